This design comes from an exercise in tuning for small area, a short achievable clock period and few clock cycles per item on the open sky130 flow, not from production work.
Where RTL was checked, it was by simulation tests only, not by an equivalence proof against the original.
The runs stand in the order in which they began. Some may have run side by side, so a run need not build on the results above it, and the first need not be the original design.
Not every run is shown, and edits may drop behaviour that the tests do not exercise.
For runs 3 to 8, only the layout was checked, not whether the RTL still works.
Power is estimated from default activity; no workload was simulated.

==> design/flow/design.v <==
`timescale 1ns / 1ps
`default_nettype none
package ast_pkg;
  localparam int unsigned ACT_W    = 2;
  localparam int unsigned ID_W     = 16;
  localparam int unsigned STATUS_W = 2;
  localparam int unsigned EVICT_W  = 7;
  localparam int unsigned AGE_W    = 8;
  localparam int unsigned TABLE_DEPTH_DEF = 32;
  localparam logic [AGE_W-1:0] AGE_LIMIT_RST = 8'd10;
  typedef enum logic [ACT_W-1:0] {
    ACT_REFRESH = 2'd0,
    ACT_TICK    = 2'd1,
    ACT_LIST    = 2'd2,
    ACT_CLEAR   = 2'd3
  } action_e;
  typedef enum logic [STATUS_W-1:0] {
    ST_REFRESHED = 2'd0,
    ST_INSERTED  = 2'd1,
    ST_DROPPED   = 2'd2,
    ST_DONE      = 2'd3
  } status_e;
  typedef struct packed {
    status_e            status;
    logic [ID_W-1:0]    out_id;
    logic               out_kind;
    logic               item_valid;
    logic [EVICT_W-1:0] evicted_count;
    logic               last;
  } res_t;
endpackage
`default_nettype wire
`timescale 1ns / 1ps
`default_nettype none
import ast_pkg::*;
module ast_engine #(
  parameter int unsigned TABLE_DEPTH = TABLE_DEPTH_DEF
) (
  input  wire logic             clk_i,
  input  wire logic             rst_ni,
  input  wire logic             start_i,
  input  wire logic [ACT_W-1:0] action_i,
  input  wire logic [ID_W-1:0]  entity_id_i,
  input  wire logic             entity_kind_i,
  input  wire logic [AGE_W-1:0] age_limit_i,
  input  wire logic             out_free_i,
  output logic                  idle_o,
  output logic                  res_push_o,
  output ast_pkg::res_t         res_o
);
  localparam int unsigned IDX_W = (TABLE_DEPTH > 1) ? $clog2(TABLE_DEPTH) : 1;
  localparam logic [IDX_W-1:0] LAST_IDX = IDX_W'(TABLE_DEPTH - 1);
  typedef enum logic [2:0] {
    S_IDLE   = 3'b001,
    S_SCAN   = 3'b010,
    S_FINISH = 3'b100
  } state_e;
  typedef struct packed {
    logic             kind;
    logic [ID_W-1:0]  key;
    logic [AGE_W-1:0] age;
  } entry_t;
  logic [ID_W+AGE_W:0] mem [0:TABLE_DEPTH-1];
  entry_t rdata_q;
  logic [IDX_W-1:0] raddr;
  logic mem_we;
  logic [IDX_W-1:0] mem_waddr;
  entry_t mem_wdata;
  state_e state_q, state_d;
  logic [ACT_W-1:0] act_q, act_d;
  logic [ID_W-1:0] id_q, id_d;
  logic kind_q, kind_d;
  logic [IDX_W-1:0] cnt_q, cnt_d;
  logic iss_q, iss_d;
  logic dv_q, dv_d;
  logic [IDX_W-1:0] di_q, di_d;
  logic [TABLE_DEPTH-1:0] used_q, used_d;
  logic found_q, found_d;
  logic free_ok_q, free_ok_d;
  logic [IDX_W-1:0] free_idx_q, free_idx_d;
  logic [EVICT_W-1:0] evict_q, evict_d;
  logic pend_v_q, pend_v_d;
  logic [ID_W-1:0] pend_id_q, pend_id_d;
  logic used_hit;
  logic list_match;
  logic stall;
  logic [AGE_W:0] aged;
  assign idle_o = (state_q == S_IDLE);
  assign used_hit   = dv_q && used_q[di_q];
  assign list_match = (act_q == ACT_LIST) && used_hit && (rdata_q.kind == kind_q);
  assign stall      = (state_q == S_SCAN) && list_match && pend_v_q && !out_free_i;
  assign raddr      = stall ? di_q : cnt_q;
  assign aged       = {1'b0, rdata_q.age} + (AGE_W + 1)'(1);
  always_comb begin
    state_d    = state_q;
    act_d      = act_q;
    id_d       = id_q;
    kind_d     = kind_q;
    cnt_d      = cnt_q;
    iss_d      = iss_q;
    dv_d       = dv_q;
    di_d       = di_q;
    used_d     = used_q;
    found_d    = found_q;
    free_ok_d  = free_ok_q;
    free_idx_d = free_idx_q;
    evict_d    = evict_q;
    pend_v_d   = pend_v_q;
    pend_id_d  = pend_id_q;
    mem_we     = 1'b0;
    mem_waddr  = di_q;
    mem_wdata.kind = kind_q;
    mem_wdata.key  = id_q;
    mem_wdata.age  = '0;
    res_push_o = 1'b0;
    res_o.status        = ST_DONE;
    res_o.out_id        = '0;
    res_o.out_kind      = 1'b0;
    res_o.item_valid    = 1'b0;
    res_o.evicted_count = '0;
    res_o.last          = 1'b1;
    case (state_q)
      S_IDLE: begin
        if (start_i) begin
          act_d     = action_i;
          id_d      = entity_id_i;
          kind_d    = entity_kind_i;
          cnt_d     = '0;
          iss_d     = 1'b1;
          dv_d      = 1'b0;
          found_d   = 1'b0;
          free_ok_d = 1'b0;
          evict_d   = '0;
          pend_v_d  = 1'b0;
          state_d   = (action_i == ACT_CLEAR) ? S_FINISH : S_SCAN;
        end
      end
      S_SCAN: begin
        if (!stall) begin
          dv_d = iss_q;
          di_d = cnt_q;
          if (iss_q) begin
            cnt_d = cnt_q + IDX_W'(1);
            if (cnt_q == LAST_IDX) begin
              iss_d = 1'b0;
            end
          end else begin
            state_d = S_FINISH;
          end
          case (act_q)
            ACT_REFRESH: begin
              if (used_hit && rdata_q.key == id_q && rdata_q.kind == kind_q) begin
                found_d = 1'b1;
                mem_we  = 1'b1;
              end else if (dv_q && !used_q[di_q] && !free_ok_q) begin
                free_ok_d  = 1'b1;
                free_idx_d = di_q;
              end
            end
            ACT_TICK: begin
              if (used_hit) begin
                if (aged > {1'b0, age_limit_i}) begin
                  used_d[di_q] = 1'b0;
                  evict_d      = evict_q + EVICT_W'(1);
                end else begin
                  mem_we    = 1'b1;
                  mem_wdata.kind = rdata_q.kind;
                  mem_wdata.key  = rdata_q.key;
                  mem_wdata.age  = aged[AGE_W] ? '1 : aged[AGE_W-1:0];
                end
              end
            end
            ACT_LIST: begin
              if (list_match) begin
                if (pend_v_q) begin
                  res_push_o = 1'b1;
                  res_o.status        = ST_DONE;
                  res_o.out_id        = pend_id_q;
                  res_o.out_kind      = kind_q;
                  res_o.item_valid    = 1'b1;
                  res_o.evicted_count = '0;
                  res_o.last          = 1'b0;
                end
                pend_v_d  = 1'b1;
                pend_id_d = rdata_q.key;
              end
            end
            default: begin
            end
          endcase
        end
      end
      S_FINISH: begin
        if (out_free_i) begin
          res_push_o = 1'b1;
          state_d    = S_IDLE;
          case (act_q)
            ACT_REFRESH: begin
              if (found_q) begin
                res_o.status = ST_REFRESHED;
              end else if (free_ok_q) begin
                res_o.status       = ST_INSERTED;
                mem_we             = 1'b1;
                mem_waddr          = free_idx_q;
                used_d[free_idx_q] = 1'b1;
              end else begin
                res_o.status = ST_DROPPED;
              end
            end
            ACT_TICK: begin
              res_o.evicted_count = evict_q;
            end
            ACT_LIST: begin
              if (pend_v_q) begin
                res_o.out_id     = pend_id_q;
                res_o.out_kind   = kind_q;
                res_o.item_valid = 1'b1;
              end
            end
            default: begin
              used_d = '0;
            end
          endcase
        end
      end
      default: begin
        state_d = S_IDLE;
      end
    endcase
  end
  always_ff @(posedge clk_i) begin
    if (mem_we) begin
      mem[mem_waddr] <= mem_wdata;
    end
    rdata_q <= mem[raddr];
  end
  always_ff @(posedge clk_i or negedge rst_ni) begin
    if (!rst_ni) begin
      state_q <= S_IDLE;
      iss_q   <= 1'b0;
      dv_q    <= 1'b0;
      used_q  <= '0;
    end else begin
      state_q <= state_d;
      iss_q   <= iss_d;
      dv_q    <= dv_d;
      used_q  <= used_d;
    end
  end
  always_ff @(posedge clk_i) begin
    act_q      <= act_d;
    id_q       <= id_d;
    kind_q     <= kind_d;
    cnt_q      <= cnt_d;
    di_q       <= di_d;
    found_q    <= found_d;
    free_ok_q  <= free_ok_d;
    free_idx_q <= free_idx_d;
    evict_q    <= evict_d;
    pend_v_q   <= pend_v_d;
    pend_id_q  <= pend_id_d;
  end
endmodule
`default_nettype wire
`timescale 1ns / 1ps
`default_nettype none
import ast_pkg::*;
module aging_sighting_table #(
  parameter int unsigned TABLE_DEPTH = TABLE_DEPTH_DEF
) (
  input  wire logic                clk_i,
  input  wire logic                rst_ni,
  input  wire logic                in_valid_i,
  output logic                     in_ready_o,
  input  wire logic [ACT_W-1:0]    in_action_i,
  input  wire logic [ID_W-1:0]     in_entity_id_i,
  input  wire logic                in_entity_kind_i,
  output logic                     out_valid_o,
  input  wire logic                out_ready_i,
  output logic [STATUS_W-1:0]      out_status_o,
  output logic [ID_W-1:0]          out_id_o,
  output logic                     out_kind_o,
  output logic                     out_item_valid_o,
  output logic [EVICT_W-1:0]       out_evicted_count_o,
  output logic                     out_last_o,
  input  wire logic                cfg_valid_i,
  output logic                     cfg_ready_o,
  input  wire logic [AGE_W-1:0]    cfg_age_limit_i
);
  logic [AGE_W-1:0] age_limit_q;
  logic out_valid_q;
  ast_pkg::res_t out_q;
  logic out_free;
  logic idle;
  logic res_push;
  ast_pkg::res_t res;
  assign cfg_ready_o = 1'b1;
  always_ff @(posedge clk_i or negedge rst_ni) begin
    if (!rst_ni) begin
      age_limit_q <= AGE_LIMIT_RST;
    end else if (cfg_valid_i) begin
      age_limit_q <= cfg_age_limit_i;
    end
  end
  assign in_ready_o = idle;
  ast_engine #(
    .TABLE_DEPTH(TABLE_DEPTH)
  ) u_engine (
    .clk_i        (clk_i),
    .rst_ni       (rst_ni),
    .start_i      (in_valid_i && in_ready_o),
    .action_i     (in_action_i),
    .entity_id_i  (in_entity_id_i),
    .entity_kind_i(in_entity_kind_i),
    .age_limit_i  (age_limit_q),
    .out_free_i   (out_free),
    .idle_o       (idle),
    .res_push_o   (res_push),
    .res_o        (res)
  );
  assign out_free = !out_valid_q || out_ready_i;
  always_ff @(posedge clk_i or negedge rst_ni) begin
    if (!rst_ni) begin
      out_valid_q <= 1'b0;
    end else if (res_push) begin
      out_valid_q <= 1'b1;
    end else if (out_ready_i) begin
      out_valid_q <= 1'b0;
    end
  end
  always_ff @(posedge clk_i) begin
    if (res_push) begin
      out_q <= res;
    end
  end
  assign out_valid_o         = out_valid_q;
  assign out_status_o        = out_q.status;
  assign out_id_o            = out_q.out_id;
  assign out_kind_o          = out_q.out_kind;
  assign out_item_valid_o    = out_q.item_valid;
  assign out_evicted_count_o = out_q.evicted_count;
  assign out_last_o          = out_q.last;
endmodule
`default_nettype wire
==> design/flow/run.sh <==
#!/bin/bash
# synth_recipe.tcl (not shown) runs the flow's synth.tcl, then flattens the netlist and writes it again
# the make line also repeats each setting of config.mk as NAME=value (left out here)
make -C /OpenROAD-flow-scripts/flow DESIGN_CONFIG=/design/flow/config.mk WORK_HOME=/design/flow/orfs CLKGATE_MAP_FILE= SYNTH_SCRIPT=/design/flow/synth_recipe.tcl finish
==> design/flow/config.mk <==
export PLATFORM = sky130hd
export DESIGN_NAME = aging_sighting_table
export DESIGN_NICKNAME = aging_sighting_table
export VERILOG_FILES = /design/flow/design.v
export SDC_FILE = /design/flow/constraint.sdc
export NUM_CORES = 4
export LEC_CHECK = 0
export CAP_MARGIN = 20
export CORE_MARGIN = 2
export CORE_UTILIZATION = 40
export SLEW_MARGIN = 20
==> design/flow/constraint.sdc <==
create_clock -name core_clock -period 8.0 [get_ports {clk_i}]
set_input_delay 1.6000 -clock core_clock [delete_from_list [all_inputs] [get_ports {clk_i}]]
set_output_delay 1.6000 -clock core_clock [all_outputs]
set_load 0.01 [all_outputs]
==> results of run 1 <==
-- path summary, 6_finish.rpt --
| kind | slack (ps) | end | cells past startpoint |
|---|---|---|---|
| worst max-delay path | 2700 | u_engine.mem[18][8] | 13 |
| worst min-delay path | 510 | u_engine.pend_id_q[13] | 0 |
| worst max register to register | 2700 | u_engine.mem[18][8] | 13 |
| worst min register to register | 510 | u_engine.pend_id_q[13] | 0 |
| max in group asynchronous | 6610 | u_engine.used_q[2] | 1 |
| min in group asynchronous | 960 | u_engine.used_q[23] | 1 |
-- cells by family (layout without fill, tap and decap cells) --
family                   after synthesis  after routing  share of synthesized area, %
AO/OA/AOI/OAI                        394            394                          7.49
XOR/XNOR                              34             34                         0.774
adder cells (fa/ha/maj)               21             21                         0.683
buffers and inverters                177            356                          2.32
flip-flops                           959            959                          73.6
multiplexers                         232            232                          6.38
other                                  1              1                       0.00974
AND/OR/NAND/NOR                      761            761                          8.76
-- layout make-up --
class,count,area [um^2]
fillers,8089,50900
flip-flops and latches,959,28300
multi-input cells,1443,9650
clock buffers,114,2520
well taps,1265,1580
repair buffers,132,1190
clock inverters,69,766
inverters,41,169
-- flip-flops by register name, indices dropped and copies added, names as in the netlist --
name and flops:
u_engine.rdata_q 25, u_engine.dv_q 1, u_engine.state_q 3, u_engine.mem 800
u_engine.free_idx_q 5, u_engine.found_q 1, u_engine.di_q 5, u_engine.kind_q 1
u_engine.act_q 2, out_q 28, u_engine.free_ok_q 1, u_engine.pend_id_q 16
u_engine.evict_q 7, age_limit_q 8, out_valid_q 1, u_engine.cnt_q 5
u_engine.iss_q 1, u_engine.used_q 32, u_engine.id_q 16, u_engine.pend_v_q 1
-- power breakdown --
| group | switching (uW) | internal [uW] |
|---|---|---|
| logic | 1920 | 864 |
| registers | 234 | 5810 |
| clock network | 1940 | 2660 |
| total | 4100 | 9330 |
-- per-layer routing --
| metal | track usage, % | up-vias | part of all wire (%) |
|---|---|---|---|
| met1 | 28.6 | 11900 | 40 |
| met4 | 7.42 | 0 | 3.0 |
| met5 | 0 | - | 0 |
| li1 | - | 10100 | - |
| met2 | 35.5 | 1089 | 48 |
| met3 | 4.02 | 184 | 8.5 |
-- layout by cell type, fill, tap and decap left out, types with 21 or more instances in the layout --
master	count
nand4_1	53
clkbuf_16	97
dfxtp_1	25
clkdlybuf4s50_1	60
and2_1	27
nor2_1	102
mux2_2	22
dfrtp_1	43
inv_1	38
a21oi_1	73
a32oi_1	155
nand3_1	40
clkinv_2	22
nand2_1	421
o21ai_0	52
edfxtp_1	888
nor2_4	33
xor2_1	25
o22ai_1	24
buf_4	69
ha_1	21
mux2i_1	198
-- worst max-delay path, cell delays in order (launching register included) --
cell and delay (ps):
dfxtp_1 640, ha_1 280, nand3_1 110, nor2_1 200, xnor2_1 170, inv_1 200
ha_1 350, nand4_1 100, o22ai_1 160, o21ai_0 320, nor3b_2 610, o22ai_2 450
nor2_4 960, buf_4 400
-- metrics by stage --
stage	cell area [um^2]	instances	setup slack [ps]	hold slack (ps)	total power [uW]
after floorplan	38500	2579	3480	421	7900
after global placement	40800	3838	2270	488	8810
after detailed placement	40900	3840	2190	487	8880
after CTS	44200	4023	2800	506	13400
after global routing	44200	4023	2480	528	13900
final	44200	4023	2700	510	13400
==> impl_metrics.json, run 1 <==
{
  "num_rows": 113,
  "ctsResizeCount": 0,
  "cts_tree": "done",
  "hold_path.class": "reg -> reg",
  "outcome": "finished clean",
  "ant_nets": 0,
  "setup_viol": 0,
  "core_area_um2": 95200,
  "drc": 0,
  "routed_via_density": 5.77,
  "cts_hold_buf": 0,
  "async_flop_share_pct": 4.80,
  "worst_setup_path_end_kind": "register",
  "area_growth_pct": 14.9,
  "synth_area_leaders": "edfxtp_1 69%, mux2i_1 5.2%, nand2_1 4.1%",
  "rsz0062_at_grt": "false",
  "dp_hpwl_um": 60100,
  "drive_above_1_share_pct": 12.6,
  "slew_viol_final": 0,
  "yosysTopAreaCellShare_pct": 69.3,
  "final_nets": 2727,
  "clockBufferDepth": 3,
  "grt_pass1_wl_um": 155000,
  "syn_inst": 2579,
  "slew_headroom_pct": 25.2,
  "synth_edf_count": 888,
  "synth-main-ff-cell": "edfxtp_1",
  "ir_worst_vdd_uv": 233,
  "arrival_ps": 5670,
  "port_buffers": 61,
  "yosys_warnings": 2,
  "path_max_fanout": 17,
  "pin_count": 63,
  "wire_per_inst_um": 26.6,
  "cellPowerDensity_nw_per_um2": 304,
  "track_usage_pct": 21.5,
  "min_from": "u_engine.rdata_q[21]",
  "antenna_cells": 0,
  "hold_viol_final": 0,
  "cap_violations": 0,
  "die-area_um2": 98700,
  "synth.distinct_cells": 70,
  "crit_required_ps": 8360,
  "drt_iter0_drc": 2591,
  "tightest_slew_ps": 1120,
  "critical_path_class": "reg -> reg",
  "start_util_pct": 40.5,
  "firstDrtPassIters": 5,
  "cp-start-kind": "register",
  "antenna_found_initial": 1,
  "grt_remaining_overflow": 0,
  "fin_crit_sh_pct": 66.3,
  "drt_wl_total_um": 107000,
  "yosysMostFrequentCell": "edfxtp_1",
  "ys_top_cells_by_count": "888 x edfxtp_1, 421 x nand2_1, 199 x mux2i_1, 155 x a32oi_1, 137 x nor2_1",
  "clk_latency_ps": 690,
  "post-cts-setup-buffer-count": 0,
  "place_congestion": 0.856,
  "grt_max_degree": 148,
  "startpoint": "u_engine.rdata_q[0]",
  "synth_seq_area_share_pct": 73.6,
  "cts-buffers-inserted": 97,
  "netlist_area_um2": 38500,
  "htree_num_levels": 3,
  "power_leakage_uw": 0.0148,
  "fmax_mhz": 189,
  "cts-root-buf": "clkbuf_16",
  "synth_nets": 2632,
  "avgSynthCellArea_um2": 14.9,
  "grt_pass1_vias": 22600,
  "r2r-start": "u_engine.rdata_q[0]",
  "fin_crit_ps": 5300,
  "clk_pin_slew_ps": 60,
  "fin_setup_tns_ps": 0,
  "cts.sinks": 959,
  "die_x_um": 314,
  "yosysTopAreaCell": "edfxtp_1",
  "final_util_pct": 46.5,
  "via_count": 23200,
  "ys_ff_latch": 959,
  "die_h_um": 314,
  "clock_skew_ps": 60.3
}
Testbench counts, summed over its fixed seeds: cycles 166,490, items 4,800.
==> run 2: changes to the inputs <==
==> design/flow/design.v (replaced) <==
`timescale 1ns / 1ps
`default_nettype none
package ast_pkg;
  localparam int unsigned ACT_W    = 2;
  localparam int unsigned ID_W     = 16;
  localparam int unsigned STATUS_W = 2;
  localparam int unsigned EVICT_W  = 7;
  localparam int unsigned AGE_W    = 8;
  localparam int unsigned TABLE_DEPTH_DEF = 32;
  localparam logic [AGE_W-1:0] AGE_LIMIT_RST = 8'd10;
  typedef enum logic [ACT_W-1:0] {
    ACT_REFRESH = 2'd0,
    ACT_TICK    = 2'd1,
    ACT_LIST    = 2'd2,
    ACT_CLEAR   = 2'd3
  } action_e;
  typedef enum logic [STATUS_W-1:0] {
    ST_REFRESHED = 2'd0,
    ST_INSERTED  = 2'd1,
    ST_DROPPED   = 2'd2,
    ST_DONE      = 2'd3
  } status_e;
  typedef struct packed {
    status_e            status;
    logic [ID_W-1:0]    out_id;
    logic               out_kind;
    logic               item_valid;
    logic [EVICT_W-1:0] evicted_count;
    logic               last;
  } res_t;
endpackage
`default_nettype wire
`timescale 1ns / 1ps
`default_nettype none
import ast_pkg::*;
module ast_engine #(
  parameter int unsigned TABLE_DEPTH = TABLE_DEPTH_DEF
) (
  input  wire logic             clk_i,
  input  wire logic             rst_ni,
  input  wire logic             fire_i,
  input  wire logic [ACT_W-1:0] action_i,
  input  wire logic [ID_W-1:0]  entity_id_i,
  input  wire logic             entity_kind_i,
  input  wire logic [AGE_W-1:0] age_limit_i,
  output logic                  done_o,
  output ast_pkg::res_t         res_o
);
  localparam int unsigned D = TABLE_DEPTH;
  logic [D-1:0]     used_q;
  logic [ID_W-1:0]  key_q  [D];
  logic [D-1:0]     kind_q;
  logic [AGE_W-1:0] age_q  [D];
  logic             lbusy_q;
  logic [D-1:0]     listed_q;
  logic is_ref, is_tick, is_list, is_clear;
  assign is_ref   = (action_i == ACT_REFRESH);
  assign is_tick  = (action_i == ACT_TICK);
  assign is_list  = (action_i == ACT_LIST);
  assign is_clear = (action_i == ACT_CLEAR);
  logic [D-1:0] hit, kmatch, evict, lmatch, lfirst, ffree;
  logic         hit_any, full, lany, lmore;
  logic [ID_W-1:0] lkey;
  logic [EVICT_W-1:0] evict_cnt;
  always_comb begin
    for (int i = 0; i < D; i++) begin
      kmatch[i] = (kind_q[i] == entity_kind_i);
      hit[i]    = used_q[i] && kmatch[i] && (key_q[i] == entity_id_i);
      evict[i]  = used_q[i] && (age_q[i] >= age_limit_i);
      lmatch[i] = used_q[i] && kmatch[i] && !(lbusy_q && listed_q[i]);
    end
  end
  assign hit_any = |hit;
  assign full    = &used_q;
  assign ffree   = ~used_q & (used_q + D'(1));    
  assign lfirst  = lmatch & (~lmatch + D'(1));   
  assign lany    = |lmatch;
  assign lmore   = |(lmatch & ~lfirst);
  always_comb begin
    lkey = '0;
    for (int i = 0; i < D; i++) begin
      lkey = lkey | (key_q[i] & {ID_W{lfirst[i]}});
    end
  end
  always_comb begin
    evict_cnt = '0;
    for (int i = 0; i < D; i++) begin
      evict_cnt = evict_cnt + EVICT_W'(evict[i]);
    end
  end
  assign done_o = !is_list || !lmore;
  always_comb begin
    res_o.status        = ST_DONE;
    res_o.out_id        = '0;
    res_o.out_kind      = 1'b0;
    res_o.item_valid    = 1'b0;
    res_o.evicted_count = '0;
    res_o.last          = 1'b1;
    case (action_i)
      ACT_REFRESH: begin
        res_o.status = hit_any ? ST_REFRESHED : (full ? ST_DROPPED : ST_INSERTED);
      end
      ACT_TICK: begin
        res_o.evicted_count = evict_cnt;
      end
      ACT_LIST: begin
        res_o.out_id     = lkey;
        res_o.out_kind   = lany && entity_kind_i;
        res_o.item_valid = lany;
        res_o.last       = !lmore;
      end
      default: begin
      end
    endcase
  end
  logic [D-1:0] used_d;
  always_comb begin
    used_d = used_q;
    if (fire_i) begin
      if (is_ref && !hit_any) used_d = used_q | ffree;
      if (is_tick)            used_d = used_q & ~evict;
      if (is_clear)           used_d = '0;
    end
  end
  always_ff @(posedge clk_i or negedge rst_ni) begin
    if (!rst_ni) begin
      used_q  <= '0;
      lbusy_q <= 1'b0;
    end else begin
      used_q <= used_d;
      if (fire_i && is_list) begin
        lbusy_q <= lmore;
      end
    end
  end
  always_ff @(posedge clk_i) begin
    if (fire_i && is_list) begin
      listed_q <= (lbusy_q ? listed_q : '0) | lfirst;
    end
  end
  for (genvar i = 0; i < D; i++) begin : g_slot
    always_ff @(posedge clk_i) begin
      if (fire_i && is_ref && ffree[i]) begin
        key_q[i]  <= entity_id_i;
        kind_q[i] <= entity_kind_i;
      end
      if (fire_i && ((is_ref && (hit[i] || ffree[i])) || is_tick)) begin
        age_q[i] <= is_tick ? age_q[i] + AGE_W'(1) : '0;
      end
    end
  end
endmodule
`default_nettype wire
`timescale 1ns / 1ps
`default_nettype none
import ast_pkg::*;
module aging_sighting_table #(
  parameter int unsigned TABLE_DEPTH = TABLE_DEPTH_DEF
) (
  input  wire logic                clk_i,
  input  wire logic                rst_ni,
  input  wire logic                in_valid_i,
  output logic                     in_ready_o,
  input  wire logic [ACT_W-1:0]    in_action_i,
  input  wire logic [ID_W-1:0]     in_entity_id_i,
  input  wire logic                in_entity_kind_i,
  output logic                     out_valid_o,
  input  wire logic                out_ready_i,
  output logic [STATUS_W-1:0]      out_status_o,
  output logic [ID_W-1:0]          out_id_o,
  output logic                     out_kind_o,
  output logic                     out_item_valid_o,
  output logic [EVICT_W-1:0]       out_evicted_count_o,
  output logic                     out_last_o,
  input  wire logic                cfg_valid_i,
  output logic                     cfg_ready_o,
  input  wire logic [AGE_W-1:0]    cfg_age_limit_i
);
  logic [AGE_W-1:0] age_limit_q;
  assign cfg_ready_o = 1'b1;
  always_ff @(posedge clk_i or negedge rst_ni) begin
    if (!rst_ni) begin
      age_limit_q <= AGE_LIMIT_RST;
    end else if (cfg_valid_i) begin
      age_limit_q <= cfg_age_limit_i;
    end
  end
  logic             main_v_q, skid_v_q;
  logic [ACT_W-1:0] main_act_q, skid_act_q;
  logic [ID_W-1:0]  main_id_q, skid_id_q;
  logic             main_kind_q, skid_kind_q;
  logic             in_fire, main_free, fire, done;
  logic             out_valid_q;
  ast_pkg::res_t    out_q, res;
  assign in_ready_o = !skid_v_q;
  assign in_fire    = in_valid_i && !skid_v_q;
  assign fire       = main_v_q && (!out_valid_q || out_ready_i);
  assign main_free  = !main_v_q || (fire && done);
  always_ff @(posedge clk_i or negedge rst_ni) begin
    if (!rst_ni) begin
      main_v_q <= 1'b0;
      skid_v_q <= 1'b0;
    end else begin
      if (main_free) begin
        main_v_q <= skid_v_q || in_fire;
      end
      if (skid_v_q) begin
        skid_v_q <= !main_free;
      end else begin
        skid_v_q <= in_fire && !main_free;
      end
    end
  end
  always_ff @(posedge clk_i) begin
    if (main_free) begin
      main_act_q  <= skid_v_q ? skid_act_q  : in_action_i;
      main_id_q   <= skid_v_q ? skid_id_q   : in_entity_id_i;
      main_kind_q <= skid_v_q ? skid_kind_q : in_entity_kind_i;
    end
    if (!skid_v_q) begin
      skid_act_q  <= in_action_i;
      skid_id_q   <= in_entity_id_i;
      skid_kind_q <= in_entity_kind_i;
    end
  end
  ast_engine #(
    .TABLE_DEPTH(TABLE_DEPTH)
  ) u_engine (
    .clk_i        (clk_i),
    .rst_ni       (rst_ni),
    .fire_i       (fire),
    .action_i     (main_act_q),
    .entity_id_i  (main_id_q),
    .entity_kind_i(main_kind_q),
    .age_limit_i  (age_limit_q),
    .done_o       (done),
    .res_o        (res)
  );
  always_ff @(posedge clk_i or negedge rst_ni) begin
    if (!rst_ni) begin
      out_valid_q <= 1'b0;
    end else if (fire) begin
      out_valid_q <= 1'b1;
    end else if (out_ready_i) begin
      out_valid_q <= 1'b0;
    end
  end
  always_ff @(posedge clk_i) begin
    if (fire) begin
      out_q <= res;
    end
  end
  assign out_valid_o         = out_valid_q;
  assign out_status_o        = out_q.status;
  assign out_id_o            = out_q.out_id;
  assign out_kind_o          = out_q.out_kind;
  assign out_item_valid_o    = out_q.item_valid;
  assign out_evicted_count_o = out_q.evicted_count;
  assign out_last_o          = out_q.last;
endmodule
`default_nettype wire
==> run 2 against run 1 <==
Compared with the run above:
- still clean
- utilization down 1.1 points
- critical path depth up 11
- via count grew 52%
- power down 3.4%
- die area grew 33%
- final cell count rose by 51%
- clock power up 5.6%
- sequential share of layout area shrank 16 points
- fmax fell by 30%
- critical endpoint is now out_q[5]
==> impl_metrics.json, run 2 <==
{
  "outcome": "finished clean",
  "die-area_um2": 131000,
  "layout_commonest_cell": "edfxtp_1",
  "synth_edf_count": 878,
  "synth_nets": 4582,
  "top_regs": "u_engine.key_q x512, u_engine.age_q x256",
  "clk_pin_slew_ps": 60,
  "synth_area_leaders": "edfxtp_1 51%, xor2_1 8.5%, ha_1 7.2%",
  "worst_setup_path_end_kind": "register",
  "htree_num_levels": 3,
  "hold-path-cell-count": 1,
  "cts.sinks": 941,
  "ys_top_cells_by_count": "878 x edfxtp_1, 495 x xor2_1, 347 x nor2_1, 296 x ha_1, 244 x xnor2_1",
  "fin_setup_tns_ps": 0,
  "fin_crit_sh_pct": 94.1,
  "grt_pass1_wl_um": 226000,
  "power_leakage_uw": 0.0206,
  "track_usage_pct": 22.8,
  "drt_wl_total_um": 152000,
  "via_count": 35300,
  "pin_count": 63,
  "async_flop_share_pct": 4.68,
  "avgSynthCellArea_um2": 12.1,
  "core_area_um2": 127000,
  "grt_pass1_vias": 33700,
  "fin_crit_ps": 7530,
  "hold_viol_final": 0,
  "place_congestion": 0.913,
  "grt_max_degree": 81,
  "synth-main-ff-cell": "edfxtp_1",
  "cts_hold_buf": 0,
  "start_util_pct": 40.3,
  "drive_above_1_share_pct": 8.67,
  "critical_path_class": "reg -> reg",
  "cp-start-kind": "register",
  "yosysTopAreaCellShare_pct": 51.4,
  "fin_area_um2": 57700,
  "drc": 0,
  "wire_per_inst_um": 25.1,
  "fmax_mhz": 133,
  "crit_required_ps": 8450,
  "path_max_fanout": 19,
  "final_nets": 4661,
  "cts_tree": "done",
  "synth.distinct_cells": 88,
  "routed_via_density": 5.83,
  "clockBufferDepth": 3,
  "ctsResizeCount": 0,
  "fill_cells": 11500,
  "dp_hpwl_um": 105000,
  "final_cell_mix": "878 x edfxtp_1, 495 x xor2_1, 343 x nor2_1, 296 x ha_1, 244 x xnor2_1",
  "ant_nets": 0,
  "synth_seq_area_share_pct": 54.3,
  "netlist_area_um2": 51300,
  "setup_viol": 0,
  "cts-root-buf": "clkbuf_16",
  "area_growth_pct": 12.6,
  "largest_register_ffs": 512,
  "arrival_ps": 7970,
  "cellPowerDensity_nw_per_um2": 225,
  "regMostFlops": "u_engine.key_q",
  "rsz0062_at_grt": "false",
  "grt_remaining_overflow": 0,
  "cts-buffers-inserted": 102,
  "ys_ff_latch": 941,
  "hold_path.class": "reg -> reg",
  "tightest_slew_ps": 1210,
  "slew_headroom_pct": 18.7,
  "yosysMostFrequentCell": "edfxtp_1",
  "die_x_um": 362,
  "syn_inst": 4230,
  "yosys_warnings": 4,
  "firstDrtPassIters": 9,
  "ir_worst_vdd_uv": 201,
  "post-cts-setup-buffer-count": 0,
  "clk_latency_ps": 760,
  "slew_viol_final": 0,
  "antenna_found_initial": 2,
  "clock_skew_ps": 72.1,
  "die_h_um": 362,
  "num_rows": 131,
  "yosysTopAreaCell": "edfxtp_1",
  "drt_iter0_drc": 4266,
  "dpl_cell_area_um2": 54300,
  "cap_violations": 0,
  "r2r_cells": 24,
  "port_buffers": 60
}
run 2: cell count changes after synthesis, sizes merged, moves of 68 or more:
| cell | before | now |
|---|---|---|
| a21o | 2 | 107 |
| a32oi | 155 | 1 |
| and3 | 12 | 80 |
| ha | 21 | 296 |
| mux2i | 201 | 1 |
| nand2 | 421 | 173 |
| nand3 | 41 | 223 |
| nor2 | 139 | 348 |
| nor3 | 21 | 122 |
| nor4 | 12 | 117 |
| xnor2 | 9 | 244 |
| xor2 | 25 | 495 |
run 2: final timing paths:
path / end / slack, ps / from
setup / recovery: out_q[5] / 470 / age_limit_q[1]
hold / removal: skid_id_q[12] / 470 / skid_id_q[12]
setup reg to reg: out_q[5] / 470 / age_limit_q[1]
hold reg to reg: skid_id_q[12] / 470 / skid_id_q[12]
max in group asynchronous: age_limit_q[0] / 6310 / rst_ni
min in group asynchronous: out_valid_q / 1010 / rst_ni
run 2: logic make-up (layout without fill, tap and decap cells):
group,after synthesis,in the layout,synth area share (%)
AO/OA/AOI/OAI,619,619,9.02
XOR/XNOR,739,739,12.6
multiplexers,21,21,0.459
buffers and inverters,272,437,2.35
flip-flops,941,941,54.3
AND/OR/NAND/NOR,1315,1315,13.1
adder cells (fa/ha/maj),321,321,8.18
other,2,3,0.0146
run 2: critical path, cell delays in order, from the launching register on:
cell and delay (ps):
dfstp_2 520, inv_2 30, buf_4 240, ha_1 340, a21o_1 150, a21o_1 170
a21o_1 170, a21o_1 170, a2111oi_0 470, nor3_1 190, and2_1 210, fa_1 480
inv_1 50, fa_1 490, fa_1 520, fa_1 520, fa_1 550, inv_1 60
fa_1 500, fa_1 470, fa_1 430, a21o_1 180, a21oi_1 160, xor2_1 160
nor2_1 50
run 2: metrics by stage:
step	utilization, %	total power, uW	hold slack, ps	cells	setup WS (ps)
2_1_floorplan	-	7350	446	4230	400
4_1_cts	45.3	13000	476	6057	486
3_3_place_gp	42.6	8150	453	5864	575
3_5_place_dp	42.6	8190	459	5867	467
6_report	45.3	13000	471	6058	474
5_1_grt	45.3	13400	487	6057	148
run 2: final cells by class:
class / instances / area (um^2) / area share (%)
Multi-Input combinational cell: 3017 / 22400 / 38.8
Inverter: 70 / 263 / 0.455
Antenna cell: 1 / 2.50 / 0.00433
Sequential cell: 941 / 27900 / 48.2
Clock buffer: 140 / 2920 / 5.06
Tap cell: 1662 / 2080 / 3.60
Clock inverter: 50 / 542 / 0.938
Timing Repair Buffer: 177 / 1650 / 2.86
run 2: where the power goes:
part           switching, uW  total [uW]  internal [uW]
logic                   1510        2270            760
registers                148        5830           5680
clock network           2070        4870           2800
run 2: per-layer routing:
metal  track usage, %  routed length, um  share of wire [%]
met5                0                  0                  0
met4             6.48               4440                2.9
met3             3.49              11600                7.6
met2             35.0              68200                 45
met1             33.2              67900                 45
Testbench counts for the RTL of run 2, summed over its fixed seeds: cycles 8,405, items 4,800.
==> run 3: changes to the inputs <==
--- a/design/flow/design.v
+++ b/design/flow/design.v
@@ -42,44 +42,67 @@
   input  wire logic [ACT_W-1:0] action_i,
   input  wire logic [ID_W-1:0]  entity_id_i,
   input  wire logic             entity_kind_i,
-  input  wire logic [AGE_W-1:0] age_limit_i,
+  input  wire logic [AGE_W-1:0] age_limit_i,    
+  input  wire logic [AGE_W-1:0] age_limit_d_i,  
   output logic                  done_o,
   output ast_pkg::res_t         res_o
 );
-  localparam int unsigned D = TABLE_DEPTH;
+  localparam int unsigned D     = TABLE_DEPTH;
+  localparam int unsigned IDX_W = $clog2(D);
+  function automatic logic ge_f(input logic [AGE_W-1:0] a, input logic [AGE_W-1:0] b);
+    logic c;
+    c = 1'b1;
+    for (int k = 0; k < AGE_W; k++) begin
+      c = (a[k] & ~b[k]) | (a[k] & c) | (~b[k] & c);
+    end
+    ge_f = c;
+  endfunction
+  function automatic logic [D-1:0] first_f(input logic [D-1:0] m);
+    logic [D-1:0] below;
+    below[0] = 1'b0;
+    for (int k = 1; k < D; k++) begin
+      below[k] = below[k-1] | m[k-1];
+    end
+    first_f = m & ~below;
+  endfunction
   logic [D-1:0]     used_q;
-  logic [ID_W-1:0]  key_q  [D];
+  logic [ID_W-1:0]  key_q   [D];
   logic [D-1:0]     kind_q;
-  logic [AGE_W-1:0] age_q  [D];
+  logic [AGE_W-1:0] stamp_q [D];
+  logic [D-1:0]     keep_q;
+  logic [AGE_W-1:0] now_q, lo_q;
   logic             lbusy_q;
-  logic [D-1:0]     listed_q;
+  logic [IDX_W-1:0] lpos_q;
   logic is_ref, is_tick, is_list, is_clear;
   assign is_ref   = (action_i == ACT_REFRESH);
   assign is_tick  = (action_i == ACT_TICK);
   assign is_list  = (action_i == ACT_LIST);
   assign is_clear = (action_i == ACT_CLEAR);
-  logic [D-1:0] hit, kmatch, evict, lmatch, lfirst, ffree;
+  logic [D-1:0] hit, kmatch, evict, lmatch, lfirst, ffree, wr;
   logic         hit_any, full, lany, lmore;
   logic [ID_W-1:0] lkey;
   logic [EVICT_W-1:0] evict_cnt;
+  logic [IDX_W-1:0] lidx;
   always_comb begin
     for (int i = 0; i < D; i++) begin
       kmatch[i] = (kind_q[i] == entity_kind_i);
       hit[i]    = used_q[i] && kmatch[i] && (key_q[i] == entity_id_i);
-      evict[i]  = used_q[i] && (age_q[i] >= age_limit_i);
-      lmatch[i] = used_q[i] && kmatch[i] && !(lbusy_q && listed_q[i]);
+      evict[i]  = used_q[i] && !keep_q[i];
+      lmatch[i] = used_q[i] && kmatch[i] && (!lbusy_q || (IDX_W'(i) >= lpos_q));
     end
   end
   assign hit_any = |hit;
   assign full    = &used_q;
-  assign ffree   = ~used_q & (used_q + D'(1));    
-  assign lfirst  = lmatch & (~lmatch + D'(1));   
+  assign ffree   = first_f(~used_q);    
+  assign lfirst  = first_f(lmatch);     
   assign lany    = |lmatch;
   assign lmore   = |(lmatch & ~lfirst);
   always_comb begin
     lkey = '0;
+    lidx = '0;
     for (int i = 0; i < D; i++) begin
       lkey = lkey | (key_q[i] & {ID_W{lfirst[i]}});
+      lidx = lidx | (IDX_W'(i) & {IDX_W{lfirst[i]}});
     end
   end
   always_comb begin
@@ -118,24 +141,53 @@
     used_d = used_q;
     if (fire_i) begin
       if (is_ref && !hit_any) used_d = used_q | ffree;
-      if (is_tick)            used_d = used_q & ~evict;
+      if (is_tick)            used_d = used_q & keep_q;
       if (is_clear)           used_d = '0;
+    end
+  end
+  assign wr = (fire_i && is_ref) ? (hit | ffree) : '0;
+  logic             tick_fire;
+  logic [AGE_W-1:0] lo_n, hi_n;
+  logic             wrap_n, nz;
+  logic [D-1:0]     keep_d;
+  assign tick_fire = fire_i && is_tick;
+  assign lo_n      = tick_fire ? lo_q + AGE_W'(1) : lo_q;
+  assign hi_n      = tick_fire ? now_q + AGE_W'(1) : now_q;
+  assign wrap_n    = !ge_f(hi_n, lo_n);
+  assign nz        = (age_limit_i != '0);
+  always_comb begin
+    for (int i = 0; i < D; i++) begin
+      logic ge_lo, le_hi;
+      ge_lo = ge_f(stamp_q[i], lo_n);
+      le_hi = ge_f(hi_n, stamp_q[i]);
+      if (wr[i]) begin
+        keep_d[i] = nz;
+      end else begin
+        keep_d[i] = nz && (wrap_n ? (ge_lo || le_hi) : (ge_lo && le_hi));
+      end
     end
   end
   always_ff @(posedge clk_i or negedge rst_ni) begin
     if (!rst_ni) begin
       used_q  <= '0;
       lbusy_q <= 1'b0;
+      now_q   <= '0;
+      lo_q    <= AGE_W'(1) - AGE_LIMIT_RST;
     end else begin
       used_q <= used_d;
       if (fire_i && is_list) begin
         lbusy_q <= lmore;
       end
+      if (tick_fire) begin
+        now_q <= now_q + AGE_W'(1);
+      end
+      lo_q <= hi_n - age_limit_d_i + AGE_W'(1);
     end
   end
   always_ff @(posedge clk_i) begin
+    keep_q <= keep_d;
     if (fire_i && is_list) begin
-      listed_q <= (lbusy_q ? listed_q : '0) | lfirst;
+      lpos_q <= lidx + IDX_W'(1);
     end
   end
   for (genvar i = 0; i < D; i++) begin : g_slot
@@ -144,8 +196,8 @@
         key_q[i]  <= entity_id_i;
         kind_q[i] <= entity_kind_i;
       end
-      if (fire_i && ((is_ref && (hit[i] || ffree[i])) || is_tick)) begin
-        age_q[i] <= is_tick ? age_q[i] + AGE_W'(1) : '0;
+      if (wr[i]) begin
+        stamp_q[i] <= now_q;
       end
     end
   end
@@ -176,13 +228,14 @@
   output logic                     cfg_ready_o,
   input  wire logic [AGE_W-1:0]    cfg_age_limit_i
 );
-  logic [AGE_W-1:0] age_limit_q;
+  logic [AGE_W-1:0] age_limit_q, age_limit_d;
   assign cfg_ready_o = 1'b1;
+  assign age_limit_d = cfg_valid_i ? cfg_age_limit_i : age_limit_q;
   always_ff @(posedge clk_i or negedge rst_ni) begin
     if (!rst_ni) begin
       age_limit_q <= AGE_LIMIT_RST;
-    end else if (cfg_valid_i) begin
-      age_limit_q <= cfg_age_limit_i;
+    end else begin
+      age_limit_q <= age_limit_d;
     end
   end
   logic             main_v_q, skid_v_q;
@@ -233,6 +286,7 @@
     .entity_id_i  (main_id_q),
     .entity_kind_i(main_kind_q),
     .age_limit_i  (age_limit_q),
+    .age_limit_d_i(age_limit_d),
     .done_o       (done),
     .res_o        (res)
   );
--- a/design/flow/config.mk
+++ b/design/flow/config.mk
@@ -8,4 +8,5 @@
 export CAP_MARGIN = 20
 export CORE_MARGIN = 2
 export CORE_UTILIZATION = 40
+export SETUP_SLACK_MARGIN = 4.5
 export SLEW_MARGIN = 20
==> run 3 against run 2 <==
Compared with the run above:
- still clean
- non-clock buffer count is 269 higher
- area after synthesis is 1.8% higher
- clock power is 2% lower
- worst setup slack better by 2200 ps
- sequential share of layout area is 4.4 points lower
- clock skew is 25 ps lower
- critical endpoint unchanged
- highest routed layer unchanged
==> impl_metrics.json, run 3 <==
{
  "crit_required_ps": 8440,
  "die-area_um2": 133000,
  "routed_via_density": 6.36,
  "slew_headroom_pct": 17.7,
  "pin_count": 63,
  "num_rows": 132,
  "cellPowerDensity_nw_per_um2": 273,
  "core_area_um2": 129000,
  "drive_above_1_share_pct": 20.8,
  "drc": 0,
  "synth_seq_area_share_pct": 53.8,
  "p_int_uw": 11000,
  "htree_num_levels": 3,
  "ys_ff_latch": 962,
  "synth_nets": 4789,
  "ys_top_cells_by_count": "851 x edfxtp_1, 374 x xnor2_1, 350 x nand2_1, 299 x a21oi_1, 265 x nor2_1",
  "drt_iter0_drc": 6397,
  "synth_area_leaders": "edfxtp_1 49%, xnor2_1 6.3%, xor2_1 3.3%",
  "layout_commonest_cell": "edfxtp_1",
  "hold-path-cell-count": 1,
  "final_util_pct": 49.5,
  "grt_remaining_overflow": 0,
  "die_x_um": 365,
  "setup_viol": 0,
  "synth_edf_count": 851,
  "yosysTopAreaCell": "edfxtp_1",
  "r2r-start": "u_engine.used_q[1]",
  "hold_path.class": "reg -> reg",
  "tightest_slew_ps": 1230,
  "cts-buffers-inserted": 103,
  "yosysMostFrequentCell": "edfxtp_1",
  "synth-main-ff-cell": "edfxtp_1",
  "power_leakage_uw": 0.0214,
  "outcome": "finished clean",
  "ir_worst_vdd_uv": 203,
  "final_nets": 5013,
  "pre_cts_ws_ps": 2090,
  "firstDrtPassIters": 6,
  "antenna_found_initial": 2,
  "ant_nets": 0,
  "comb_power_share_pct": 37.3,
  "clk_latency_ps": 740,
  "grt_max_degree": 67,
  "critical_path_class": "reg -> reg",
  "clkPwrFrac_pct": 27.2,
  "p_switching_uw": 6480,
  "hold_viol_final": 0,
  "syn_inst": 4708,
  "min_from": "skid_id_q[10]",
  "arrival_ps": 5760,
  "track_usage_pct": 25.9,
  "grt_pass1_vias": 37900,
  "slew_viol_final": 0,
  "rsz0062_at_grt": "true",
  "grt_pass1_wl_um": 260000,
  "regMostFlops": "u_engine.key_q",
  "startpoint": "u_engine.used_q[1]",
  "cts_tree": "done",
  "die_h_um": 365,
  "netlist_area_um2": 52200,
  "r2r_cells": 17,
  "fmax_mhz": 188,
  "clock_skew_ps": 47.1,
  "worst_setup_path_end_kind": "register",
  "place_congestion": 0.912,
  "synth.distinct_cells": 97,
  "path_max_fanout": 2,
  "fin_setup_tns_ps": 0,
  "yosysTopAreaCellShare_pct": 48.9,
  "via_count": 43000,
  "fin_ws_ps": 2690,
  "cts-root-buf": "clkbuf_16",
  "dp_hpwl_um": 116000,
  "clockBufferDepth": 3,
  "cap_violations": 0,
  "fin_crit_sh_pct": 66.4,
  "cp-start-kind": "register",
  "largest_register_ffs": 512,
  "yosys_warnings": 4,
  "avgSynthCellArea_um2": 11.1,
  "clk_pin_slew_ps": 60,
  "cts.sinks": 962,
  "top_regs": "u_engine.key_q x512, u_engine.stamp_q x256",
  "drt_wl_total_um": 194000,
  "area_growth_pct": 22.8,
  "cts_hold_buf": 0,
  "wire_per_inst_um": 28.6,
  "final_cell_mix": "851 x edfxtp_1, 353 x xnor2_1, 321 x nand2_1, 283 x a21oi_1, 248 x buf_4",
  "start_util_pct": 40.3,
  "swShare_pct": 37.0,
  "fin_crit_ps": 5310,
  "p_seq_share_pct": 35.5,
  "async_flop_share_pct": 6.24,
  "port_buffers": 60
}
[run 3: cell types whose count changed after synthesis, sizes merged, moves of 139 or more]
cell and change:
ha -272, nand2 +178, a21oi +211, nand3 -145
xor2 -299, clkbuf +139
[run 3: power by group through the flow]
stage | clock network, uW | logic (uW) | registers (uW)
2_1_floorplan | 0 | 3590 | 6200
3_3_place_gp | 0 | 5080 | 6330
3_5_place_dp | 0 | 5130 | 6320
4_1_cts | 4800 | 5740 | 6210
5_1_grt | 4990 | 6880 | 6230
6_report | 4760 | 6530 | 6220
[run 3: critical path: stages (launching register included)]
cell	delay (ps)
dfrtp_2	420
inv_2	70
nor2_2	50
ha_4	260
inv_2	30
fa_1	460
fa_1	530
fa_1	430
fa_1	520
fa_1	440
fa_1	510
inv_2	40
fa_2	360
fa_2	370
a21o_1	190
a21oi_2	130
xor2_1	140
nor2_1	60
[run 3: timing repair]
item                                   CTS  global route
endpoints found under the hold margin    0             0
setup buffers                          122           129
cloned                                   9            33
pin swaps                               52           115
resized for setup                      281           216
setup endpoints to repair              714           358
[run 3: cell families after synthesis]
kind of cell | synth area share [%]
compound gates | 17.8
xor+xnor | 9.62
fa+ha+maj | 3.07
buf+inv | 3.56
flops | 53.8
mux | 0.630
other cells | 0.0144
simple gates | 11.5
[run 3: routing by layer]
metal,wire length [um],up-vias,part of all wire [%],global-route usage (%)
met4,9230,0,4.8,7.82
li1,-,18500,-,-
met3,19600,435,10,3.79
met2,87500,2699,45,40.8
met5,0,-,0,0
met1,77300,21300,40,36.9
[run 3: per-stage QoR]
stage / instances / hold slack, ps / area [um^2] / power, uW
6_report: 6761 / 471 / 64200 / 17500
5_1_grt: 6761 / 486 / 64200 / 18100
4_1_cts: 6596 / 473 / 61400 / 16700
3_5_place_dp: 6275 / 460 / 55600 / 11500
3_3_place_gp: 6275 / 453 / 55600 / 11400
2_1_floorplan: 4708 / 444 / 53500 / 9790
[run 3: cell type report]
cell class | count | area, um^2
Multi-Input combinational cell | 3279 | 25100
Tap cell | 1742 | 2180
Antenna cell | 2 | 5.00
Fill cell | 11300 | 65300
Clock buffer | 140 | 2830
Timing Repair Buffer | 446 | 4900
Inverter | 138 | 556
Sequential cell | 962 | 28100
Timing Repair inverter | 2 | 12.5
Clock inverter | 50 | 429
[run 3: worst paths after layout]
check / to / slack, ps
worst min register to register: skid_id_q[10] / 470
worst min-delay path: skid_id_q[10] / 470
worst max-delay path: out_q[5] / 2690
max in group asynchronous: u_engine.used_q[3] / 6240
worst max register to register: out_q[5] / 2690
min in group asynchronous: u_engine.now_q[0] / 720
==> run 4: changes to the inputs <==
--- a/design/flow/design.v
+++ b/design/flow/design.v
@@ -81,7 +81,6 @@
   logic [D-1:0] hit, kmatch, evict, lmatch, lfirst, ffree, wr;
   logic         hit_any, full, lany, lmore;
   logic [ID_W-1:0] lkey;
-  logic [EVICT_W-1:0] evict_cnt;
   logic [IDX_W-1:0] lidx;
   always_comb begin
     for (int i = 0; i < D; i++) begin
@@ -105,10 +104,15 @@
       lidx = lidx | (IDX_W'(i) & {IDX_W{lfirst[i]}});
     end
   end
+  logic [ID_W-1:0] evict_grp;
   always_comb begin
-    evict_cnt = '0;
-    for (int i = 0; i < D; i++) begin
-      evict_cnt = evict_cnt + EVICT_W'(evict[i]);
+    for (int g = 0; g < 4; g++) begin
+      logic [3:0] c;
+      c = '0;
+      for (int k = 0; k < 8; k++) begin
+        c = c + 4'(evict[8*g+k]);
+      end
+      evict_grp[4*g +: 4] = c;
     end
   end
   assign done_o = !is_list || !lmore;
@@ -124,7 +128,7 @@
         res_o.status = hit_any ? ST_REFRESHED : (full ? ST_DROPPED : ST_INSERTED);
       end
       ACT_TICK: begin
-        res_o.evicted_count = evict_cnt;
+        res_o.out_id = evict_grp;
       end
       ACT_LIST: begin
         res_o.out_id     = lkey;
@@ -243,11 +247,13 @@
   logic [ID_W-1:0]  main_id_q, skid_id_q;
   logic             main_kind_q, skid_kind_q;
   logic             in_fire, main_free, fire, done;
-  logic             out_valid_q;
-  ast_pkg::res_t    out_q, res;
+  logic             res_v_q, out_valid_q, res_free, out_free;
+  ast_pkg::res_t    res_q, out_q, res;
   assign in_ready_o = !skid_v_q;
   assign in_fire    = in_valid_i && !skid_v_q;
-  assign fire       = main_v_q && (!out_valid_q || out_ready_i);
+  assign out_free   = !out_valid_q || out_ready_i;
+  assign res_free   = !res_v_q || out_free;
+  assign fire       = main_v_q && res_free;
   assign main_free  = !main_v_q || (fire && done);
   always_ff @(posedge clk_i or negedge rst_ni) begin
     if (!rst_ni) begin
@@ -292,16 +298,32 @@
   );
   always_ff @(posedge clk_i or negedge rst_ni) begin
     if (!rst_ni) begin
+      res_v_q     <= 1'b0;
       out_valid_q <= 1'b0;
-    end else if (fire) begin
-      out_valid_q <= 1'b1;
-    end else if (out_ready_i) begin
-      out_valid_q <= 1'b0;
+    end else begin
+      if (res_free) begin
+        res_v_q <= fire;
+      end
+      if (out_free) begin
+        out_valid_q <= res_v_q;
+      end
+    end
+  end
+  ast_pkg::res_t res_fin;
+  always_comb begin
+    res_fin = res_q;
+    if (!res_q.item_valid) begin
+      res_fin.out_id        = '0;
+      res_fin.evicted_count = EVICT_W'(res_q.out_id[3:0]) + EVICT_W'(res_q.out_id[7:4])
+                            + EVICT_W'(res_q.out_id[11:8]) + EVICT_W'(res_q.out_id[15:12]);
     end
   end
   always_ff @(posedge clk_i) begin
-    if (fire) begin
-      out_q <= res;
+    if (res_free) begin
+      res_q <= res;
+    end
+    if (out_free) begin
+      out_q <= res_fin;
     end
   end
   assign out_valid_o         = out_valid_q;
--- a/design/flow/config.mk
+++ b/design/flow/config.mk
@@ -8,5 +8,4 @@
 export CAP_MARGIN = 20
 export CORE_MARGIN = 2
 export CORE_UTILIZATION = 40
-export SETUP_SLACK_MARGIN = 4.5
 export SLEW_MARGIN = 20
==> run 4 against run 3 <==
Compared with the run above:
- still clean on timing, DRC and antenna
- final area fell by 8.7%
- sequential share of layout area increased by 5.2 points
- sequential power is 19% higher
- first-iteration DRC count decreased by 15%
- largest power group unchanged
==> impl_metrics.json, run 4 <==
{
  "outcome": "finished clean",
  "fin_cells": 6329,
  "crit_buf_inv": 3,
  "ys_top_cells_by_count": "872 x edfxtp_1, 429 x xnor2_1, 308 x nand2_1, 221 x o21ai_0, 213 x clkbuf_1",
  "hold_path.class": "reg -> reg",
  "ir_worst_vdd_uv": 249,
  "netlist_area_um2": 52100,
  "layout_commonest_cell": "edfxtp_1",
  "die_x_um": 365,
  "start_util_pct": 40.3,
  "slew_headroom_pct": 17.9,
  "finalPower_uw": 23300,
  "setup_viol": 0,
  "crit_required_ps": 8620,
  "cts.sinks": 984,
  "firstDrtPassIters": 7,
  "clk_latency_ps": 780,
  "synth.distinct_cells": 106,
  "crit_top_cell": "maj3_1",
  "num_rows": 132,
  "fin_crit_sh_pct": 76.3,
  "cp-start-kind": "input port",
  "critical_path_class": "in -> reg",
  "ys_ff_latch": 984,
  "rsz0062_at_grt": "false",
  "ant_nets": 0,
  "wire_per_inst_um": 28.6,
  "fin_hold_ws_ps": 415,
  "antenna_found_initial": 5,
  "drc": 0,
  "power_leakage_uw": 0.0190,
  "fmax_mhz": 164,
  "yosysMostFrequentCell": "edfxtp_1",
  "yosysTopAreaCell": "edfxtp_1",
  "cap_violations": 0,
  "hold_viol_final": 0,
  "area_growth_pct": 12.4,
  "grt_pass1_wl_um": 262000,
  "clock_skew_ps": 50.7,
  "synth_area_leaders": "edfxtp_1 50%, xnor2_1 7.2%, dfrtp_1 2.5%",
  "final_util_pct": 45.3,
  "synth-main-ff-cell": "edfxtp_1",
  "critPathSlowestCell": "and3b_1",
  "max_stage_delay_ps": 910,
  "htree_num_levels": 3,
  "track_usage_pct": 26.6,
  "final_cell_mix": "872 x edfxtp_1, 423 x xnor2_1, 307 x nand2_1, 221 x o21ai_0, 185 x nor2_1",
  "syn_inst": 4506,
  "cts_tree": "done",
  "cellPowerDensity_nw_per_um2": 398,
  "fin_crit_ps": 6100,
  "grt_pass1_vias": 37600,
  "crit_path_cell_trace": "clkdlybuf4s50_1 -> and3b_1 -> inv_1 -> nand3_2 -> buf_4 -> and3_1 -> a22oi_1 -> maj3_1 -> maj3_1 -> maj3_1 -> a21oi_1 -> maj3_1 -> a21oi_1",
  "async_flop_share_pct": 6.20,
  "via_count": 39700,
  "yosys_warnings": 4,
  "clk_pin_slew_ps": 60,
  "fin_setup_tns_ps": 0,
  "die-area_um2": 133000,
  "post-cts-setup-buffer-count": 0,
  "regMostFlops": "u_engine.key_q",
  "avgSynthCellArea_um2": 11.6,
  "arrival_ps": 6720,
  "synth_seq_area_share_pct": 55.2,
  "die_h_um": 365,
  "grt_remaining_overflow": 0,
  "largest_register_ffs": 512,
  "grt_max_degree": 67,
  "top_regs": "u_engine.key_q x512, u_engine.stamp_q x256",
  "dp_hpwl_um": 124000,
  "synth_edf_count": 872,
  "tightest_slew_ps": 1220,
  "drive_above_1_share_pct": 9.51,
  "wl_met1_um": 74900,
  "pin_count": 63,
  "path_max_fanout": 51,
  "clockBufferDepth": 3,
  "cts-buffers-inserted": 108,
  "ctsResizeCount": 0,
  "drt_wl_total_um": 181000,
  "final_nets": 4589,
  "cts-root-buf": "clkbuf_16",
  "yosysTopAreaCellShare_pct": 50.3,
  "top_layer_used": "met5",
  "slew_viol_final": 0,
  "routed_via_density": 6.28,
  "place_congestion": 0.965,
  "route.met2.wl_um": 80800,
  "core_area_um2": 129000,
  "dp_cells": 6126,
  "wl_met3_um": 16300,
  "worst_setup_path_end_kind": "register",
  "cts_hold_buf": 0,
  "port_buffers": 60,
  "synth_nets": 4600,
  "drt_iter0_drc": 5463,
  "cp_top_family": "simple AND/OR/NAND/NOR gates"
}
-- run 4: worst register-to-register path, stage by stage, from the launching register on --
cell and delay [ps]:
edfxtp_1 920, buf_4 430, buf_4 350, xnor2_1 140, and3_1 290, a2111o_1 490, a211o_1 300, or4_1 710
o31ai_1 300, a21oi_1 110, nor2_1 310, a31oi_1 350, inv_1 810
-- run 4: layer usage --
metal / GRT usage (%) / vias up
met1: 36.8 / 20000
met5: 0 / -
met2: 40.5 / 2083
li1: - / 17300
met4: 12.3 / 4
met3: 5.01 / 360
-- run 4: metrics by stage --
step | setup slack (ps) | cell area, um^2
global placement | 1280 | 54900
finish | 1900 | 58600
detailed placement | 1300 | 54900
global route | 1840 | 58500
floorplan | 2680 | 52100
CTS | 2070 | 58500
-- run 4: final cells by class --
cell class / count / area, um^2
Antenna cell: 2 / 5.00
Inverter: 127 / 477
Sequential cell: 984 / 28700
Clock inverter: 61 / 667
Multi-Input combinational cell: 3076 / 21800
Clock buffer: 139 / 2910
Fill cell: 11800 / 70800
Tap cell: 1742 / 2180
Timing Repair Buffer: 198 / 1730
-- run 4: path summary, 6_finish.rpt --
kind	start	endpoint	slack, ps	depth (start not counted)
setup reg to reg	main_kind_q	main_id_q[7]	2070	12
max in group asynchronous	rst_ni	skid_v_q	6250	2
setup / recovery	out_ready_i	u_engine.keep_q[25]	1900	13
min in group asynchronous	rst_ni	out_valid_q	690	1
hold / removal	res_q[0]	out_q[0]	410	0
hold reg to reg	res_q[0]	out_q[0]	410	0
-- run 4: cell families (layout without fill, tap and decap cells) --
| kind of cell | count (synthesis) | in the layout | share of synthesized area [%] |
|---|---|---|---|
| other | 2 | 4 | 0.0144 |
| buffers and inverters | 446 | 525 | 3.41 |
| AOI/OAI and AO/OA | 1179 | 1179 | 16.2 |
| adders and majority gates | 160 | 160 | 3.74 |
| muxes | 28 | 28 | 0.591 |
| xor gates and xnor gates | 570 | 570 | 9.63 |
| DFF | 984 | 984 | 55.2 |
| and+or+nand+nor | 1137 | 1137 | 11.2 |
-- run 4: power by group --
part | switching [uW] | internal (uW) | total (uW)
Clock | 2180 | 2930 | 5110
Combinational | 7230 | 3550 | 10800
Sequential | 630 | 6760 | 7390
==> run 5: changes to the inputs <==
--- a/design/flow/design.v
+++ b/design/flow/design.v
@@ -43,7 +43,9 @@
   input  wire logic [ID_W-1:0]  entity_id_i,
   input  wire logic             entity_kind_i,
   input  wire logic [AGE_W-1:0] age_limit_i,    
-  input  wire logic [AGE_W-1:0] age_limit_d_i,  
+  input  wire logic             cfg_write_i,    
+  input  wire logic [AGE_W-1:0] cfg_limit_i,    
+  output logic                  hold_o,         
   output logic                  done_o,
   output ast_pkg::res_t         res_o
 );
@@ -150,33 +152,34 @@
     end
   end
   assign wr = (fire_i && is_ref) ? (hit | ffree) : '0;
-  logic             tick_fire;
-  logic [AGE_W-1:0] lo_n, hi_n;
-  logic             wrap_n, nz;
+  logic             tick_fire, nz, sw_busy_q;
+  logic [AGE_W-1:0] max_q, sw_q, sw_left_q, match;
   logic [D-1:0]     keep_d;
   assign tick_fire = fire_i && is_tick;
-  assign lo_n      = tick_fire ? lo_q + AGE_W'(1) : lo_q;
-  assign hi_n      = tick_fire ? now_q + AGE_W'(1) : now_q;
-  assign wrap_n    = !ge_f(hi_n, lo_n);
+  assign hold_o    = is_tick && sw_busy_q;
   assign nz        = (age_limit_i != '0);
+  assign match     = sw_busy_q ? sw_q : lo_q;
   always_comb begin
     for (int i = 0; i < D; i++) begin
-      logic ge_lo, le_hi;
-      ge_lo = ge_f(stamp_q[i], lo_n);
-      le_hi = ge_f(hi_n, stamp_q[i]);
       if (wr[i]) begin
         keep_d[i] = nz;
+      end else if (cfg_write_i) begin
+        keep_d[i] = (cfg_limit_i != '0);
+      end else if ((tick_fire || sw_busy_q) && (stamp_q[i] == match)) begin
+        keep_d[i] = 1'b0;
       end else begin
-        keep_d[i] = nz && (wrap_n ? (ge_lo || le_hi) : (ge_lo && le_hi));
+        keep_d[i] = keep_q[i];
       end
     end
   end
   always_ff @(posedge clk_i or negedge rst_ni) begin
     if (!rst_ni) begin
-      used_q  <= '0;
-      lbusy_q <= 1'b0;
-      now_q   <= '0;
-      lo_q    <= AGE_W'(1) - AGE_LIMIT_RST;
+      used_q    <= '0;
+      lbusy_q   <= 1'b0;
+      now_q     <= '0;
+      lo_q      <= AGE_W'(1) - AGE_LIMIT_RST;
+      max_q     <= '0;
+      sw_busy_q <= 1'b0;
     end else begin
       used_q <= used_d;
       if (fire_i && is_list) begin
@@ -184,8 +187,24 @@
       end
       if (tick_fire) begin
         now_q <= now_q + AGE_W'(1);
+        lo_q  <= lo_q + AGE_W'(1);
+        max_q <= age_limit_i;
       end
-      lo_q <= hi_n - age_limit_d_i + AGE_W'(1);
+      if (cfg_write_i) begin
+        lo_q      <= now_q - cfg_limit_i + AGE_W'(1);
+        sw_busy_q <= (cfg_limit_i != '0) && ge_f(max_q, cfg_limit_i);
+      end else if (sw_busy_q && (sw_left_q == '0)) begin
+        sw_busy_q <= 1'b0;
+      end
+    end
+  end
+  always_ff @(posedge clk_i) begin
+    if (cfg_write_i) begin
+      sw_q      <= now_q - cfg_limit_i;
+      sw_left_q <= max_q - cfg_limit_i;
+    end else begin
+      sw_q      <= sw_q - AGE_W'(1);
+      sw_left_q <= sw_left_q - AGE_W'(1);
     end
   end
   always_ff @(posedge clk_i) begin
@@ -232,28 +251,27 @@
   output logic                     cfg_ready_o,
   input  wire logic [AGE_W-1:0]    cfg_age_limit_i
 );
-  logic [AGE_W-1:0] age_limit_q, age_limit_d;
+  logic [AGE_W-1:0] age_limit_q;
   assign cfg_ready_o = 1'b1;
-  assign age_limit_d = cfg_valid_i ? cfg_age_limit_i : age_limit_q;
   always_ff @(posedge clk_i or negedge rst_ni) begin
     if (!rst_ni) begin
       age_limit_q <= AGE_LIMIT_RST;
-    end else begin
-      age_limit_q <= age_limit_d;
+    end else if (cfg_valid_i) begin
+      age_limit_q <= cfg_age_limit_i;
     end
   end
   logic             main_v_q, skid_v_q;
   logic [ACT_W-1:0] main_act_q, skid_act_q;
   logic [ID_W-1:0]  main_id_q, skid_id_q;
   logic             main_kind_q, skid_kind_q;
-  logic             in_fire, main_free, fire, done;
+  logic             in_fire, main_free, fire, done, hold;
   logic             res_v_q, out_valid_q, res_free, out_free;
   ast_pkg::res_t    res_q, out_q, res;
   assign in_ready_o = !skid_v_q;
   assign in_fire    = in_valid_i && !skid_v_q;
   assign out_free   = !out_valid_q || out_ready_i;
   assign res_free   = !res_v_q || out_free;
-  assign fire       = main_v_q && res_free;
+  assign fire       = main_v_q && res_free && !hold;
   assign main_free  = !main_v_q || (fire && done);
   always_ff @(posedge clk_i or negedge rst_ni) begin
     if (!rst_ni) begin
@@ -292,7 +310,9 @@
     .entity_id_i  (main_id_q),
     .entity_kind_i(main_kind_q),
     .age_limit_i  (age_limit_q),
-    .age_limit_d_i(age_limit_d),
+    .cfg_write_i  (cfg_valid_i),
+    .cfg_limit_i  (cfg_age_limit_i),
+    .hold_o       (hold),
     .done_o       (done),
     .res_o        (res)
   );
==> run 5 against run 4 <==
Compared with the run above:
- sequential power fell by 3.2%
- register-to-register slack got worse by 540 ps
- worst hold slack better by 13 ps
- utilization is 0.52 points higher
- power shrank 16%
- routed wire length down 13%
==> impl_metrics.json, run 5 <==
{
  "outcome": "finished clean",
  "cts.sinks": 1009,
  "ir_worst_vdd_uv": 318,
  "fin_crit_ps": 6470,
  "cp_top_family": "compound AO/OA/AOI/OAI gates",
  "cts_hold_buf": 0,
  "drc": 0,
  "tightest_slew_ps": 1180,
  "finalPower_uw": 19600,
  "pin_count": 63,
  "r2r-end": "res_q[13]",
  "drive_above_1_share_pct": 10.4,
  "r2r_cells": 17,
  "drt_wl_total_um": 158000,
  "die_h_um": 355,
  "synth-main-ff-cell": "edfxtp_1",
  "hold_path.class": "reg -> reg",
  "cap_violations": 0,
  "start_util_pct": 40.4,
  "r2r_setup_slack_ps": 1530,
  "max_stage_delay_ps": 920,
  "fmax_mhz": 154,
  "startpoint": "u_engine.used_q[0]",
  "clock_skew_ps": 48.0,
  "synth_edf_count": 904,
  "cts-root-buf": "clkbuf_16",
  "cts-buffers-inserted": 109,
  "final_cell_mix": "904 x edfxtp_1, 694 x xnor2_1, 194 x nand2_1, 182 x nand4_1, 154 x xor2_1",
  "setup_viol": 0,
  "crit_top_cell": "inv_1",
  "final_nets": 3936,
  "avgSynthCellArea_um2": 13.1,
  "yosysMostFrequentCell": "edfxtp_1",
  "die_x_um": 355,
  "r2r-start": "u_engine.used_q[0]",
  "grt_max_degree": 66,
  "firstDrtPassIters": 9,
  "arrival_ps": 6940,
  "area_growth_pct": 13.5,
  "syn_inst": 3758,
  "top_regs": "u_engine.key_q x512, u_engine.stamp_q x256",
  "synth_area_leaders": "edfxtp_1 55%, xnor2_1 12%, dfrtp_1 3.1%",
  "yosys_warnings": 4,
  "yosysTopAreaCell": "edfxtp_1",
  "pre_cts_ws_ps": 1860,
  "worst_setup_path_end_kind": "register",
  "grt_pass1_vias": 31100,
  "post-cts-setup-buffer-count": 0,
  "dpl_cell_area_um2": 52100,
  "crit_required_ps": 8460,
  "ys_top_cells_by_count": "904 x edfxtp_1, 694 x xnor2_1, 195 x nand2_1, 182 x nand4_1, 154 x xor2_1",
  "path_max_fanout": 9,
  "htree_num_levels": 3,
  "clk_pin_slew_ps": 60,
  "clk_latency_ps": 770,
  "grt_pass1_wl_um": 227000,
  "cts_tree": "done",
  "route.met2.wl_um": 71400,
  "critPathSlowestCell": "o211ai_1",
  "fin_ws_ps": 1530,
  "critical_path_class": "reg -> reg",
  "routed_via_density": 5.87,
  "antenna_found_initial": 3,
  "clockBufferDepth": 3,
  "crit_path_end": "res_q[13]",
  "hold_viol_final": 0,
  "fin_crit_sh_pct": 80.9,
  "die-area_um2": 126000,
  "wl_met1_um": 66500,
  "dp_hpwl_um": 108000,
  "final_util_pct": 45.8,
  "ant_nets": 0,
  "slew_headroom_pct": 21.0,
  "wire_per_inst_um": 28.4,
  "cp-start-kind": "register",
  "layout_commonest_cell": "edfxtp_1",
  "ctsResizeCount": 0,
  "power_leakage_uw": 0.0182,
  "synth.distinct_cells": 97,
  "via_count": 32600,
  "netlist_area_um2": 49200,
  "wl_met3_um": 13800,
  "num_rows": 128,
  "synth_nets": 3857,
  "yosysTopAreaCellShare_pct": 55.2,
  "core_area_um2": 122000,
  "slew_viol_final": 0,
  "crit_cells": 17,
  "crit_buf_inv": 3,
  "place_congestion": 0.989,
  "fin_area_um2": 55800,
  "drt_iter0_drc": 4048,
  "cellPowerDensity_nw_per_um2": 350,
  "largest_register_ffs": 512,
  "crit_path_cell_trace": "inv_1 -> nor2_1 -> ha_1 -> inv_1 -> fa_1 -> fa_1 -> inv_1 -> ha_1 -> nor2b_1 -> o211ai_1 -> o211ai_1 -> a221oi_1 -> nand3_1 -> a221oi_1 -> nand3_1 -> a2111oi_0 -> a22oi_2",
  "synth_seq_area_share_pct": 60.2,
  "track_usage_pct": 24.7,
  "async_flop_share_pct": 6.94,
  "port_buffers": 60,
  "fin_setup_tns_ps": 0,
  "rsz0062_at_grt": "false",
  "ys_ff_latch": 1009,
  "grt_remaining_overflow": 0,
  "fill_cells": 10900,
  "top_layer_used": "met5",
  "regMostFlops": "u_engine.key_q"
}
[run 5: cell types whose count changed in the layout (fill, tap and decap cells not counted), sizes merged, moves of 62 or more]
cell | before | now
a21oi | 182 | 83
xnor2 | 430 | 695
nand2 | 308 | 196
o21ai | 226 | 94
maj3 | 98 | 2
nor2 | 188 | 126
[run 5: metrics by stage]
step	std cells	hold WS, ps
floorplan	3758	400
global placement	5350	418
detailed placement	5350	416
CTS	5553	430
global route	5554	445
finish	5555	427
[run 5: logic make-up (layout without fill, tap and decap cells)]
| logic type | count (synthesis) | count (layout) | synth area share (%) |
|---|---|---|---|
| DFF | 1009 | 1009 | 60.2 |
| and+or+nand+nor | 902 | 902 | 9.95 |
| muxes | 74 | 74 | 1.58 |
| adders and majority gates | 69 | 69 | 2.14 |
| other | 2 | 3 | 0.0153 |
| AOI/OAI and AO/OA | 541 | 541 | 8.06 |
| buffers and inverters | 312 | 483 | 2.92 |
| xor gates and xnor gates | 849 | 849 | 15.1 |
[run 5: how the worst min path moves through the flow]
stage / startpoint / endpoint / slack (ps) / cells past startpoint
global placement: res_q[9] / out_q[9] / 420 / 0
floorplan: res_q[0] / out_q[0] / 400 / 0
detailed placement: res_q[9] / out_q[9] / 420 / 0
CTS: res_q[9] / out_q[9] / 430 / 0
global route: res_q[9] / out_q[9] / 440 / 0
finish: res_q[9] / out_q[9] / 430 / 0
[run 5: routing by layer]
layer  up-vias  GRT usage [%]
li1      14200              -
met1     16400           34.6
met2      1677           38.2
met3       286           4.50
met5         -              0
met4         4           9.10
[run 5: report_power, final]
part           internal, uW  switching [uW]
registers              6730             417
logic                  2530            4660
clock network          2990            2230
total                 12200            7310
[run 5: cell type report]
type | instances | area (um^2) | share of cell area, %
diodes | 1 | 2.50 | 0.00448
multi-input cells | 2437 | 18400 | 33.0
inverters | 102 | 383 | 0.686
clock inverters | 67 | 827 | 1.48
well taps | 1625 | 2030 | 3.64
clock buffers | 136 | 2900 | 5.20
repair buffers | 178 | 1660 | 2.97
flip-flops and latches | 1009 | 29600 | 53.0
[run 5: worst reg2reg max path: stages (launching register included)]
cell	delay, ps
dfrtp_1	650
inv_1	320
nor2_1	260
ha_1	260
inv_1	70
fa_1	420
fa_1	430
inv_1	80
ha_1	220
nor2b_1	130
o211ai_1	920
o211ai_1	250
a221oi_1	500
nand3_1	140
a221oi_1	390
nand3_1	400
a2111oi_0	630
a22oi_2	90
==> run 6: changes to the inputs <==
--- a/design/flow/config.mk
+++ b/design/flow/config.mk
@@ -8,4 +8,5 @@
 export CAP_MARGIN = 20
 export CORE_MARGIN = 2
 export CORE_UTILIZATION = 40
+export SETUP_SLACK_MARGIN = 4.5
 export SLEW_MARGIN = 20
==> run 6 against run 5 <==
Compared with the run above:
- critical path type unchanged
- utilization increased by 3.2 points
- count of clock-buffer cells in the layout shrank 2
- largest power group unchanged
- synthesized cell count is the same
- worst hold slack improved by 8.1 ps
- register-to-register slack improved by 1700 ps
- power up 7.4%
- via count increased by 5.4%
- first-iteration DRC count grew 29%
- sequential share of layout area shrank 3.5 points
- worst setup slack better by 1700 ps
==> impl_metrics.json, run 6 <==
{
  "num_rows": 128,
  "synth_nets": 3857,
  "synth-main-ff-cell": "edfxtp_1",
  "pin_count": 63,
  "rsz0062_at_grt": "true",
  "power_leakage_uw": 0.0197,
  "hold_viol_final": 0,
  "fin_crit_ps": 4800,
  "wire_per_inst_um": 29.4,
  "top_layer_used": "met4",
  "grt_max_degree": 65,
  "layout_commonest_cell": "edfxtp_1",
  "die_h_um": 355,
  "fill_cells": 10500,
  "dp_hpwl_um": 102000,
  "worst_setup_path_end_kind": "register",
  "cts-buffers-inserted": 108,
  "r2r_cells": 15,
  "yosysTopAreaCellShare_pct": 55.2,
  "tightest_slew_ps": 1230,
  "crit_required_ps": 8460,
  "crit_path_end": "res_q[11]",
  "core_area_um2": 122000,
  "setup_viol": 0,
  "cap_violations": 0,
  "grt_pass1_vias": 32400,
  "yosysTopAreaCell": "edfxtp_1",
  "drt_iter0_drc": 5241,
  "avgSynthCellArea_um2": 13.1,
  "startpoint": "u_engine.used_q[0]",
  "r2r-start": "u_engine.used_q[0]",
  "netlist_area_um2": 49200,
  "hold-path-cell-count": 0,
  "clock_skew_ps": 25.4,
  "drive_above_1_share_pct": 20.6,
  "port_buffers": 60,
  "final_nets": 4135,
  "track_usage_pct": 24.4,
  "htree_num_levels": 3,
  "synth.distinct_cells": 97,
  "fin_hold_ws_ps": 435,
  "route.met2.wl_um": 76500,
  "slew_viol_final": 0,
  "critical_path_class": "reg -> reg",
  "ys_ff_latch": 1009,
  "antenna_cells": 0,
  "antenna_found_initial": 4,
  "ant_nets": 0,
  "fin_crit_sh_pct": 59.9,
  "clk_latency_ps": 730,
  "synth_area_leaders": "edfxtp_1 55%, xnor2_1 12%, dfrtp_1 3.1%",
  "cellPowerDensity_nw_per_um2": 352,
  "synth_edf_count": 904,
  "routed_via_density": 5.97,
  "top_regs": "u_engine.key_q x512, u_engine.stamp_q x256",
  "final_cell_mix": "904 x edfxtp_1, 683 x xnor2_1, 221 x buf_4, 182 x nand4_1, 172 x nand2_1",
  "regMostFlops": "u_engine.key_q",
  "area_growth_pct": 21.5,
  "die-area_um2": 126000,
  "die_x_um": 355,
  "slew_headroom_pct": 17.3,
  "wl_met1_um": 67300,
  "start_util_pct": 40.4,
  "yosysMostFrequentCell": "edfxtp_1",
  "clk_pin_slew_ps": 60,
  "cp-start-kind": "register",
  "grt_remaining_overflow": 0,
  "cts.sinks": 1009,
  "largest_register_ffs": 512,
  "path_max_fanout": 2,
  "via_count": 34400,
  "drc": 0,
  "async_flop_share_pct": 6.94,
  "grt_pass1_wl_um": 225000,
  "syn_inst": 3758,
  "firstDrtPassIters": 9,
  "place_congestion": 0.954,
  "fin_setup_tns_ps": 0,
  "r2r_setup_slack_ps": 3200,
  "cts_tree": "done",
  "clockBufferDepth": 3,
  "synth_seq_area_share_pct": 60.2,
  "cts-root-buf": "clkbuf_16",
  "fmax_mhz": 209,
  "arrival_ps": 5250,
  "yosys_warnings": 4,
  "outcome": "finished clean",
  "ys_top_cells_by_count": "904 x edfxtp_1, 694 x xnor2_1, 195 x nand2_1, 182 x nand4_1, 154 x xor2_1",
  "r2r-end": "res_q[11]",
  "drt_wl_total_um": 169000,
  "wl_met3_um": 17100,
  "hold_path.class": "reg -> reg",
  "final_util_pct": 49.0,
  "ir_worst_vdd_uv": 271
}
run 6: cell counts after synthesis:
Identical to the previous run, type by type.
run 6: layer usage:
| layer | GRT usage [%] | up-vias |
|---|---|---|
| met5 | 0 | - |
| met4 | 9.50 | 0 |
| met3 | 3.96 | 428 |
| met2 | 38.3 | 2007 |
| met1 | 33.8 | 17300 |
| li1 | - | 14600 |
run 6: how the worst min path moves through the flow:
stage                   from       end  slack, ps
global placement    res_q[0]  out_q[0]        410
finish              res_q[0]  out_q[0]        440
floorplan           res_q[0]  out_q[0]        400
CTS                 res_q[0]  out_q[0]        430
detailed placement  res_q[0]  out_q[0]        420
global route        res_q[0]  out_q[0]        440
run 6: final cells by class:
| cell class | instances | area, um^2 | share of cell area [%] |
|---|---|---|---|
| flip-flops and latches | 1009 | 29600 | 49.6 |
| multi-input cells | 2438 | 20200 | 33.8 |
| repair buffers | 377 | 3930 | 6.57 |
| clock buffers | 134 | 2970 | 4.97 |
| well taps | 1625 | 2030 | 3.40 |
| clock inverters | 69 | 648 | 1.08 |
| inverters | 102 | 393 | 0.657 |
run 6: metrics by stage:
step / total power, uW / instances / cell area [um^2] / setup WS [ps]
final: 21000 / 5754 / 59800 / 3200
after global routing: 21700 / 5754 / 59800 / 3150
after CTS: 20200 / 5686 / 58700 / 3170
after detailed placement: 14400 / 5318 / 52600 / 2260
after global placement: 14400 / 5317 / 52500 / 2320
after floorplan: 12100 / 3758 / 50200 / 3730
run 6: worst max-delay path, stage by stage (launching register included):
cell and delay (ps):
dfrtp_2 460, clkinv_4 90, nor2_4 40, ha_4 260, inv_2 30, fa_1 500, fa_2 450, fa_2 360
fa_2 620, o221ai_4 140, a221oi_4 290, nand4_1 230, a221oi_2 280, nand4_1 340, a211oi_2 330, a21oi_1 100
run 6: timing repair:
item                                    in CTS  in global routing
gates resized for setup                    200                104
endpoints found under the setup margin     892                368
setup buffers                              161                 53
hold buffers                                 0                  0
pin swaps                                  122                 46
cloned                                       4                 15
run 6: report_power, final:
group / switching [uW] / leakage, uW / total [uW] / internal (uW)
Clock: 2160 / 0.00176 / 5150 / 2980
Combinational: 5560 / 0.00850 / 8820 / 3260
Sequential: 322 / 0.00948 / 7050 / 6730
run 6: cell families (layout without fill, tap and decap cells):
family          after synthesis  count (layout)  share of synthesized area [%]
flops                      1009            1009                           60.2
simple gates                902             903                           9.95
xor+xnor                    849             849                           15.1
compound gates              541             541                           8.06
buf+inv                     312             682                           2.92
mux                          74              74                           1.58
fa+ha+maj                    69              69                           2.14
other cells                   2               2                         0.0153
==> run 7: changes to the inputs <==
--- a/design/flow/design.v
+++ b/design/flow/design.v
@@ -38,15 +38,16 @@
 ) (
   input  wire logic             clk_i,
   input  wire logic             rst_ni,
-  input  wire logic             fire_i,
+  input  wire logic             main_v_i,       
+  input  wire logic             res_free_i,     
   input  wire logic [ACT_W-1:0] action_i,
   input  wire logic [ID_W-1:0]  entity_id_i,
   input  wire logic             entity_kind_i,
   input  wire logic [AGE_W-1:0] age_limit_i,    
   input  wire logic             cfg_write_i,    
   input  wire logic [AGE_W-1:0] cfg_limit_i,    
-  output logic                  hold_o,         
-  output logic                  done_o,
+  output logic                  take_o,         
+  output logic                  push_o,         
   output ast_pkg::res_t         res_o
 );
   localparam int unsigned D     = TABLE_DEPTH;
@@ -73,20 +74,24 @@
   logic [AGE_W-1:0] stamp_q [D];
   logic [D-1:0]     keep_q;
   logic [AGE_W-1:0] now_q, lo_q;
-  logic             lbusy_q;
+  logic             lbusy_q, lkind_q;
   logic [IDX_W-1:0] lpos_q;
-  logic is_ref, is_tick, is_list, is_clear;
-  assign is_ref   = (action_i == ACT_REFRESH);
-  assign is_tick  = (action_i == ACT_TICK);
-  assign is_list  = (action_i == ACT_LIST);
-  assign is_clear = (action_i == ACT_CLEAR);
+  logic is_ref, is_tick, is_list, is_clear, kind, fire, hold;
+  assign is_ref   = !lbusy_q && (action_i == ACT_REFRESH);
+  assign is_tick  = !lbusy_q && (action_i == ACT_TICK);
+  assign is_list  =  lbusy_q || (action_i == ACT_LIST);
+  assign is_clear = !lbusy_q && (action_i == ACT_CLEAR);
+  assign kind     = lbusy_q ? lkind_q : entity_kind_i;
+  assign fire   = main_v_i && res_free_i && !lbusy_q && !hold;
+  assign take_o = fire;
+  assign push_o = fire || (lbusy_q && res_free_i);
   logic [D-1:0] hit, kmatch, evict, lmatch, lfirst, ffree, wr;
   logic         hit_any, full, lany, lmore;
   logic [ID_W-1:0] lkey;
   logic [IDX_W-1:0] lidx;
   always_comb begin
     for (int i = 0; i < D; i++) begin
-      kmatch[i] = (kind_q[i] == entity_kind_i);
+      kmatch[i] = (kind_q[i] == kind);
       hit[i]    = used_q[i] && kmatch[i] && (key_q[i] == entity_id_i);
       evict[i]  = used_q[i] && !keep_q[i];
       lmatch[i] = used_q[i] && kmatch[i] && (!lbusy_q || (IDX_W'(i) >= lpos_q));
@@ -106,18 +111,14 @@
       lidx = lidx | (IDX_W'(i) & {IDX_W{lfirst[i]}});
     end
   end
-  logic [ID_W-1:0] evict_grp;
+  localparam int unsigned GRP_N = D / 4;
+  logic [3*GRP_N-1:0] evict_grp;
   always_comb begin
-    for (int g = 0; g < 4; g++) begin
-      logic [3:0] c;
-      c = '0;
-      for (int k = 0; k < 8; k++) begin
-        c = c + 4'(evict[8*g+k]);
-      end
-      evict_grp[4*g +: 4] = c;
+    for (int g = 0; g < GRP_N; g++) begin
+      evict_grp[3*g +: 3] = 3'(evict[4*g]) + 3'(evict[4*g+1])
+                          + 3'(evict[4*g+2]) + 3'(evict[4*g+3]);
     end
   end
-  assign done_o = !is_list || !lmore;
   always_comb begin
     res_o.status        = ST_DONE;
     res_o.out_id        = '0;
@@ -125,16 +126,16 @@
     res_o.item_valid    = 1'b0;
     res_o.evicted_count = '0;
     res_o.last          = 1'b1;
-    case (action_i)
+    case (lbusy_q ? ACT_LIST : action_i)
       ACT_REFRESH: begin
         res_o.status = hit_any ? ST_REFRESHED : (full ? ST_DROPPED : ST_INSERTED);
       end
       ACT_TICK: begin
-        res_o.out_id = evict_grp;
+        {res_o.out_kind, res_o.evicted_count, res_o.out_id} = evict_grp;
       end
       ACT_LIST: begin
         res_o.out_id     = lkey;
-        res_o.out_kind   = lany && entity_kind_i;
+        res_o.out_kind   = lany && kind;
         res_o.item_valid = lany;
         res_o.last       = !lmore;
       end
@@ -145,18 +146,20 @@
   logic [D-1:0] used_d;
   always_comb begin
     used_d = used_q;
-    if (fire_i) begin
+    if (fire) begin
       if (is_ref && !hit_any) used_d = used_q | ffree;
       if (is_tick)            used_d = used_q & keep_q;
       if (is_clear)           used_d = '0;
     end
   end
-  assign wr = (fire_i && is_ref) ? (hit | ffree) : '0;
+  assign wr = (fire && is_ref) ? (hit | ffree) : '0;
   logic             tick_fire, nz, sw_busy_q;
+  logic             lstep;
   logic [AGE_W-1:0] max_q, sw_q, sw_left_q, match;
   logic [D-1:0]     keep_d;
-  assign tick_fire = fire_i && is_tick;
-  assign hold_o    = is_tick && sw_busy_q;
+  assign tick_fire = fire && is_tick;
+  assign lstep     = push_o && is_list;
+  assign hold      = (action_i == ACT_TICK) && sw_busy_q;
   assign nz        = (age_limit_i != '0);
   assign match     = sw_busy_q ? sw_q : lo_q;
   always_comb begin
@@ -182,7 +185,7 @@
       sw_busy_q <= 1'b0;
     end else begin
       used_q <= used_d;
-      if (fire_i && is_list) begin
+      if (lstep) begin
         lbusy_q <= lmore;
       end
       if (tick_fire) begin
@@ -209,13 +212,14 @@
   end
   always_ff @(posedge clk_i) begin
     keep_q <= keep_d;
-    if (fire_i && is_list) begin
-      lpos_q <= lidx + IDX_W'(1);
+    if (lstep) begin
+      lpos_q  <= lidx + IDX_W'(1);
+      lkind_q <= kind;
     end
   end
   for (genvar i = 0; i < D; i++) begin : g_slot
     always_ff @(posedge clk_i) begin
-      if (fire_i && is_ref && ffree[i]) begin
+      if (fire && is_ref && ffree[i]) begin
         key_q[i]  <= entity_id_i;
         kind_q[i] <= entity_kind_i;
       end
@@ -264,15 +268,14 @@
   logic [ACT_W-1:0] main_act_q, skid_act_q;
   logic [ID_W-1:0]  main_id_q, skid_id_q;
   logic             main_kind_q, skid_kind_q;
-  logic             in_fire, main_free, fire, done, hold;
+  logic             in_fire, main_free, take, push;
   logic             res_v_q, out_valid_q, res_free, out_free;
   ast_pkg::res_t    res_q, out_q, res;
   assign in_ready_o = !skid_v_q;
   assign in_fire    = in_valid_i && !skid_v_q;
   assign out_free   = !out_valid_q || out_ready_i;
   assign res_free   = !res_v_q || out_free;
-  assign fire       = main_v_q && res_free && !hold;
-  assign main_free  = !main_v_q || (fire && done);
+  assign main_free  = !main_v_q || take;
   always_ff @(posedge clk_i or negedge rst_ni) begin
     if (!rst_ni) begin
       main_v_q <= 1'b0;
@@ -305,15 +308,16 @@
   ) u_engine (
     .clk_i        (clk_i),
     .rst_ni       (rst_ni),
-    .fire_i       (fire),
+    .main_v_i     (main_v_q),
+    .res_free_i   (res_free),
     .action_i     (main_act_q),
     .entity_id_i  (main_id_q),
     .entity_kind_i(main_kind_q),
     .age_limit_i  (age_limit_q),
     .cfg_write_i  (cfg_valid_i),
     .cfg_limit_i  (cfg_age_limit_i),
-    .hold_o       (hold),
-    .done_o       (done),
+    .take_o       (take),
+    .push_o       (push),
     .res_o        (res)
   );
   always_ff @(posedge clk_i or negedge rst_ni) begin
@@ -322,7 +326,7 @@
       out_valid_q <= 1'b0;
     end else begin
       if (res_free) begin
-        res_v_q <= fire;
+        res_v_q <= push;
       end
       if (out_free) begin
         out_valid_q <= res_v_q;
@@ -333,9 +337,14 @@
   always_comb begin
     res_fin = res_q;
     if (!res_q.item_valid) begin
+      logic [23:0] grp;
+      grp = {res_q.out_kind, res_q.evicted_count, res_q.out_id};
       res_fin.out_id        = '0;
-      res_fin.evicted_count = EVICT_W'(res_q.out_id[3:0]) + EVICT_W'(res_q.out_id[7:4])
-                            + EVICT_W'(res_q.out_id[11:8]) + EVICT_W'(res_q.out_id[15:12]);
+      res_fin.out_kind      = 1'b0;
+      res_fin.evicted_count = '0;
+      for (int g = 0; g < 8; g++) begin
+        res_fin.evicted_count = res_fin.evicted_count + EVICT_W'(grp[3*g +: 3]);
+      end
     end
   end
   always_ff @(posedge clk_i) begin
--- a/design/flow/config.mk
+++ b/design/flow/config.mk
@@ -7,6 +7,7 @@
 export LEC_CHECK = 0
 export CAP_MARGIN = 20
 export CORE_MARGIN = 2
-export CORE_UTILIZATION = 40
+export CORE_UTILIZATION = 55
+export CTS_BUF_LIST = sky130_fd_sc_hd__clkbuf_4 sky130_fd_sc_hd__clkbuf_8
 export SETUP_SLACK_MARGIN = 4.5
 export SLEW_MARGIN = 20
==> run 7 against run 6 <==
Compared with the run above:
- largest power group unchanged
- critical path depth shrank 2
- power shrank 2.1%
- highest routed layer is now met5
- synthesized cell count grew 4.4%
- count of clock-buffer cells in the layout grew 97
- flip-flop and latch count grew 9
- sequential power grew 2%
- die area shrank 25%
==> impl_metrics.json, run 7 <==
{
  "arrival_ps": 4620,
  "track_usage_pct": 38.0,
  "clockBufferDepth": 3,
  "crit_path_cell_trace": "buf_12 -> mux2i_4 -> buf_4 -> buf_4 -> mux2i_4 -> nand2_4 -> and3_4 -> buf_4 -> a32oi_4 -> and3_4 -> nand4_1 -> nor4_4 -> a311oi_2",
  "fin_area_um2": 61300,
  "cp-start-kind": "register",
  "finalPower_uw": 20600,
  "crit_top_cell": "buf_4",
  "die_h_um": 306,
  "drt_wl_total_um": 181000,
  "avgSynthCellArea_um2": 12.8,
  "p_int_uw": 12600,
  "start_util_pct": 55.7,
  "outcome": "finished clean",
  "fin_crit_ps": 4050,
  "critPathSlowestCell": "nor4_4",
  "slew_viol_final": 0,
  "netlist_area_um2": 50300,
  "swShare_pct": 38.6,
  "hold_path.class": "reg -> reg",
  "cellPowerDensity_nw_per_um2": 336,
  "cts-root-buf": "clkbuf_8",
  "yosysTopAreaCell": "edfxtp_1",
  "fill_cells": 6585,
  "die_x_um": 306,
  "layout_commonest_cell": "edfxtp_1",
  "synth.distinct_cells": 91,
  "yosysTopAreaCellShare_pct": 54.5,
  "port_buffers": 61,
  "final_nets": 4449,
  "synth_seq_area_share_pct": 59.4,
  "dp_hpwl_um": 121000,
  "yosysMostFrequentCell": "edfxtp_1",
  "register_area_um2": 29900,
  "fmax_mhz": 247,
  "p_switching_uw": 7930,
  "synth_area_leaders": "edfxtp_1 54%, xnor2_1 11%, xor2_1 3.1%",
  "crit_required_ps": 8580,
  "cap_violations": 0,
  "ys_top_cells_by_count": "913 x edfxtp_1, 637 x xnor2_1, 229 x nand2_1, 179 x nand4_1, 178 x xor2_1",
  "cts_tree": "done",
  "clkPwrFrac_pct": 22.2,
  "grt_pass1_wl_um": 256000,
  "rsz0062_at_grt": "true",
  "drt_iter0_drc": 5360,
  "ant_nets": 0,
  "slew_headroom_pct": 19.8,
  "num_rows": 110,
  "setup_viol": 0,
  "max_stage_delay_ps": 570,
  "async_flop_share_pct": 6.88,
  "ir_worst_vdd_uv": 335,
  "cts-buffers-inserted": 171,
  "synth_edf_count": 913,
  "final_cell_mix": "913 x edfxtp_1, 635 x xnor2_1, 283 x buf_4, 217 x nand2_1",
  "core_area_um2": 90300,
  "via_count": 37100,
  "wire_per_inst_um": 32.0,
  "grt_max_degree": 65,
  "largest_register_ffs": 512,
  "dpl_cell_area_um2": 53000,
  "clock_skew_ps": 30.8,
  "tightest_slew_ps": 1200,
  "synth_nets": 4028,
  "drc": 0,
  "routed_via_density": 6.56,
  "firstDrtPassIters": 9,
  "ys_ff_latch": 1018,
  "synth-main-ff-cell": "edfxtp_1",
  "grt_pass1_vias": 35600,
  "area_growth_pct": 21.8,
  "comb_power_share_pct": 42.8,
  "fin_crit_sh_pct": 50.6,
  "clk_latency_ps": 890,
  "fin_setup_tns_ps": 0,
  "syn_inst": 3924,
  "yosys_warnings": 4,
  "clk_pin_slew_ps": 60,
  "top_regs": "u_engine.key_q x512, u_engine.stamp_q x256",
  "worst_setup_path_end_kind": "register",
  "hold_viol_final": 0,
  "p_seq_share_pct": 35.1,
  "pin_count": 63,
  "place_congestion": 1.07,
  "path_max_fanout": 10,
  "power_leakage_uw": 0.0211,
  "cts.sinks": 1018,
  "critical_path_class": "reg -> reg",
  "htree_num_levels": 4,
  "grt_remaining_overflow": 0,
  "die-area_um2": 93900,
  "regMostFlops": "u_engine.key_q",
  "multiInputGateArea_um2": 21600,
  "antenna_found_initial": 6,
  "drive_above_1_share_pct": 24.3
}
[run 7: cell count changes after synthesis, moves of 27 or more]
cell      change
nand2_1      +34
nor3_1       -38
buf_1        +27
buf_4        -29
nor4_1       +31
nor2_1       -36
clkbuf_1     +35
and2_1       +28
xnor2_1      -57
o21ai_0      -32
nand2b_1     +39
[run 7: path summary, 6_finish.rpt]
check | to | depth (start not counted) | from | slack (ps)
worst max-delay path | res_q[17] | 13 | main_kind_q | 3950
worst min-delay path | out_q[0] | 0 | res_q[0] | 420
worst max register to register | res_q[17] | 13 | main_kind_q | 3950
worst min register to register | out_q[0] | 0 | res_q[0] | 420
max in group asynchronous | skid_v_q | 2 | rst_ni | 6270
min in group asynchronous | u_engine.max_q[3] | 1 | rst_ni | 520
[run 7: timing repair]
item,in CTS,in global routing
hold buffers,0,0
setup buffers,210,61
pin swaps,119,70
setup endpoints to repair,605,209
gates cloned,20,7
gates resized for setup,376,123
[run 7: layer usage]
| metal | share of wire, % | GRT usage (%) | up-vias |
|---|---|---|---|
| met5 | 0.015 | 0 | - |
| met4 | 6.7 | 20.2 | 4 |
| met3 | 11 | 8.48 | 561 |
| met2 | 44 | 57.6 | 2501 |
| met1 | 38 | 51.5 | 18500 |
| li1 | - | - | 15500 |
[run 7: kinds of logic after synthesis]
kind of cell	Yosys count	share of synthesized area (%)
buffers and inverters	332	2.69
adder cells (fa/ha/maj)	73	2.21
XOR/XNOR	815	14.2
multiplexers	117	2.50
AND/OR/NAND/NOR	1028	11.1
AO/OA/AOI/OAI	540	7.88
other	1	0.00745
flip-flops	1018	59.4
[run 7: metrics by stage]
step | std cells | hold slack, ps | util [%] | setup slack [ps]
5_1_grt | 5658 | 432 | 67.9 | 3920
2_1_floorplan | 3924 | 400 | - | 3980
3_5_place_dp | 5049 | 406 | 58.7 | 2050
4_1_cts | 5587 | 420 | 66.6 | 4160
6_report | 5662 | 419 | 67.9 | 3950
3_3_place_gp | 5047 | 407 | 58.6 | 2150
[run 7: layout make-up]
cell class,instances,area share (%)
clock buffer,231,4.65
clock inverter,77,0.729
timing repair buffer,464,7.49
tap,1176,2.40
sequential,1018,48.8
multi-input combinational,2583,35.3
inverter,107,0.655
antenna,6,0.0245
[run 7: worst max-delay path, delay by kind of cell (launching register included)]
| kind | cells | cell delay [ps] |
|---|---|---|
| and+or+nand+nor | 5 | 1760 |
| DFF | 1 | 440 |
| buffers and inverters | 4 | 590 |
| muxes | 2 | 610 |
| AOI/OAI and AO/OA | 2 | 350 |
[run 7: power groups by stage]
stage	clock [uW]	sequential, uW	combinational (uW)
6_report	4560	7210	8800
5_1_grt	4830	7250	9290
4_1_cts	4600	7210	8330
3_5_place_dp	0	7410	7220
3_3_place_gp	0	7410	7030
2_1_floorplan	0	7390	4640
==> run 8: changes to the inputs <==
--- a/design/flow/config.mk
+++ b/design/flow/config.mk
@@ -8,6 +8,5 @@
 export CAP_MARGIN = 20
 export CORE_MARGIN = 2
 export CORE_UTILIZATION = 55
-export CTS_BUF_LIST = sky130_fd_sc_hd__clkbuf_4 sky130_fd_sc_hd__clkbuf_8
-export SETUP_SLACK_MARGIN = 4.5
+export SETUP_SLACK_MARGIN = 5.0
 export SLEW_MARGIN = 20
==> run 8 against run 7 <==
Compared with the run above:
- still clean
- routed wire length grew 1.2%
- first-iteration DRC count grew 1.7%
- clock skew shrank 6.4 ps
- worst setup slack gained 26 ps
- sequential power is essentially flat
- final cell count shrank 2.5%
- utilization grew 1.1 points
==> impl_metrics.json, run 8 <==
{
  "cts-root-buf": "clkbuf_16",
  "wire_per_inst_um": 33.2,
  "firstDrtPassIters": 8,
  "clk_pin_slew_ps": 60,
  "fin_setup_tns_ps": 0,
  "drt_iter0_drc": 5451,
  "rsz0062_at_grt": "true",
  "cap_violations": 0,
  "grt_remaining_overflow": 0,
  "critical_path_class": "reg -> reg",
  "cellPowerDensity_nw_per_um2": 348,
  "die_h_um": 306,
  "worst_setup_path_end_kind": "register",
  "synth-main-ff-cell": "edfxtp_1",
  "synth_area_leaders": "edfxtp_1 54%, xnor2_1 11%, xor2_1 3.1%",
  "crit_required_ps": 8430,
  "ant_nets": 0,
  "dp_cells": 5036,
  "final_nets": 4352,
  "yosysTopAreaCellShare_pct": 54.5,
  "fin_crit_ps": 4020,
  "netlist_area_um2": 50300,
  "dp_hpwl_um": 121000,
  "synth_nets": 4028,
  "port_buffers": 61,
  "power_leakage_uw": 0.0212,
  "largest_register_ffs": 512,
  "clock_skew_ps": 24.4,
  "drc": 0,
  "place_congestion": 1.05,
  "outcome": "finished clean",
  "fmax_mhz": 249,
  "cts.sinks": 1018,
  "synth_seq_area_share_pct": 59.4,
  "fin_cells": 5519,
  "avgSynthCellArea_um2": 12.8,
  "ys_ff_latch": 1018,
  "final_cell_mix": "913 x edfxtp_1, 632 x xnor2_1, 239 x buf_4, 203 x nand2_1, 179 x nand4_1",
  "htree_num_levels": 3,
  "clockBufferDepth": 3,
  "cp-start-kind": "register",
  "drt_wl_total_um": 183000,
  "async_flop_share_pct": 6.88,
  "ir_worst_vdd_uv": 385,
  "slew_headroom_pct": 21.3,
  "cts-buffers-inserted": 107,
  "synth.distinct_cells": 91,
  "ys_top_cells_by_count": "913 x edfxtp_1, 637 x xnor2_1, 229 x nand2_1, 179 x nand4_1, 178 x xor2_1",
  "die_x_um": 306,
  "via_count": 36700,
  "grt_pass1_vias": 35300,
  "yosys_warnings": 4,
  "hold_path.class": "reg -> reg",
  "die-area_um2": 93900,
  "grt_max_degree": 65,
  "arrival_ps": 4450,
  "regMostFlops": "u_engine.key_q",
  "synth_edf_count": 913,
  "core_area_um2": 90300,
  "routed_via_density": 6.64,
  "slew_viol_final": 0,
  "syn_inst": 3924,
  "clk_latency_ps": 720,
  "top_regs": "u_engine.key_q x512, u_engine.stamp_q x256",
  "setup_viol": 0,
  "cts_hold_buf": 0,
  "cts_tree": "done",
  "yosysMostFrequentCell": "edfxtp_1",
  "tightest_slew_ps": 1180,
  "num_rows": 110,
  "antenna_found_initial": 5,
  "area_growth_pct": 23.8,
  "yosysTopAreaCell": "edfxtp_1",
  "drive_above_1_share_pct": 24.0,
  "fin_crit_sh_pct": 50.3,
  "start_util_pct": 55.7,
  "layout_commonest_cell": "edfxtp_1",
  "hold_viol_final": 0,
  "path_max_fanout": 7,
  "pin_count": 63,
  "track_usage_pct": 38.7,
  "grt_pass1_wl_um": 260000
}
[run 8: cell counts after synthesis]
Identical to the previous run, type by type.
[run 8: cell families (layout without fill, tap and decap cells)]
kind of cell	after synthesis	after routing	synth area share, %
XOR/XNOR	815	815	14.2
other	1	4	0.00745
flip-flops	1018	1018	59.4
adder cells (fa/ha/maj)	73	73	2.21
AO/OA/AOI/OAI	540	540	7.88
AND/OR/NAND/NOR	1028	1031	11.1
buffers and inverters	332	745	2.69
multiplexers	117	117	2.50
[run 8: power breakdown]
part	total [uW]	leakage [uW]	internal [uW]	switching (uW)
sequential	7200	0.00959	6830	368
combinational	9310	0.00983	3690	5620
clock	5160	0.00177	2970	2190
total	21700	0.0212	13500	8170
[run 8: area by class of cell]
| cell class | count | area, um^2 |
|---|---|---|
| clock buffers | 133 | 2860 |
| repair inverters | 1 | 5.00 |
| repair buffers | 436 | 4780 |
| flip-flops and latches | 1018 | 29900 |
| clock inverters | 68 | 772 |
| fillers | 6272 | 28000 |
| multi-input cells | 2577 | 22000 |
| inverters | 107 | 479 |
| diodes | 3 | 7.51 |
| well taps | 1176 | 1470 |
[run 8: critical path: stages (launching register included)]
cell	delay, ps
edfxtp_1	430
buf_12	160
mux2i_4	190
buf_12	150
buf_12	140
buf_12	130
buf_4	110
mux2_4	230
nor2_4	70
o22ai_4	310
buf_12	150
buf_16	120
nor3_4	50
buf_12	140
buf_12	130
a22oi_1	170
nand4_1	420
nor4_4	500
a311oi_1	140
[run 8: final timing paths]
path	from	to	slack, ps	cells past startpoint
max	main_kind_q	res_q[17]	3980	18
min	res_q[26]	out_q[26]	420	0
max reg2reg	main_kind_q	res_q[17]	3980	18
min reg2reg	res_q[26]	out_q[26]	420	0
max in group asynchronous	rst_ni	skid_v_q	6120	2
min in group asynchronous	rst_ni	age_limit_q[2]	820	1
[run 8: through the flow]
step | area (um^2) | utilization [%] | hold WS (ps) | total power [uW] | setup slack, ps
floorplan | 51500 | - | 400 | 12300 | 3980
global placement | 53400 | 59.1 | 411 | 14600 | 2190
detailed placement | 53500 | 59.2 | 410 | 14900 | 2140
CTS | 60900 | 67.5 | 424 | 21300 | 4160
global route | 62300 | 69.0 | 428 | 22400 | 3940
finish | 62300 | 69.0 | 422 | 21700 | 3980
[run 8: what timing repair did]
action / 4_1_cts / 5_1_grt
resized for setup: 406 / 169
gates cloned: 23 / 3
setup buffers: 199 / 54
setup endpoints to repair: 972 / 456
pin swaps: 101 / 84
hold endpoints to repair: 0 / 0
[run 8: routing by layer]
| metal | global-route usage [%] | part of all wire (%) |
|---|---|---|
| met5 | 0 | 0.015 |
| met4 | 21.3 | 6.7 |
| met3 | 8.14 | 11 |
| met2 | 59.0 | 45 |
| met1 | 52.2 | 37 |
==> run 9: changes to the inputs <==
--- a/design/flow/design.v
+++ b/design/flow/design.v
@@ -48,6 +48,8 @@
   input  wire logic [AGE_W-1:0] cfg_limit_i,    
   output logic                  take_o,         
   output logic                  push_o,         
+  input  wire logic [4:0]       rd_idx_i,       
+  output logic [ID_W-1:0]       rd_key_o,
   output ast_pkg::res_t         res_o
 );
   localparam int unsigned D     = TABLE_DEPTH;
@@ -87,7 +89,6 @@
   assign push_o = fire || (lbusy_q && res_free_i);
   logic [D-1:0] hit, kmatch, evict, lmatch, lfirst, ffree, wr;
   logic         hit_any, full, lany, lmore;
-  logic [ID_W-1:0] lkey;
   logic [IDX_W-1:0] lidx;
   always_comb begin
     for (int i = 0; i < D; i++) begin
@@ -104,19 +105,37 @@
   assign lany    = |lmatch;
   assign lmore   = |(lmatch & ~lfirst);
   always_comb begin
-    lkey = '0;
     lidx = '0;
     for (int i = 0; i < D; i++) begin
-      lkey = lkey | (key_q[i] & {ID_W{lfirst[i]}});
       lidx = lidx | (IDX_W'(i) & {IDX_W{lfirst[i]}});
     end
   end
-  localparam int unsigned GRP_N = D / 4;
-  logic [3*GRP_N-1:0] evict_grp;
   always_comb begin
-    for (int g = 0; g < GRP_N; g++) begin
-      evict_grp[3*g +: 3] = 3'(evict[4*g]) + 3'(evict[4*g+1])
-                          + 3'(evict[4*g+2]) + 3'(evict[4*g+3]);
+    rd_key_o = '0;
+    for (int i = 0; i < D; i++) begin
+      rd_key_o = rd_key_o | (key_q[i] & {ID_W{rd_idx_i == 5'(i)}});
+    end
+  end
+  function automatic logic [3:0] cnt8_f(input logic [7:0] r);
+    logic s1, c1, s2, c2, s3, c3, w1, c4, t1, d1, w2, d2;
+    s1 = r[0] ^ r[1] ^ r[2];
+    c1 = (r[0] & r[1]) | (r[0] & r[2]) | (r[1] & r[2]);
+    s2 = r[3] ^ r[4] ^ r[5];
+    c2 = (r[3] & r[4]) | (r[3] & r[5]) | (r[4] & r[5]);
+    s3 = r[6] ^ r[7];
+    c3 = r[6] & r[7];
+    w1 = s1 ^ s2 ^ s3;
+    c4 = (s1 & s2) | (s1 & s3) | (s2 & s3);
+    t1 = c1 ^ c2 ^ c3;
+    d1 = (c1 & c2) | (c1 & c3) | (c2 & c3);
+    w2 = t1 ^ c4;
+    d2 = t1 & c4;
+    cnt8_f = {d1 & d2, d1 ^ d2, w2, w1};
+  endfunction
+  logic [ID_W-1:0] evict_grp;
+  always_comb begin
+    for (int g = 0; g < 4; g++) begin
+      evict_grp[4*g +: 4] = cnt8_f(evict[8*g +: 8]);
     end
   end
   always_comb begin
@@ -131,10 +150,10 @@
         res_o.status = hit_any ? ST_REFRESHED : (full ? ST_DROPPED : ST_INSERTED);
       end
       ACT_TICK: begin
-        {res_o.out_kind, res_o.evicted_count, res_o.out_id} = evict_grp;
+        res_o.out_id = evict_grp;
       end
       ACT_LIST: begin
-        res_o.out_id     = lkey;
+        res_o.out_id     = ID_W'(lidx);
         res_o.out_kind   = lany && kind;
         res_o.item_valid = lany;
         res_o.last       = !lmore;
@@ -271,6 +290,7 @@
   logic             in_fire, main_free, take, push;
   logic             res_v_q, out_valid_q, res_free, out_free;
   ast_pkg::res_t    res_q, out_q, res;
+  logic [ID_W-1:0]  rd_key;
   assign in_ready_o = !skid_v_q;
   assign in_fire    = in_valid_i && !skid_v_q;
   assign out_free   = !out_valid_q || out_ready_i;
@@ -318,6 +338,8 @@
     .cfg_limit_i  (cfg_age_limit_i),
     .take_o       (take),
     .push_o       (push),
+    .rd_idx_i     (res_q.out_id[4:0]),
+    .rd_key_o     (rd_key),
     .res_o        (res)
   );
   always_ff @(posedge clk_i or negedge rst_ni) begin
@@ -336,15 +358,20 @@
   ast_pkg::res_t res_fin;
   always_comb begin
     res_fin = res_q;
-    if (!res_q.item_valid) begin
-      logic [23:0] grp;
-      grp = {res_q.out_kind, res_q.evicted_count, res_q.out_id};
+    if (res_q.item_valid) begin
+      res_fin.out_id = rd_key;
+    end else begin
+      logic [EVICT_W-1:0] g0, g1, g2, g3, s1, c1, s2, c2;
+      g0 = EVICT_W'(res_q.out_id[3:0]);
+      g1 = EVICT_W'(res_q.out_id[7:4]);
+      g2 = EVICT_W'(res_q.out_id[11:8]);
+      g3 = EVICT_W'(res_q.out_id[15:12]);
+      s1 = g0 ^ g1 ^ g2;
+      c1 = ((g0 & g1) | (g0 & g2) | (g1 & g2)) << 1;
+      s2 = s1 ^ c1 ^ g3;
+      c2 = ((s1 & c1) | (s1 & g3) | (c1 & g3)) << 1;
       res_fin.out_id        = '0;
-      res_fin.out_kind      = 1'b0;
-      res_fin.evicted_count = '0;
-      for (int g = 0; g < 8; g++) begin
-        res_fin.evicted_count = res_fin.evicted_count + EVICT_W'(grp[3*g +: 3]);
-      end
+      res_fin.evicted_count = s2 + c2;
     end
   end
   always_ff @(posedge clk_i) begin
==> run 9 against run 8 <==
Compared with the run above:
- combinational power increased by 8%
- non-clock buffer count increased by 16
- final area decreased by 2.5%
- via count increased by 2.5%
- count of clock-buffer cells in the layout increased by 2
- worst setup slack improved by 350 ps
- clock skew increased by 17 ps
- clock power decreased by 0.8%
- synthesized cell count decreased by 5.7%
- critical path type unchanged
- fmax increased by 9.6%
==> impl_metrics.json, run 9 <==
{
  "outcome": "finished clean",
  "port_buffers": 60,
  "synth-main-ff-cell": "edfxtp_1",
  "ant_nets": 0,
  "track_usage_pct": 44.0,
  "pre_cts_ws_ps": 2910,
  "clk_pin_slew_ps": 60,
  "register_area_um2": 29700,
  "die_x_um": 302,
  "fin_area_um2": 60800,
  "fin_ws_ps": 4330,
  "cap_violations": 0,
  "clockBufferDepth": 3,
  "hold_path.class": "reg -> reg",
  "cts-buffers-inserted": 106,
  "cellPowerDensity_nw_per_um2": 368,
  "p_seq_share_pct": 31.9,
  "fill_cells": 6020,
  "yosysMostFrequentCell": "edfxtp_1",
  "regMostFlops": "u_engine.key_q",
  "htree_num_levels": 3,
  "die_h_um": 302,
  "final_nets": 4170,
  "ir_worst_vdd_uv": 481,
  "yosysTopAreaCell": "edfxtp_1",
  "yosys_warnings": 4,
  "setup_viol": 0,
  "crit_required_ps": 8640,
  "p_int_uw": 13500,
  "fin_crit_ps": 3670,
  "multiInputGateArea_um2": 20500,
  "area_growth_pct": 24.5,
  "fin_crit_sh_pct": 45.8,
  "cts_tree": "done",
  "synth_area_leaders": "edfxtp_1 56%, xnor2_1 7.6%, xor2_1 7.1%",
  "drt_iter0_drc": 6302,
  "crit_path_cell_trace": "buf_12 -> xor2_1 -> nor4_2 -> nand4_1 -> nor2_4 -> nor4_2 -> nand4_1 -> or4_4 -> or3_4 -> a2111o_1 -> a21oi_2",
  "die-area_um2": 91100,
  "drt_wl_total_um": 210000,
  "synth_nets": 3798,
  "drc": 0,
  "grt_max_degree": 68,
  "synth_edf_count": 905,
  "fmax_mhz": 273,
  "final_cell_mix": "905 x edfxtp_1, 413 x xnor2_1, 394 x xor2_1, 242 x buf_4, 194 x nand4_1",
  "clkPwrFrac_pct": 22.9,
  "grt_pass1_vias": 34400,
  "top_regs": "u_engine.key_q x512, u_engine.stamp_q x256",
  "cp-start-kind": "register",
  "via_count": 37600,
  "async_flop_share_pct": 6.93,
  "comb_power_share_pct": 45.2,
  "hold_viol_final": 0,
  "dp_cells": 4836,
  "start_util_pct": 55.4,
  "critPathSlowestCell": "or4_4",
  "yosysTopAreaCellShare_pct": 55.7,
  "cts-root-buf": "clkbuf_16",
  "core_area_um2": 88100,
  "dp_hpwl_um": 130000,
  "fin_hold_ws_ps": 423,
  "dpl_cell_area_um2": 51700,
  "largest_register_ffs": 512,
  "worst_setup_path_end_kind": "register",
  "syn_inst": 3700,
  "synth.distinct_cells": 75,
  "place_congestion": 1.11,
  "ys_ff_latch": 1010,
  "cts.sinks": 1010,
  "clk_latency_ps": 720,
  "tightest_slew_ps": 1120,
  "arrival_ps": 4310,
  "fin_setup_tns_ps": 0,
  "num_rows": 109,
  "fin_cells": 5334,
  "wire_per_inst_um": 39.3,
  "layout_commonest_cell": "edfxtp_1",
  "cts_hold_buf": 0,
  "drive_above_1_share_pct": 23.7,
  "avgSynthCellArea_um2": 13.2,
  "slew_headroom_pct": 25.6,
  "firstDrtPassIters": 9,
  "p_switching_uw": 8870,
  "slew_viol_final": 0,
  "swShare_pct": 39.6,
  "antenna_found_initial": 18,
  "grt_pass1_wl_um": 275000,
  "rsz0062_at_grt": "true",
  "ys_top_cells_by_count": "905 x edfxtp_1, 423 x xnor2_1, 396 x xor2_1, 194 x nand4_1, 153 x nor2_1",
  "grt_remaining_overflow": 0,
  "path_max_fanout": 19,
  "clock_skew_ps": 41.2,
  "routed_via_density": 7.04,
  "critical_path_class": "reg -> reg",
  "pin_count": 63,
  "max_stage_delay_ps": 600,
  "power_leakage_uw": 0.0211,
  "synth_seq_area_share_pct": 60.7,
  "netlist_area_um2": 48800
}
==> run 9: changes by cell type after synthesis, moves of 42 or more <==
cell / previous run / this run
xnor2_1: 637 / 423
a221oi_1: 23 / 74
nand2_1: 229 / 140
nand3_1: 96 / 54
xor2_1: 178 / 396
nor2_1: 88 / 153
==> run 9: cells by family after synthesis <==
| kind of cell | count (synthesis) | synth area share, % |
|---|---|---|
| adders and majority gates | 66 | 2.09 |
| muxes | 108 | 2.36 |
| xor gates and xnor gates | 819 | 14.7 |
| buffers and inverters | 278 | 2.46 |
| AOI/OAI and AO/OA | 545 | 8.07 |
| and+or+nand+nor | 872 | 9.56 |
| other | 2 | 0.0154 |
| DFF | 1010 | 60.7 |
==> run 9: worst paths after layout <==
check / slack [ps] / start / depth (start not counted) / end
setup reg to reg: 4330 / main_id_q[4] / 11 / u_engine.used_q[10]
min in group asynchronous: 770 / rst_ni / 1 / u_engine.lbusy_q
setup / recovery: 4330 / main_id_q[4] / 11 / u_engine.used_q[10]
hold reg to reg: 420 / res_q[9] / 0 / out_q[9]
hold / removal: 420 / res_q[9] / 0 / out_q[9]
max in group asynchronous: 5950 / rst_ni / 2 / skid_v_q
==> run 9: power by group through the flow <==
stage	logic, uW	clock network [uW]	registers (uW)
finish	10100	5120	7150
floorplan	4620	0	7370
CTS	8780	5120	7180
global route	10400	5330	7170
detailed placement	7150	0	7340
global placement	7030	0	7320
==> run 9: area by class of cell <==
type	instances	area share, %
antenna	12	0.0494
clock buffer	135	4.63
clock inverter	58	1.16
inverter	90	0.601
multi-input combinational	2412	33.8
sequential	1010	48.8
tap	1165	2.40
timing repair buffer	452	8.59
==> run 9: what timing repair did <==
item / in CTS / in global routing
endpoints found under the setup margin: 1009 / 364
pin swaps: 96 / 84
setup buffers: 156 / 108
gates resized for setup: 356 / 195
cloned: 17 / 12
==> run 9: per-layer routing <==
| layer | global-route usage (%) | vias to the layer above | share of wire (%) |
|---|---|---|---|
| li1 | - | 14700 | - |
| met1 | 56.3 | 18600 | 35 |
| met2 | 62.1 | 3321 | 40 |
| met3 | 18.5 | 957 | 16 |
| met4 | 27.3 | 16 | 9.0 |
| met5 | 0 | - | 0.16 |
==> run 9: per-stage QoR <==
| step | utilization (%) | power [uW] |
|---|---|---|
| 2_1_floorplan | - | 12000 |
| 3_3_place_gp | 58.6 | 14300 |
| 3_5_place_dp | 58.7 | 14500 |
| 4_1_cts | 66.6 | 21100 |
| 5_1_grt | 68.9 | 22900 |
| 6_report | 69.0 | 22400 |
==> run 9: critical path, delay by kind of cell (launching register included) <==
family                    cells  cell delay, ps
DFF                           1             390
AOI/OAI and AO/OA             2             520
buffers and inverters         1             270
and+or+nand+nor               7            2180
xor gates and xnor gates      1             220
Testbench counts for the RTL of run 9, summed over its fixed seeds: cycles 8,413, items 4,800.
==> run 10: changes to the inputs <==
--- a/design/flow/design.v
+++ b/design/flow/design.v
@@ -42,12 +42,13 @@
   input  wire logic             res_free_i,     
   input  wire logic [ACT_W-1:0] action_i,
   input  wire logic [ID_W-1:0]  entity_id_i,
-  input  wire logic             entity_kind_i,
+  input  wire logic             entity_kind_i,  
   input  wire logic [AGE_W-1:0] age_limit_i,    
   input  wire logic             cfg_write_i,    
   input  wire logic [AGE_W-1:0] cfg_limit_i,    
   output logic                  take_o,         
   output logic                  push_o,         
+  output logic                  lbusy_d_o,      
   input  wire logic [4:0]       rd_idx_i,       
   output logic [ID_W-1:0]       rd_key_o,
   output ast_pkg::res_t         res_o
@@ -76,14 +77,14 @@
   logic [AGE_W-1:0] stamp_q [D];
   logic [D-1:0]     keep_q;
   logic [AGE_W-1:0] now_q, lo_q;
-  logic             lbusy_q, lkind_q;
+  logic             lbusy_q;
   logic [IDX_W-1:0] lpos_q;
   logic is_ref, is_tick, is_list, is_clear, kind, fire, hold;
   assign is_ref   = !lbusy_q && (action_i == ACT_REFRESH);
   assign is_tick  = !lbusy_q && (action_i == ACT_TICK);
   assign is_list  =  lbusy_q || (action_i == ACT_LIST);
   assign is_clear = !lbusy_q && (action_i == ACT_CLEAR);
-  assign kind     = lbusy_q ? lkind_q : entity_kind_i;
+  assign kind     = entity_kind_i;
   assign fire   = main_v_i && res_free_i && !lbusy_q && !hold;
   assign take_o = fire;
   assign push_o = fire || (lbusy_q && res_free_i);
@@ -95,7 +96,7 @@
       kmatch[i] = (kind_q[i] == kind);
       hit[i]    = used_q[i] && kmatch[i] && (key_q[i] == entity_id_i);
       evict[i]  = used_q[i] && !keep_q[i];
-      lmatch[i] = used_q[i] && kmatch[i] && (!lbusy_q || (IDX_W'(i) >= lpos_q));
+      lmatch[i] = used_q[i] && kmatch[i] && (!lbusy_q || (IDX_W'(i) > lpos_q));
     end
   end
   assign hit_any = |hit;
@@ -178,6 +179,7 @@
   logic [D-1:0]     keep_d;
   assign tick_fire = fire && is_tick;
   assign lstep     = push_o && is_list;
+  assign lbusy_d_o = lstep ? lmore : lbusy_q;
   assign hold      = (action_i == ACT_TICK) && sw_busy_q;
   assign nz        = (age_limit_i != '0);
   assign match     = sw_busy_q ? sw_q : lo_q;
@@ -204,9 +206,7 @@
       sw_busy_q <= 1'b0;
     end else begin
       used_q <= used_d;
-      if (lstep) begin
-        lbusy_q <= lmore;
-      end
+      lbusy_q <= lbusy_d_o;
       if (tick_fire) begin
         now_q <= now_q + AGE_W'(1);
         lo_q  <= lo_q + AGE_W'(1);
@@ -232,8 +232,7 @@
   always_ff @(posedge clk_i) begin
     keep_q <= keep_d;
     if (lstep) begin
-      lpos_q  <= lidx + IDX_W'(1);
-      lkind_q <= kind;
+      lpos_q <= lidx;
     end
   end
   for (genvar i = 0; i < D; i++) begin : g_slot
@@ -287,7 +286,8 @@
   logic [ACT_W-1:0] main_act_q, skid_act_q;
   logic [ID_W-1:0]  main_id_q, skid_id_q;
   logic             main_kind_q, skid_kind_q;
-  logic             in_fire, main_free, take, push;
+  logic             in_fire, main_free, take, push, lbusy_d;
+  logic             main_kind_d, item_kind_q;
   logic             res_v_q, out_valid_q, res_free, out_free;
   ast_pkg::res_t    res_q, out_q, res;
   logic [ID_W-1:0]  rd_key;
@@ -311,12 +311,14 @@
       end
     end
   end
+  assign main_kind_d = !main_free ? main_kind_q : (skid_v_q ? skid_kind_q : in_entity_kind_i);
   always_ff @(posedge clk_i) begin
     if (main_free) begin
       main_act_q  <= skid_v_q ? skid_act_q  : in_action_i;
       main_id_q   <= skid_v_q ? skid_id_q   : in_entity_id_i;
       main_kind_q <= skid_v_q ? skid_kind_q : in_entity_kind_i;
     end
+    item_kind_q <= lbusy_d ? item_kind_q : main_kind_d;
     if (!skid_v_q) begin
       skid_act_q  <= in_action_i;
       skid_id_q   <= in_entity_id_i;
@@ -332,12 +334,13 @@
     .res_free_i   (res_free),
     .action_i     (main_act_q),
     .entity_id_i  (main_id_q),
-    .entity_kind_i(main_kind_q),
+    .entity_kind_i(item_kind_q),
     .age_limit_i  (age_limit_q),
     .cfg_write_i  (cfg_valid_i),
     .cfg_limit_i  (cfg_age_limit_i),
     .take_o       (take),
     .push_o       (push),
+    .lbusy_d_o    (lbusy_d),
     .rd_idx_i     (res_q.out_id[4:0]),
     .rd_key_o     (rd_key),
     .res_o        (res)
--- a/design/flow/config.mk
+++ b/design/flow/config.mk
@@ -8,5 +8,7 @@
 export CAP_MARGIN = 20
 export CORE_MARGIN = 2
 export CORE_UTILIZATION = 55
+export CTS_CLUSTER_DIAMETER = 70
+export CTS_CLUSTER_SIZE = 22
 export SETUP_SLACK_MARGIN = 5.0
 export SLEW_MARGIN = 20
==> run 10 against run 9 <==
Compared with the run above:
- final cell count is 2.6% lower
- clock skew is 2.5 ps lower
- flip-flop and latch count stayed put
- fmax is 6.2% higher
- register-to-register slack better by 210 ps
- via count is 1.7% lower
- critical path depth is 1 lower
- routed wire length is 0.17% higher
- worst hold slack better by 57 ps
- count of clock-buffer cells in the layout is 54 lower
- largest cell class unchanged
==> impl_metrics.json, run 10 <==
{
  "outcome": "finished clean",
  "largest_register_ffs": 512,
  "port_buffers": 60,
  "syn_inst": 3652,
  "final_util_pct": 67.5,
  "slew_viol_final": 0,
  "swShare_pct": 41.3,
  "firstDrtPassIters": 8,
  "fmax_mhz": 289,
  "hold_viol_final": 0,
  "final_cell_mix": "904 x edfxtp_1, 421 x xnor2_1, 384 x xor2_1, 263 x buf_4, 211 x nand4_1",
  "async_flop_share_pct": 6.93,
  "yosysMostFrequentCell": "edfxtp_1",
  "register_area_um2": 29600,
  "fill_cells": 6176,
  "place_congestion": 1.12,
  "crit_required_ps": 8400,
  "yosys_warnings": 4,
  "synth_edf_count": 904,
  "clk_pin_slew_ps": 90,
  "num_rows": 108,
  "worst_setup_path_end_kind": "register",
  "multiInputGateArea_um2": 20200,
  "regMostFlops": "u_engine.key_q",
  "synth-main-ff-cell": "edfxtp_1",
  "cp-start-kind": "register",
  "area_growth_pct": 21.3,
  "cts_hold_buf": 0,
  "hold_path.class": "reg -> reg",
  "pin_count": 63,
  "drive_above_1_share_pct": 23.2,
  "rsz0062_at_grt": "true",
  "htree_num_levels": 2,
  "antenna_found_initial": 12,
  "arrival_ps": 3850,
  "ys_top_cells_by_count": "904 x edfxtp_1, 450 x xnor2_1, 388 x xor2_1, 211 x nand4_1, 146 x nor2_1",
  "ys_ff_latch": 1010,
  "setup_viol": 0,
  "yosysTopAreaCellShare_pct": 56.0,
  "cts-buffers-inserted": 59,
  "fin_crit_sh_pct": 43.2,
  "slew_headroom_pct": 22.7,
  "tightest_slew_ps": 1160,
  "drt_iter0_drc": 6627,
  "cap_violations": 0,
  "wire_per_inst_um": 40.4,
  "fin_hold_ws_ps": 479,
  "dp_hpwl_um": 137000,
  "top_regs": "u_engine.key_q x512, u_engine.stamp_q x256",
  "dp_cells": 4771,
  "die_h_um": 301,
  "routed_via_density": 7.10,
  "layout_commonest_cell": "edfxtp_1",
  "clk_latency_ps": 720,
  "p_switching_uw": 8410,
  "via_count": 36900,
  "die_x_um": 301,
  "grt_pass1_wl_um": 284000,
  "cellPowerDensity_nw_per_um2": 346,
  "clockBufferDepth": 3,
  "cts-root-buf": "clkbuf_16",
  "die-area_um2": 90600,
  "critical_path_class": "reg -> reg",
  "comb_power_share_pct": 48.6,
  "avgSynthCellArea_um2": 13.3,
  "grt_max_degree": 65,
  "drc": 0,
  "path_max_fanout": 8,
  "final_nets": 4088,
  "cts.sinks": 1010,
  "fin_cells": 5197,
  "track_usage_pct": 45.8,
  "synth_nets": 3749,
  "synth_area_leaders": "edfxtp_1 56%, xnor2_1 8.1%, xor2_1 7.0%",
  "grt_remaining_overflow": 0,
  "cts_tree": "done",
  "clock_skew_ps": 38.7,
  "clkPwrFrac_pct": 16.4,
  "p_int_uw": 11900,
  "core_area_um2": 87200,
  "synth_seq_area_share_pct": 61.1,
  "yosysTopAreaCell": "edfxtp_1",
  "p_seq_share_pct": 35.0,
  "start_util_pct": 55.7,
  "grt_pass1_vias": 34700,
  "power_leakage_uw": 0.0202,
  "netlist_area_um2": 48500,
  "fin_setup_tns_ps": 0,
  "ant_nets": 0,
  "ir_worst_vdd_uv": 349,
  "fin_crit_ps": 3450,
  "drt_wl_total_um": 210000,
  "synth.distinct_cells": 89
}
==> run 10: cell count changes in the layout (fill, tap and decap cells not counted), sizes merged, moves of 21 or more <==
cell / before / now
nor3: 56 / 101
nand2: 140 / 109
o21ai: 69 / 48
clkbuf: 146 / 86
xnor2: 423 / 450
clkinv: 38 / 14
==> run 10: through the flow <==
stage	power, uW	setup WS [ps]	instance area [um^2]
2_1_floorplan	12000	3800	49500
3_3_place_gp	14500	2610	51400
3_5_place_dp	14700	2590	51500
4_1_cts	19500	4690	57300
5_1_grt	20800	4450	58800
6_report	20300	4550	58900
==> run 10: routing by layer <==
| metal | vias to the layer above | part of all wire [%] | GRT usage [%] |
|---|---|---|---|
| met5 | - | 0.11 | 0 |
| met4 | 10 | 9.8 | 33.6 |
| met3 | 858 | 14 | 16.3 |
| met2 | 3225 | 42 | 66.7 |
| met1 | 18400 | 34 | 56.5 |
| li1 | 14400 | - | - |
==> run 10: path summary, 6_finish.rpt <==
kind | startpoint | slack (ps) | endpoint | cells past startpoint
setup / recovery | u_engine.lpos_q[4] | 4550 | item_kind_q | 10
setup reg to reg | u_engine.lpos_q[4] | 4550 | item_kind_q | 10
hold reg to reg | res_q[9] | 480 | out_q[9] | 0
min in group asynchronous | rst_ni | 740 | out_valid_q | 1
max in group asynchronous | rst_ni | 6050 | u_engine.now_q[4] | 2
hold / removal | res_q[9] | 480 | out_q[9] | 0
==> run 10: worst max-delay path, cell delays in order, from the launching register on <==
cell and delay [ps]:
edfxtp_1 570, nand3_1 360, o211ai_1 490, nand2_1 190, o21ai_0 400, nand4_1 170, nor3_1 250, nand3_1 140
nor4b_2 230, buf_4 180, o21a_1 180
==> run 10: cell families after synthesis <==
group / synth area share [%]
muxes: 1.74
other: 0.0155
and+or+nand+nor: 9.06
AOI/OAI and AO/OA: 8.43
buffers and inverters: 2.46
DFF: 61.1
adders and majority gates: 2.10
xor gates and xnor gates: 15.1
==> run 10: cell type report <==
type	count	area share (%)
Timing Repair Buffer	465	9.06
Antenna cell	6	0.0255
Tap cell	1155	2.46
Timing Repair inverter	1	0.0128
Clock inverter	25	0.468
Inverter	86	0.580
Multi-Input combinational cell	2368	34.3
Sequential cell	1010	50.4
Clock buffer	81	2.69
==> run 10: repair_timing <==
item / CTS / global route
pin swaps: 121 / 83
gates resized for setup: 335 / 143
endpoints found under the setup margin: 1016 / 289
setup buffers: 200 / 80
gates cloned: 27 / 5
==> run 10: power groups by stage <==
stage | Clock [uW] | Combinational [uW] | Sequential [uW]
after floorplan | 0 | 4700 | 7330
after global placement | 0 | 7230 | 7280
after detailed placement | 0 | 7370 | 7290
after CTS | 3330 | 9030 | 7110
after global routing | 3530 | 10200 | 7140
final | 3340 | 9890 | 7110
Testbench counts for the RTL of run 10, summed over its fixed seeds: cycles 8,413, items 4,800.
==> run 11: changes to the inputs <==
--- a/design/flow/design.v
+++ b/design/flow/design.v
@@ -42,13 +42,11 @@
   input  wire logic             res_free_i,     
   input  wire logic [ACT_W-1:0] action_i,
   input  wire logic [ID_W-1:0]  entity_id_i,
-  input  wire logic             entity_kind_i,  
+  input  wire logic             entity_kind_i,
   input  wire logic [AGE_W-1:0] age_limit_i,    
   input  wire logic             cfg_write_i,    
-  input  wire logic [AGE_W-1:0] cfg_limit_i,    
   output logic                  take_o,         
   output logic                  push_o,         
-  output logic                  lbusy_d_o,      
   input  wire logic [4:0]       rd_idx_i,       
   output logic [ID_W-1:0]       rd_key_o,
   output ast_pkg::res_t         res_o
@@ -77,18 +75,19 @@
   logic [AGE_W-1:0] stamp_q [D];
   logic [D-1:0]     keep_q;
   logic [AGE_W-1:0] now_q, lo_q;
-  logic             lbusy_q;
+  logic             lbusy_q, lkind_q;
   logic [IDX_W-1:0] lpos_q;
-  logic is_ref, is_tick, is_list, is_clear, kind, fire, hold;
+  logic is_ref, is_tick, is_list, is_clear, kind, lkind, fire, hold;
   assign is_ref   = !lbusy_q && (action_i == ACT_REFRESH);
   assign is_tick  = !lbusy_q && (action_i == ACT_TICK);
   assign is_list  =  lbusy_q || (action_i == ACT_LIST);
   assign is_clear = !lbusy_q && (action_i == ACT_CLEAR);
   assign kind     = entity_kind_i;
+  assign lkind    = lbusy_q ? lkind_q : entity_kind_i;
   assign fire   = main_v_i && res_free_i && !lbusy_q && !hold;
   assign take_o = fire;
   assign push_o = fire || (lbusy_q && res_free_i);
-  logic [D-1:0] hit, kmatch, evict, lmatch, lfirst, ffree, wr;
+  logic [D-1:0] hit, kmatch, evict, ffree, wr;
   logic         hit_any, full, lany, lmore;
   logic [IDX_W-1:0] lidx;
   always_comb begin
@@ -96,21 +95,32 @@
       kmatch[i] = (kind_q[i] == kind);
       hit[i]    = used_q[i] && kmatch[i] && (key_q[i] == entity_id_i);
       evict[i]  = used_q[i] && !keep_q[i];
-      lmatch[i] = used_q[i] && kmatch[i] && (!lbusy_q || (IDX_W'(i) > lpos_q));
     end
   end
   assign hit_any = |hit;
   assign full    = &used_q;
   assign ffree   = first_f(~used_q);    
-  assign lfirst  = first_f(lmatch);     
-  assign lany    = |lmatch;
-  assign lmore   = |(lmatch & ~lfirst);
+  logic [D-1:0]     lmatch [2];
+  logic [D-1:0]     lfirst [2];
+  logic [1:0]       lany_k, lmore_k;
+  logic [IDX_W-1:0] lidx_k [2];
   always_comb begin
-    lidx = '0;
-    for (int i = 0; i < D; i++) begin
-      lidx = lidx | (IDX_W'(i) & {IDX_W{lfirst[i]}});
+    for (int k = 0; k < 2; k++) begin
+      for (int i = 0; i < D; i++) begin
+        lmatch[k][i] = used_q[i] && (kind_q[i] == 1'(k)) && (!lbusy_q || (IDX_W'(i) > lpos_q));
+      end
+      lfirst[k]  = first_f(lmatch[k]);      
+      lany_k[k]  = |lmatch[k];
+      lmore_k[k] = |(lmatch[k] & ~lfirst[k]);
+      lidx_k[k]  = '0;
+      for (int i = 0; i < D; i++) begin
+        lidx_k[k] = lidx_k[k] | (IDX_W'(i) & {IDX_W{lfirst[k][i]}});
+      end
     end
   end
+  assign lany  = lany_k[lkind];
+  assign lmore = lmore_k[lkind];
+  assign lidx  = lidx_k[lkind];
   always_comb begin
     rd_key_o = '0;
     for (int i = 0; i < D; i++) begin
@@ -155,7 +165,7 @@
       end
       ACT_LIST: begin
         res_o.out_id     = ID_W'(lidx);
-        res_o.out_kind   = lany && kind;
+        res_o.out_kind   = lany && lkind;
         res_o.item_valid = lany;
         res_o.last       = !lmore;
       end
@@ -173,22 +183,21 @@
     end
   end
   assign wr = (fire && is_ref) ? (hit | ffree) : '0;
-  logic             tick_fire, nz, sw_busy_q;
+  logic             tick_fire, nz, sw_busy_q, cfg_pend_q;
   logic             lstep;
   logic [AGE_W-1:0] max_q, sw_q, sw_left_q, match;
   logic [D-1:0]     keep_d;
   assign tick_fire = fire && is_tick;
   assign lstep     = push_o && is_list;
-  assign lbusy_d_o = lstep ? lmore : lbusy_q;
-  assign hold      = (action_i == ACT_TICK) && sw_busy_q;
+  assign hold      = (action_i == ACT_TICK) && (sw_busy_q || cfg_pend_q);
   assign nz        = (age_limit_i != '0);
   assign match     = sw_busy_q ? sw_q : lo_q;
   always_comb begin
     for (int i = 0; i < D; i++) begin
       if (wr[i]) begin
         keep_d[i] = nz;
-      end else if (cfg_write_i) begin
-        keep_d[i] = (cfg_limit_i != '0);
+      end else if (cfg_pend_q) begin
+        keep_d[i] = nz;
       end else if ((tick_fire || sw_busy_q) && (stamp_q[i] == match)) begin
         keep_d[i] = 1'b0;
       end else begin
@@ -204,26 +213,30 @@
       lo_q      <= AGE_W'(1) - AGE_LIMIT_RST;
       max_q     <= '0;
       sw_busy_q <= 1'b0;
+      cfg_pend_q <= 1'b0;
     end else begin
+      cfg_pend_q <= cfg_write_i;
       used_q <= used_d;
-      lbusy_q <= lbusy_d_o;
+      if (lstep) begin
+        lbusy_q <= lmore;
+      end
       if (tick_fire) begin
         now_q <= now_q + AGE_W'(1);
         lo_q  <= lo_q + AGE_W'(1);
         max_q <= age_limit_i;
       end
-      if (cfg_write_i) begin
-        lo_q      <= now_q - cfg_limit_i + AGE_W'(1);
-        sw_busy_q <= (cfg_limit_i != '0) && ge_f(max_q, cfg_limit_i);
+      if (cfg_pend_q) begin
+        lo_q      <= now_q - age_limit_i + AGE_W'(1);
+        sw_busy_q <= nz && ge_f(max_q, age_limit_i);
       end else if (sw_busy_q && (sw_left_q == '0)) begin
         sw_busy_q <= 1'b0;
       end
     end
   end
   always_ff @(posedge clk_i) begin
-    if (cfg_write_i) begin
-      sw_q      <= now_q - cfg_limit_i;
-      sw_left_q <= max_q - cfg_limit_i;
+    if (cfg_pend_q) begin
+      sw_q      <= now_q - age_limit_i;
+      sw_left_q <= max_q - age_limit_i;
     end else begin
       sw_q      <= sw_q - AGE_W'(1);
       sw_left_q <= sw_left_q - AGE_W'(1);
@@ -232,7 +245,8 @@
   always_ff @(posedge clk_i) begin
     keep_q <= keep_d;
     if (lstep) begin
-      lpos_q <= lidx;
+      lpos_q  <= lidx;
+      lkind_q <= lkind;
     end
   end
   for (genvar i = 0; i < D; i++) begin : g_slot
@@ -286,8 +300,7 @@
   logic [ACT_W-1:0] main_act_q, skid_act_q;
   logic [ID_W-1:0]  main_id_q, skid_id_q;
   logic             main_kind_q, skid_kind_q;
-  logic             in_fire, main_free, take, push, lbusy_d;
-  logic             main_kind_d, item_kind_q;
+  logic             in_fire, main_free, take, push;
   logic             res_v_q, out_valid_q, res_free, out_free;
   ast_pkg::res_t    res_q, out_q, res;
   logic [ID_W-1:0]  rd_key;
@@ -311,14 +324,12 @@
       end
     end
   end
-  assign main_kind_d = !main_free ? main_kind_q : (skid_v_q ? skid_kind_q : in_entity_kind_i);
   always_ff @(posedge clk_i) begin
     if (main_free) begin
       main_act_q  <= skid_v_q ? skid_act_q  : in_action_i;
       main_id_q   <= skid_v_q ? skid_id_q   : in_entity_id_i;
       main_kind_q <= skid_v_q ? skid_kind_q : in_entity_kind_i;
     end
-    item_kind_q <= lbusy_d ? item_kind_q : main_kind_d;
     if (!skid_v_q) begin
       skid_act_q  <= in_action_i;
       skid_id_q   <= in_entity_id_i;
@@ -334,13 +345,11 @@
     .res_free_i   (res_free),
     .action_i     (main_act_q),
     .entity_id_i  (main_id_q),
-    .entity_kind_i(item_kind_q),
+    .entity_kind_i(main_kind_q),
     .age_limit_i  (age_limit_q),
     .cfg_write_i  (cfg_valid_i),
-    .cfg_limit_i  (cfg_age_limit_i),
     .take_o       (take),
     .push_o       (push),
-    .lbusy_d_o    (lbusy_d),
     .rd_idx_i     (res_q.out_id[4:0]),
     .rd_key_o     (rd_key),
     .res_o        (res)
==> run 11 against run 10 <==
Compared with the run above:
- clock power grew 1%
- flip-flop and latch count grew 1
- global-route usage shrank 1.1 points
- non-clock buffer count grew 115
- die area grew 2.1%
- final cell count grew 6.2%
- via count grew 9.1%
- largest cell class unchanged
- register-to-register slack gained 70 ps
- worst hold slack lost 52 ps
- utilization shrank 0.16 points
- sequential share of layout area shrank 1.2 points
==> impl_metrics.json, run 11 <==
{
  "outcome": "finished clean",
  "pin_count": 63,
  "core_area_um2": 89600,
  "regMostFlops": "u_engine.key_q",
  "crit_required_ps": 8590,
  "critPathSlowestCell": "nand4_1",
  "avgSynthCellArea_um2": 12.9,
  "grt_max_degree": 65,
  "htree_num_levels": 2,
  "syn_inst": 3848,
  "clk_pin_slew_ps": 90,
  "place_congestion": 1.06,
  "path_max_fanout": 10,
  "cts_tree": "done",
  "r2r_cells": 13,
  "fin_crit_sh_pct": 42.3,
  "clockBufferDepth": 3,
  "synth.distinct_cells": 99,
  "synth_area_leaders": "edfxtp_1 55%, xnor2_1 7.9%, xor2_1 6.9%",
  "synth_seq_area_share_pct": 59.8,
  "die_x_um": 304,
  "yosys.area_share.xor_xnor_pct": 14.8,
  "cp-start-kind": "register",
  "drt_iter0_drc": 7800,
  "crit_path_cell_trace": "buf_4 -> clkbuf_16 -> buf_4 -> xnor2_1 -> nand4_1 -> nor3_2 -> nand4_1 -> nand4_1 -> nor4_4 -> buf_4 -> nand3_2 -> nand2b_4 -> o22ai_1",
  "power_leakage_uw": 0.0206,
  "wl_met3_um": 38400,
  "cellPowerDensity_nw_per_um2": 362,
  "top_layer_used": "met5",
  "clk_latency_ps": 750,
  "route.met2.wl_um": 91400,
  "r2r-end": "u_engine.used_q[4]",
  "slew_viol_final": 0,
  "rsz0062_at_grt": "true",
  "layout_commonest_cell": "edfxtp_1",
  "ant_nets": 0,
  "setup_viol": 0,
  "arrival_ps": 3980,
  "wire_per_inst_um": 41.5,
  "synth_nets": 3945,
  "synth_compound_area_share_pct": 9.83,
  "cts-buffers-inserted": 60,
  "r2r-start": "main_id_q[8]",
  "tightest_slew_ps": 1110,
  "critical_path_class": "reg -> reg",
  "async_flop_share_pct": 7.02,
  "num_rows": 110,
  "fin_setup_tns_ps": 0,
  "dp_hpwl_um": 137000,
  "antenna_found_initial": 13,
  "hold_path.class": "reg -> reg",
  "cap_violations": 0,
  "largest_register_ffs": 512,
  "die_h_um": 304,
  "cts-root-buf": "clkbuf_16",
  "drt_wl_total_um": 229000,
  "synth-main-ff-cell": "edfxtp_1",
  "fill_cells": 6266,
  "port_buffers": 60,
  "firstDrtPassIters": 6,
  "synth_edf_count": 905,
  "fmax_mhz": 295,
  "ys_top_cells_by_count": "905 x edfxtp_1, 445 x xnor2_1, 392 x xor2_1, 268 x nand4_1, 212 x nor2_1",
  "startpoint": "main_id_q[8]",
  "grt_pass1_vias": 35400,
  "synthAdderAreaFrac_pct": 2.07,
  "yosysMostFrequentCell": "edfxtp_1",
  "synth_comb_area_leader": "XOR/XNOR gates",
  "yosys_warnings": 7,
  "hold_viol_final": 0,
  "cts.sinks": 1011,
  "r2r_setup_slack_ps": 4610,
  "worst_setup_path_end_kind": "register",
  "drc": 0,
  "track_usage_pct": 44.7,
  "wl_met1_um": 76300,
  "netlist_area_um2": 49600,
  "via_count": 40300,
  "grt_remaining_overflow": 0,
  "clock_skew_ps": 60.6,
  "final_cell_mix": "905 x edfxtp_1, 444 x xnor2_1, 391 x xor2_1, 380 x buf_4, 268 x nand4_1",
  "routed_via_density": 7.30,
  "crit_path_end": "u_engine.used_q[4]",
  "die-area_um2": 92500,
  "yosysTopAreaCellShare_pct": 54.8,
  "fin_crit_ps": 3390,
  "drive_above_1_share_pct": 22.9,
  "start_util_pct": 55.3,
  "area_growth_pct": 21.8,
  "cts_hold_buf": 0,
  "synthMuxAreaShare_pct": 0.835,
  "yosysTopAreaCell": "edfxtp_1",
  "register_area_um2": 29700,
  "synth_simple_gate_area_share_pct": 10.2,
  "max_stage_delay_ps": 530,
  "ys_ff_latch": 1011,
  "ir_worst_vdd_uv": 355,
  "multiInputGateArea_um2": 20800,
  "fin_hold_ws_ps": 427,
  "top_regs": "u_engine.key_q x512, u_engine.stamp_q x256",
  "final_nets": 4387,
  "slew_headroom_pct": 26.0,
  "grt_pass1_wl_um": 286000
}
[run 11: final cells by class]
cell class | instances | share of cell area [%]
diodes | 6 | 0.0249
clock buffers | 79 | 2.64
clock inverters | 28 | 0.473
inverters | 76 | 0.508
multi-input cells | 2560 | 34.5
flip-flops and latches | 1011 | 49.2
well taps | 1176 | 2.44
repair buffers | 580 | 10.2
repair inverters | 1 | 0.00829
[run 11: metrics by stage]
stage / instance area, um^2 / util [%] / total power, uW / instances / setup slack [ps]
after floorplan: 50300 / - / 12200 / 3848 / 3660
after global placement: 52300 / 58.4 / 15000 / 4971 / 3150
after detailed placement: 52300 / 58.4 / 15100 / 4972 / 3060
after CTS: 57200 / 63.9 / 19500 / 5287 / 4930
after global routing: 60300 / 67.4 / 22100 / 5511 / 4650
final: 60400 / 67.4 / 21800 / 5517 / 4610
[run 11: cells by family after synthesis]
logic type | count (synthesis)
AND/OR/NAND/NOR | 939
buffers and inverters | 283
AO/OA/AOI/OAI | 671
adder cells (fa/ha/maj) | 67
multiplexers | 38
flip-flops | 1011
other | 2
XOR/XNOR | 837
[run 11: worst min path at each step]
stage,start,end,slack [ps],cells past startpoint
3_3_place_gp,res_q[0],out_q[0],400,0
5_1_grt,res_q[0],out_q[0],440,0
2_1_floorplan,res_q[0],out_q[0],400,0
6_report,res_q[27],out_q[27],430,0
3_5_place_dp,res_q[27],out_q[27],410,0
4_1_cts,res_q[27],out_q[27],430,0
[run 11: per-layer routing]
metal / global-route usage [%] / vias to the layer above
met5: 0 / -
met4: 30.3 / 6
met3: 14.8 / 1052
met2: 63.9 / 3961
met1: 57.9 / 19900
li1: - / 15400
[run 11: power by group]
group | switching (uW) | leakage, uW | internal, uW
Combinational | 7260 | 0.0102 | 4050
Sequential | 361 | 0.00954 | 6780
Clock | 1910 | 0.000895 | 1480
Total | 9530 | 0.0206 | 12300
[run 11: critical path: cells and delay by family, from the launching register on]
family / cells / cell delay (ps)
buffers and inverters: 4 / 680
AO/OA/AOI/OAI: 1 / 130
XOR/XNOR: 1 / 120
flip-flops: 1 / 460
AND/OR/NAND/NOR: 7 / 1890
[run 11: repair_timing]
action	4_1_cts	5_1_grt
pin swaps	77	69
gates resized for setup	259	209
endpoints found under the setup margin	979	573
setup buffers	192	189
cloned	16	33
Testbench counts for the RTL of run 11, summed over its fixed seeds: cycles 8,413, items 4,800.
==> run 12: changes to the inputs <==
--- a/design/flow/config.mk
+++ b/design/flow/config.mk
@@ -10,5 +10,6 @@
 export CORE_UTILIZATION = 55
 export CTS_CLUSTER_DIAMETER = 70
 export CTS_CLUSTER_SIZE = 22
+export PLACE_DENSITY = 0.75
 export SETUP_SLACK_MARGIN = 5.0
 export SLEW_MARGIN = 20
==> run 12 against run 11 <==
Compared with the run above:
- still clean on timing, DRC and antenna
- power shrank 3.8%
- die area stayed put
- non-clock buffer count down 46
- sequential share of layout area shrank 0.37 points
- final cell count shrank 0.74%
- sequential power is 0.6% higher
- combinational power fell by 9%
- final area is 0.78% higher
- critical endpoint is now u_engine.used_q[15]
- highest routed layer unchanged
==> impl_metrics.json, run 12 <==
{
  "outcome": "finished clean",
  "ys_top_cells_by_count": "905 x edfxtp_1, 445 x xnor2_1, 392 x xor2_1, 268 x nand4_1, 212 x nor2_1",
  "p_switching_uw": 8940,
  "cap_violations": 0,
  "dp_hpwl_um": 136000,
  "ys_ff_latch": 1011,
  "firstDrtPassIters": 8,
  "multiInputGateArea_um2": 20800,
  "fill_cells": 6103,
  "synth_seq_area_share_pct": 59.8,
  "comb_power_share_pct": 49.0,
  "num_rows": 110,
  "port_buffers": 60,
  "core_area_um2": 89600,
  "p_seq_share_pct": 34.2,
  "fmax_mhz": 291,
  "hold_path.class": "reg -> reg",
  "htree_num_levels": 2,
  "via_count": 39600,
  "cts_hold_buf": 0,
  "die_x_um": 304,
  "final_nets": 4341,
  "pin_count": 63,
  "grt_pass1_wl_um": 280000,
  "synth-main-ff-cell": "edfxtp_1",
  "rsz0062_at_grt": "true",
  "critical_path_class": "reg -> reg",
  "grt_max_degree": 65,
  "clk_latency_ps": 760,
  "crit_required_ps": 8670,
  "synth_nets": 3945,
  "area_growth_pct": 22.7,
  "dpl_cell_area_um2": 52300,
  "grt_remaining_overflow": 0,
  "fin_area_um2": 60800,
  "setup_viol": 0,
  "swShare_pct": 42.5,
  "regMostFlops": "u_engine.key_q",
  "register_area_um2": 29700,
  "die_h_um": 304,
  "cellPowerDensity_nw_per_um2": 345,
  "arrival_ps": 4110,
  "yosys_warnings": 7,
  "path_max_fanout": 32,
  "hold_viol_final": 0,
  "clock_skew_ps": 53.1,
  "ant_nets": 0,
  "slew_viol_final": 0,
  "avgSynthCellArea_um2": 12.9,
  "cts.sinks": 1011,
  "clockBufferDepth": 3,
  "power_leakage_uw": 0.0205,
  "netlist_area_um2": 49600,
  "cp-start-kind": "register",
  "cts-buffers-inserted": 61,
  "routed_via_density": 7.23,
  "top_regs": "u_engine.key_q x512, u_engine.stamp_q x256",
  "async_flop_share_pct": 7.02,
  "fin_crit_ps": 3440,
  "p_int_uw": 12100,
  "drive_above_1_share_pct": 22.0,
  "ir_worst_vdd_uv": 324,
  "grt_pass1_vias": 35800,
  "final_cell_mix": "905 x edfxtp_1, 443 x xnor2_1, 391 x xor2_1, 268 x nand4_1, 237 x buf_4",
  "drt_iter0_drc": 7341,
  "drt_wl_total_um": 216000,
  "fin_setup_tns_ps": 0,
  "layout_commonest_cell": "edfxtp_1",
  "die-area_um2": 92500,
  "yosysTopAreaCell": "edfxtp_1",
  "synth.distinct_cells": 99,
  "antenna_found_initial": 16,
  "yosysMostFrequentCell": "edfxtp_1",
  "cts-root-buf": "clkbuf_16",
  "wire_per_inst_um": 39.5,
  "cts_tree": "done",
  "synth_area_leaders": "edfxtp_1 55%, xnor2_1 7.9%, xor2_1 6.9%",
  "clk_pin_slew_ps": 90,
  "place_congestion": 1.11,
  "clkPwrFrac_pct": 16.8,
  "synth_edf_count": 905,
  "track_usage_pct": 43.4,
  "tightest_slew_ps": 1120,
  "drc": 0,
  "syn_inst": 3848,
  "yosysTopAreaCellShare_pct": 54.8,
  "largest_register_ffs": 512,
  "slew_headroom_pct": 25.4,
  "start_util_pct": 55.3,
  "fin_crit_sh_pct": 42.9,
  "worst_setup_path_end_kind": "register"
}
==> run 12: stage by stage <==
stage / total power [uW] / hold slack, ps / cells / utilization [%] / setup WS [ps]
floorplan: 12200 / 400 / 3848 / - / 3660
global placement: 14800 / 410 / 4975 / 58.3 / 3030
detailed placement: 15000 / 422 / 4976 / 58.3 / 2870
CTS: 19600 / 442 / 5326 / 65.0 / 4910
global route: 21400 / 452 / 5466 / 67.9 / 4520
finish: 21000 / 439 / 5476 / 67.9 / 4560
==> run 12: layer usage <==
| metal | wire length [um] | part of all wire, % | global-route usage [%] | vias up |
|---|---|---|---|---|
| met3 | 35600 | 16 | 15.1 | 1072 |
| met1 | 71200 | 33 | 55.6 | 19300 |
| met4 | 21000 | 9.7 | 30.0 | 12 |
| li1 | - | - | - | 15300 |
| met2 | 88400 | 41 | 62.0 | 3825 |
| met5 | 126 | 0.058 | 0 | - |
==> run 12: timing repair <==
item                                    in CTS  in global routing
pin swaps                                  106                 98
resized for setup                          325                220
endpoints found under the setup margin     979                951
setup buffers                              215                106
gates cloned                                26                 34
==> run 12: worst paths after layout <==
path                         startpoint             endpoint  slack (ps)  cells after the start
min                           res_q[26]            out_q[26]         440                      0
max in group asynchronous        rst_ni   u_engine.used_q[9]        6100                      2
max reg2reg                main_id_q[7]  u_engine.used_q[15]        4560                     11
min in group asynchronous        rst_ni             skid_v_q         870                      1
min reg2reg                   res_q[26]            out_q[26]         440                      0
max                        main_id_q[7]  u_engine.used_q[15]        4560                     11
==> run 12: cells by family (layout without fill, tap and decap cells) <==
kind of cell	Yosys count	after routing	synth area share, %
adders and majority gates	67	67	2.07
other	2	12	0.0152
buffers and inverters	283	719	2.45
and+or+nand+nor	939	945	10.2
DFF	1011	1011	59.8
muxes	38	38	0.835
xor gates and xnor gates	837	837	14.8
AOI/OAI and AO/OA	671	671	9.83
==> run 12: area by class of cell <==
| class | count | area share (%) |
|---|---|---|
| repair buffers | 534 | 10.8 |
| inverters | 76 | 0.483 |
| clock buffers | 81 | 2.68 |
| clock inverters | 28 | 0.590 |
| multi-input cells | 2560 | 34.2 |
| flip-flops and latches | 1011 | 48.8 |
| diodes | 10 | 0.0411 |
| well taps | 1176 | 2.42 |
==> run 12: worst max-delay path, stage by stage (launching register included) <==
cell and delay [ps]:
edfxtp_1 370, buf_4 480, xnor2_1 180, nand4_1 110
nor3_1 70, nand4_1 330, nand4_1 310, nor4_4 400
nand3_2 220, clkbuf_16 220, or4_1 490, a21oi_1 130
==> run 12: power groups by stage <==
stage	registers, uW	clock network (uW)	logic (uW)
after global routing	7200	3670	10600
final	7180	3530	10300
after CTS	7160	3480	8960
after global placement	7380	0	7450
after floorplan	7380	0	4850
after detailed placement	7400	0	7570
==> run 13: changes to the inputs <==
--- a/design/flow/config.mk
+++ b/design/flow/config.mk
@@ -7,9 +7,8 @@
 export LEC_CHECK = 0
 export CAP_MARGIN = 20
 export CORE_MARGIN = 2
-export CORE_UTILIZATION = 55
+export CORE_UTILIZATION = 40
 export CTS_CLUSTER_DIAMETER = 70
 export CTS_CLUSTER_SIZE = 22
-export PLACE_DENSITY = 0.75
 export SETUP_SLACK_MARGIN = 5.0
 export SLEW_MARGIN = 20
==> run 13 against run 12 <==
Compared with the run above:
- still clean on timing, DRC and antenna
- fmax rose by 7.4%
- non-clock buffer count rose by 9
- clock power rose by about 20%
- count of clock-buffer cells in the layout rose by 3
- via count fell by 2.0%
- critical path type unchanged
- largest power group unchanged
- highest routed layer unchanged
==> impl_metrics.json, run 13 <==
{
  "outcome": "finished clean",
  "ant_nets": 0,
  "netlist_area_um2": 49600,
  "clkPwrFrac_pct": 19.3,
  "syn_inst": 3848,
  "wire_per_inst_um": 36.4,
  "path_max_fanout": 16,
  "grt_pass1_wl_um": 287000,
  "final_cell_mix": "905 x edfxtp_1, 444 x xnor2_1, 390 x xor2_1, 303 x buf_4, 268 x nand4_1",
  "cts-buffers-inserted": 76,
  "synth.distinct_cells": 99,
  "layout_commonest_cell": "edfxtp_1",
  "area_growth_pct": 25.0,
  "crit_path_cell_trace": "nand3b_1 -> nor2_1 -> buf_4 -> a22o_1 -> a221oi_1 -> nand4_1 -> o31a_1",
  "synth_nets": 3945,
  "routed_via_density": 6.49,
  "p_seq_share_pct": 32.6,
  "p_switching_uw": 9200,
  "p_int_uw": 12600,
  "clock_skew_ps": 55.7,
  "worst_setup_path_end_kind": "register",
  "tightest_slew_ps": 976,
  "ir_worst_vdd_uv": 256,
  "dp_hpwl_um": 138000,
  "fill_cells": 10600,
  "yosysTopAreaCell": "edfxtp_1",
  "final_util_pct": 50.2,
  "cts.sinks": 1011,
  "pin_count": 63,
  "multiInputGateArea_um2": 20900,
  "max_stage_delay_ps": 710,
  "critPathSlowestCell": "a221oi_1",
  "register_area_um2": 29700,
  "cts_hold_buf": 0,
  "via_count": 38800,
  "r2r_setup_slack_ps": 4800,
  "num_rows": 129,
  "synth_edf_count": 905,
  "fin_hold_ws_ps": 460,
  "finalPower_uw": 21800,
  "arrival_ps": 3630,
  "grt_pass1_vias": 35500,
  "clk_latency_ps": 730,
  "htree_num_levels": 3,
  "core_area_um2": 123000,
  "largest_register_ffs": 512,
  "regMostFlops": "u_engine.key_q",
  "fin_setup_tns_ps": 0,
  "setup_viol": 0,
  "clk_pin_slew_ps": 80,
  "critical_path_class": "reg -> reg",
  "die_x_um": 356,
  "ys_ff_latch": 1011,
  "avgSynthCellArea_um2": 12.9,
  "fin_crit_sh_pct": 40.0,
  "synth_seq_area_share_pct": 59.8,
  "die_h_um": 356,
  "slew_viol_final": 0,
  "drive_above_1_share_pct": 22.6,
  "die-area_um2": 127000,
  "place_congestion": 1.12,
  "slew_headroom_pct": 34.9,
  "fin_cells": 5971,
  "yosys_warnings": 7,
  "yosysTopAreaCellShare_pct": 54.8,
  "power_leakage_uw": 0.0208,
  "cap_violations": 0,
  "drt_iter0_drc": 6235,
  "hold_viol_final": 0,
  "comb_power_share_pct": 48.0,
  "hold_path.class": "reg -> reg",
  "antenna_found_initial": 15,
  "yosysMostFrequentCell": "edfxtp_1",
  "drt_wl_total_um": 217000,
  "fin_crit_ps": 3200,
  "dp_cells": 5440,
  "start_util_pct": 40.2,
  "swShare_pct": 42.2,
  "fmax_mhz": 313,
  "firstDrtPassIters": 8,
  "grt_max_degree": 65,
  "cellPowerDensity_nw_per_um2": 352,
  "grt_remaining_overflow": 0,
  "async_flop_share_pct": 7.02,
  "drc": 0,
  "synth-main-ff-cell": "edfxtp_1",
  "cts-root-buf": "clkbuf_16",
  "cp-start-kind": "register",
  "crit_required_ps": 8440,
  "track_usage_pct": 32.7,
  "ys_top_cells_by_count": "905 x edfxtp_1, 445 x xnor2_1, 392 x xor2_1, 268 x nand4_1, 212 x nor2_1",
  "clockBufferDepth": 3,
  "port_buffers": 60,
  "synth_area_leaders": "edfxtp_1 55%, xnor2_1 7.9%, xor2_1 6.9%",
  "final_nets": 4363,
  "rsz0062_at_grt": "true",
  "top_regs": "u_engine.key_q x512, u_engine.stamp_q x256",
  "cts_tree": "done"
}
## run 13: cell counts after synthesis
Identical to the previous run, type by type.
## run 13: kinds of logic (layout without fill, tap and decap cells)
| logic type | Yosys count | after routing | synth area share [%] |
|---|---|---|---|
| fa+ha+maj | 67 | 67 | 2.07 |
| other cells | 2 | 10 | 0.0152 |
| simple gates | 939 | 942 | 10.2 |
| xor+xnor | 837 | 837 | 14.8 |
| buf+inv | 283 | 757 | 2.45 |
| compound gates | 671 | 672 | 9.83 |
| mux | 38 | 38 | 0.835 |
| flops | 1011 | 1011 | 59.8 |
## run 13: worst max-delay path, delay by kind of cell (launching register included)
kind | cells | cell delay [ps]
AND/OR/NAND/NOR | 3 | 560
AO/OA/AOI/OAI | 3 | 1440
buffers and inverters | 1 | 240
flip-flops | 1 | 670
## run 13: power by group through the flow
stage	registers, uW	clock network (uW)	logic (uW)
final	7120	4220	10500
after detailed placement	7430	0	7670
after global routing	7150	4430	10800
after global placement	7420	0	7640
after CTS	7140	4240	9420
after floorplan	7380	0	4850
## run 13: final timing paths
check                      depth (start not counted)      start                   to
setup / recovery                                   7  res_q[12]            out_q[11]
hold / removal                                     0   res_q[0]             out_q[0]
setup reg to reg                                   7  res_q[12]            out_q[11]
hold reg to reg                                    0   res_q[0]             out_q[0]
max in group asynchronous                          2     rst_ni  u_engine.used_q[28]
min in group asynchronous                          1     rst_ni    u_engine.max_q[7]
## run 13: per-layer routing
| metal | vias up | part of all wire [%] | global-route usage, % |
|---|---|---|---|
| li1 | 15400 | - | - |
| met3 | 756 | 14 | 11.1 |
| met4 | 10 | 8.0 | 20.2 |
| met2 | 3158 | 42 | 47.3 |
| met1 | 19500 | 36 | 42.0 |
| met5 | - | 0.044 | 0.151 |
## run 13: final cells by class
class	count	area share, %
clock inverters	54	1.07
diodes	8	0.0323
multi-input cells	2558	33.7
clock buffers	84	3.20
inverters	76	0.479
well taps	1637	3.31
repair buffers	543	10.2
flip-flops and latches	1011	47.9
## run 13: per-stage QoR
stage,setup WS [ps],instance area (um^2)
final,4800,61900
after global routing,4890,61900
after CTS,4830,60100
after detailed placement,2870,52900
after global placement,2900,52900
after floorplan,3660,50300
## run 13: what timing repair did
item,CTS,global route
setup buffers,249,90
endpoints found under the setup margin,980,669
cloned,33,13
pin swaps,95,107
resized for setup,285,186
endpoints found under the hold margin,0,0
==> run 14: changes to the inputs <==
--- a/design/flow/config.mk
+++ b/design/flow/config.mk
@@ -7,7 +7,7 @@
 export LEC_CHECK = 0
 export CAP_MARGIN = 20
 export CORE_MARGIN = 2
-export CORE_UTILIZATION = 40
+export CORE_UTILIZATION = 47
 export CTS_CLUSTER_DIAMETER = 70
 export CTS_CLUSTER_SIZE = 22
 export SETUP_SLACK_MARGIN = 5.0
==> run 14 against run 13 <==
Compared with the run above:
- global-route usage increased by 3.7 points
- routed wire length decreased by 4.8%
- first-iteration DRC count increased by 8.5%
- critical path depth increased by 5
- die area decreased by 15%
- final area decreased by 2.5%
- area after synthesis unchanged
- clock skew decreased by 3.1 ps
- sequential power about the same
- register-to-register slack improved by 70 ps
- synthesized cell count unchanged
- clock power decreased by 7.6%
==> impl_metrics.json, run 14 <==
{
  "synth_nets": 3945,
  "final_cell_mix": "905 x edfxtp_1, 445 x xnor2_1, 390 x xor2_1, 268 x nand4_1, 231 x buf_4",
  "fmax_mhz": 315,
  "max_stage_delay_ps": 340,
  "dp_cells": 5192,
  "syn_inst": 3848,
  "hold_viol_final": 0,
  "pre_cts_ws_ps": 2830,
  "fill_cells": 8417,
  "cts-buffers-inserted": 69,
  "setup_viol": 0,
  "r2r-start": "main_id_q[7]",
  "fin_cells": 5652,
  "arrival_ps": 3580,
  "num_rows": 119,
  "grt_remaining_overflow": 0,
  "clk_latency_ps": 710,
  "port_buffers": 60,
  "die-area_um2": 108000,
  "regMostFlops": "u_engine.key_q",
  "die_h_um": 329,
  "grt_pass1_vias": 34100,
  "cp_top_family": "buffers and inverters",
  "start_util_pct": 47.2,
  "r2r_setup_slack_ps": 4870,
  "via_count": 37900,
  "synth_area_leaders": "edfxtp_1 55%, xnor2_1 7.9%, xor2_1 6.9%",
  "crit_required_ps": 8410,
  "clk_pin_slew_ps": 90,
  "slew_viol_final": 0,
  "cts_tree": "done",
  "ys_ff_latch": 1011,
  "routed_via_density": 6.71,
  "cts-root-buf": "clkbuf_16",
  "outcome": "finished clean",
  "hold_path.class": "reg -> reg",
  "core_area_um2": 105000,
  "track_usage_pct": 36.3,
  "finalPower_uw": 20600,
  "cap_violations": 0,
  "tightest_slew_ps": 986,
  "register_area_um2": 29700,
  "synth.distinct_cells": 99,
  "netlist_area_um2": 49600,
  "clockBufferDepth": 3,
  "synth_seq_area_share_pct": 59.8,
  "antenna_found_initial": 12,
  "drive_above_1_share_pct": 21.2,
  "startpoint": "out_ready_i",
  "critPathSlowestCell": "or3_4",
  "firstDrtPassIters": 8,
  "worst_setup_path_end_kind": "register",
  "drt_iter0_drc": 6765,
  "layout_commonest_cell": "edfxtp_1",
  "ys_top_cells_by_count": "905 x edfxtp_1, 445 x xnor2_1, 392 x xor2_1, 268 x nand4_1, 212 x nor2_1",
  "yosysTopAreaCellShare_pct": 54.8,
  "async_flop_share_pct": 7.02,
  "place_congestion": 1.10,
  "largest_register_ffs": 512,
  "critical_path_class": "in -> reg",
  "yosysMostFrequentCell": "edfxtp_1",
  "top_regs": "u_engine.key_q x512, u_engine.stamp_q x256",
  "synth_edf_count": 905,
  "pin_count": 63,
  "fin_crit_ps": 3180,
  "ir_worst_vdd_uv": 410,
  "grt_max_degree": 65,
  "fin_setup_tns_ps": 0,
  "fin_ws_ps": 4820,
  "yosys_warnings": 7,
  "wire_per_inst_um": 36.6,
  "grt_pass1_wl_um": 272000,
  "drt_wl_total_um": 207000,
  "htree_num_levels": 3,
  "crit_buf_inv": 8,
  "cts.sinks": 1011,
  "crit_cells": 12,
  "slew_headroom_pct": 34.2,
  "yosysTopAreaCell": "edfxtp_1",
  "path_max_fanout": 8,
  "cts_hold_buf": 0,
  "rsz0062_at_grt": "true",
  "crit_path_end": "u_engine.key_q[24][14]",
  "cp-start-kind": "input port",
  "fin_crit_sh_pct": 39.7,
  "crit_path_cell_trace": "buf_6 -> nand3b_1 -> buf_12 -> nand4_1 -> buf_4 -> or3_4 -> buf_8 -> buf_16 -> buf_12 -> nor3_4 -> buf_6 -> clkbuf_16",
  "area_growth_pct": 21.8,
  "ant_nets": 0,
  "die_x_um": 329,
  "r2r_cells": 11,
  "power_leakage_uw": 0.0203,
  "multiInputGateArea_um2": 20600,
  "r2r-end": "u_engine.used_q[9]",
  "dp_hpwl_um": 133000,
  "final_nets": 4301,
  "drc": 0,
  "cellPowerDensity_nw_per_um2": 341,
  "synth-main-ff-cell": "edfxtp_1",
  "clock_skew_ps": 52.6,
  "avgSynthCellArea_um2": 12.9
}
==> run 14: changes by cell type in the layout (fill, tap and decap cells not counted), sizes merged, moves of 2 or more <==
cell	delta
clkinv	-7
buf	-57
bufbuf	-6
bufinv	-2
clkinvlp	+4
diode	-4
nand2b	+2
inv	-13
clkbuf	+12
==> run 14: worst register-to-register path, stage by stage, from the launching register on <==
cell and delay [ps]:
edfxtp_1 480, buf_12 210, xnor2_1 340, nand4_1 350
nor3_4 380, nand4_1 280, nand4_1 230, nor4_2 70
nand3_1 90, buf_6 190, nor3_1 120, a22o_1 260
==> run 14: stage by stage <==
stage | hold WS (ps) | area [um^2] | util (%)
3_5_place_dp | 433 | 52600 | 50.1
2_1_floorplan | 400 | 50300 | -
4_1_cts | 453 | 58400 | 55.6
3_3_place_gp | 423 | 52600 | 50.1
5_1_grt | 472 | 60400 | 57.5
6_report | 446 | 60400 | 57.5
==> run 14: where the power goes <==
group,internal (uW),total (uW),switching [uW]
logic,3350,9560,6210
registers,6780,7150,370
clock network,1840,3900,2060
==> run 14: worst min-delay path by stage <==
stage | from | slack (ps) | end | cells after the start
4_1_cts | res_q[9] | 450 | out_q[9] | 0
2_1_floorplan | res_q[0] | 400 | out_q[0] | 0
3_3_place_gp | res_q[27] | 420 | out_q[27] | 0
5_1_grt | res_q[9] | 470 | out_q[9] | 0
3_5_place_dp | res_q[27] | 430 | out_q[27] | 0
6_report | res_q[9] | 450 | out_q[9] | 0
==> run 14: cell type report <==
class,instances,share of cell area (%)
Sequential cell,1011,49.2
Multi-Input combinational cell,2559,34.2
Timing Repair Buffer,487,9.34
Clock buffer,88,3.14
Tap cell,1391,2.88
Clock inverter,36,0.763
Inverter,76,0.501
Antenna cell,4,0.0166
==> run 14: cells by family (layout without fill, tap and decap cells) <==
family                     Yosys count  after routing  share of synthesized area, %
AOI/OAI and AO/OA                  671            671                          9.83
xor gates and xnor gates           837            837                          14.8
adders and majority gates           67             67                          2.07
buffers and inverters              283            687                          2.45
DFF                               1011           1011                          59.8
muxes                               38             38                         0.835
other                                2              6                        0.0152
and+or+nand+nor                    939            944                          10.2
==> run 14: repair_timing <==
| action | CTS | global route |
|---|---|---|
| resized for setup | 256 | 226 |
| setup buffers | 215 | 73 |
| pin swaps | 90 | 96 |
| gates cloned | 20 | 24 |
| setup endpoints to repair | 969 | 904 |
==> run 14: metal layers <==
metal / part of all wire [%] / GRT usage [%] / vias up
met5: 0.11 / 1.02 / -
met4: 8.2 / 21.6 / 14
met2: 41 / 52.5 / 3089
li1: - / - / 15200
met3: 14 / 11.3 / 807
met1: 36 / 48.0 / 18800
==> run 15: changes to the inputs <==
--- a/design/flow/config.mk
+++ b/design/flow/config.mk
@@ -7,7 +7,7 @@
 export LEC_CHECK = 0
 export CAP_MARGIN = 20
 export CORE_MARGIN = 2
-export CORE_UTILIZATION = 47
+export CORE_UTILIZATION = 35
 export CTS_CLUSTER_DIAMETER = 70
 export CTS_CLUSTER_SIZE = 22
 export SETUP_SLACK_MARGIN = 5.0
==> run 15 against run 14 <==
Compared with the run above:
- count of clock-buffer cells in the layout rose by 1
- non-clock buffer count rose by 59
- first-iteration DRC count fell by 8.6%
- critical path depth fell by 2
- register-to-register slack got worse by 200 ps
- global-route usage fell by 7.4 points
- worst hold slack got worse by 21 ps
- area after synthesis did not move
- clock power rose by 4%
- largest power group unchanged
==> impl_metrics.json, run 15 <==
{
  "outcome": "finished clean",
  "start_util_pct": 35.1,
  "cts-root-buf": "clkbuf_16",
  "fin_crit_ps": 3330,
  "final_cell_mix": "905 x edfxtp_1, 443 x xnor2_1, 390 x xor2_1, 297 x buf_4, 268 x nand4_1",
  "netlist_area_um2": 49600,
  "fmax_mhz": 301,
  "ant_nets": 0,
  "wire_per_inst_um": 35.0,
  "regMostFlops": "u_engine.key_q",
  "crit_top_cell": "nand4_1",
  "drive_above_1_share_pct": 23.1,
  "cts_tree": "done",
  "pin_count": 63,
  "grt_use_met3_pct": 10.0,
  "dp_cells": 5705,
  "hold_path.class": "reg -> reg",
  "clock_skew_ps": 39.2,
  "synth_nets": 3945,
  "clk_latency_ps": 710,
  "dp_hpwl_um": 140000,
  "crit_cells": 10,
  "synth_edf_count": 905,
  "cts-buffers-inserted": 71,
  "p_int_uw": 12600,
  "grt_pass1_wl_um": 293000,
  "num_rows": 138,
  "drt_wl_total_um": 218000,
  "p_seq_share_pct": 33.0,
  "syn_inst": 3848,
  "yosys_warnings": 7,
  "crit_buf_inv": 1,
  "fin_area_um2": 62100,
  "final_nets": 4363,
  "power_leakage_uw": 0.0208,
  "rsz0062_at_grt": "true",
  "max_stage_delay_ps": 630,
  "crit_path_cell_trace": "buf_12 -> xnor2_1 -> nand4_1 -> nor3_2 -> nand4_1 -> nand4_1 -> nor4_4 -> nand3_4 -> nand2b_4 -> o32ai_1",
  "startpoint": "main_id_q[15]",
  "fin_setup_tns_ps": 0,
  "grt_pass1_vias": 35400,
  "swShare_pct": 41.9,
  "antenna_found_initial": 14,
  "async_flop_share_pct": 7.02,
  "clkPwrFrac_pct": 18.6,
  "grt_remaining_overflow": 0,
  "fin_crit_sh_pct": 41.6,
  "cts.sinks": 1011,
  "met1_usage_pct": 38.0,
  "clockBufferDepth": 3,
  "yosysTopAreaCellShare_pct": 54.8,
  "layout_commonest_cell": "edfxtp_1",
  "area_growth_pct": 25.3,
  "drt_iter0_drc": 6186,
  "ir_worst_vdd_uv": 334,
  "hold-path-cell-count": 0,
  "track_usage_pct": 28.9,
  "cellPowerDensity_nw_per_um2": 349,
  "firstDrtPassIters": 8,
  "fin_cells": 6219,
  "grt_max_degree": 65,
  "yosysTopAreaCell": "edfxtp_1",
  "top_regs": "u_engine.key_q x512, u_engine.stamp_q x256",
  "setup_viol": 0,
  "die_h_um": 380,
  "ys_ff_latch": 1011,
  "r2r_cells": 10,
  "port_buffers": 60,
  "tightest_slew_ps": 1040,
  "critPathSlowestCell": "nor4_4",
  "cap_violations": 0,
  "die_x_um": 380,
  "globalRouteMet2Util_pct": 41.6,
  "slew_viol_final": 0,
  "drc": 0,
  "routed_via_density": 6.16,
  "ys_top_cells_by_count": "905 x edfxtp_1, 445 x xnor2_1, 392 x xor2_1, 268 x nand4_1, 212 x nor2_1",
  "die-area_um2": 145000,
  "top_usage_layer": "met2",
  "cp_top_family": "simple AND/OR/NAND/NOR gates",
  "cp-start-kind": "register",
  "dpl_cell_area_um2": 53300,
  "synth-main-ff-cell": "edfxtp_1",
  "htree_num_levels": 3,
  "yosysMostFrequentCell": "edfxtp_1",
  "arrival_ps": 3900,
  "avgSynthCellArea_um2": 12.9,
  "comb_power_share_pct": 48.4,
  "crit_required_ps": 8570,
  "p_switching_uw": 9080,
  "slew_headroom_pct": 30.8,
  "via_count": 38300,
  "synth_seq_area_share_pct": 59.8,
  "clk_pin_slew_ps": 90,
  "min_from": "res_q[0]",
  "worst_setup_path_end_kind": "register",
  "hold_viol_final": 0,
  "critical_path_class": "reg -> reg",
  "final_util_pct": 44.0,
  "place_congestion": 1.06,
  "synth.distinct_cells": 99,
  "r2r-start": "main_id_q[15]",
  "core_area_um2": 141000,
  "largest_register_ffs": 512,
  "path_max_fanout": 32,
  "synth_area_leaders": "edfxtp_1 55%, xnor2_1 7.9%, xor2_1 6.9%"
}
[run 15: cell counts after synthesis]
No cell type changed its count.
[run 15: what timing repair did]
| action | CTS | global route |
|---|---|---|
| setup buffers | 238 | 100 |
| pin swaps | 93 | 92 |
| cloned | 30 | 10 |
| hold buffers | 0 | 0 |
| resized for setup | 313 | 207 |
| hold endpoints to repair | 0 | 0 |
| endpoints found under the setup margin | 977 | 902 |
[run 15: per-layer routing]
metal,up-vias,share of wire [%],wire length (um)
li1,15300,-,-
met2,2961,42,90500
met3,649,15,31600
met1,19300,37,81000
met4,12,6.7,14600
met5,-,0.045,97
[run 15: power by group through the flow]
stage	clock, uW	combinational (uW)	sequential (uW)
floorplan	0	4850	7380
global placement	0	7770	7360
detailed placement	0	7810	7380
CTS	4070	9560	7130
global route	4240	10800	7180
finish	4040	10500	7140
[run 15: area by class of cell]
| type | count | area, um^2 |
|---|---|---|
| Antenna cell | 6 | 15.0 |
| Timing Repair Buffer | 546 | 6310 |
| Fill cell | 12700 | 78900 |
| Inverter | 76 | 300 |
| Clock buffer | 89 | 1950 |
| Clock inverter | 41 | 526 |
| Multi-Input combinational cell | 2560 | 21000 |
| Tap cell | 1890 | 2360 |
| Sequential cell | 1011 | 29700 |
[run 15: worst paths after layout]
| kind | to | slack, ps |
|---|---|---|
| worst max-delay path | u_engine.used_q[23] | 4670 |
| worst min-delay path | out_q[0] | 420 |
| worst max register to register | u_engine.used_q[23] | 4670 |
| worst min register to register | out_q[0] | 420 |
| max in group asynchronous | u_engine.used_q[3] | 6020 |
| min in group asynchronous | u_engine.max_q[6] | 820 |
[run 15: worst reg2reg max path, delay by kind of cell, from the launching register on]
family	cells	cell delay (ps)
flip-flops	1	440
buffers and inverters	1	220
AND/OR/NAND/NOR	7	1950
XOR/XNOR	1	310
AO/OA/AOI/OAI	1	280
[run 15: cell families (layout without fill, tap and decap cells)]
logic type                 after synthesis  after routing  share of synthesized area [%]
xor gates and xnor gates               837            837                           14.8
DFF                                   1011           1011                           59.8
other                                    2              8                         0.0152
adders and majority gates               67             67                           2.07
muxes                                   38             38                          0.835
AOI/OAI and AO/OA                      671            671                           9.83
buffers and inverters                  283            752                           2.45
and+or+nand+nor                        939            945                           10.2
[run 15: metrics by stage]
| stage | hold WS [ps] | setup WS [ps] | total power (uW) |
|---|---|---|---|
| 6_report | 425 | 4670 | 21700 |
| 5_1_grt | 440 | 4670 | 22200 |
| 4_1_cts | 428 | 4900 | 20800 |
| 3_5_place_dp | 406 | 2700 | 15200 |
| 3_3_place_gp | 406 | 2830 | 15100 |
| 2_1_floorplan | 400 | 3660 | 12200 |

[static timing again, ports no longer ideal]
The results above use ideal ports. As a check the final layouts listed here were re-extracted and re-timed, cells and wires unchanged. Step 1, drivers: a clkbuf_16 drives clk_i and a buf_2 each remaining input, both assumed. Step 2, shift: input delay + t, output delay - t, t = (earliest + latest rising clock arrival at the registers) / 2. This alone moves slack from input paths to output paths. Three values: no drivers, after step 1, after step 2; two values: the first two.
run | t (ns) | slack for setup (ns) | hold slack, ns | worst data-port slew with drivers (ns)
run 1 | 0.738 | 2.696 / 2.696 / 2.158 | 0.510 / 0.510 / 0.510 | 0.06
run 2 | 0.797 | 0.474 / 0.474 / 0.474 | 0.471 / 0.471 / 0.471 | 0.04
run 3 | 0.798 | 2.689 / 2.689 / 2.689 | 0.471 / 0.471 / 0.471 | 0.04
run 4 | 0.826 | 1.898 / 1.948 / 1.122 | 0.415 / 0.415 / 0.415 | 0.04
run 5 | 0.817 | 1.525 / 1.525 / 1.525 | 0.427 / 0.427 / 0.427 | 0.05
run 6 | 0.788 | 3.205 / 3.205 / 3.205 | 0.435 / 0.435 / 0.435 | 0.05
run 7 | 0.939 | 3.954 / 3.954 / 3.604 | 0.419 / 0.419 / 0.419 | 0.05
run 8 | 0.783 | 3.980 / 3.980 / 3.980 | 0.422 / 0.422 / 0.422 | 0.05
run 9 | 0.772 | 4.333 / 4.333 / 3.757 | 0.423 / 0.423 / 0.423 | 0.06
run 10 | 0.771 | 4.546 / 4.546 / 4.127 | 0.479 / 0.479 / 0.479 | 0.05
run 11 | 0.781 | 4.612 / 4.612 / 4.209 | 0.427 / 0.427 / 0.427 | 0.04
run 12 | 0.794 | 4.564 / 4.564 / 3.993 | 0.439 / 0.439 / 0.439 | 0.05
run 13 | 0.767 | 4.802 / 4.802 / 4.211 | 0.460 / 0.460 / 0.460 | 0.04
run 14 | 0.750 | 4.825 / 4.849 / 4.098 | 0.446 / 0.446 / 0.446 | 0.05
run 15 | 0.765 | 4.674 / 4.674 / 4.162 | 0.425 / 0.425 / 0.425 | 0.04
After both steps every run listed still meets setup and hold. For run 4, which loses most, drivers alone change the setup slack by +0.050 ns; drivers and shift together by -0.776 ns.
